Context: an optimization exercise on an open-source flow, tuned for small area and a short achievable clock period. The choices shown serve that exercise and are no tape-out recipe. Function was checked by simulation only, so behaviour that the tests miss may differ from the original. Runs are listed by start time; runs that overlapped did not see each other's results, and the first one shown may already differ from the original design. The series may have gaps, and a smaller design here may also do less where the tests do not look. In runs 6 and 8 to 19 the design's own scripts or RTL, not TritonCTS, make the clock network. The clock port is modelled as an ideal driver, which makes a skipped or thinned clock tree look cheaper than it is; a real chip needs a root buffer or a tree. Power figures rest on the tool's default switching activity, not on a simulated workload.

==> design/flow/design.v <==
package que_hs_pkg;
   localparam int WORD_WIDTH    = 256;
   localparam int DEFAULT_DEPTH = 8;
   localparam int STATUS_CNT_W  = 16;
   typedef struct packed {
      logic [STATUS_CNT_W-1:0] count;
      logic                    almost_full;
      logic                    almost_empty;
      logic                    overflow;
   } que_status_t;
endpackage
module que_ptr
#(
   parameter int DEPTH = que_hs_pkg::DEFAULT_DEPTH,
   parameter int PW    = $clog2(DEPTH)
) (
   input  logic          clk,
   input  logic          rst,
   input  logic          inc,
   input  logic          clr,
   output logic [PW-1:0] ptr
);
   localparam logic [PW-1:0] LAST = PW'(DEPTH - 1);
   always_ff @(posedge clk) begin
      if (rst || clr) begin
         ptr <= '0;
      end else if (inc) begin
         ptr <= (ptr == LAST) ? '0 : ptr + PW'(1);
      end
   end
endmodule
module que_hs
#(
   parameter int WIDTH    = que_hs_pkg::WORD_WIDTH,
   parameter int DEPTH    = que_hs_pkg::DEFAULT_DEPTH,
   parameter int AF_LEVEL = DEPTH - 1,
   parameter int AE_LEVEL = 1
) (
   input  logic                       clk,
   input  logic                       rst,
   input  logic                       flush,
   input  logic                       in_valid,
   output logic                       in_ready,
   input  logic [WIDTH-1:0]           in_data,
   output logic                       out_valid,
   input  logic                       out_ready,
   output logic [WIDTH-1:0]           out_data,
   output logic [$clog2(DEPTH+1)-1:0] count,
   output logic                       almost_full,
   output logic                       almost_empty,
   output logic                       overflow
);
   localparam int CW = $clog2(DEPTH + 1);
   localparam int PW = $clog2(DEPTH);
   localparam logic [que_hs_pkg::STATUS_CNT_W-1:0] DEPTH_C = que_hs_pkg::STATUS_CNT_W'(DEPTH);
   localparam logic [que_hs_pkg::STATUS_CNT_W-1:0] AF_C    = que_hs_pkg::STATUS_CNT_W'(AF_LEVEL);
   localparam logic [que_hs_pkg::STATUS_CNT_W-1:0] AE_C    = que_hs_pkg::STATUS_CNT_W'(AE_LEVEL);
   localparam logic [que_hs_pkg::STATUS_CNT_W-1:0] ONE_C   = que_hs_pkg::STATUS_CNT_W'(1);
   if (DEPTH < 2) begin : g_bad_depth
      $error("que_hs: DEPTH must be >= 2");
   end
   if (CW > que_hs_pkg::STATUS_CNT_W) begin : g_bad_depth_max
      $error("que_hs: DEPTH too large for status count field");
   end
   if (AF_LEVEL < 1 || AF_LEVEL > DEPTH) begin : g_bad_af
      $error("que_hs: AF_LEVEL must be within 1..DEPTH");
   end
   if (AE_LEVEL < 0 || AE_LEVEL > DEPTH - 1) begin : g_bad_ae
      $error("que_hs: AE_LEVEL must be within 0..DEPTH-1");
   end
   logic [WIDTH-1:0] mem [DEPTH];
   logic [PW-1:0]    head;
   logic [PW-1:0]    tail;
   que_hs_pkg::que_status_t      status_q;
   que_hs_pkg::que_status_t      status_d;
   logic             push;
   logic             pop;
   logic             drop;
   assign in_ready  = (status_q.count != DEPTH_C);
   assign out_valid = (status_q.count != '0);
   assign push = in_valid & in_ready;
   assign pop  = out_valid & out_ready;
   assign drop = in_valid & ~in_ready;
   always_comb begin
      status_d = status_q;
      if (flush) begin
         status_d.count    = '0;
         status_d.overflow = 1'b0;
      end else begin
         case ({push, pop})
            2'b10:   status_d.count = status_q.count + ONE_C;
            2'b01:   status_d.count = status_q.count - ONE_C;
            default: status_d.count = status_q.count;
         endcase
         if (drop) begin
            status_d.overflow = 1'b1;
         end
      end
      status_d.almost_full  = (status_d.count >= AF_C);
      status_d.almost_empty = (status_d.count <= AE_C);
   end
   always_ff @(posedge clk) begin
      if (rst) begin
         status_q.count        <= '0;
         status_q.almost_full  <= 1'b0;
         status_q.almost_empty <= 1'b1;
         status_q.overflow     <= 1'b0;
      end else begin
         status_q <= status_d;
      end
   end
   always_ff @(posedge clk) begin
      if (push && !flush && !rst) begin
         mem[tail] <= in_data;
      end
   end
   que_ptr #(
      .DEPTH (DEPTH),
      .PW    (PW)
   ) u_head (
      .clk   (clk),
      .rst   (rst),
      .inc   (pop & ~flush),
      .clr   (flush),
      .ptr   (head)
   );
   que_ptr #(
      .DEPTH (DEPTH),
      .PW    (PW)
   ) u_tail (
      .clk   (clk),
      .rst   (rst),
      .inc   (push & ~flush),
      .clr   (flush),
      .ptr   (tail)
   );
   assign out_data     = mem[head];
   assign count        = status_q.count[CW-1:0];
   assign almost_full  = status_q.almost_full;
   assign almost_empty = status_q.almost_empty;
   assign overflow     = status_q.overflow;
endmodule
==> design/flow/run.sh <==
#!/bin/bash
# synth_recipe.tcl (not shown) runs the flow's synth.tcl, then flattens the netlist and writes it again
# the make line also repeats each setting of config.mk as NAME=value (left out here)
make -C /OpenROAD-flow-scripts/flow DESIGN_CONFIG=/design/flow/config.mk WORK_HOME=/design/flow/orfs CLKGATE_MAP_FILE= SYNTH_SCRIPT=/design/flow/synth_recipe.tcl finish
==> design/flow/config.mk <==
export PLATFORM = sky130hd
export DESIGN_NAME = que_hs
export DESIGN_NICKNAME = que_hs
export VERILOG_FILES = /design/flow/design.v
export SDC_FILE = /design/flow/constraint.sdc
export NUM_CORES = 4
export LEC_CHECK = 0
export CAP_MARGIN = 20
export CORE_MARGIN = 2
export CORE_UTILIZATION = 40
export SLEW_MARGIN = 20
==> design/flow/constraint.sdc <==
create_clock -name core_clock -period 5.0 [get_ports {clk}]
set_input_delay 1.0000 -clock core_clock [delete_from_list [all_inputs] [get_ports {clk}]]
set_output_delay 1.0000 -clock core_clock [all_outputs]
set_load 0.01 [all_outputs]
==> results_dict.tcl, run 1 <==
set metrics [dict create \
    hold_violations 0 \
    port_buffers 525 \
    drtPass1Iterations 5 \
    start_util 0.403 \
    ctsHtreeMaxLevel 4 \
    ys.flop_type "edfxtp_1" \
    cts_tree "done" \
    drt_wl_total_um 173000 \
    maxCapViolations 0 \
    cts.hold.buffers_added 0 \
    synthCells 3241 \
    fill_cells 15763 \
    drt_iter0_markers 2375 \
    layout_commonest_cell "edfxtp_1" \
    grt_first_pass_wirelength_um 252000 \
    place_congestion 0.771 \
    num_io_pins 526 \
    slew_headroom 0.468 \
    synth_seq_cells 2076 \
    synth.cell_area_mm2 0.0787 \
    synth_comb_area_leader "multiplexers" \
    die_w_um 448 \
    synthMuxAreaShare 0.184 \
    cts-root-buf "clkbuf_16" \
    final_max_slew_viol_count 0 \
    globalRoute.totalOverflow 0 \
    viasPerCell 5.28 \
    slowest_stage "dfxtp_4" \
    clkTransAtPathRegs_ns 0.06 \
    clockBufferDepth 3 \
    power_mw 42.1 \
    p_sw_frac 0.245 \
    vias 35602 \
    dp_hpwl_um 98600 \
    fin_cells 6741 \
    p_switching_mw 10.3 \
    grt_max_degree 97 \
    core_region_area_mm2 0.195 \
    area_growth_pct 20.3 \
    ys_top_cells_by_area "edfxtp_1 78%, mux4_2 15%, mux2_2 3.7%" \
    slowest_delay_ns 0.65 \
    outcome "complete, no violations" \
    die_y_um 448 \
    synth_warnings 2 \
    clock_latency_ns 0.85 \
    path_max_fanout 25 \
    worstSetupStartpointType "flip-flop" \
    placed_cells 6346 \
    drive_gt1_frac 0.287 \
    cts.sinks 2076 \
    rows 162 \
    p_leak_nw 28.8 \
    yosys.area_share.adder 0.00327 \
    tightest_slew_ns 0.798 \
    syn_nets 3522 \
    rr_startpoint "status_q[13]$_SDFF_PP0_" \
    fmax_mhz 218 \
    cts_buffers 209 \
    crit_family "buffers and inverters" \
    end_kind "output pin" \
    layout_common_cells "2048 x edfxtp_1, 525 x clkdlybuf4s50_1, 512 x mux4_2" \
    clkPwrFrac 0.346 \
    internal_power_mw 31.8 \
    hold_class "reg2reg" \
    syn_area_per_cell_um2 24.3 \
    hp-start "status_q[0]$_SDFFE_PP0P_" \
    synth_xor_area_frac 0.000667 \
    power_density_mw_per_mm2 445 \
    grt_pass1_vias 37287 \
    path_cells "buf_12, buf_4, mux4_2, mux2_2, clkdlybuf4s50_1" \
    cp_data_arrival_time_ns 3.59 \
    route.detailed.drc 0 \
    final_antenna_net_count 0 \
    synthSimpleGateAreaFrac 0.00707 \
    clock_skew_ns 0.0456 \
    grt_usage 0.172 \
    pwr-share-comb 0.191 \
    ys_seq_area_frac 0.788 \
    fin_crit_sh 0.919 \
    synth_edf_count 2048 \
    p_seq_frac 0.463 \
    rsz0062_at_grt "false" \
    critical_path_buf_inv_count 3 \
    vdd_drop_max_mv 0.304 \
    synth_top_area_frac 0.781 \
    finalSetupViolCount 0 \
    post-cts-setup-buffer-count 0 \
    yosysTopAreaCell "edfxtp_1" \
    synth_compound_area_frac 0.00747 \
    synth.distinct_cells 65 \
    criticalPathCategory "reg2out" \
    async_reset_ff_frac 0 \
    antenna_found_initial 32 \
    min_period_ns 4.59 \
    finish.net_count 4214 \
    cp_data_required_time_ns 4.00 \
    cts_resized 0 \
    dieArea_mm2 0.200 \
    wl_per_cell_um 25.7 \
]
## stage by stage
step	TNS (ns)	setup slack [ns]	hold WS (ns)	cell area, um2	utilization
after floorplan	-3120.10	-3.27	0.454	78800	-
after global placement	0	0.544	0.480	88200	0.452
after detailed placement	0	0.528	0.463	88200	0.452
after CTS	0	0.187	0.493	94700	0.485
after global routing	0	0.178	0.519	94700	0.485
final	0	0.406	0.497	94700	0.485
## logic make-up after synthesis
| kind of cell | after synthesis |
|---|---|
| AOI/OAI and AO/OA | 82 |
| xor gates and xnor gates | 6 |
| adders and majority gates | 20 |
| buffers and inverters | 170 |
| DFF | 2076 |
| muxes | 774 |
| and+or+nand+nor | 113 |
## synthesized netlist by cell type, drive strengths merged, types with 6 or more instances
cell,instances
mux2,256
buf,77
clkbuf,79
nand2b,6
edfxtp,2048
nand3,7
a21oi,28
mux2i,6
a31oi,7
o21ai,9
ha,19
nand2,20
nor3,12
mux4,512
nor2,41
dfxtp,28
inv,14
## worst reg2reg max path, cell delays in order, from the launching register on
cell,delay (ns)
dfxtp_1,0.35
nor4_1,0.41
nand2_1,0.19
or3_1,0.41
nand2_1,0.17
inv_1,0.11
ha_1,0.26
buf_4,0.22
ha_1,0.39
a21o_1,0.21
a31oi_1,0.27
o221ai_1,0.17
a31oi_1,0.23
mux2i_1,0.28
nand4b_1,0.14
o31ai_1,0.30
a21boi_1,0.20
## state kept, by name (all words and copies together), names as in the netlist, named ones only
name and flops:
status_q 19, u_tail.ptr 3, u_head.ptr 3, mem 2048
## cell type report
type	count	area, um2	share of cell area
multi-input cells	995	16000	0.169
flip-flops and latches	2076	62100	0.655
clock buffers	264	5470	0.0577
diodes	10	25.0	0.000264
well taps	2624	3280	0.0347
repair buffers	637	6820	0.0720
inverters	14	55.1	0.000581
clock inverters	121	961	0.0101
## path summary, 6_finish.rpt
| kind | endpoint | slack (ns) | cells past startpoint |
|---|---|---|---|
| max | out_data[9] | 0.41 | 5 |
| min | status_q[0]$_SDFFE_PP0P_ | 0.50 | 2 |
| max reg2reg | status_q[1]$_SDFF_PP1_ | 0.63 | 16 |
| min reg2reg | status_q[0]$_SDFFE_PP0P_ | 0.50 | 2 |
## power groups by stage
| stage | Sequential (mW) | Clock [mW] | Combinational (mW) |
|---|---|---|---|
| after floorplan | 19.8 | 0 | 5.26 |
| after global placement | 19.9 | 0 | 8.20 |
| after detailed placement | 19.9 | 0 | 8.20 |
| after CTS | 19.5 | 15.0 | 8.24 |
| after global routing | 19.5 | 15.7 | 8.70 |
| final | 19.5 | 14.6 | 8.06 |
## routing by layer
layer | global-route usage | part of all wire | wire (um) | vias to the layer above
li1 | - | - | - | 15305
met1 | 0.219 | 0.41 | 70600 | 19158
met2 | 0.292 | 0.51 | 88200 | 826
met3 | 0.0379 | 0.051 | 8880 | 289
met4 | 0.0576 | 0.030 | 5120 | 24
met5 | 0 | 0.00091 | 157 | -
==> run 2: changes to the inputs <==
==> design/flow/design.v (replaced) <==
package que_hs_pkg;
   localparam int WORD_WIDTH    = 256;
   localparam int DEFAULT_DEPTH = 8;
endpackage
module que_ptr
#(
   parameter int N = que_hs_pkg::DEFAULT_DEPTH - 1
) (
   input  logic         clk,
   input  logic         rst,
   input  logic         inc,
   input  logic         clr,
   output logic [N-1:0] ptr,
   output logic [N-1:0] ptr_d
);
   always_comb begin
      if (rst || clr) begin
         ptr_d = N'(1);
      end else if (inc) begin
         ptr_d = {ptr[N-2:0], ptr[N-1]};
      end else begin
         ptr_d = ptr;
      end
   end
   always_ff @(posedge clk) begin
      ptr <= ptr_d;
   end
endmodule
module que_hs
#(
   parameter int WIDTH    = que_hs_pkg::WORD_WIDTH,
   parameter int DEPTH    = que_hs_pkg::DEFAULT_DEPTH,
   parameter int AF_LEVEL = DEPTH - 1,
   parameter int AE_LEVEL = 1
) (
   input  logic                       clk,
   input  logic                       rst,
   input  logic                       flush,
   input  logic                       in_valid,
   output logic                       in_ready,
   input  logic [WIDTH-1:0]           in_data,
   output logic                       out_valid,
   input  logic                       out_ready,
   output logic [WIDTH-1:0]           out_data,
   output logic [$clog2(DEPTH+1)-1:0] count,
   output logic                       almost_full,
   output logic                       almost_empty,
   output logic                       overflow
);
   localparam int CW = $clog2(DEPTH + 1);
   localparam int MD = DEPTH - 1;    
   logic [CW-1:0] cnt_q, cnt_d;
   logic          in_ready_q;       
   logic          out_valid_q;      
   logic          one_q;            
   logic          af_q, ae_q, ovf_q;
   logic push, pop, drop;
   assign push = in_valid  & in_ready_q;
   assign pop  = out_ready & out_valid_q;
   assign drop = in_valid  & ~in_ready_q;
   always_comb begin
      if (flush) begin
         cnt_d = '0;
      end else begin
         case ({push, pop})
            2'b10:   cnt_d = cnt_q + CW'(1);
            2'b01:   cnt_d = cnt_q - CW'(1);
            default: cnt_d = cnt_q;
         endcase
      end
   end
   always_ff @(posedge clk) begin
      if (rst) begin
         cnt_q       <= '0;
         in_ready_q  <= 1'b1;
         out_valid_q <= 1'b0;
         one_q       <= 1'b0;
         af_q        <= 1'b0;
         ae_q        <= 1'b1;
         ovf_q       <= 1'b0;
      end else begin
         cnt_q       <= cnt_d;
         in_ready_q  <= (cnt_d != CW'(DEPTH));
         out_valid_q <= (cnt_d != '0);
         one_q       <= (cnt_d == CW'(1));
         af_q        <= (cnt_d >= CW'(AF_LEVEL));
         ae_q        <= (cnt_d <= CW'(AE_LEVEL));
         ovf_q       <= flush ? 1'b0 : (ovf_q | drop);
      end
   end
   logic          wr_inc, rd_inc;
   logic [MD-1:0] wr_oh, rd_oh, rd_oh_d;
   logic [MD-1:0] rdm_q;            
   assign wr_inc = push & out_valid_q & ~(one_q & out_ready);
   assign rd_inc = out_ready & (|rdm_q);
   que_ptr #(.N(MD)) u_wr (
      .clk   (clk),
      .rst   (rst),
      .inc   (wr_inc),
      .clr   (flush),
      .ptr   (wr_oh),
      .ptr_d ()
   );
   que_ptr #(.N(MD)) u_rd (
      .clk   (clk),
      .rst   (rst),
      .inc   (rd_inc),
      .clr   (flush),
      .ptr   (rd_oh),
      .ptr_d (rd_oh_d)
   );
   always_ff @(posedge clk) begin
      if (rst) begin
         rdm_q <= '0;
      end else begin
         rdm_q <= (cnt_d >= CW'(2)) ? rd_oh_d : '0;
      end
   end
   logic [MD-1:0][WIDTH-1:0] mem_q;
   logic [WIDTH-1:0]         out_q, out_d;
   for (genvar k = 0; k < MD; k++) begin : g_mem
      always_ff @(posedge clk) begin
         if (wr_oh[k] & in_ready_q) begin
            mem_q[k] <= in_data;
         end
      end
   end
   logic          sel_in, sel_hold;
   logic [MD-1:0] sel_mem;
   assign sel_in   = ~out_valid_q | (out_ready & one_q);
   assign sel_hold = out_valid_q & ~out_ready;
   assign sel_mem  = {MD{out_ready}} & rdm_q;
   always_comb begin
      out_d = ({WIDTH{sel_in}} & in_data) | ({WIDTH{sel_hold}} & out_q);
      for (int k = 0; k < MD; k++) begin
         out_d = out_d | ({WIDTH{sel_mem[k]}} & mem_q[k]);
      end
   end
   always_ff @(posedge clk) begin
      out_q <= out_d;
   end
   assign in_ready     = in_ready_q;
   assign out_valid    = out_valid_q;
   assign out_data     = out_q;
   assign count        = cnt_q;
   assign almost_full  = af_q;
   assign almost_empty = ae_q;
   assign overflow     = ovf_q;
endmodule
==> results_dict.tcl, run 2 <==
set metrics [dict create \
    outcome "complete, no violations" \
    regToRegSetupSlack_ns 2.00 \
    yosysTopAreaCell "edfxtp_1" \
    cts-root-buf "clkbuf_16" \
    antenna_found_initial 33 \
    hold_class "reg2reg" \
    cp_data_required_time_ns 5.70 \
    final_max_slew_viol_count 0 \
    synth_edf_count 1792 \
    grt_first_pass_wirelength_um 280000 \
    cp_num_cells 10 \
    setup_ws_ns 1.67 \
    p_switching_mw 7.47 \
    post-cts-setup-buffer-count 0 \
    ctsHtreeMaxLevel 4 \
    wl_per_cell_um 27.1 \
    drive_gt1_frac 0.0907 \
    fill_cells 14767 \
    port_buffers 525 \
    maxCapViolations 0 \
    met1_length_um 78500 \
    slowest_stage "clkdlybuf4s50_1" \
    path_cells "clkdlybuf4s50_1, and2_1, ha_1, xor2_1, ha_1, nor3b_1, nand2_1, or2_2, o21ai_0, or4b_2" \
    worstSetupStartpointType "primary input" \
    crit-reg2reg-capture "in_ready_q$_SDFF_PP1_" \
    dieArea_mm2 0.184 \
    globalRoute.totalOverflow 0 \
    grt_max_degree 91 \
    viasPerCell 5.75 \
    ys.flop_type "edfxtp_1" \
    fmax_mhz 300 \
    cts.sinks 2079 \
    async_reset_ff_frac 0 \
    synth.distinct_cells 38 \
    drt_iter0_markers 3554 \
    placed_cells 6696 \
    place_ws_ns 0.876 \
    clkPwrFrac 0.421 \
    synthCells 3986 \
    tightest_slew_ns 1.10 \
    critical_path_buf_inv_count 1 \
    cts.hold.buffers_added 0 \
    vdd_drop_max_mv 0.341 \
    cts_buffers 206 \
    p_seq_frac 0.538 \
    path_max_fanout 11 \
    route.detailed.drc 0 \
    hold_violations 0 \
    whs_ns 0.442 \
    internal_power_mw 28.6 \
    reg2regPathDepth 9 \
    wl_met3_um 12000 \
    post-route-util 0.490 \
    synth_top_area_frac 0.746 \
    fin_crit_sh 0.666 \
    syn_nets 4250 \
    cp_data_arrival_time_ns 4.03 \
    synth.cell_area_mm2 0.0722 \
    pwr-share-comb 0.041 \
    dr_wl_met2_um 96200 \
    die_y_um 429 \
    synth_most_common_cell "edfxtp_1" \
    place_congestion 0.793 \
    dp_hpwl_um 101000 \
    clkTransAtPathRegs_ns 0.06 \
    criticalPathCategory "in2reg" \
    slowest_delay_ns 0.77 \
    core_region_area_mm2 0.179 \
    cts_tree "done" \
    synth_warnings 2 \
    critPathMostFrequentCell "ha_1" \
    final_antenna_net_count 0 \
    drtPass1Iterations 6 \
    crit_family "simple AND/OR/NAND/NOR gates" \
    slew_headroom 0.266 \
    finalSetupViolCount 0 \
    cts_resized 0 \
    layout_common_cells "1792 x edfxtp_1, 525 x clkdlybuf4s50_1, 513 x a22oi_1" \
    clock_skew_ns 0.0369 \
    grt_pass1_vias 40430 \
    min_period_ns 3.33 \
    endpoint "in_ready_q$_SDFF_PP1_" \
    grt_usage 0.204 \
    crit_start "out_ready" \
    start_util 0.404 \
    reg_top3 "mem_q: 1792 flops, out_q: 256 flops" \
    rr_startpoint "in_ready_q$_SDFF_PP1_" \
    vias 40836 \
    die_w_um 429 \
    syn_area_per_cell_um2 18.1 \
    rsz0062_at_grt "false" \
    largest_register_ffs 1792 \
    drt_wl_total_um 193000 \
    rows 155 \
    num_io_pins 526 \
    finish.net_count 4813 \
    clockBufferDepth 3 \
    p_sw_frac 0.207 \
    fin_cells 7101 \
    clock_latency_ns 0.86 \
    synth_seq_cells 2079 \
    ys_top_cells_by_area "edfxtp_1 75%, dfxtp_1 8.0%, a22oi_1 5.3%" \
    largest-register "mem_q" \
    area_growth_pct 21.3 \
    p_leak_nw 28.3 \
    highest_layer "met5" \
    synth_common_cells "1792 x edfxtp_1, 513 x a22oi_1, 287 x dfxtp_1" \
    end_kind "flip-flop" \
    power_density_mw_per_mm2 412 \
    layout_commonest_cell "edfxtp_1" \
    ys_seq_area_frac 0.825 \
]
-- run 2: cell count changes in the layout (fill, tap and decap cells not counted), moves of 253 or more --
cell,previous run,this run
a22oi_1,0,513
mux4_2,512,0
dfxtp_1,25,287
a221oi_1,0,256
a22o_1,0,256
edfxtp_1,2048,1792
mux2_2,256,0
nand2_1,19,274
nand4_1,4,257
-- run 2: final cells by class --
cell class                      count  area, um2  share of cell area
Clock buffer                      311       5910              0.0676
Clock inverter                     78        771             0.00881
Timing Repair Buffer              621       6660              0.0761
Tap cell                         2355       2950              0.0337
Sequential cell                  2079      59600               0.680
Multi-Input combinational cell   1639      11600               0.133
Inverter                            2       7.51           0.0000858
Antenna cell                       16       40.0            0.000457
-- run 2: per-layer routing --
layer / global-route usage / vias to the layer above
met3: 0.0380 / 318
li1: - / 17817
met1: 0.264 / 21238
met5: 0 / -
met2: 0.342 / 1449
met4: 0.0745 / 14
-- run 2: stage by stage --
stage               total power [mW]  area, um2  TNS [ns]
finish                          36.0      87500         0
global route                    37.2      87500         0
CTS                             36.4      87500         0
detailed placement              21.2      80800         0
global placement                21.2      80800         0
floorplan                       20.1      72200   -538.76
-- run 2: worst register-to-register path, stage by stage, from the launching register on --
cell and delay (ns):
dfxtp_1 0.56, nand2_1 0.17, ha_1 0.30, xor2_1 0.18, ha_1 0.30, nor3b_1 0.29, nand2_1 0.09, or2_2 0.27
o21ai_0 0.10, or4b_2 0.60
-- run 2: logic make-up (layout without fill, tap and decap cells) --
logic type | Yosys count | after routing | share of synthesized area
and+or+nand+nor | 574 | 574 | 0.0401
xor gates and xnor gates | 4 | 4 | 0.000485
buffers and inverters | 268 | 1012 | 0.0143
other | 0 | 16 | 0
muxes | 8 | 8 | 0.00111
AOI/OAI and AO/OA | 1050 | 1050 | 0.118
adders and majority gates | 3 | 3 | 0.000520
DFF | 2079 | 2079 | 0.825
-- run 2: power by group through the flow --
stage          Combinational [mW]  Sequential [mW]  Clock [mW]
2_1_floorplan               0.337             19.8           0
3_3_place_gp                 1.46             19.8           0
3_5_place_dp                 1.48             19.8           0
4_1_cts                      1.49             19.4        15.5
5_1_grt                      1.58             19.4        16.2
6_report                     1.48             19.4        15.2
-- run 2: worst min-delay path by stage --
| stage | slack, ns | to | from | cells after the start |
|---|---|---|---|---|
| global placement | 0.46 | u_wr.ptr[6]$_SDFFE_PN0P_ | u_wr.ptr[5]$_SDFFE_PN0P_ | 2 |
| floorplan | 0.44 | u_wr.ptr[1]$_SDFFE_PN0P_ | u_wr.ptr[0]$_SDFFE_PN1P_ | 2 |
| CTS | 0.46 | out_q[191]$_DFF_P_ | mem_q[1215]$_DFFE_PP_ | 2 |
| detailed placement | 0.46 | u_wr.ptr[4]$_SDFFE_PN0P_ | u_wr.ptr[3]$_SDFFE_PN0P_ | 2 |
| global route | 0.49 | out_q[191]$_DFF_P_ | mem_q[1215]$_DFFE_PP_ | 2 |
| finish | 0.44 | out_q[191]$_DFF_P_ | mem_q[1215]$_DFFE_PP_ | 2 |
==> run 3: changes to the inputs <==
--- a/design/flow/design.v
+++ b/design/flow/design.v
@@ -58,17 +58,40 @@
    assign push = in_valid  & in_ready_q;
    assign pop  = out_ready & out_valid_q;
    assign drop = in_valid  & ~in_ready_q;
+   logic          up, dn;
+   logic [CW-1:0] cnt_up, cnt_dn;
+   assign up     = push & ~pop;
+   assign dn     = pop & ~push;
+   assign cnt_up = cnt_q + CW'(1);
+   assign cnt_dn = cnt_q - CW'(1);
    always_comb begin
-      if (flush) begin
-         cnt_d = '0;
-      end else begin
-         case ({push, pop})
-            2'b10:   cnt_d = cnt_q + CW'(1);
-            2'b01:   cnt_d = cnt_q - CW'(1);
-            default: cnt_d = cnt_q;
-         endcase
-      end
+      if (flush)   cnt_d = '0;
+      else if (up) cnt_d = cnt_up;
+      else if (dn) cnt_d = cnt_dn;
+      else         cnt_d = cnt_q;
    end
+   logic in_ready_up, in_ready_dn, out_valid_up, out_valid_dn;
+   logic one_up, one_dn, af_up, af_dn, ae_up, ae_dn, ge2_up, ge2_dn, ge2_q;
+   assign in_ready_up  = (cnt_up != CW'(DEPTH));
+   assign in_ready_dn  = 1'b1;
+   assign out_valid_up = 1'b1;
+   assign out_valid_dn = (cnt_dn != '0);
+   assign one_up       = (cnt_up == CW'(1));
+   assign one_dn       = (cnt_dn == CW'(1));
+   assign af_up        = (cnt_up >= CW'(AF_LEVEL));
+   assign af_dn        = (cnt_dn >= CW'(AF_LEVEL));
+   assign ae_up        = (cnt_up <= CW'(AE_LEVEL));
+   assign ae_dn        = (cnt_dn <= CW'(AE_LEVEL));
+   assign ge2_up       = (cnt_up >= CW'(2));
+   assign ge2_dn       = (cnt_dn >= CW'(2));
+   assign ge2_q        = out_valid_q & ~one_q;
+   function automatic logic pick(input logic fl, input logic u, input logic d,
+                                 input logic f_flush, input logic f_up,
+                                 input logic f_dn, input logic f_q);
+      pick = fl ? f_flush : u ? f_up : d ? f_dn : f_q;
+   endfunction
+   logic ge2_d;
+   assign ge2_d = pick(flush, up, dn, 1'b0, ge2_up, ge2_dn, ge2_q);
    always_ff @(posedge clk) begin
       if (rst) begin
          cnt_q       <= '0;
@@ -80,11 +103,11 @@
          ovf_q       <= 1'b0;
       end else begin
          cnt_q       <= cnt_d;
-         in_ready_q  <= (cnt_d != CW'(DEPTH));
-         out_valid_q <= (cnt_d != '0);
-         one_q       <= (cnt_d == CW'(1));
-         af_q        <= (cnt_d >= CW'(AF_LEVEL));
-         ae_q        <= (cnt_d <= CW'(AE_LEVEL));
+         in_ready_q  <= pick(flush, up, dn, 1'b1, in_ready_up, in_ready_dn, in_ready_q);
+         out_valid_q <= pick(flush, up, dn, 1'b0, out_valid_up, out_valid_dn, out_valid_q);
+         one_q       <= pick(flush, up, dn, 1'b0, one_up, one_dn, one_q);
+         af_q        <= pick(flush, up, dn, AF_LEVEL == 0, af_up, af_dn, af_q);
+         ae_q        <= pick(flush, up, dn, 1'b1, ae_up, ae_dn, ae_q);
          ovf_q       <= flush ? 1'b0 : (ovf_q | drop);
       end
    end
@@ -113,7 +136,7 @@
       if (rst) begin
          rdm_q <= '0;
       end else begin
-         rdm_q <= (cnt_d >= CW'(2)) ? rd_oh_d : '0;
+         rdm_q <= ge2_d ? rd_oh_d : '0;
       end
    end
    logic [MD-1:0][WIDTH-1:0] mem_q;
--- a/design/flow/config.mk
+++ b/design/flow/config.mk
@@ -7,5 +7,6 @@
 export LEC_CHECK = 0
 export CAP_MARGIN = 20
 export CORE_MARGIN = 2
-export CORE_UTILIZATION = 40
+export CORE_UTILIZATION = 55
+export SETUP_SLACK_MARGIN = 2.5
 export SLEW_MARGIN = 20
==> results_dict.tcl, run 3 <==
set metrics [dict create \
    criticalPathCategory "reg2out" \
    drt_wl_total_um 187000 \
    power_density_mw_per_mm2 411 \
    rr_startpoint "in_ready_q$_SDFFE_PN1P_" \
    synthCells 4023 \
    cts_tree "done" \
    slowest_delay_ns 0.39 \
    cp_data_required_time_ns 4.00 \
    grt_pass1_vias 40493 \
    clock_latency_ns 0.81 \
    synth_warnings 2 \
    cts.sinks 2079 \
    grt_usage 0.276 \
    ctsHtreeMaxLevel 4 \
    drt_iter0_markers 3700 \
    route.detailed.drc 0 \
    place_ws_ns 1.46 \
    p_leak_nw 28.6 \
    final_max_slew_viol_count 0 \
    rsz0062_at_grt "true" \
    synth_most_common_cell "edfxtp_1" \
    syn_nets 4293 \
    tns_ns 0 \
    finish.net_count 4853 \
    die_y_um 367 \
    layout_commonest_cell "edfxtp_1" \
    setup_ws_ns 2.54 \
    die_w_um 367 \
    fin_cells 6526 \
    synth_top_area_frac 0.744 \
    drtPass1Iterations 8 \
    maxCapViolations 0 \
    synth_edf_count 1792 \
    end_kind "output pin" \
    syn_area_per_cell_um2 18.0 \
    crit-reg2reg-capture "mem_q[1162]$_DFFE_PP_" \
    viasPerCell 6.25 \
    reg_top3 "mem_q: 1792 flops, out_q: 256 flops" \
    core_region_area_mm2 0.131 \
    whs_ns 0.473 \
    largest-register "mem_q" \
    synth.cell_area_mm2 0.0724 \
    ys_top_cells_by_area "edfxtp_1 74%, dfxtp_1 7.9%, a22oi_1 5.3%" \
    cp_num_cells 1 \
    final_antenna_net_count 0 \
    fmax_mhz 407 \
    placed_cells 6126 \
    async_reset_ff_frac 0 \
    rows 133 \
    crit_family "flip-flops" \
    cp_data_arrival_time_ns 1.46 \
    ys_seq_area_frac 0.823 \
    wl_per_cell_um 28.7 \
    globalRoute.totalOverflow 0 \
    synth_seq_cells 2079 \
    port_buffers 525 \
    start_util 0.552 \
    grt_max_degree 110 \
    path_max_fanout 2 \
    slew_headroom 0.338 \
    finalSetupViolCount 0 \
    dp_hpwl_um 97200 \
    slowest_stage "dfxtp_2" \
    worstSetupStartpointType "flip-flop" \
    vias 40755 \
    outcome "complete, no violations" \
    path_cells "clkdlybuf4s15_2" \
    fill_cells 8923 \
    area_growth_pct 20.0 \
    hold_violations 0 \
    grt_first_pass_wirelength_um 274000 \
    reg2regPathDepth 3 \
    min_period_ns 2.46 \
    critical_path_buf_inv_count 1 \
    num_io_pins 526 \
    synth_common_cells "1792 x edfxtp_1, 512 x a22oi_1, 287 x dfxtp_1" \
    tightest_slew_ns 0.993 \
    cts.hold.buffers_added 0 \
    fin_crit_sh 0.492 \
    clock_skew_ns 0.0184 \
    endpoint "out_data[73]" \
    ys.flop_type "edfxtp_1" \
    crit_start "out_q[73]$_DFF_P_" \
    place_congestion 0.779 \
    antenna_found_initial 46 \
    hold_class "reg2reg" \
    cts-root-buf "clkbuf_16" \
    layout_common_cells "1792 x edfxtp_1, 512 x a22oi_1, 283 x nand2_1" \
    clockBufferDepth 3 \
    regToRegSetupSlack_ns 2.57 \
    dieArea_mm2 0.134 \
    cts_buffers 202 \
    synth.distinct_cells 40 \
    yosysTopAreaCell "edfxtp_1" \
    largest_register_ffs 1792 \
    vdd_drop_max_mv 0.341 \
    drive_gt1_frac 0.130 \
    clkTransAtPathRegs_ns 0.06 \
]
-- run 3: changes by cell type after synthesis, moves of 4 or more --
cell	change
buf_2	-8
ha_1	+6
inv_1	+6
a21boi_2	-6
clkbuf_1	+4
nand2_1	+9
o21ai_0	+6
and2_1	+5
-- run 3: how the worst min path moves through the flow --
stage                                  start                       end  slack [ns]  cells past startpoint
floorplan           u_wr.ptr[0]$_SDFFE_PN1P_  u_wr.ptr[1]$_SDFFE_PN0P_        0.45                      2
global placement    u_wr.ptr[2]$_SDFFE_PN0P_  u_wr.ptr[3]$_SDFFE_PN0P_        0.45                      2
detailed placement  u_wr.ptr[1]$_SDFFE_PN0P_  u_wr.ptr[2]$_SDFFE_PN0P_        0.46                      2
CTS                 u_wr.ptr[1]$_SDFFE_PN0P_  u_wr.ptr[2]$_SDFFE_PN0P_        0.47                      2
global route             mem_q[81]$_DFFE_PP_         out_q[81]$_DFF_P_        0.50                      2
finish              u_wr.ptr[2]$_SDFFE_PN0P_  u_wr.ptr[3]$_SDFFE_PN0P_        0.47                      2
-- run 3: worst min-delay path, stage by stage, from the launching register on --
cell,delay [ns]
dfxtp_1,0.32
nand2_1,0.06
a21oi_1,0.05
-- run 3: cells by family (layout without fill, tap and decap cells) --
kind of cell,count (synthesis),after routing,share of synthesized area
AOI/OAI and AO/OA,1057,1057,0.118
xor gates and xnor gates,3,3,0.000363
adders and majority gates,9,9,0.00156
buffers and inverters,273,1001,0.0145
DFF,2079,2079,0.823
muxes,8,8,0.00111
other,0,16,0
and+or+nand+nor,594,598,0.0412
-- run 3: power breakdown --
group          leakage (nW)  switching (mW)  total [mW]  internal (mW)
registers              18.9           0.213        19.4           19.2
logic                  6.42           0.768        1.34          0.568
clock network          3.22            6.22        15.0           8.74
total                  28.6            7.20        35.7           28.5
-- run 3: metal layers --
metal | vias to the layer above | wire (um) | GRT usage
met5 | - | 276 | 0
met4 | 44 | 4910 | 0.0949
met3 | 296 | 14400 | 0.0691
met2 | 1424 | 89900 | 0.439
met1 | 21077 | 77600 | 0.375
li1 | 17914 | - | -
-- run 3: repair_timing --
item	CTS	global route
setup buffers	4	0
pin swaps	4	0
endpoints found under the setup margin	442	53
gates resized for setup	723	41
cloned	4	0
-- run 3: stage by stage --
| stage | utilization | cell area [um2] | power [mW] |
|---|---|---|---|
| 4_1_cts | 0.663 | 86800 | 35.9 |
| 3_3_place_gp | 0.612 | 80100 | 21.2 |
| 6_report | 0.663 | 86800 | 35.7 |
| 3_5_place_dp | 0.612 | 80100 | 21.2 |
| 2_1_floorplan | - | 72400 | 20.1 |
| 5_1_grt | 0.663 | 86800 | 36.7 |
-- run 3: final cells by class --
| class | instances | area (um2) | area share |
|---|---|---|---|
| timing repair buffer | 617 | 6430 | 0.0741 |
| clock inverter | 65 | 611 | 0.00703 |
| clock buffer | 311 | 5960 | 0.0687 |
| tap | 1755 | 2200 | 0.0253 |
| antenna | 16 | 40.0 | 0.000461 |
| sequential | 2079 | 59700 | 0.688 |
| inverter | 8 | 30.0 | 0.000346 |
| multi-input combinational | 1675 | 11800 | 0.136 |
==> run 4: changes to the inputs <==
==> design/flow/flow/run.sh (new file) <==
#!/bin/bash
# Standard ORFS layout (standard.sh, standard synthesis unchanged) with
# two layout choices changed: ports are buffered with plain buffers
# (sky130_fd_sc_hd__buf_2) instead of the resizer's default pick, and the
# resizer may change a cell's footprint when it sizes it.
set -euo pipefail
bash standard.sh \
  "BUFFER_PORTS_ARGS=-buffer_cell sky130_fd_sc_hd__buf_2" \
  MATCH_CELL_FOOTPRINT=0 \
  finish > flow_make.log 2>&1
==> design/flow/standard.sh (new file) <==
#!/bin/bash
# synth_recipe.tcl (not shown) runs the flow's synth.tcl, then flattens the netlist and writes it again
# the make line also repeats each setting of config.mk as NAME=value (left out here)
make -C /OpenROAD-flow-scripts/flow DESIGN_CONFIG=/design/flow/config.mk WORK_HOME=/design/flow/orfs CLKGATE_MAP_FILE= SYNTH_SCRIPT=/design/flow/synth_recipe.tcl "${@:-finish}"
removed: design/flow/run.sh
==> results_dict.tcl, run 4 <==
set metrics [dict create \
    largest-register "mem_q" \
    drive_gt1_frac 0.196 \
    clockBufferDepth 3 \
    slowest_delay_ns 0.45 \
    layout_commonest_cell "edfxtp_1" \
    rsz0062_at_grt "false" \
    syn_area_per_cell_um2 18.0 \
    synthSimpleGateAreaFrac 0.0412 \
    finish.net_count 4827 \
    tns_ns 0 \
    syn_nets 4293 \
    grt_max_degree 124 \
    min_period_ns 2.44 \
    ys_seq_area_frac 0.823 \
    clock_latency_ns 0.82 \
    synth.distinct_cells 40 \
    synth_warnings 2 \
    viasPerCell 6.26 \
    place_ws_ns 1.93 \
    antenna_found_initial 79 \
    dieArea_mm2 0.134 \
    slowest_stage "dfxtp_1" \
    synth_compound_area_frac 0.118 \
    drt_iter0_markers 3643 \
    ys.flop_type "edfxtp_1" \
    yosysTopAreaCell "edfxtp_1" \
    crit-reg2reg-capture "mem_q[1700]$_DFFE_PP_" \
    die_w_um 367 \
    port_buffers 525 \
    reg2regPathDepth 2 \
    critical_path_buf_inv_count 1 \
    async_reset_ff_frac 0 \
    ctsHtreeMaxLevel 4 \
    synth.cell_area_mm2 0.0724 \
    endpoint "out_data[58]" \
    cts.hold.buffers_added 0 \
    largest_register_ffs 1792 \
    layout_common_cells "1792 x edfxtp_1, 525 x buf_2, 512 x a22oi_1" \
    finalSetupViolCount 0 \
    rr_startpoint "in_ready_q$_SDFFE_PN1P_" \
    synth_most_common_cell "edfxtp_1" \
    fin_crit_sh 0.488 \
    worstSetupStartpointType "flip-flop" \
    cts.sinks 2079 \
    num_io_pins 526 \
    start_util 0.552 \
    wl_per_cell_um 28.0 \
    final_max_slew_viol_count 0 \
    area_growth_pct 16.1 \
    core_region_area_mm2 0.131 \
    drtPass1Iterations 6 \
    grt_first_pass_wirelength_um 268000 \
    p_leak_nw 28.3 \
    fmax_mhz 410 \
    cp_num_cells 1 \
    hold_class "in2reg" \
    die_y_um 367 \
    criticalPathCategory "reg2out" \
    place_congestion 0.797 \
    crit_start "out_q[58]$_DFF_P_" \
    cts-root-buf "clkbuf_16" \
    regToRegSetupSlack_ns 2.77 \
    end_kind "output pin" \
    synth_comb_area_leader "compound AO/OA/AOI/OAI gates" \
    synthCells 4023 \
    grt_usage 0.268 \
    rows 133 \
    tightest_slew_ns 0.942 \
    power_density_mw_per_mm2 423 \
    synth_edf_count 1792 \
    synth_common_cells "1792 x edfxtp_1, 512 x a22oi_1, 287 x dfxtp_1" \
    dp_hpwl_um 93700 \
    route.detailed.drc 0 \
    cp_data_arrival_time_ns 1.44 \
    path_cells "buf_2" \
    hold_violations 0 \
    synth_top_area_frac 0.744 \
    yosys.area_share.adder 0.00156 \
    clock_skew_ns 0.0299 \
    cts_buffers 203 \
    clkTransAtPathRegs_ns 0.06 \
    vias 40809 \
    final_antenna_net_count 0 \
    maxCapViolations 0 \
    slew_headroom 0.372 \
    synthMuxAreaShare 0.00111 \
    reg_top3 "mem_q: 1792 flops, out_q: 256 flops" \
    grt_pass1_vias 40502 \
    globalRoute.totalOverflow 0 \
    cts_tree "done" \
    crit_family "flip-flops" \
    synth_xor_area_frac 0.000363 \
    drt_wl_total_um 182000 \
    vdd_drop_max_mv 0.347 \
    ys_top_cells_by_area "edfxtp_1 74%, dfxtp_1 7.9%, a22oi_1 5.3%" \
    path_max_fanout 2 \
    setup_ws_ns 2.56 \
    cp_data_required_time_ns 4.00 \
    outcome "complete, no violations" \
    synth_seq_cells 2079 \
]
==> run 4: cell counts after synthesis <==
Identical to the previous run, type by type.
==> run 4: repair_timing <==
action                     4_1_cts  5_1_grt
gates resized for setup          5        2
setup endpoints to repair       12        8
setup buffers                    0        0
==> run 4: stage by stage <==
| stage | utilization | power, mW | area, um2 | hold slack [ns] | cells |
|---|---|---|---|---|---|
| global placement | 0.590 | 20.8 | 77300 | 0.443 | 6107 |
| finish | 0.642 | 35.5 | 84000 | 0.451 | 6516 |
| floorplan | - | 20.1 | 72400 | 0.445 | 4023 |
| global route | 0.641 | 36.6 | 84000 | 0.420 | 6511 |
| detailed placement | 0.590 | 20.9 | 77300 | 0.450 | 6107 |
| CTS | 0.641 | 35.8 | 83900 | 0.389 | 6487 |
==> run 4: area by class of cell <==
type                       instances  area [um2]
fill                            9219       46900
clock inverter                    78         742
clock buffer                     302        5880
sequential                      2079       59600
multi-input combinational       1671       11800
tap                             1755        2200
antenna                           29        72.6
timing repair buffer             594        3730
inverter                           8        30.0
==> run 4: worst min path at each step <==
| stage | startpoint | end | slack [ns] | cells after the start |
|---|---|---|---|---|
| 2_1_floorplan | u_wr.ptr[0]$_SDFFE_PN1P_ | u_wr.ptr[1]$_SDFFE_PN0P_ | 0.45 | 2 |
| 4_1_cts | in_data[90] | mem_q[346]$_DFFE_PP_ | 0.39 | 1 |
| 3_3_place_gp | ovf_q$_SDFF_PN0_ | ovf_q$_SDFF_PN0_ | 0.44 | 2 |
| 6_report | in_data[101] | mem_q[101]$_DFFE_PP_ | 0.45 | 1 |
| 5_1_grt | in_data[112] | mem_q[112]$_DFFE_PP_ | 0.42 | 1 |
| 3_5_place_dp | ovf_q$_SDFF_PN0_ | ovf_q$_SDFF_PN0_ | 0.45 | 2 |
==> run 4: cell families (layout without fill, tap and decap cells) <==
kind of cell / count (synthesis) / after routing
multiplexers: 8 / 8
flip-flops: 2079 / 2079
other: 0 / 29
XOR/XNOR: 3 / 3
adder cells (fa/ha/maj): 9 / 9
AND/OR/NAND/NOR: 594 / 594
buffers and inverters: 273 / 982
AO/OA/AOI/OAI: 1057 / 1057
==> run 4: where the power goes <==
| part | switching, mW | internal (mW) |
|---|---|---|
| logic | 0.761 | 0.378 |
| registers | 0.201 | 19.2 |
| clock network | 6.25 | 8.78 |
| total | 7.22 | 28.3 |
==> run 4: routing by layer <==
metal  up-vias  global-route usage  share of wire
li1      17875                   -              -
met1     21106               0.359           0.41
met2      1404               0.427           0.48
met3       356              0.0710          0.078
met4        68              0.0945          0.029
met5         -                   0         0.0025
==> run 5: changes to the inputs <==
--- a/design/flow/config.mk
+++ b/design/flow/config.mk
@@ -8,5 +8,7 @@
 export CAP_MARGIN = 20
 export CORE_MARGIN = 2
 export CORE_UTILIZATION = 55
+export CTS_CLUSTER_DIAMETER = 100
+export CTS_CLUSTER_SIZE = 30
 export SETUP_SLACK_MARGIN = 2.5
 export SLEW_MARGIN = 20
==> results_dict.tcl, run 5 <==
set metrics [dict create \
    outcome "complete, no violations" \
    hold_class "reg2reg" \
    antenna_found_initial 75 \
    placedInstanceArea_mm2 0.0773 \
    grt_first_pass_wirelength_um 263000 \
    fmax_mhz 417 \
    whs_ns 0.474 \
    cts_tree "done" \
    async_reset_ff_frac 0 \
    start_util 0.552 \
    cp_data_arrival_time_ns 1.40 \
    route.detailed.drc 0 \
    cts.hold.buffers_added 0 \
    core_region_area_mm2 0.131 \
    grt_usage 0.262 \
    drt_wl_total_um 180000 \
    port_buffers 525 \
    crit_family "flip-flops" \
    synth_most_common_cell "edfxtp_1" \
    post-cts-setup-buffer-count 0 \
    synth_warnings 2 \
    end_kind "output pin" \
    synth_top_area_frac 0.744 \
    syn_nets 4293 \
    grt_max_degree 124 \
    p_leak_nw 26.1 \
    synthCells 4023 \
    drt_iter0_markers 3717 \
    final_antenna_net_count 0 \
    yosysTopAreaCell "edfxtp_1" \
    synth_common_cells "1792 x edfxtp_1, 512 x a22oi_1, 287 x dfxtp_1" \
    critical_path_buf_inv_count 1 \
    num_io_pins 526 \
    clockBufferDepth 3 \
    cts_buffers 79 \
    layout_common_cells "1792 x edfxtp_1, 525 x buf_2, 512 x a22oi_1" \
    die_w_um 367 \
    final_max_slew_viol_count 0 \
    fill_cells 9599 \
    fin_crit_sh 0.480 \
    syn_area_per_cell_um2 18.0 \
    slowest_stage "dfxtp_1" \
    dp_hpwl_um 93700 \
    reg_top3 "mem_q: 1792 flops, out_q: 256 flops" \
    ys_top_cells_by_area "edfxtp_1 74%, dfxtp_1 7.9%, a22oi_1 5.3%" \
    wl_per_cell_um 28.6 \
    path_cells "buf_2" \
    largest_register_ffs 1792 \
    fin_cells 6278 \
    finish.net_count 4703 \
    drtPass1Iterations 6 \
    rows 133 \
    tns_ns 0 \
    place_congestion 0.797 \
    die_y_um 367 \
    clock_skew_ns 0.0202 \
    synth.cell_area_mm2 0.0724 \
    synth_seq_cells 2079 \
    slowest_delay_ns 0.49 \
    largest-register "mem_q" \
    grt_pass1_vias 38899 \
    power_density_mw_per_mm2 359 \
    final_area_mm2 0.0797 \
    clock_latency_ns 0.72 \
    post-route-util 0.609 \
    placed_cells 6107 \
    cp_data_required_time_ns 4.00 \
    vdd_drop_max_mv 0.304 \
    maxCapViolations 0 \
    min_period_ns 2.40 \
    dieArea_mm2 0.134 \
    drive_gt1_frac 0.159 \
    viasPerCell 6.37 \
    rsz0062_at_grt "false" \
    hold_violations 0 \
    finalSetupViolCount 0 \
    synth_edf_count 1792 \
    criticalPathCategory "reg2out" \
    worstSetupStartpointType "flip-flop" \
    ys_seq_area_frac 0.823 \
    layout_commonest_cell "edfxtp_1" \
    ys.flop_type "edfxtp_1" \
    synth.distinct_cells 40 \
    path_max_fanout 2 \
    vias 39975 \
    slew_headroom 0.394 \
    clkTransAtPathRegs_ns 0.11 \
    cts-root-buf "clkbuf_16" \
    area_growth_pct 10.2 \
    tightest_slew_ns 0.909 \
    globalRoute.totalOverflow 0 \
    cts.sinks 2079 \
    ctsHtreeMaxLevel 3 \
]
-- run 5: layout make-up --
cell class,instances,area (um2),area share
clock buffer,133,2260,0.0284
multi-input combinational,1671,11800,0.148
timing repair buffer,594,3730,0.0468
inverter,8,30.0,0.000377
antenna,32,80.1,0.00100
clock inverter,6,55.1,0.000691
tap,1755,2200,0.0275
sequential,2079,59600,0.747
-- run 5: kinds of logic (layout without fill, tap and decap cells) --
group	count (synthesis)	in the layout	share of synthesized area
flops	2079	2079	0.823
buf+inv	273	741	0.0145
compound gates	1057	1057	0.118
other cells	0	32	0
simple gates	594	594	0.0412
xor+xnor	3	3	0.000363
fa+ha+maj	9	9	0.00156
mux	8	8	0.00111
-- run 5: path summary, 6_finish.rpt --
check	from	to	slack, ns	cells past startpoint
min	ovf_q$_SDFF_PN0_	ovf_q$_SDFF_PN0_	0.47	2
max	out_q[10]$_DFF_P_	out_data[10]	2.60	1
max reg2reg	cnt_q[0]$_SDFFE_PN0P_	rdm_q[1]$_SDFF_PP0_	2.73	7
min reg2reg	ovf_q$_SDFF_PN0_	ovf_q$_SDFF_PN0_	0.47	2
-- run 5: report_power, final --
| group | total, mW | internal, mW | switching (mW) |
|---|---|---|---|
| combinational | 1.14 | 0.378 | 0.759 |
| sequential | 19.3 | 19.1 | 0.200 |
| clock | 8.15 | 3.17 | 4.98 |
-- run 5: per-layer routing --
layer / up-vias / wire length (um) / track usage
met4: 66 / 4490 / 0.0800
met1: 20784 / 73300 / 0.358
met3: 271 / 14500 / 0.0579
li1: 17499 / - / -
met2: 1355 / 86900 / 0.424
met5: - / 439 / 0
-- run 5: repair_timing --
action                     CTS  global route
cloned                       0             0
setup endpoints to repair   10             1
resized for setup            4             1
-- run 5: through the flow --
step	worst slack (ns)	total power, mW
global route	2.56	29.5
global placement	1.93	20.8
finish	2.60	28.6
CTS	2.50	28.8
floorplan	2.34	20.1
detailed placement	1.93	20.9
==> run 6: changes to the inputs <==
==> design/flow/design.v (replaced) <==
package que_hs_pkg;
   localparam int WORD_WIDTH    = 256;
   localparam int DEFAULT_DEPTH = 8;
endpackage
module que_ptr
#(
   parameter int N = que_hs_pkg::DEFAULT_DEPTH - 1
) (
   input  logic         clk,
   input  logic         rst,
   input  logic         inc,
   input  logic         clr,
   output logic [N-1:0] ptr,
   output logic [N-1:0] ptr_d
);
   always_comb begin
      if (rst || clr) begin
         ptr_d = N'(1);
      end else if (inc) begin
         ptr_d = {ptr[N-2:0], ptr[N-1]};
      end else begin
         ptr_d = ptr;
      end
   end
   always_ff @(posedge clk) begin
      ptr <= ptr_d;
   end
endmodule
module que_hs
#(
   parameter int WIDTH    = que_hs_pkg::WORD_WIDTH,
   parameter int DEPTH    = que_hs_pkg::DEFAULT_DEPTH,
   parameter int AF_LEVEL = DEPTH - 1,
   parameter int AE_LEVEL = 1
) (
   input  logic                       clk,
   input  logic                       rst,
   input  logic                       flush,
   input  logic                       in_valid,
   output logic                       in_ready,
   input  logic [WIDTH-1:0]           in_data,
   output logic                       out_valid,
   input  logic                       out_ready,
   output logic [WIDTH-1:0]           out_data,
   output logic [$clog2(DEPTH+1)-1:0] count,
   output logic                       almost_full,
   output logic                       almost_empty,
   output logic                       overflow
);
   localparam int CW = $clog2(DEPTH + 1);
   localparam int MD = DEPTH - 1;    
   logic [DEPTH:0] occ_q, occ_d;
   logic [CW-1:0]  cnt_q;
   logic           in_ready_q, out_valid_q, af_q, ae_q, ovf_q;
   logic push, pop, drop, up, dn;
   assign push = in_valid  & ~occ_q[DEPTH];
   assign pop  = out_ready & ~occ_q[0];
   assign drop = in_valid  &  occ_q[DEPTH];
   assign up   = push & ~pop;
   assign dn   = pop & ~push;
   always_comb begin
      if (flush)   occ_d = (DEPTH+1)'(1);
      else if (up) occ_d = {occ_q[DEPTH-1:0], 1'b0};
      else if (dn) occ_d = {1'b0, occ_q[DEPTH:1]};
      else         occ_d = occ_q;
   end
   function automatic logic [CW-1:0] occ_count(input logic [DEPTH:0] oh);
      occ_count = '0;
      for (int n = 0; n <= DEPTH; n++) begin
         occ_count = occ_count | ({CW{oh[n]}} & CW'(n));
      end
   endfunction
   function automatic logic occ_ge(input logic [DEPTH:0] oh, input int lvl);
      occ_ge = 1'b0;
      for (int n = 0; n <= DEPTH; n++) begin
         if (n >= lvl) occ_ge = occ_ge | oh[n];
      end
   endfunction
   function automatic logic occ_le(input logic [DEPTH:0] oh, input int lvl);
      occ_le = 1'b0;
      for (int n = 0; n <= DEPTH; n++) begin
         if (n <= lvl) occ_le = occ_le | oh[n];
      end
   endfunction
   always_ff @(posedge clk) begin
      if (rst) begin
         occ_q       <= (DEPTH+1)'(1);
         cnt_q       <= '0;
         in_ready_q  <= 1'b1;
         out_valid_q <= 1'b0;
         af_q        <= 1'b0;
         ae_q        <= 1'b1;
         ovf_q       <= 1'b0;
      end else begin
         occ_q       <= occ_d;
         cnt_q       <= occ_count(occ_d);
         in_ready_q  <= ~occ_d[DEPTH];
         out_valid_q <= ~occ_d[0];
         af_q        <= occ_ge(occ_d, AF_LEVEL);
         ae_q        <= occ_le(occ_d, AE_LEVEL);
         ovf_q       <= flush ? 1'b0 : (ovf_q | drop);
      end
   end
   logic          wr_inc, rd_inc;
   logic [MD-1:0] wr_oh, rd_oh, rd_oh_d;
   logic [MD-1:0] rdm_q;            
   assign wr_inc = push & ~occ_q[0] & ~(occ_q[1] & out_ready);
   assign rd_inc = out_ready & (|rdm_q);
   que_ptr #(.N(MD)) u_wr (
      .clk   (clk),
      .rst   (rst),
      .inc   (wr_inc),
      .clr   (flush),
      .ptr   (wr_oh),
      .ptr_d ()
   );
   que_ptr #(.N(MD)) u_rd (
      .clk   (clk),
      .rst   (rst),
      .inc   (rd_inc),
      .clr   (flush),
      .ptr   (rd_oh),
      .ptr_d (rd_oh_d)
   );
   always_ff @(posedge clk) begin
      if (rst) begin
         rdm_q <= '0;
      end else begin
         rdm_q <= (occ_d[0] | occ_d[1]) ? '0 : rd_oh_d;
      end
   end
   logic [MD-1:0][WIDTH-1:0] mem_q;
   logic [WIDTH-1:0]         out_q, out_d;
   for (genvar k = 0; k < MD; k++) begin : g_mem
      always_ff @(posedge clk) begin
         if (wr_oh[k] & ~occ_q[DEPTH]) begin
            mem_q[k] <= in_data;
         end
      end
   end
   logic          sel_in, sel_hold;
   logic [MD-1:0] sel_mem;
   assign sel_in   = occ_q[0] | (out_ready & occ_q[1]);
   assign sel_hold = ~occ_q[0] & ~out_ready;
   assign sel_mem  = {MD{out_ready}} & rdm_q;
   always_comb begin
      out_d = ({WIDTH{sel_in}} & in_data) | ({WIDTH{sel_hold}} & out_q);
      for (int k = 0; k < MD; k++) begin
         out_d = out_d | ({WIDTH{sel_mem[k]}} & mem_q[k]);
      end
   end
   always_ff @(posedge clk) begin
      out_q <= out_d;
   end
   assign in_ready     = in_ready_q;
   assign out_valid    = out_valid_q;
   assign out_data     = out_q;
   assign count        = cnt_q;
   assign almost_full  = af_q;
   assign almost_empty = ae_q;
   assign overflow     = ovf_q;
endmodule
==> design/flow/flow/run.sh (replaced) <==
#!/bin/bash
# Standard ORFS layout (standard.sh, standard synthesis unchanged) with
# three layout choices changed:
#  - ports are buffered with plain buffers (sky130_fd_sc_hd__buf_2) instead of
#    the resizer's default pick;
#  - the resizer may change a cell's footprint when it sizes it;
#  - the clock tree is a balanced two-level tree (flow/my_cts.tcl, hooked in
#    through PRE_CTS_TCL) instead of TritonCTS's tree.
set -euo pipefail
here=$(cd "$(dirname "$0")" && pwd)
bash standard.sh \
  "BUFFER_PORTS_ARGS=-buffer_cell sky130_fd_sc_hd__buf_2" \
  MATCH_CELL_FOOTPRINT=0 \
  "PRE_CTS_TCL=$here/cts_hook.tcl" \
  finish > flow_make.log 2>&1
==> design/flow/flow/cts_hook.tcl (new file) <==
# PRE_CTS hook: cts.tcl's clock_tree_synthesis call builds the balanced
# two-level tree of my_cts.tcl instead of TritonCTS's three-level H-tree.
# The rest of cts.tcl (legalisation, timing repair) runs as usual.
source [file join [file dirname [info script]] my_cts.tcl]

proc clock_tree_synthesis {args} {
  my_cts_build clk 4 128 sky130_fd_sc_hd__clkbuf_16 sky130_fd_sc_hd__clkbuf_8
  set_propagated_clock [all_clocks]
}
==> design/flow/flow/my_cts.tcl (new file) <==
# Balanced two-level clock tree built by recursive bisection of the clock
# sinks. The clock port feeds $N1 first-level buffers; each feeds the leaf
# buffers of its part of the die; each leaf buffer feeds up to $LEAF sinks.
# Every sink sees the same number of buffers (2) and similar loads.
proc my_cts_split {pts nparts} {
  # pts: list of {x y iterm}; split into nparts (power of two) balanced groups
  if {$nparts <= 1} { return [list $pts] }
  set xs [lmap p $pts {lindex $p 0}]
  set ys [lmap p $pts {lindex $p 1}]
  set dx [expr {[tcl::mathfunc::max {*}$xs] - [tcl::mathfunc::min {*}$xs]}]
  set dy [expr {[tcl::mathfunc::max {*}$ys] - [tcl::mathfunc::min {*}$ys]}]
  set k [expr {$dx >= $dy ? 0 : 1}]
  set s [lsort -integer -index $k $pts]
  set h [expr {[llength $s] / 2}]
  set a [lrange $s 0 [expr {$h - 1}]]
  set b [lrange $s $h end]
  set half [expr {$nparts / 2}]
  return [concat [my_cts_split $a $half] [my_cts_split $b $half]]
}

proc my_cts_centroid {pts} {
  set sx 0; set sy 0
  foreach p $pts { set sx [expr {$sx + [lindex $p 0]}]; set sy [expr {$sy + [lindex $p 1]}] }
  set n [llength $pts]
  return [list [expr {$sx / $n}] [expr {$sy / $n}]]
}

proc my_cts_place {inst xy} {
  set m [$inst getMaster]
  set x [expr {[lindex $xy 0] - [$m getWidth] / 2}]
  set y [expr {[lindex $xy 1] - [$m getHeight] / 2}]
  $inst setLocation $x $y
  $inst setPlacementStatus PLACED
}

proc my_cts_build {clk_port n1 nleaf l1_cell leaf_cell} {
  set block [ord::get_db_block]
  set db [ord::get_db]
  set net [$block findNet $clk_port]
  set pts {}
  foreach it [$net getITerms] {
    set inst [$it getInst]
    set bb [$inst getBBox]
    set x [expr {([$bb xMin] + [$bb xMax]) / 2}]
    set y [expr {([$bb yMin] + [$bb yMax]) / 2}]
    lappend pts [list $x $y $it]
  }
  puts "my_cts: [llength $pts] sinks, $n1 first-level buffers, $nleaf leaf buffers"
  set m1 [$db findMaster $l1_cell]
  set ml [$db findMaster $leaf_cell]
  set groups [my_cts_split $pts $nleaf]
  set per [expr {$nleaf / $n1}]
  for {set i 0} {$i < $n1} {incr i} {
    set l1net [odb::dbNet_create $block "clknet_l1_$i"]
    $l1net setSigType CLOCK
    set l1 [odb::dbInst_create $block $m1 "clkbuf_l1_$i"]
    set l1pts {}
    for {set j [expr {$i * $per}]} {$j < ($i + 1) * $per} {incr j} {
      set g [lindex $groups $j]
      set lnet [odb::dbNet_create $block "clknet_leaf_$j"]
      $lnet setSigType CLOCK
      set lb [odb::dbInst_create $block $ml "clkbuf_leaf_$j"]
      foreach p $g {
        set it [lindex $p 2]
        $it disconnect
        $it connect $lnet
      }
      set c [my_cts_centroid $g]
      my_cts_place $lb $c
      lappend l1pts [list {*}$c 0]
      [$lb findITerm A] connect $l1net
      [$lb findITerm X] connect $lnet
    }
    my_cts_place $l1 [my_cts_centroid $l1pts]
    [$l1 findITerm A] connect $net
    [$l1 findITerm X] connect $l1net
  }
}
--- a/design/flow/config.mk
+++ b/design/flow/config.mk
@@ -8,7 +8,5 @@
 export CAP_MARGIN = 20
 export CORE_MARGIN = 2
 export CORE_UTILIZATION = 55
-export CTS_CLUSTER_DIAMETER = 100
-export CTS_CLUSTER_SIZE = 30
-export SETUP_SLACK_MARGIN = 2.5
+export SETUP_SLACK_MARGIN = 3.2
 export SLEW_MARGIN = 20
==> results_dict.tcl, run 6 <==
set metrics [dict create \
    criticalPathCategory "reg2out" \
    internal_power_mw 22.3 \
    globalRoute.totalOverflow 0 \
    p_seq_frac 0.690 \
    cp_data_required_time_ns 4.00 \
    finish.net_count 5086 \
    ys_seq_area_frac 0.825 \
    synthCells 4007 \
    syn_area_per_cell_um2 18.0 \
    cts.hold.buffers_added 0 \
    reg2regPathDepth 7 \
    antenna_found_initial 73 \
    drt_wl_total_um 230000 \
    p_leak_nw 29.6 \
    yosysTopAreaCell "edfxtp_1" \
    fin_cells 6607 \
    area_growth_pct 22.0 \
    route.detailed.drc 0 \
    syn_nets 4268 \
    final_max_slew_viol_count 0 \
    largest_register_ffs 1792 \
    min_period_ns 2.10 \
    synth_top_area_frac 0.744 \
    start_util 0.552 \
    critical_path_buf_inv_count 1 \
    slowest_delay_ns 0.41 \
    rows 133 \
    drive_gt1_frac 0.327 \
    tns_ns 0 \
    drtPass1Iterations 6 \
    place_congestion 0.769 \
    ys_top_cells_by_area "edfxtp_1 74%, dfxtp_1 8.1%, a22oi_1 5.3%" \
    slew_headroom 0.424 \
    tightest_slew_ns 0.864 \
    layout_commonest_cell "edfxtp_1" \
    hold_class "reg2reg" \
    cp_data_arrival_time_ns 1.10 \
    synth.distinct_cells 33 \
    synth_most_common_cell "edfxtp_1" \
    regToRegSetupSlack_ns 3.13 \
    crit_family "flip-flops" \
    final_antenna_net_count 0 \
    drt_iter0_markers 5561 \
    rsz0062_at_grt "true" \
    num_io_pins 526 \
    grt_usage 0.303 \
    die_y_um 367 \
    vdd_drop_max_mv 0.326 \
    maxCapViolations 0 \
    core_region_area_mm2 0.131 \
    whs_ns 0.473 \
    wl_per_cell_um 34.8 \
    grt_pass1_vias 40320 \
    path_cells "buf_6" \
    clkPwrFrac 0.259 \
    synth_edf_count 1792 \
    hp-start "mem_q[1020]$_DFFE_PP_" \
    async_reset_ff_frac 0 \
    dieArea_mm2 0.134 \
    vias 43776 \
    largest-register "mem_q" \
    clkTransAtPathRegs_ns 0.11 \
    synth_common_cells "1792 x edfxtp_1, 512 x a22oi_1, 294 x dfxtp_1" \
    hold_violations 0 \
    clock_latency_ns 0.57 \
    slowest_stage "dfxtp_4" \
    fin_crit_sh 0.419 \
    p_switching_mw 5.86 \
    die_w_um 367 \
    power_density_mw_per_mm2 319 \
    dp_hpwl_um 94800 \
    viasPerCell 6.63 \
    hold_path_end "out_q[252]$_DFF_P_" \
    rr_startpoint "rdm_q[6]$_SDFF_PP0_" \
    clock_skew_ns 0.0318 \
    worstHoldPathCells 2 \
    synth_seq_cells 2086 \
    reg_top3 "mem_q: 1792 flops, out_q: 256 flops, occ_q: 8 flops" \
    layout_common_cells "1792 x edfxtp_1, 506 x a22oi_1, 304 x buf_6" \
    port_buffers 525 \
    grt_max_degree 95 \
    path_max_fanout 2 \
    placed_cells 6103 \
    grt_first_pass_wirelength_um 297000 \
    ys.flop_type "edfxtp_1" \
    p_sw_frac 0.208 \
    pwr-share-comb 0.050 \
    worstSetupStartpointType "flip-flop" \
    fmax_mhz 477 \
    outcome "complete, no violations" \
    synth_warnings 2 \
    finalSetupViolCount 0 \
    synth.cell_area_mm2 0.0723 \
    crit-reg2reg-capture "out_q[171]$_DFF_P_" \
    end_kind "output pin" \
]
## run 6: area by class of cell
type	count	area, um2
Sequential cell	2086	60100
Fill cell	8771	42700
Multi-Input combinational cell	1665	13100
Timing Repair Buffer	936	10900
Tap cell	1755	2200
Buffer	132	1860
Antenna cell	29	72.6
Inverter	4	15.0
## run 6: metal layers
| metal | vias up | wire (um) | GRT usage | share of wire |
|---|---|---|---|---|
| met2 | 2273 | 110000 | 0.483 | 0.48 |
| met3 | 388 | 22800 | 0.0639 | 0.099 |
| met4 | 62 | 8230 | 0.0988 | 0.036 |
| li1 | 18275 | - | - | - |
| met1 | 22778 | 88100 | 0.421 | 0.38 |
| met5 | - | 383 | 0 | 0.0017 |
## run 6: kinds of logic (layout without fill, tap and decap cells)
kind of cell,count (synthesis),in the layout,share of synthesized area
simple gates,579,594,0.0400
other cells,0,29,0
mux,14,14,0.00194
buf+inv,273,1072,0.0144
compound gates,1055,1057,0.118
flops,2086,2086,0.825
## run 6: per-stage QoR
| stage | power, mW | area [um2] | setup slack [ns] | util |
|---|---|---|---|---|
| 2_1_floorplan | 20.0 | 72400 | 0.313 | - |
| 3_3_place_gp | 20.7 | 77400 | 1.81 | 0.591 |
| 3_5_place_dp | 20.7 | 77500 | 1.79 | 0.592 |
| 4_1_cts | 28.1 | 85000 | 2.87 | 0.649 |
| 5_1_grt | 28.9 | 88200 | 2.87 | 0.674 |
| 6_report | 28.1 | 88200 | 2.90 | 0.674 |
## run 6: worst max-delay path by stage
| stage | startpoint | end | slack [ns] | depth (start not counted) |
|---|---|---|---|---|
| finish | out_q[44]$_DFF_P_ | out_data[44] | 2.90 | 1 |
| global route | out_q[44]$_DFF_P_ | out_data[44] | 2.87 | 1 |
| CTS | out_q[44]$_DFF_P_ | out_data[44] | 2.87 | 1 |
| detailed placement | out_ready | out_q[145]$_DFF_P_ | 1.79 | 6 |
| global placement | out_ready | out_q[134]$_DFF_P_ | 1.81 | 6 |
| floorplan | cnt_q[3]$_SDFF_PP0_ | mem_q[0]$_DFFE_PP_ | 0.31 | 2 |
## run 6: power by group through the flow
stage	clock network [mW]	registers (mW)	logic [mW]
6_report	7.29	19.4	1.42
5_1_grt	7.92	19.4	1.50
4_1_cts	7.34	19.4	1.33
3_5_place_dp	0	19.7	1.00
3_3_place_gp	0	19.7	0.980
2_1_floorplan	0	19.8	0.260
## run 6: repair_timing
item | in CTS | in global routing
cloned | 73 | 66
setup buffers | 143 | 61
gates resized for setup | 884 | 216
endpoints found under the setup margin | 1728 | 1578
pin swaps | 72 | 123
==> run 7: changes to the inputs <==
==> design/flow/flow/run.sh (replaced) <==
#!/bin/bash
# Standard ORFS layout (standard.sh, standard synthesis unchanged) with
# two layout choices changed: ports are buffered with plain buffers
# (sky130_fd_sc_hd__buf_2) instead of the resizer's default pick, and the
# resizer may change a cell's footprint when it sizes it.
set -euo pipefail
bash standard.sh \
  "BUFFER_PORTS_ARGS=-buffer_cell sky130_fd_sc_hd__buf_2" \
  MATCH_CELL_FOOTPRINT=0 \
  finish > flow_make.log 2>&1
--- a/design/flow/config.mk
+++ b/design/flow/config.mk
@@ -8,5 +8,7 @@
 export CAP_MARGIN = 20
 export CORE_MARGIN = 2
 export CORE_UTILIZATION = 55
-export SETUP_SLACK_MARGIN = 3.2
+export CTS_CLUSTER_DIAMETER = 100
+export CTS_CLUSTER_SIZE = 30
+export SETUP_SLACK_MARGIN = 3.0
 export SLEW_MARGIN = 20
removed: design/flow/flow/cts_hook.tcl
removed: design/flow/flow/my_cts.tcl
==> results_dict.tcl, run 7 <==
set metrics [dict create \
    outcome "complete, no violations" \
    drt_wl_total_um 192000 \
    p_leak_nw 27.3 \
    worstSetupStartpointType "flip-flop" \
    num_io_pins 526 \
    synth_compound_area_frac 0.118 \
    internal_power_mw 22.9 \
    yosys.area_share.adder 0 \
    ys_seq_area_frac 0.825 \
    synth_top_area_frac 0.744 \
    die_y_um 367 \
    async_reset_ff_frac 0 \
    port_buffers 525 \
    largest-register "mem_q" \
    place_congestion 0.769 \
    clock_latency_ns 0.71 \
    cts_buffers 79 \
    crit_family "flip-flops" \
    drive_gt1_frac 0.236 \
    syn_nets 4268 \
    reg_top3 "mem_q: 1792 flops, out_q: 256 flops, occ_q: 8 flops" \
    p_sw_frac 0.205 \
    slew_headroom 0.298 \
    p_seq_frac 0.673 \
    clkTransAtPathRegs_ns 0.11 \
    grt_first_pass_wirelength_um 275000 \
    clock_skew_ns 0.0226 \
    end_kind "output pin" \
    synth.distinct_cells 33 \
    rows 133 \
    grt_pass1_vias 38915 \
    synth_warnings 2 \
    p_switching_mw 5.91 \
    die_w_um 367 \
    fmax_mhz 448 \
    cp_data_arrival_time_ns 1.23 \
    ctsHtreeMaxLevel 3 \
    criticalPathCategory "reg2out" \
    hp-start "mem_q[802]$_DFFE_PP_" \
    viasPerCell 6.41 \
    ys.flop_type "edfxtp_1" \
    path_cells "buf_6" \
    final_max_slew_viol_count 0 \
    finalSetupViolCount 0 \
    synthMuxAreaShare 0.00194 \
    layout_common_cells "1792 x edfxtp_1, 512 x a22oi_1, 273 x nand2_1" \
    cts.sinks 2086 \
    antenna_found_initial 77 \
    area_growth_pct 14.8 \
    yosysTopAreaCell "edfxtp_1" \
    maxCapViolations 0 \
    synth.cell_area_mm2 0.0723 \
    synth_comb_area_leader "compound AO/OA/AOI/OAI gates" \
    start_util 0.552 \
    hold_violations 0 \
    vias 40847 \
    crit_start "out_q[44]$_DFF_P_" \
    core_region_area_mm2 0.131 \
    tns_ns 0 \
    dp_hpwl_um 94800 \
    path_max_fanout 2 \
    layout_commonest_cell "edfxtp_1" \
    wl_per_cell_um 30.0 \
    synth_xor_area_frac 0 \
    cts.hold.buffers_added 0 \
    slowest_delay_ns 0.41 \
    critical_path_buf_inv_count 1 \
    fin_cells 6376 \
    ys_top_cells_by_area "edfxtp_1 74%, dfxtp_1 8.1%, a22oi_1 5.3%" \
    largest_register_ffs 1792 \
    hold_class "reg2reg" \
    synthCells 4007 \
    globalRoute.totalOverflow 0 \
    cp_data_required_time_ns 4.00 \
    grt_max_degree 120 \
    finish.net_count 4795 \
    cts-root-buf "clkbuf_16" \
    slowest_stage "dfxtp_4" \
    route.detailed.drc 0 \
    synthSimpleGateAreaFrac 0.0400 \
    synth_edf_count 1792 \
    min_period_ns 2.23 \
    vdd_drop_max_mv 0.316 \
    synth_most_common_cell "edfxtp_1" \
    cts_tree "done" \
    final_antenna_net_count 0 \
    clkPwrFrac 0.284 \
    fin_crit_sh 0.446 \
    drt_iter0_markers 4160 \
    final_area_mm2 0.0830 \
    grt_usage 0.277 \
    dieArea_mm2 0.134 \
    rr_startpoint "cnt_q[3]$_SDFF_PP0_" \
    tightest_slew_ns 1.05 \
    drtPass1Iterations 7 \
    syn_area_per_cell_um2 18.0 \
    synth_common_cells "1792 x edfxtp_1, 512 x a22oi_1, 294 x dfxtp_1" \
    clockBufferDepth 3 \
    power_density_mw_per_mm2 348 \
    pwr-share-comb 0.044 \
    rsz0062_at_grt "true" \
    synth_seq_cells 2086 \
    placed_cells 6103 \
    placedInstanceArea_mm2 0.0775 \
]
==> run 7: per-layer routing <==
layer / routed length (um) / share of wire / track usage
met2: 91500 / 0.48 / 0.435
met1: 77900 / 0.41 / 0.387
met5: 392 / 0.0020 / 0
met4: 4980 / 0.026 / 0.0830
met3: 16800 / 0.088 / 0.0675
==> run 7: kinds of logic (layout without fill, tap and decap cells) <==
kind of cell | count (synthesis) | after routing
flops | 2086 | 2086
compound gates | 1055 | 1057
simple gates | 579 | 591
buf+inv | 273 | 844
mux | 14 | 14
other cells | 0 | 29
==> run 7: power groups by stage <==
stage,Clock [mW],Combinational [mW],Sequential [mW]
2_1_floorplan,0,0.260,19.8
6_report,8.18,1.26,19.4
5_1_grt,8.90,1.35,19.4
3_3_place_gp,0,0.980,19.7
4_1_cts,8.33,1.25,19.4
3_5_place_dp,0,1.00,19.7
==> run 7: worst paths after layout <==
check | cells after the start | slack [ns] | to
setup / recovery | 1 | 2.77 | out_data[44]
hold / removal | 2 | 0.48 | out_q[34]$_DFF_P_
setup reg to reg | 5 | 2.93 | mem_q[717]$_DFFE_PP_
hold reg to reg | 2 | 0.48 | out_q[34]$_DFF_P_
==> run 7: final cells by class <==
| type | instances | area, um2 |
|---|---|---|
| sequential | 2086 | 60100 |
| fill | 9340 | 47900 |
| multi-input combinational | 1662 | 11800 |
| timing repair buffer | 701 | 6560 |
| clock buffer | 135 | 2270 |
| tap | 1755 | 2200 |
| antenna | 29 | 72.6 |
| clock inverter | 4 | 42.5 |
| inverter | 4 | 15.0 |
==> run 7: timing repair <==
action	in CTS	in global routing
setup buffers	72	12
gates resized for setup	698	18
pin swaps	9	1
setup endpoints to repair	1072	703
gates cloned	16	5
==> run 7: per-stage QoR <==
step                      power [mW]  utilization  setup slack [ns]  hold WS (ns)
after floorplan                 20.0            -             0.313         0.445
after global placement          20.7        0.591              1.81         0.447
after detailed placement        20.7        0.592              1.79         0.461
after CTS                       29.0        0.631              2.72         0.474
after global routing            29.7        0.634              2.73         0.508
final                           28.9        0.634              2.77         0.477
==> run 8: changes to the inputs <==
==> design/flow/flow/run.sh (replaced) <==
#!/bin/bash
# Standard ORFS layout (standard.sh, standard synthesis unchanged) with
# three layout choices changed:
#  - ports are buffered with plain buffers (sky130_fd_sc_hd__buf_2) instead of
#    the resizer's default pick;
#  - the resizer may change a cell's footprint when it sizes it;
#  - the clock tree is a balanced two-level tree (flow/my_cts.tcl, hooked in
#    through PRE_CTS_TCL) instead of TritonCTS's tree.
set -euo pipefail
here=$(cd "$(dirname "$0")" && pwd)
bash standard.sh \
  "BUFFER_PORTS_ARGS=-buffer_cell sky130_fd_sc_hd__buf_2" \
  MATCH_CELL_FOOTPRINT=0 \
  "PRE_CTS_TCL=$here/cts_hook.tcl" \
  finish > flow_make.log 2>&1
==> design/flow/flow/cts_hook.tcl (new file) <==
# PRE_CTS hook: cts.tcl's clock_tree_synthesis call builds the balanced
# two-level tree of my_cts.tcl instead of TritonCTS's three-level H-tree.
# The rest of cts.tcl (legalisation, timing repair) runs as usual.
source [file join [file dirname [info script]] my_cts.tcl]

proc clock_tree_synthesis {args} {
  my_cts_build clk 4 128 sky130_fd_sc_hd__clkbuf_16 sky130_fd_sc_hd__clkbuf_8
  set_propagated_clock [all_clocks]
}
==> design/flow/flow/my_cts.tcl: back to that of run 6 <==
--- a/design/flow/config.mk
+++ b/design/flow/config.mk
@@ -8,7 +8,5 @@
 export CAP_MARGIN = 20
 export CORE_MARGIN = 2
 export CORE_UTILIZATION = 55
-export CTS_CLUSTER_DIAMETER = 100
-export CTS_CLUSTER_SIZE = 30
-export SETUP_SLACK_MARGIN = 3.0
+export SETUP_SLACK_MARGIN = 2.9
 export SLEW_MARGIN = 20
==> results_dict.tcl, run 8 <==
set metrics [dict create \
    ys_top_cells_by_area "edfxtp_1 74%, dfxtp_1 8.1%, a22oi_1 5.3%" \
    fmax_mhz 465 \
    synth.distinct_cells 33 \
    async_reset_ff_frac 0 \
    dp_hpwl_um 94800 \
    reg_top3 "mem_q: 1792 flops, out_q: 256 flops, occ_q: 8 flops" \
    synthSimpleGateAreaFrac 0.0400 \
    cts.hold.buffers_added 0 \
    largest_register_ffs 1792 \
    finish.net_count 4802 \
    tns_ns 0 \
    criticalPathCategory "reg2reg" \
    critical_path_buf_inv_count 4 \
    outcome "complete, no violations" \
    tightest_slew_ns 0.972 \
    synth_top_area_frac 0.744 \
    drive_gt1_frac 0.218 \
    globalRoute.totalOverflow 0 \
    syn_nets 4268 \
    grt_pass1_vias 38795 \
    synthCells 4007 \
    synthMuxAreaShare 0.00194 \
    ys.flop_type "edfxtp_1" \
    place_congestion 0.769 \
    path_cells "buf_12, buf_4, buf_4, nor2b_4, buf_12" \
    synth_comb_area_leader "compound AO/OA/AOI/OAI gates" \
    min_period_ns 2.15 \
    vias 40743 \
    die_y_um 367 \
    synth.cell_area_mm2 0.0723 \
    cp_data_arrival_time_ns 2.35 \
    die_w_um 367 \
    maxCapViolations 0 \
    grt_first_pass_wirelength_um 273000 \
    final_antenna_net_count 0 \
    p_leak_nw 26.6 \
    viasPerCell 6.44 \
    start_util 0.552 \
    yosysTopAreaCell "edfxtp_1" \
    final_max_slew_viol_count 0 \
    hold_violations 0 \
    rsz0062_at_grt "true" \
    route.detailed.drc 0 \
    drtPass1Iterations 6 \
    yosys.area_share.adder 0 \
    clkTransAtPathRegs_ns 0.10 \
    end_kind "flip-flop" \
    slew_headroom 0.352 \
    grt_usage 0.272 \
    synth_seq_cells 2086 \
    syn_area_per_cell_um2 18.0 \
    synth_compound_area_frac 0.118 \
    layout_common_cells "1792 x edfxtp_1, 512 x a22oi_1, 401 x buf_2" \
    num_io_pins 526 \
    ys_seq_area_frac 0.825 \
    path_max_fanout 71 \
    worstSetupStartpointType "flip-flop" \
    power_mw 27.6 \
    layout_commonest_cell "edfxtp_1" \
    grt_max_degree 123 \
    port_buffers 525 \
    drt_iter0_markers 4038 \
    synth_warnings 2 \
    slowest_delay_ns 0.42 \
    largest-register "mem_q" \
    synth_most_common_cell "edfxtp_1" \
    core_region_area_mm2 0.131 \
    synth_edf_count 1792 \
    rows 133 \
    clock_latency_ns 0.57 \
    dieArea_mm2 0.134 \
    synth_xor_area_frac 0 \
    finalSetupViolCount 0 \
    placedInstanceArea_mm2 0.0775 \
    power_density_mw_per_mm2 342 \
    area_growth_pct 11.9 \
    synth_common_cells "1792 x edfxtp_1, 512 x a22oi_1, 294 x dfxtp_1" \
    clock_skew_ns 0.0305 \
    drt_wl_total_um 190000 \
    antenna_found_initial 77 \
    hold_class "reg2reg" \
    final_area_mm2 0.0809 \
    fin_crit_sh 0.430 \
    crit_family "buffers and inverters" \
    slowest_stage "buf_12" \
    wl_per_cell_um 30.0 \
    cp_data_required_time_ns 5.20 \
    vdd_drop_max_mv 0.311 \
]
==> run 8: cell counts after synthesis <==
Identical to the previous run, type by type.
==> run 8: area by class of cell <==
class	instances	area [um2]
timing repair buffer	655	5050
buffer	132	1860
tap	1755	2200
antenna	28	70.1
sequential	2086	59900
multi-input combinational	1662	11800
fill	9538	50000
inverter	4	15.0
==> run 8: final timing paths <==
check	depth (start not counted)	from	end	slack, ns
worst max-delay path	5	cnt_q[3]$_SDFF_PP0_	mem_q[935]$_DFFE_PP_	2.85
worst min-delay path	2	mem_q[1020]$_DFFE_PP_	out_q[252]$_DFF_P_	0.47
worst max register to register	5	cnt_q[3]$_SDFF_PP0_	mem_q[935]$_DFFE_PP_	2.85
worst min register to register	2	mem_q[1020]$_DFFE_PP_	out_q[252]$_DFF_P_	0.47
==> run 8: routing by layer <==
metal,share of wire,wire (um),GRT usage,up-vias
li1,-,-,-,17613
met1,0.41,78300,0.388,21139
met2,0.47,89800,0.431,1607
met3,0.085,16000,0.0575,314
met4,0.027,5150,0.0715,70
met5,0.0023,430,0,-
==> run 8: cell families after synthesis <==
kind of cell,count (synthesis)
compound gates,1055
buf+inv,273
mux,14
flops,2086
simple gates,579
==> run 8: stage by stage <==
stage | setup WS, ns | utilization | instances | hold WS, ns
after detailed placement | 1.79 | 0.592 | 6103 | 0.461
after CTS | 2.81 | 0.614 | 6288 | 0.465
after floorplan | 0.313 | - | 4007 | 0.445
after global routing | 2.82 | 0.618 | 6315 | 0.497
after global placement | 1.81 | 0.591 | 6101 | 0.447
final | 2.85 | 0.618 | 6322 | 0.471
==> run 8: power breakdown <==
group / internal [mW] / leakage, nW / switching (mW)
combinational: 0.391 / 6.64 / 0.693
clock: 2.41 / 0.970 / 4.78
sequential: 19.2 / 19.0 / 0.173
==> run 8: worst reg2reg max path, cell delays in order (launching register included) <==
cell	delay, ns
dfxtp_4	0.37
buf_12	0.14
buf_4	0.14
buf_4	0.16
nor2b_4	0.41
buf_12	0.42
==> run 8: timing repair <==
| action | in CTS | in global routing |
|---|---|---|
| hold endpoints to repair | 0 | 0 |
| gates cloned | 16 | 2 |
| endpoints found under the setup margin | 704 | 565 |
| pin swaps | 9 | 1 |
| resized for setup | 256 | 131 |
| setup buffers | 37 | 4 |
==> run 9: changes to the inputs <==
--- a/design/flow/config.mk
+++ b/design/flow/config.mk
@@ -7,6 +7,7 @@
 export LEC_CHECK = 0
 export CAP_MARGIN = 20
 export CORE_MARGIN = 2
-export CORE_UTILIZATION = 55
-export SETUP_SLACK_MARGIN = 2.9
+export CORE_UTILIZATION = 65
+export PLACE_DENSITY = 0.75
+export SETUP_SLACK_MARGIN = 3.0
 export SLEW_MARGIN = 20
==> results_dict.tcl, run 9 <==
set metrics [dict create \
    end_kind "flip-flop" \
    slowest_delay_ns 0.30 \
    start_util 0.654 \
    synth_edf_count 1792 \
    worstHoldPathCells 2 \
    cp_data_required_time_ns 5.42 \
    layout_common_cells "1792 x edfxtp_1, 512 x a22oi_1, 273 x nand2_1" \
    vias 42077 \
    vdd_drop_max_mv 0.356 \
    largest-register "mem_q" \
    globalRoute.totalOverflow 0 \
    hold_violations 0 \
    power_density_mw_per_mm2 337 \
    synth_most_common_cell "edfxtp_1" \
    synthCells 4007 \
    synth.distinct_cells 33 \
    place_congestion 0.803 \
    layout_commonest_cell "edfxtp_1" \
    drt_iter0_markers 4823 \
    cts.hold.buffers_added 0 \
    outcome "complete, no violations" \
    criticalPathCategory "in2reg" \
    finalSetupViolCount 0 \
    maxCapViolations 0 \
    num_io_pins 526 \
    ys_seq_area_frac 0.825 \
    viasPerCell 6.85 \
    route.detailed.drc 0 \
    largest_register_ffs 1792 \
    reg2regPathDepth 3 \
    tightest_slew_ns 1.02 \
    rows 122 \
    clkTransAtPathRegs_ns 0.10 \
    p_leak_nw 27.4 \
    slowest_stage "a221oi_1" \
    synth_warnings 2 \
    syn_nets 4268 \
    drtPass1Iterations 5 \
    async_reset_ff_frac 0 \
    clock_latency_ns 0.58 \
    clock_skew_ns 0.0428 \
    grt_usage 0.312 \
    synth_top_area_frac 0.744 \
    final_antenna_net_count 0 \
    worstSetupStartpointType "primary input" \
    path_cells "buf_12, and2_4, buf_12, buf_16, a22o_1, a221oi_1, nand4_1" \
    whs_ns 0.480 \
    antenna_found_initial 66 \
    path_max_fanout 31 \
    final_max_slew_viol_count 0 \
    slew_headroom 0.320 \
    dp_hpwl_um 88500 \
    fin_crit_sh 0.420 \
    cp_data_arrival_time_ns 2.52 \
    tns_ns 0 \
    ys_top_cells_by_area "edfxtp_1 74%, dfxtp_1 8.1%, a22oi_1 5.3%" \
    area_growth_pct 14.5 \
    finish.net_count 4876 \
    grt_first_pass_wirelength_um 262000 \
    ys.flop_type "edfxtp_1" \
    core_region_area_mm2 0.111 \
    drive_gt1_frac 0.259 \
    syn_area_per_cell_um2 18.0 \
    grt_max_degree 130 \
    crit_family "compound AO/OA/AOI/OAI gates" \
    yosysTopAreaCell "edfxtp_1" \
    hold_class "reg2reg" \
    post-route-util 0.749 \
    synth_common_cells "1792 x edfxtp_1, 512 x a22oi_1, 294 x dfxtp_1" \
    synth_seq_cells 2086 \
    die_y_um 338 \
    drt_wl_total_um 188000 \
    wl_per_cell_um 30.7 \
    reg_top3 "mem_q: 1792 flops, out_q: 256 flops, occ_q: 8 flops" \
    critPathMostFrequentCell "buf_12" \
    die_w_um 338 \
    min_period_ns 2.10 \
    dieArea_mm2 0.114 \
    fmax_mhz 476 \
    rsz0062_at_grt "true" \
    grt_pass1_vias 40564 \
    port_buffers 525 \
    critical_path_buf_inv_count 3 \
    synth.cell_area_mm2 0.0723 \
    cp_num_cells 7 \
]
## run 9: cells by family after synthesis
family	after synthesis	synth area share
muxes	14	0.00194
DFF	2086	0.825
buffers and inverters	273	0.0144
and+or+nand+nor	579	0.0400
AOI/OAI and AO/OA	1055	0.118
## run 9: final cells by class
class	count	area (um2)
Sequential cell	2086	60000
Fill cell	6271	27700
Multi-Input combinational cell	1662	12000
Timing Repair Buffer	729	6870
Buffer	132	1860
Tap cell	1488	1860
Antenna cell	40	100
Inverter	4	15.0
## run 9: worst register-to-register path, stage by stage (launching register included)
cell and delay [ns]:
dfxtp_4 0.37, buf_4 0.20, nor2b_4 0.41, buf_12 0.50
## run 9: path summary, 6_finish.rpt
| path | slack (ns) | from | to |
|---|---|---|---|
| max | 2.90 | out_ready | out_q[135]$_DFF_P_ |
| min | 0.48 | u_wr.ptr[4]$_SDFFE_PN0P_ | u_wr.ptr[5]$_SDFFE_PN0P_ |
| max reg2reg | 2.94 | cnt_q[3]$_SDFF_PP0_ | mem_q[148]$_DFFE_PP_ |
| min reg2reg | 0.48 | u_wr.ptr[4]$_SDFFE_PN0P_ | u_wr.ptr[5]$_SDFFE_PN0P_ |
## run 9: routing by layer
layer	routed length, um	GRT usage	vias to the layer above
met4	5770	0.100	54
met2	91800	0.519	2496
met1	68600	0.413	21348
met3	21900	0.0710	374
li1	-	-	17805
met5	323	0	-
## run 9: timing repair
| item | 4_1_cts | 5_1_grt |
|---|---|---|
| gates cloned | 20 | 11 |
| endpoints found under the setup margin | 946 | 991 |
| pin swaps | 8 | 5 |
| setup buffers | 84 | 32 |
| hold endpoints to repair | 0 | 0 |
| resized for setup | 689 | 52 |
## run 9: per-stage QoR
step	std cells	cell area (um2)	total power, mW	setup slack (ns)
after floorplan	4007	72400	20.0	0.313
after global placement	5822	76900	20.7	1.94
after detailed placement	5822	76900	20.7	1.89
after CTS	6058	81900	27.8	2.82
after global routing	6125	82700	28.6	2.88
final	6141	82800	27.9	2.90
## run 9: power breakdown
| group | internal (mW) | switching (mW) |
|---|---|---|
| Sequential | 19.2 | 0.195 |
| Clock | 2.41 | 4.73 |
| Combinational | 0.583 | 0.729 |
| Total | 22.2 | 5.65 |
==> run 10: changes to the inputs <==
--- a/design/flow/design.v
+++ b/design/flow/design.v
@@ -102,7 +102,8 @@
       end
    end
    logic          wr_inc, rd_inc;
-   logic [MD-1:0] wr_oh, rd_oh, rd_oh_d;
+   logic [MD-1:0] wr_oh, wr_oh_d, rd_oh, rd_oh_d;
+   logic [MD-1:0] we_q;             
    logic [MD-1:0] rdm_q;            
    assign wr_inc = push & ~occ_q[0] & ~(occ_q[1] & out_ready);
    assign rd_inc = out_ready & (|rdm_q);
@@ -112,7 +113,7 @@
       .inc   (wr_inc),
       .clr   (flush),
       .ptr   (wr_oh),
-      .ptr_d ()
+      .ptr_d (wr_oh_d)
    );
    que_ptr #(.N(MD)) u_rd (
       .clk   (clk),
@@ -124,8 +125,10 @@
    );
    always_ff @(posedge clk) begin
       if (rst) begin
+         we_q  <= MD'(1);
          rdm_q <= '0;
       end else begin
+         we_q  <= occ_d[DEPTH] ? '0 : wr_oh_d;
          rdm_q <= (occ_d[0] | occ_d[1]) ? '0 : rd_oh_d;
       end
    end
@@ -133,7 +136,7 @@
    logic [WIDTH-1:0]         out_q, out_d;
    for (genvar k = 0; k < MD; k++) begin : g_mem
       always_ff @(posedge clk) begin
-         if (wr_oh[k] & ~occ_q[DEPTH]) begin
+         if (we_q[k]) begin
             mem_q[k] <= in_data;
          end
       end
--- a/design/flow/config.mk
+++ b/design/flow/config.mk
@@ -7,7 +7,7 @@
 export LEC_CHECK = 0
 export CAP_MARGIN = 20
 export CORE_MARGIN = 2
-export CORE_UTILIZATION = 65
-export PLACE_DENSITY = 0.75
-export SETUP_SLACK_MARGIN = 3.0
+export CORE_UTILIZATION = 60
+export PLACE_DENSITY = 0.7
+export SETUP_SLACK_MARGIN = 3.05
 export SLEW_MARGIN = 20
==> results_dict.tcl, run 10 <==
set metrics [dict create \
    synth_top_area_frac 0.742 \
    cp_data_arrival_time_ns 1.08 \
    post-route-util 0.695 \
    dieArea_mm2 0.124 \
    clkTransAtPathRegs_ns 0.10 \
    start_util 0.605 \
    largest-register "mem_q" \
    dp_hpwl_um 94700 \
    power_density_mw_per_mm2 334 \
    cts.hold.buffers_added 0 \
    grt_first_pass_wirelength_um 275000 \
    vdd_drop_max_mv 0.372 \
    path_max_fanout 2 \
    placed_cells 5967 \
    synth.cell_area_mm2 0.0725 \
    rsz0062_at_grt "true" \
    end_kind "output pin" \
    synth_edf_count 1792 \
    die_y_um 352 \
    criticalPathCategory "reg2out" \
    maxCapViolations 0 \
    hold_violations 0 \
    min_period_ns 2.08 \
    grt_pass1_vias 40600 \
    power_mw 27.9 \
    ys_seq_area_frac 0.825 \
    core_region_area_mm2 0.120 \
    slowest_delay_ns 0.40 \
    port_buffers 525 \
    synth_common_cells "1792 x edfxtp_1, 512 x a22oi_1, 301 x dfxtp_1" \
    hold_class "reg2reg" \
    fmax_mhz 481 \
    num_io_pins 526 \
    path_cells "buf_6" \
    slowest_stage "dfxtp_4" \
    synth_seq_cells 2093 \
    drive_gt1_frac 0.263 \
    final_max_slew_viol_count 0 \
    ys_top_cells_by_area "edfxtp_1 74%, dfxtp_1 8.3%, a22oi_1 5.3%" \
    finalSetupViolCount 0 \
    final_area_mm2 0.0834 \
    largest_register_ffs 1792 \
    critical_path_buf_inv_count 1 \
    synthCells 4019 \
    wl_per_cell_um 30.7 \
    antenna_found_initial 60 \
    viasPerCell 6.72 \
    final_antenna_net_count 0 \
    vias 42145 \
    rows 127 \
    cp_data_required_time_ns 4.00 \
    finish.net_count 4894 \
    crit_family "flip-flops" \
    synth_most_common_cell "edfxtp_1" \
    synth_warnings 2 \
    ys.flop_type "edfxtp_1" \
    outcome "complete, no violations" \
    drtPass1Iterations 7 \
    placedInstanceArea_mm2 0.0774 \
    async_reset_ff_frac 0 \
    grt_max_degree 123 \
    syn_area_per_cell_um2 18.0 \
    grt_usage 0.301 \
    tightest_slew_ns 1.14 \
    layout_commonest_cell "edfxtp_1" \
    tns_ns 0 \
    place_congestion 0.779 \
    drt_wl_total_um 192000 \
    reg_top3 "mem_q: 1792 flops, out_q: 256 flops, occ_q: 8 flops" \
    drt_iter0_markers 4982 \
    synth.distinct_cells 33 \
    yosysTopAreaCell "edfxtp_1" \
    clock_skew_ns 0.0409 \
    slew_headroom 0.243 \
    regToRegSetupSlack_ns 3.07 \
    area_growth_pct 15.0 \
    worstSetupStartpointType "flip-flop" \
    route.detailed.drc 0 \
    die_w_um 352 \
    globalRoute.totalOverflow 0 \
    fin_cells 6273 \
    fin_crit_sh 0.415 \
    syn_nets 4280 \
    fill_cells 7463 \
    layout_common_cells "1792 x edfxtp_1, 512 x a22oi_1, 268 x buf_6" \
    clock_latency_ns 0.58 \
    p_leak_nw 27.6 \
]
==> run 10: logic make-up after synthesis <==
kind of cell	share of synthesized area
mux	0.00221
buf+inv	0.0144
simple gates	0.0403
compound gates	0.118
flops	0.825
==> run 10: cell type report <==
| class | count | area (um2) | share of cell area |
|---|---|---|---|
| diodes | 30 | 75.1 | 0.000900 |
| flip-flops and latches | 2093 | 60300 | 0.723 |
| multi-input cells | 1669 | 12100 | 0.146 |
| inverters | 4 | 15.0 | 0.000180 |
| plain buffers | 132 | 1860 | 0.0223 |
| repair buffers | 733 | 6990 | 0.0838 |
| well taps | 1612 | 2020 | 0.0242 |
==> run 10: final timing paths <==
| check | start | to | depth (start not counted) |
|---|---|---|---|
| max | out_q[227]$_DFF_P_ | out_data[227] | 1 |
| min | mem_q[668]$_DFFE_PP_ | out_q[156]$_DFF_P_ | 2 |
| max reg2reg | we_q[5]$_SDFF_PP0_ | mem_q[1387]$_DFFE_PP_ | 1 |
| min reg2reg | mem_q[668]$_DFFE_PP_ | out_q[156]$_DFF_P_ | 2 |
==> run 10: repair_timing <==
item                       in CTS  in global routing
gates resized for setup       698                 65
setup endpoints to repair     855                555
gates cloned                   33                  5
setup buffers                  90                 16
pin swaps                      10                  3
==> run 10: routing by layer <==
layer	track usage	vias up	share of wire
met5	0	-	0.0013
met4	0.0992	38	0.038
met3	0.0548	382	0.10
met2	0.482	2387	0.47
met1	0.425	21491	0.38
li1	-	17847	-
==> run 10: stage by stage <==
stage | setup slack, ns | hold WS (ns)
after floorplan | 2.57 | 0.452
after global placement | 1.97 | 0.448
after detailed placement | 1.94 | 0.457
after CTS | 2.91 | 0.483
after global routing | 2.89 | 0.508
final | 2.92 | 0.482
==> run 10: power by group <==
part           leakage (nW)  total, mW  internal [mW]  switching, mW
combinational          7.56       1.28          0.578          0.702
sequential             19.1       19.5           19.2          0.219
clock                 0.970       7.16           2.41           4.75
total                  27.6       27.9           22.2           5.67
==> run 11: changes to the inputs <==
--- a/design/flow/config.mk
+++ b/design/flow/config.mk
@@ -7,7 +7,6 @@
 export LEC_CHECK = 0
 export CAP_MARGIN = 20
 export CORE_MARGIN = 2
-export CORE_UTILIZATION = 60
-export PLACE_DENSITY = 0.7
-export SETUP_SLACK_MARGIN = 3.05
+export CORE_UTILIZATION = 55
+export SETUP_SLACK_MARGIN = 2.9
 export SLEW_MARGIN = 20
==> results_dict.tcl, run 11 <==
set metrics [dict create \
    cp_num_cells 1 \
    pwr-share-comb 0.039 \
    place_congestion 0.758 \
    layout_commonest_cell "edfxtp_1" \
    syn_area_per_cell_um2 18.0 \
    rsz0062_at_grt "true" \
    async_reset_ff_frac 0 \
    p_switching_mw 5.66 \
    slew_headroom 0.279 \
    core_region_area_mm2 0.131 \
    wl_per_cell_um 29.8 \
    end_kind "output pin" \
    p_leak_nw 26.5 \
    die_w_um 367 \
    globalRoute.totalOverflow 0 \
    hp-start "ovf_q$_SDFF_PN0_" \
    synth_edf_count 1792 \
    grt_usage 0.270 \
    regToRegSetupSlack_ns 2.94 \
    path_max_fanout 2 \
    min_period_ns 2.08 \
    maxCapViolations 0 \
    fmax_mhz 480 \
    port_buffers 525 \
    rr_startpoint "we_q[0]$_SDFF_PP1_" \
    fin_crit_sh 0.417 \
    synth_warnings 2 \
    tightest_slew_ns 1.08 \
    viasPerCell 6.43 \
    grt_pass1_vias 39235 \
    synth_top_area_frac 0.742 \
    crit-reg2reg-capture "mem_q[151]$_DFFE_PP_" \
    vias 40535 \
    synth.distinct_cells 33 \
    dieArea_mm2 0.135 \
    reg_top3 "mem_q: 1792 flops, out_q: 256 flops, occ_q: 8 flops" \
    hold_violations 0 \
    cp_data_required_time_ns 4.00 \
    vdd_drop_max_mv 0.339 \
    ys_top_cells_by_area "edfxtp_1 74%, dfxtp_1 8.3%, a22oi_1 5.3%" \
    die_y_um 367 \
    finalSetupViolCount 0 \
    p_seq_frac 0.700 \
    antenna_found_initial 70 \
    hold_path_end "ovf_q$_SDFF_PN0_" \
    ys_seq_area_frac 0.825 \
    route.detailed.drc 0 \
    slowest_delay_ns 0.38 \
    grt_max_degree 117 \
    placedInstanceArea_mm2 0.0776 \
    whs_ns 0.479 \
    criticalPathCategory "reg2out" \
    final_area_mm2 0.0809 \
    path_cells "buf_2" \
    rows 133 \
    largest_register_ffs 1792 \
    synth_seq_cells 2093 \
    largest-register "mem_q" \
    hold_class "reg2reg" \
    grt_first_pass_wirelength_um 272000 \
    area_growth_pct 11.5 \
    finish.net_count 4794 \
    fill_cells 9643 \
    drt_iter0_markers 3915 \
    final_max_slew_viol_count 0 \
    tns_ns 0 \
    reg2regPathDepth 1 \
    synth_common_cells "1792 x edfxtp_1, 512 x a22oi_1, 301 x dfxtp_1" \
    dp_hpwl_um 97800 \
    power_density_mw_per_mm2 343 \
    slowest_stage "dfxtp_1" \
    internal_power_mw 22.1 \
    num_io_pins 526 \
    cp_data_arrival_time_ns 1.08 \
    critical_path_buf_inv_count 1 \
    clkPwrFrac 0.260 \
    ys.flop_type "edfxtp_1" \
    yosysTopAreaCell "edfxtp_1" \
    p_sw_frac 0.204 \
    crit_family "flip-flops" \
    clock_skew_ns 0.0328 \
    start_util 0.553 \
    drt_wl_total_um 188000 \
    syn_nets 4280 \
    worstHoldPathCells 2 \
    drive_gt1_frac 0.221 \
    synth.cell_area_mm2 0.0725 \
    layout_common_cells "1792 x edfxtp_1, 512 x a22oi_1, 383 x buf_2" \
    cts.hold.buffers_added 0 \
    worstSetupStartpointType "flip-flop" \
    synth_most_common_cell "edfxtp_1" \
    clock_latency_ns 0.58 \
    outcome "complete, no violations" \
    clkTransAtPathRegs_ns 0.10 \
    synthCells 4019 \
    drtPass1Iterations 5 \
    final_antenna_net_count 0 \
]
[run 11: layout make-up]
type / count / area [um2] / share of cell area
Antenna cell: 19 / 47.5 / 0.000588
Buffer: 132 / 1860 / 0.0230
Inverter: 4 / 15.0 / 0.000186
Multi-Input combinational cell: 1665 / 11800 / 0.146
Sequential cell: 2093 / 60100 / 0.744
Tap cell: 1755 / 2200 / 0.0271
Timing Repair Buffer: 637 / 4810 / 0.0594
[run 11: worst max-delay path by stage]
stage	from	endpoint
2_1_floorplan	we_q[0]$_SDFF_PP1_	mem_q[0]$_DFFE_PP_
3_3_place_gp	out_ready	out_q[84]$_DFF_P_
3_5_place_dp	out_ready	out_q[33]$_DFF_P_
4_1_cts	out_q[250]$_DFF_P_	out_data[250]
5_1_grt	out_q[237]$_DFF_P_	out_data[237]
6_report	out_q[33]$_DFF_P_	out_data[33]
[run 11: power by group through the flow]
stage / sequential, mW / clock [mW] / combinational (mW)
after floorplan: 19.8 / 0 / 0.242
after global placement: 19.8 / 0 / 0.971
after detailed placement: 19.8 / 0 / 0.994
after CTS: 19.4 / 7.36 / 1.07
after global routing: 19.4 / 7.93 / 1.18
final: 19.4 / 7.22 / 1.09
[run 11: kinds of logic (layout without fill, tap and decap cells)]
group | after synthesis | after routing | synth area share
DFF | 2093 | 2093 | 0.825
AOI/OAI and AO/OA | 1060 | 1062 | 0.118
and+or+nand+nor | 576 | 587 | 0.0403
buffers and inverters | 274 | 773 | 0.0144
muxes | 16 | 16 | 0.00221
other | 0 | 19 | 0
[run 11: per-stage QoR]
step / setup slack (ns) / util / cells / power (mW)
2_1_floorplan: 2.57 / - / 4019 / 20.1
3_3_place_gp: 1.73 / 0.592 / 6116 / 20.7
3_5_place_dp: 1.74 / 0.592 / 6116 / 20.8
4_1_cts: 2.90 / 0.614 / 6280 / 27.8
5_1_grt: 2.89 / 0.617 / 6301 / 28.6
6_report: 2.92 / 0.617 / 6305 / 27.7
[run 11: routing by layer]
metal	GRT usage	vias to the layer above	wire [um]
met3	0.0621	323	15900
met5	0	-	353
li1	-	17628	-
met4	0.0675	56	5060
met2	0.429	1525	89300
met1	0.380	21003	77200
[run 11: repair_timing]
action                     4_1_cts  5_1_grt
resized for setup              330      124
setup endpoints to repair      418      212
cloned                          13        0
hold endpoints to repair         0        0
setup buffers                   19        6
pin swaps                       10        0
==> run 12: changes to the inputs <==
--- a/design/flow/config.mk
+++ b/design/flow/config.mk
@@ -8,5 +8,5 @@
 export CAP_MARGIN = 20
 export CORE_MARGIN = 2
 export CORE_UTILIZATION = 55
-export SETUP_SLACK_MARGIN = 2.9
+export SETUP_SLACK_MARGIN = 2.8
 export SLEW_MARGIN = 20
==> results_dict.tcl, run 12 <==
set metrics [dict create \
    path_cells "or4_4, o41ai_4, buf_4, mux2i_1, nor3_2" \
    ys.flop_type "edfxtp_1" \
    fin_crit_sh 0.434 \
    cp_data_required_time_ns 5.44 \
    drt_iter0_markers 3941 \
    hold_class "reg2reg" \
    tightest_slew_ns 1.07 \
    syn_area_per_cell_um2 18.0 \
    layout_commonest_cell "edfxtp_1" \
    port_buffers 525 \
    final_max_slew_viol_count 0 \
    place_congestion 0.758 \
    slowest_delay_ns 0.61 \
    yosysTopAreaCell "edfxtp_1" \
    layout_common_cells "1792 x edfxtp_1, 523 x buf_2, 512 x a22oi_1" \
    clock_latency_ns 0.58 \
    cts.hold.buffers_added 0 \
    grt_pass1_vias 39073 \
    synth_most_common_cell "edfxtp_1" \
    async_reset_ff_frac 0 \
    clock_skew_ns 0.0355 \
    power_density_mw_per_mm2 346 \
    final_area_mm2 0.0798 \
    area_growth_pct 10.1 \
    placedInstanceArea_mm2 0.0776 \
    synth_edf_count 1792 \
    reg_top3 "mem_q: 1792 flops, out_q: 256 flops, occ_q: 8 flops" \
    num_io_pins 526 \
    vdd_drop_max_mv 0.336 \
    tns_ns 0 \
    synth.cell_area_mm2 0.0725 \
    maxCapViolations 0 \
    vias 40389 \
    path_max_fanout 7 \
    drive_gt1_frac 0.178 \
    die_y_um 367 \
    ys_top_cells_by_area "edfxtp_1 74%, dfxtp_1 8.3%, a22oi_1 5.3%" \
    largest-register "mem_q" \
    fill_cells 9768 \
    finalSetupViolCount 0 \
    largest_register_ffs 1792 \
    p_leak_nw 26.2 \
    criticalPathCategory "reg2reg" \
    final_antenna_net_count 0 \
    grt_max_degree 117 \
    synth.distinct_cells 33 \
    outcome "complete, no violations" \
    rows 133 \
    setup_ws_ns 2.83 \
    syn_nets 4280 \
    slowest_stage "or4_4" \
    synthCells 4019 \
    drtPass1Iterations 5 \
    fmax_mhz 461 \
    synth_warnings 2 \
    viasPerCell 6.42 \
    finish.net_count 4783 \
    route.detailed.drc 0 \
    wl_per_cell_um 29.7 \
    cp_data_arrival_time_ns 2.61 \
    rsz0062_at_grt "false" \
    crit_family "simple AND/OR/NAND/NOR gates" \
    die_w_um 367 \
    synth_top_area_frac 0.742 \
    start_util 0.553 \
    min_period_ns 2.17 \
    ys_seq_area_frac 0.825 \
    end_kind "flip-flop" \
    worstSetupStartpointType "flip-flop" \
    grt_first_pass_wirelength_um 271000 \
    core_region_area_mm2 0.131 \
    dp_hpwl_um 97800 \
    fin_cells 6295 \
    globalRoute.totalOverflow 0 \
    drt_wl_total_um 187000 \
    clkTransAtPathRegs_ns 0.10 \
    placed_cells 6116 \
    antenna_found_initial 71 \
    synth_common_cells "1792 x edfxtp_1, 512 x a22oi_1, 301 x dfxtp_1" \
    synth_seq_cells 2093 \
    power_mw 27.6 \
    dieArea_mm2 0.135 \
    place_ws_ns 1.74 \
    hold_violations 0 \
    grt_usage 0.269 \
    slew_headroom 0.290 \
    critical_path_buf_inv_count 1 \
]
[run 12: worst register-to-register path, cell delays in order, from the launching register on]
cell and delay, ns:
dfxtp_1 0.47, or4_4 0.61, o41ai_4 0.36, buf_4 0.23, mux2i_1 0.30, nor3_2 0.08
[run 12: cell families (layout without fill, tap and decap cells)]
group | after synthesis | in the layout | share of synthesized area
compound gates | 1060 | 1062 | 0.118
buf+inv | 274 | 762 | 0.0144
flops | 2093 | 2093 | 0.825
mux | 16 | 16 | 0.00221
other cells | 0 | 20 | 0
simple gates | 576 | 587 | 0.0403
[run 12: metrics by stage]
stage,hold slack [ns],util
finish,0.478,0.609
global route,0.502,0.609
CTS,0.485,0.608
detailed placement,0.465,0.592
global placement,0.448,0.592
floorplan,0.452,-
[run 12: final cells by class]
cell class / count / area [um2] / area share
Inverter: 4 / 15.0 / 0.000188
Tap cell: 1755 / 2200 / 0.0275
Antenna cell: 20 / 50.0 / 0.000627
Timing Repair Buffer: 626 / 4050 / 0.0508
Buffer: 132 / 1860 / 0.0233
Sequential cell: 2093 / 59900 / 0.750
Multi-Input combinational cell: 1665 / 11800 / 0.148
[run 12: power by group]
part | switching (mW) | leakage [nW] | internal (mW)
logic | 0.676 | 6.24 | 0.323
clock network | 4.81 | 0.970 | 2.41
registers | 0.163 | 19.0 | 19.2
[run 12: routing by layer]
layer / vias up / global-route usage / share of wire
met5: - / 0 / 0.0018
li1: 17602 / - / -
met4: 54 / 0.0676 / 0.027
met2: 1532 / 0.428 / 0.48
met1: 20883 / 0.380 / 0.41
met3: 318 / 0.0620 / 0.085
[run 12: path summary, 6_finish.rpt]
check | startpoint | endpoint | slack [ns] | depth (start not counted)
worst max-delay path | rdm_q[0]$_SDFF_PP0_ | rdm_q[1]$_SDFF_PP0_ | 2.83 | 5
worst min-delay path | mem_q[1508]$_DFFE_PP_ | out_q[228]$_DFF_P_ | 0.48 | 2
worst max register to register | rdm_q[0]$_SDFF_PP0_ | rdm_q[1]$_SDFF_PP0_ | 2.83 | 5
worst min register to register | mem_q[1508]$_DFFE_PP_ | out_q[228]$_DFF_P_ | 0.48 | 2
[run 12: what timing repair did]
action | in CTS | in global routing
pin swaps | 9 | 1
gates cloned | 13 | 0
gates resized for setup | 18 | 5
setup buffers | 13 | 1
setup endpoints to repair | 262 | 22
==> run 13: changes to the inputs <==
==> design/flow/flow/run.sh (replaced) <==
#!/bin/bash
# Standard ORFS layout (standard.sh, standard synthesis unchanged) with
# three layout choices changed:
#  - ports are buffered with plain buffers (sky130_fd_sc_hd__buf_1) instead of
#    the resizer's default pick;
#  - the resizer may change a cell's footprint when it sizes it;
#  - the clock tree is a balanced two-level tree (flow/my_cts.tcl, hooked in
#    through PRE_CTS_TCL) instead of TritonCTS's tree.
set -euo pipefail
here=$(cd "$(dirname "$0")" && pwd)
bash standard.sh \
  "BUFFER_PORTS_ARGS=-buffer_cell sky130_fd_sc_hd__buf_1" \
  MATCH_CELL_FOOTPRINT=0 \
  "PRE_CTS_TCL=$here/cts_hook.tcl" \
  finish > flow_make.log 2>&1
--- a/design/flow/config.mk
+++ b/design/flow/config.mk
@@ -8,5 +8,5 @@
 export CAP_MARGIN = 20
 export CORE_MARGIN = 2
 export CORE_UTILIZATION = 55
-export SETUP_SLACK_MARGIN = 2.8
+export SETUP_SLACK_MARGIN = 2.9
 export SLEW_MARGIN = 20
==> results_dict.tcl, run 13 <==
set metrics [dict create \
    syn_nets 4280 \
    viasPerCell 6.44 \
    die_y_um 367 \
    reg_top3 "mem_q: 1792 flops, out_q: 256 flops, occ_q: 8 flops" \
    rows 133 \
    syn_area_per_cell_um2 18.0 \
    start_util 0.553 \
    place_ws_ns 1.63 \
    largest_register_ffs 1792 \
    core_region_area_mm2 0.131 \
    finish.net_count 4787 \
    tns_ns 0 \
    ys.flop_type "edfxtp_1" \
    maxCapViolations 0 \
    ys_top_cells_by_area "edfxtp_1 74%, dfxtp_1 8.3%, a22oi_1 5.3%" \
    slowest_stage "dfxtp_4" \
    clock_latency_ns 0.58 \
    synthCells 4019 \
    wl_per_cell_um 29.6 \
    synth.cell_area_mm2 0.0725 \
    largest-register "mem_q" \
    grt_pass1_vias 38994 \
    cts.hold.buffers_added 0 \
    globalRoute.totalOverflow 0 \
    min_period_ns 2.11 \
    fin_crit_sh 0.421 \
    grt_max_degree 117 \
    clock_skew_ns 0.0392 \
    route.detailed.drc 0 \
    drt_iter0_markers 4130 \
    tightest_slew_ns 1.10 \
    async_reset_ff_frac 0 \
    hold_path_end "out_q[164]$_DFF_P_" \
    grt_usage 0.268 \
    antenna_found_initial 60 \
    slowest_delay_ns 0.42 \
    crit-reg2reg-capture "mem_q[1136]$_DFFE_PP_" \
    worstHoldPathCells 2 \
    end_kind "output pin" \
    synth_seq_cells 2093 \
    hp-start "mem_q[1444]$_DFFE_PP_" \
    cp_data_arrival_time_ns 1.11 \
    setup_ws_ns 2.89 \
    area_growth_pct 11.0 \
    worstSetupStartpointType "flip-flop" \
    hold_violations 0 \
    finalSetupViolCount 0 \
    synth_most_common_cell "edfxtp_1" \
    path_cells "buf_6" \
    vdd_drop_max_mv 0.329 \
    fmax_mhz 475 \
    synth_warnings 2 \
    rr_startpoint "we_q[4]$_SDFF_PP0_" \
    drive_gt1_frac 0.163 \
    dp_hpwl_um 97200 \
    outcome "complete, no violations" \
    synth.distinct_cells 33 \
    place_congestion 0.778 \
    die_w_um 367 \
    layout_common_cells "1792 x edfxtp_1, 512 x a22oi_1, 264 x buf_1" \
    num_io_pins 526 \
    yosysTopAreaCell "edfxtp_1" \
    slew_headroom 0.265 \
    dieArea_mm2 0.135 \
    drtPass1Iterations 5 \
    p_leak_nw 25.8 \
    final_antenna_net_count 0 \
    synth_edf_count 1792 \
    synth_top_area_frac 0.742 \
    criticalPathCategory "reg2out" \
    whs_ns 0.484 \
    drt_wl_total_um 187000 \
    grt_first_pass_wirelength_um 271000 \
    hold_class "reg2reg" \
    vias 40555 \
    crit_family "flip-flops" \
    path_max_fanout 2 \
    synth_common_cells "1792 x edfxtp_1, 512 x a22oi_1, 301 x dfxtp_1" \
    clkTransAtPathRegs_ns 0.10 \
    cp_data_required_time_ns 4.00 \
    reg2regPathDepth 1 \
    port_buffers 525 \
    regToRegSetupSlack_ns 2.94 \
    rsz0062_at_grt "true" \
    ys_seq_area_frac 0.825 \
    final_max_slew_viol_count 0 \
    critical_path_buf_inv_count 1 \
    layout_commonest_cell "edfxtp_1" \
    power_density_mw_per_mm2 344 \
]
run 13: cell counts after synthesis:
Identical to the previous run, type by type.
run 13: area by class of cell:
| type | count | area, um2 |
|---|---|---|
| inverters | 4 | 15.0 |
| multi-input cells | 1662 | 11800 |
| fillers | 9669 | 50600 |
| plain buffers | 132 | 1860 |
| well taps | 1755 | 2200 |
| flip-flops and latches | 2093 | 60200 |
| repair buffers | 633 | 4410 |
| diodes | 23 | 57.6 |
run 13: worst max path at each step:
stage | cells after the start | slack, ns | from | end
final | 1 | 2.89 | out_q[240]$_DFF_P_ | out_data[240]
after global routing | 1 | 2.85 | out_q[184]$_DFF_P_ | out_data[184]
after CTS | 1 | 2.87 | out_q[240]$_DFF_P_ | out_data[240]
after detailed placement | 6 | 1.63 | out_ready | out_q[34]$_DFF_P_
after global placement | 6 | 1.65 | out_ready | out_q[26]$_DFF_P_
after floorplan | 0 | 2.57 | we_q[0]$_SDFF_PP1_ | mem_q[0]$_DFFE_PP_
run 13: what timing repair did:
| action | CTS | global route |
|---|---|---|
| resized for setup | 688 | 157 |
| endpoints found under the setup margin | 521 | 216 |
| setup buffers | 15 | 5 |
| pin swaps | 7 | 1 |
| gates cloned | 10 | 0 |
run 13: metal layers:
metal	global-route usage	part of all wire
met3	0.0594	0.089
met5	0	0.0021
met4	0.0805	0.032
met1	0.383	0.41
met2	0.418	0.47
run 13: stage by stage:
stage	cells	util	cell area (um2)	power, mW
2_1_floorplan	4019	-	72600	20.1
3_3_place_gp	6117	0.588	77000	20.7
3_5_place_dp	6117	0.588	77000	20.7
4_1_cts	6274	0.611	80200	27.8
5_1_grt	6297	0.614	80500	28.5
6_report	6302	0.614	80500	27.7
run 13: kinds of logic after synthesis:
logic type	after synthesis	share of synthesized area
simple gates	576	0.0403
flops	2093	0.825
mux	16	0.00221
buf+inv	274	0.0144
compound gates	1060	0.118
run 13: power by group:
| group | internal [mW] | leakage [nW] | total (mW) | switching [mW] |
|---|---|---|---|---|
| Combinational | 0.370 | 5.74 | 1.04 | 0.672 |
| Sequential | 19.2 | 19.1 | 19.4 | 0.188 |
| Clock | 2.41 | 0.970 | 7.22 | 4.81 |
| Total | 22.0 | 25.8 | 27.7 | 5.67 |
==> run 14: changes to the inputs <==
==> design/flow/flow/run.sh (replaced) <==
#!/bin/bash
# Standard ORFS layout (standard.sh, standard synthesis unchanged) with
# three layout choices changed:
#  - ports are buffered with plain buffers (sky130_fd_sc_hd__buf_2) instead of
#    the resizer's default pick;
#  - the resizer may change a cell's footprint when it sizes it;
#  - the clock tree is a balanced two-level tree (flow/my_cts.tcl, hooked in
#    through PRE_CTS_TCL) instead of TritonCTS's tree.
set -euo pipefail
here=$(cd "$(dirname "$0")" && pwd)
bash standard.sh \
  "BUFFER_PORTS_ARGS=-buffer_cell sky130_fd_sc_hd__buf_2" \
  MATCH_CELL_FOOTPRINT=0 \
  "PRE_CTS_TCL=$here/cts_hook.tcl" \
  finish > flow_make.log 2>&1
--- a/design/flow/config.mk
+++ b/design/flow/config.mk
@@ -10,3 +10,4 @@
 export CORE_UTILIZATION = 55
 export SETUP_SLACK_MARGIN = 2.9
 export SLEW_MARGIN = 20
+export TNS_END_PERCENT = 0
==> results_dict.tcl, run 14 <==
set metrics [dict create \
    syn_area_per_cell_um2 18.0 \
    final_max_slew_viol_count 0 \
    synth_seq_cells 2093 \
    hp-start "mem_q[1508]$_DFFE_PP_" \
    power_mw 27.6 \
    hold_class "reg2reg" \
    maxCapViolations 0 \
    die_w_um 367 \
    rsz0062_at_grt "true" \
    tns_ns 0 \
    synth_most_common_cell "edfxtp_1" \
    p_leak_nw 26.3 \
    slowest_delay_ns 0.35 \
    cp_data_required_time_ns 5.43 \
    die_y_um 367 \
    synth.cell_area_mm2 0.0725 \
    drt_wl_total_um 187000 \
    path_max_fanout 61 \
    area_growth_pct 10.1 \
    crit_start "out_ready" \
    seq_area_mm2 0.0599 \
    antenna_found_initial 71 \
    synth_top_area_frac 0.742 \
    path_cells "buf_4, nor2_4, buf_12, buf_12, a22o_1, a221oi_1, nand4_1" \
    regToRegSetupSlack_ns 2.83 \
    rr_startpoint "occ_q[0]$_SDFF_PP1_" \
    power_density_mw_per_mm2 345 \
    ys_seq_area_frac 0.825 \
    reg_top3 "mem_q: 1792 flops, out_q: 256 flops, occ_q: 8 flops" \
    synthCells 4019 \
    hold_path_end "out_q[228]$_DFF_P_" \
    slew_headroom 0.296 \
    rows 133 \
    tightest_slew_ns 1.06 \
    num_io_pins 526 \
    ys.flop_type "edfxtp_1" \
    fin_crit_sh 0.446 \
    multiInputGateArea_mm2 0.0118 \
    crit-reg2reg-capture "out_q[139]$_DFF_P_" \
    viasPerCell 6.41 \
    final_antenna_net_count 0 \
    dieArea_mm2 0.135 \
    synth_common_cells "1792 x edfxtp_1, 512 x a22oi_1, 301 x dfxtp_1" \
    start_util 0.553 \
    clkTransAtPathRegs_ns 0.10 \
    grt_pass1_vias 39091 \
    slowest_stage "buf_4" \
    async_reset_ff_frac 0 \
    criticalPathCategory "in2reg" \
    dp_hpwl_um 97800 \
    critical_path_buf_inv_count 3 \
    port_buffers 525 \
    drt_iter0_markers 3793 \
    min_period_ns 2.23 \
    route.detailed.drc 0 \
    syn_nets 4280 \
    layout_commonest_cell "edfxtp_1" \
    post-route-util 0.609 \
    grt_max_degree 117 \
    clock_latency_ns 0.58 \
    globalRoute.totalOverflow 0 \
    cts.hold.buffers_added 0 \
    vdd_drop_max_mv 0.340 \
    drive_gt1_frac 0.180 \
    place_ws_ns 1.74 \
    cp_num_cells 7 \
    reg2regPathDepth 6 \
    critPathMostFrequentCell "buf_12" \
    grt_usage 0.269 \
    ys_top_cells_by_area "edfxtp_1 74%, dfxtp_1 8.3%, a22oi_1 5.3%" \
    finish.net_count 4786 \
    layout_common_cells "1792 x edfxtp_1, 524 x buf_2, 512 x a22oi_1" \
    core_region_area_mm2 0.131 \
    yosysTopAreaCell "edfxtp_1" \
    place_congestion 0.758 \
    vias 40331 \
    clock_skew_ns 0.0394 \
    worstSetupStartpointType "primary input" \
    crit_family "buffers and inverters" \
    setup_ws_ns 2.77 \
    hold_violations 0 \
    outcome "complete, no violations" \
    largest-register "mem_q" \
    fill_cells 9762 \
    finalSetupViolCount 0 \
    synth.distinct_cells 33 \
    worstHoldPathCells 2 \
    end_kind "flip-flop" \
    largest_register_ffs 1792 \
    drtPass1Iterations 5 \
    wl_per_cell_um 29.7 \
    cp_data_arrival_time_ns 2.66 \
    fmax_mhz 449 \
    grt_first_pass_wirelength_um 271000 \
    synth_edf_count 1792 \
    synth_warnings 2 \
]
-- run 14: cell counts after synthesis --
Identical to the previous run, type by type.
-- run 14: repair_timing --
| item | in CTS | in global routing |
|---|---|---|
| endpoints found under the hold margin | 0 | 0 |
| pin swaps | 10 | 0 |
| endpoints found under the setup margin | 418 | 462 |
| setup buffers | 17 | 0 |
| cloned | 13 | 0 |
| gates resized for setup | 22 | 1 |
-- run 14: stage by stage --
stage	hold slack (ns)	std cells	instance area, um2
6_report	0.477	6296	79900
5_1_grt	0.502	6292	79900
4_1_cts	0.485	6278	79800
3_5_place_dp	0.465	6116	77600
3_3_place_gp	0.448	6116	77600
2_1_floorplan	0.452	4019	72600
-- run 14: worst max path at each step --
stage                               to
floorplan           mem_q[0]$_DFFE_PP_
global placement     out_q[84]$_DFF_P_
detailed placement   out_q[33]$_DFF_P_
CTS                       out_data[61]
global route        out_q[131]$_DFF_P_
finish              out_q[139]$_DFF_P_
-- run 14: cells by family after synthesis --
family | count (synthesis) | synth area share
AO/OA/AOI/OAI | 1060 | 0.118
AND/OR/NAND/NOR | 576 | 0.0403
multiplexers | 16 | 0.00221
flip-flops | 2093 | 0.825
buffers and inverters | 274 | 0.0144
-- run 14: where the power goes --
| part | internal (mW) | leakage, nW | switching, mW |
|---|---|---|---|
| combinational | 0.323 | 6.26 | 0.676 |
| clock | 2.41 | 0.970 | 4.81 |
| sequential | 19.2 | 19.0 | 0.163 |
-- run 14: metal layers --
metal | track usage | vias up | routed length [um]
li1 | - | 17608 | -
met1 | 0.380 | 20792 | 76100
met2 | 0.428 | 1560 | 89100
met3 | 0.0624 | 315 | 16400
met4 | 0.0676 | 56 | 5020
met5 | 0 | - | 353
-- run 14: final cells by class --
| cell class | instances | share of cell area |
|---|---|---|
| sequential | 2093 | 0.750 |
| multi-input combinational | 1665 | 0.148 |
| timing repair buffer | 629 | 0.0510 |
| tap | 1755 | 0.0275 |
| buffer | 132 | 0.0233 |
| antenna | 18 | 0.000564 |
| inverter | 4 | 0.000188 |
-- run 14: tightest hold or removal path, stage by stage, from the launching register on --
cell and delay (ns):
edfxtp_1 0.33, a22oi_1 0.06, nand4_1 0.08
==> run 15: changes to the inputs <==
--- a/design/flow/config.mk
+++ b/design/flow/config.mk
@@ -7,7 +7,6 @@
 export LEC_CHECK = 0
 export CAP_MARGIN = 20
 export CORE_MARGIN = 2
-export CORE_UTILIZATION = 55
+export CORE_UTILIZATION = 50
 export SETUP_SLACK_MARGIN = 2.9
 export SLEW_MARGIN = 20
-export TNS_END_PERCENT = 0
==> results_dict.tcl, run 15 <==
set metrics [dict create \
    area_growth_pct 12.4 \
    worstSetupStartpointType "primary input" \
    cp_data_arrival_time_ns 2.55 \
    fill_cells 10930 \
    syn_area_per_cell_um2 18.0 \
    hp-start "mem_q[1499]$_DFFE_PP_" \
    route.detailed.drc 0 \
    drt_iter0_markers 3716 \
    start_util 0.504 \
    synthSimpleGateAreaFrac 0.0403 \
    dieArea_mm2 0.148 \
    vdd_drop_max_mv 0.368 \
    tns_ns 0 \
    place_congestion 0.756 \
    critPathMostFrequentCell "buf_12" \
    slowest_delay_ns 0.38 \
    end_kind "flip-flop" \
    rows 139 \
    layout_commonest_cell "edfxtp_1" \
    tightest_slew_ns 1.02 \
    syn_nets 4280 \
    fin_crit_sh 0.420 \
    synthMuxAreaShare 0.00221 \
    placed_cells 6269 \
    yosys.area_share.adder 0 \
    final_max_slew_viol_count 0 \
    synth.distinct_cells 33 \
    grt_usage 0.251 \
    critical_path_buf_inv_count 3 \
    ys.flop_type "edfxtp_1" \
    drive_gt1_frac 0.232 \
    largest-register "mem_q" \
    grt_pass1_vias 39409 \
    clkTransAtPathRegs_ns 0.10 \
    cts.hold.buffers_added 0 \
    ys_seq_area_frac 0.825 \
    synth_seq_cells 2093 \
    drt_wl_total_um 193000 \
    synth_warnings 2 \
    ys_top_cells_by_area "edfxtp_1 74%, dfxtp_1 8.3%, a22oi_1 5.3%" \
    final_antenna_net_count 0 \
    crit_family "compound AO/OA/AOI/OAI gates" \
    dp_hpwl_um 99800 \
    regToRegSetupSlack_ns 2.94 \
    synth_edf_count 1792 \
    synth.cell_area_mm2 0.0725 \
    criticalPathCategory "in2reg" \
    viasPerCell 6.29 \
    fmax_mhz 476 \
    finish.net_count 4814 \
    hold_path_end "out_q[219]$_DFF_P_" \
    port_buffers 525 \
    globalRoute.totalOverflow 0 \
    worstHoldPathCells 2 \
    clock_skew_ns 0.0184 \
    wl_per_cell_um 29.8 \
    yosysTopAreaCell "edfxtp_1" \
    async_reset_ff_frac 0 \
    reg2regPathDepth 5 \
    rr_startpoint "rdm_q[1]$_SDFF_PP0_" \
    synth_common_cells "1792 x edfxtp_1, 512 x a22oi_1, 301 x dfxtp_1" \
    reg_top3 "mem_q: 1792 flops, out_q: 256 flops, occ_q: 8 flops" \
    num_io_pins 526 \
    path_max_fanout 85 \
    maxCapViolations 0 \
    die_w_um 385 \
    p_leak_nw 26.7 \
    synthCells 4019 \
    slowest_stage "a22o_1" \
    clock_latency_ns 0.57 \
    synth_compound_area_frac 0.118 \
    power_density_mw_per_mm2 341 \
    slew_headroom 0.321 \
    place_ws_ns 1.76 \
    antenna_found_initial 72 \
    largest_register_ffs 1792 \
    fin_cells 6472 \
    finalSetupViolCount 0 \
    grt_first_pass_wirelength_um 276000 \
    synth_xor_area_frac 0 \
    cp_data_required_time_ns 5.45 \
    vias 40725 \
    hold_class "reg2reg" \
    grt_max_degree 105 \
    rsz0062_at_grt "true" \
    outcome "complete, no violations" \
    drtPass1Iterations 5 \
    whs_ns 0.484 \
    hold_violations 0 \
    synth_comb_area_leader "compound AO/OA/AOI/OAI gates" \
    die_y_um 385 \
    synth_top_area_frac 0.742 \
    path_cells "buf_12, nor2_4, buf_12, buf_12, a22o_1, a221oi_1, nand4_1" \
    core_region_area_mm2 0.144 \
    setup_ws_ns 2.90 \
    layout_common_cells "1792 x edfxtp_1, 512 x a22oi_1, 362 x buf_2" \
    crit-reg2reg-capture "rdm_q[3]$_SDFF_PP0_" \
    min_period_ns 2.10 \
    synth_most_common_cell "edfxtp_1" \
]
==> run 15: cell counts after synthesis <==
Identical to the previous run, type by type.
==> run 15: how the worst max path moves through the flow <==
stage / from / slack, ns / cells after the start / endpoint
CTS: out_q[119]$_DFF_P_ / 2.87 / 1 / out_data[119]
finish: out_ready / 2.90 / 7 / out_q[125]$_DFF_P_
floorplan: we_q[0]$_SDFF_PP1_ / 2.57 / 0 / mem_q[0]$_DFFE_PP_
global route: out_q[119]$_DFF_P_ / 2.87 / 1 / out_data[119]
global placement: out_ready / 1.81 / 6 / out_q[206]$_DFF_P_
detailed placement: out_ready / 1.76 / 6 / out_q[211]$_DFF_P_
==> run 15: worst reg2reg max path: stages, from the launching register on <==
cell     delay, ns
dfxtp_1       0.42
or4_4         0.57
o41ai_4       0.36
buf_4         0.23
mux2i_1       0.30
nor3_2        0.07
==> run 15: report_power, final <==
part	total [mW]	switching [mW]	internal, mW	leakage, nW
combinational	1.12	0.685	0.434	6.68
sequential	19.4	0.181	19.2	19.1
clock	7.27	4.85	2.41	0.970
total	27.8	5.72	22.1	26.7
==> run 15: cell families (layout without fill, tap and decap cells) <==
logic type      after synthesis  count (layout)
flops                      2093            2093
compound gates             1060            1061
other cells                   0              18
buf+inv                     274             794
simple gates                576             587
mux                          16              16
==> run 15: layout make-up <==
class,count,area [um2],area share
Antenna cell,18,45.0,0.000553
Buffer,132,1860,0.0228
Inverter,4,15.0,0.000184
Multi-Input combinational cell,1664,11800,0.145
Sequential cell,2093,60200,0.738
Tap cell,1903,2380,0.0292
Timing Repair Buffer,658,5210,0.0640
==> run 15: timing repair <==
| action | CTS | global route |
|---|---|---|
| setup buffers | 28 | 12 |
| endpoints found under the setup margin | 452 | 290 |
| gates cloned | 12 | 1 |
| resized for setup | 376 | 133 |
| pin swaps | 10 | 3 |
==> run 15: metal layers <==
metal / track usage / share of wire / wire (um)
met5: 0 / 0.0017 / 322
met4: 0.0543 / 0.023 / 4440
met1: 0.350 / 0.41 / 78800
met3: 0.0443 / 0.077 / 14800
met2: 0.415 / 0.49 / 94500
==> run 15: stage by stage <==
stage	total power, mW	util	area, um2
after CTS	27.9	0.563	81000
after global routing	28.6	0.567	81500
after detailed placement	20.8	0.542	77900
after floorplan	20.1	-	72600
after global placement	20.7	0.542	77900
final	27.8	0.567	81500
==> run 16: changes to the inputs <==
--- a/design/flow/config.mk
+++ b/design/flow/config.mk
@@ -7,6 +7,6 @@
 export LEC_CHECK = 0
 export CAP_MARGIN = 20
 export CORE_MARGIN = 2
-export CORE_UTILIZATION = 50
-export SETUP_SLACK_MARGIN = 2.9
+export CORE_UTILIZATION = 55
+export SETUP_SLACK_MARGIN = 2.95
 export SLEW_MARGIN = 20
==> results_dict.tcl, run 16 <==
set metrics [dict create \
    outcome "complete, no violations" \
    fmax_mhz 478 \
    grt_max_degree 117 \
    ys.flop_type "edfxtp_1" \
    cp_data_arrival_time_ns 2.51 \
    route.detailed.drc 0 \
    critical_path_buf_inv_count 2 \
    drt_wl_total_um 191000 \
    die_y_um 367 \
    slew_headroom 0.323 \
    path_max_fanout 35 \
    fin_crit_sh 0.418 \
    grt_usage 0.274 \
    synth_edf_count 1792 \
    synth_common_cells "1792 x edfxtp_1, 512 x a22oi_1, 301 x dfxtp_1" \
    whs_ns 0.469 \
    path_cells "buf_8, and2_4, buf_16, a22o_1, a221oi_1, nand4_1" \
    clock_latency_ns 0.59 \
    antenna_found_initial 71 \
    drive_gt1_frac 0.251 \
    reg_top3 "mem_q: 1792 flops, out_q: 256 flops, occ_q: 8 flops" \
    yosysTopAreaCell "edfxtp_1" \
    tightest_slew_ns 1.02 \
    reg2regPathDepth 6 \
    place_ws_ns 1.74 \
    maxCapViolations 0 \
    viasPerCell 6.42 \
    layout_common_cells "1792 x edfxtp_1, 512 x a22oi_1, 264 x buf_6, 264 x buf_2, 259 x nand2_1" \
    vias 40832 \
    final_antenna_net_count 0 \
    worstSetupStartpointType "primary input" \
    power_density_mw_per_mm2 338 \
    hold_class "reg2reg" \
    min_period_ns 2.09 \
    area_growth_pct 13.9 \
    slowest_delay_ns 0.32 \
    end_kind "flip-flop" \
    synthCells 4019 \
    criticalPathCategory "in2reg" \
    ys_seq_area_frac 0.825 \
    port_buffers 525 \
    grt_first_pass_wirelength_um 276000 \
    synth_warnings 2 \
    finish.net_count 4847 \
    globalRoute.totalOverflow 0 \
    vdd_drop_max_mv 0.339 \
    num_io_pins 526 \
    cp_num_cells 6 \
    die_w_um 367 \
    place_congestion 0.758 \
    grt_pass1_vias 39694 \
    syn_area_per_cell_um2 18.0 \
    core_region_area_mm2 0.131 \
    rows 133 \
    start_util 0.553 \
    tns_ns 0 \
    synth.cell_area_mm2 0.0725 \
    async_reset_ff_frac 0 \
    synth.distinct_cells 33 \
    ys_top_cells_by_area "edfxtp_1 74%, dfxtp_1 8.3%, a22oi_1 5.3%" \
    layout_commonest_cell "edfxtp_1" \
    final_max_slew_viol_count 0 \
    cp_data_required_time_ns 5.42 \
    setup_ws_ns 2.91 \
    largest_register_ffs 1792 \
    clock_skew_ns 0.0426 \
    synth_most_common_cell "edfxtp_1" \
    hold_violations 0 \
    drtPass1Iterations 5 \
    synth_top_area_frac 0.742 \
    syn_nets 4280 \
    dp_hpwl_um 97800 \
    drt_iter0_markers 3943 \
    crit_family "compound AO/OA/AOI/OAI gates" \
    p_leak_nw 27.2 \
    largest-register "mem_q" \
    dieArea_mm2 0.135 \
    synth_seq_cells 2093 \
    worstHoldPathCells 2 \
    clkTransAtPathRegs_ns 0.11 \
    slowest_stage "and2_4" \
    finalSetupViolCount 0 \
    rsz0062_at_grt "true" \
    wl_per_cell_um 30.1 \
]
## run 16: changes by cell type in the layout (fill, tap and decap cells not counted), sizes merged
cell	previous run	this run
buf	657	688
a21o	2	3
clkbuf	133	134
diode	18	19
## run 16: where the power goes
part           switching, mW  internal, mW
clock network           4.81          2.41
logic                  0.697         0.557
registers              0.201          19.2
## run 16: routing by layer
metal  global-route usage  vias up  share of wire
li1                     -    17733              -
met1                0.384    21078           0.41
met2                0.439     1626           0.48
met3               0.0644      337          0.088
met4               0.0681       58          0.028
met5                    0        -         0.0019
## run 16: final cells by class
| cell class | instances | area, um2 |
|---|---|---|
| Antenna cell | 19 | 47.5 |
| Buffer | 132 | 1860 |
| Sequential cell | 2093 | 60300 |
| Tap cell | 1755 | 2200 |
| Inverter | 4 | 15.0 |
| Multi-Input combinational cell | 1665 | 11900 |
| Timing Repair Buffer | 690 | 6300 |
| Fill cell | 9445 | 48500 |
## run 16: cells by family (layout without fill, tap and decap cells)
logic type | after synthesis | in the layout | synth area share
DFF | 2093 | 2093 | 0.825
AOI/OAI and AO/OA | 1060 | 1062 | 0.118
and+or+nand+nor | 576 | 587 | 0.0403
buffers and inverters | 274 | 826 | 0.0144
muxes | 16 | 16 | 0.00221
other | 0 | 19 | 0
## run 16: path summary, 6_finish.rpt
kind,start,end,slack [ns]
max,out_ready,out_q[102]$_DFF_P_,2.91
min,mem_q[1508]$_DFFE_PP_,out_q[228]$_DFF_P_,0.47
max reg2reg,rdm_q[6]$_SDFF_PP0_,out_q[238]$_DFF_P_,2.96
min reg2reg,mem_q[1508]$_DFFE_PP_,out_q[228]$_DFF_P_,0.47
## run 16: stage by stage
| step | power [mW] | util | instances | area, um2 |
|---|---|---|---|---|
| global route | 28.8 | 0.630 | 6353 | 82600 |
| floorplan | 20.1 | - | 4019 | 72600 |
| CTS | 28.0 | 0.627 | 6326 | 82200 |
| detailed placement | 20.8 | 0.592 | 6116 | 77600 |
| global placement | 20.7 | 0.592 | 6116 | 77600 |
| finish | 27.9 | 0.630 | 6358 | 82600 |
## run 16: timing repair
item,CTS,global route
setup endpoints to repair,571,417
hold buffers,0,0
pin swaps,10,3
cloned,16,1
gates resized for setup,700,52
setup buffers,62,12
## run 16: worst register-to-register path: cells and delay by family, from the launching register on
| kind | cells | cell delay [ns] |
|---|---|---|
| compound gates | 2 | 0.26 |
| simple gates | 2 | 0.64 |
| flops | 1 | 0.64 |
| buf+inv | 2 | 0.44 |
==> run 17: changes to the inputs <==
--- a/design/flow/config.mk
+++ b/design/flow/config.mk
@@ -8,5 +8,6 @@
 export CAP_MARGIN = 20
 export CORE_MARGIN = 2
 export CORE_UTILIZATION = 55
-export SETUP_SLACK_MARGIN = 2.95
+export GPL_TIMING_DRIVEN = 0
+export SETUP_SLACK_MARGIN = 2.9
 export SLEW_MARGIN = 20
==> results_dict.tcl, run 17 <==
set metrics [dict create \
    outcome "complete, no violations" \
    p_seq_frac 0.696 \
    fin_cells 6542 \
    ys.flop_type "edfxtp_1" \
    drt_wl_total_um 205000 \
    use_met1 0.419 \
    worstSetupStartpointType "flip-flop" \
    final_max_slew_viol_count 0 \
    reg2regPathDepth 3 \
    synthCells 4019 \
    largest_register_ffs 1792 \
    crit_start "cnt_q[3]$_SDFF_PP0_" \
    cp_data_required_time_ns 4.00 \
    seq_area_mm2 0.0601 \
    placed_cells 6351 \
    synth_warnings 2 \
    clkTransAtPathRegs_ns 0.10 \
    wl_per_cell_um 31.4 \
    globalRoute.totalOverflow 0 \
    p_sw_frac 0.208 \
    reg_top3 "mem_q: 1792 flops, out_q: 256 flops, occ_q: 8 flops" \
    port_buffers 525 \
    dieArea_mm2 0.135 \
    path_max_fanout 2 \
    fmax_mhz 466 \
    end_kind "output pin" \
    final_area_mm2 0.0833 \
    clkPwrFrac 0.262 \
    slowest_delay_ns 0.36 \
    core_region_area_mm2 0.131 \
    synth.distinct_cells 33 \
    place_ws_ns 0.451 \
    grt_first_pass_wirelength_um 287000 \
    final_antenna_net_count 0 \
    syn_area_per_cell_um2 18.0 \
    drtPass1Iterations 6 \
    syn_nets 4280 \
    crit_family "flip-flops" \
    drive_gt1_frac 0.272 \
    slowest_stage "dfxtp_4" \
    internal_power_mw 22.1 \
    async_reset_ff_frac 0 \
    met3_usage 0.0688 \
    die_y_um 367 \
    layout_commonest_cell "edfxtp_1" \
    synth_top_area_frac 0.742 \
    largest-register "mem_q" \
    grt_busiest_layer "met2" \
    synth_seq_cells 2093 \
    criticalPathCategory "reg2out" \
    p_leak_nw 28.0 \
    synth_edf_count 1792 \
    power_density_mw_per_mm2 334 \
    path_cells "buf_6, buf_6" \
    antenna_found_initial 82 \
    grt_max_degree 43 \
    fin_crit_sh 0.430 \
    drt_iter0_markers 4838 \
    maxCapViolations 0 \
    grt_pass1_vias 40068 \
    slew_headroom 0.526 \
    grt_usage 0.293 \
    tightest_slew_ns 0.712 \
    pwr-share-comb 0.042 \
    clock_latency_ns 0.57 \
    die_w_um 367 \
    vias 41868 \
    hold_violations 0 \
    endpoint "count[3]" \
    placedInstanceArea_mm2 0.0787 \
    layout_common_cells "1792 x edfxtp_1, 501 x a22oi_1, 440 x buf_2" \
    viasPerCell 6.40 \
    place_congestion 0.786 \
    vdd_drop_max_mv 0.325 \
    rows 133 \
    finalSetupViolCount 0 \
    setup_ws_ns 2.85 \
    synth_most_common_cell "edfxtp_1" \
    crit-reg2reg-capture "mem_q[1686]$_DFFE_PP_" \
    route.detailed.drc 0 \
    rr_startpoint "we_q[6]$_SDFF_PP0_" \
    area_growth_pct 14.9 \
    cp_num_cells 2 \
    finish.net_count 5016 \
    dp_hpwl_um 132000 \
    critical_path_buf_inv_count 2 \
    multiInputGateArea_mm2 0.0123 \
    cp_data_arrival_time_ns 1.15 \
    clock_skew_ns 0.0187 \
    p_switching_mw 5.78 \
    rsz0062_at_grt "true" \
    synth.cell_area_mm2 0.0725 \
    start_util 0.553 \
    fill_cells 9554 \
    post-route-util 0.635 \
    synth_common_cells "1792 x edfxtp_1, 512 x a22oi_1, 301 x dfxtp_1" \
    critPathMostFrequentCell "buf_6" \
    yosysTopAreaCell "edfxtp_1" \
    hold_class "reg2reg" \
    ys_seq_area_frac 0.825 \
    grt_use_met2 0.449 \
    ys_top_cells_by_area "edfxtp_1 74%, dfxtp_1 8.3%, a22oi_1 5.3%" \
    num_io_pins 526 \
    min_period_ns 2.15 \
    regToRegSetupSlack_ns 2.98 \
]
## run 17: routing by layer
layer,routed length (um),share of wire
met2,95300,0.46
met4,6440,0.031
met3,20400,0.099
met5,364,0.0018
met1,82700,0.40
## run 17: what timing repair did
action / 4_1_cts / 5_1_grt
pin swaps: 1 / 4
resized for setup: 1132 / 382
endpoints found under the setup margin: 463 / 414
hold buffers: 0 / 0
setup buffers: 6 / 17
hold endpoints to repair: 0 / 0
cloned: 0 / 2
## run 17: worst min path at each step
stage          cells after the start  slack, ns             endpoint                  start
6_report                           2       0.48   out_q[216]$_DFF_P_  mem_q[1496]$_DFFE_PP_
5_1_grt                            2       0.51   out_q[180]$_DFF_P_   mem_q[692]$_DFFE_PP_
4_1_cts                            2       0.48   out_q[112]$_DFF_P_  mem_q[1392]$_DFFE_PP_
3_5_place_dp                       2       0.47   out_q[164]$_DFF_P_  mem_q[1444]$_DFFE_PP_
3_3_place_gp                       2       0.45     ovf_q$_SDFF_PN0_       ovf_q$_SDFF_PN0_
2_1_floorplan                      2       0.45  u_wr.ptr[2]$_DFF_P_    u_wr.ptr[1]$_DFF_P_
## run 17: power groups by stage
stage | Combinational, mW | Sequential (mW) | Clock (mW)
3_5_place_dp | 1.03 | 19.8 | 0
3_3_place_gp | 0.977 | 19.8 | 0
5_1_grt | 1.25 | 19.4 | 7.95
6_report | 1.17 | 19.4 | 7.29
4_1_cts | 1.11 | 19.4 | 7.36
2_1_floorplan | 0.242 | 19.8 | 0
## run 17: cells by family (layout without fill, tap and decap cells)
kind of cell / count (synthesis) / in the layout / synth area share
multiplexers: 16 / 16 / 0.00221
flip-flops: 2093 / 2093 / 0.825
other: 0 / 34 / 0
buffers and inverters: 274 / 1008 / 0.0144
AO/OA/AOI/OAI: 1060 / 1060 / 0.118
AND/OR/NAND/NOR: 576 / 576 / 0.0403
## run 17: per-stage QoR
| step | setup TNS (ns) | hold slack, ns | power [mW] |
|---|---|---|---|
| floorplan | 0 | 0.452 | 20.1 |
| global placement | -9.44 | 0.448 | 20.7 |
| detailed placement | 0 | 0.469 | 20.8 |
| CTS | 0 | 0.483 | 27.8 |
| global route | 0 | 0.509 | 28.6 |
| finish | 0 | 0.477 | 27.9 |
## run 17: final cells by class
type                    instances  area share
well taps                    1755      0.0264
flip-flops and latches       2093       0.722
repair buffers                602      0.0574
inverters                       4    0.000180
diodes                         34     0.00102
multi-input cells            1652       0.147
plain buffers                 402      0.0464
## run 17: worst register-to-register path: cells and delay by family (launching register included)
family,cells,cell delay (ns)
flip-flops,1,0.71
buffers and inverters,3,0.94
==> run 18: changes to the inputs <==
==> design/flow/config.mk (replaced) <==
export PLATFORM = sky130hd
export DESIGN_NAME = que_hs
export DESIGN_NICKNAME = que_hs
export VERILOG_FILES = /design/flow/design.v
export SDC_FILE = /design/flow/constraint.sdc
export NUM_CORES = 4
export LEC_CHECK = 0
export CAP_MARGIN = 5
export CORE_MARGIN = 2
export CORE_UTILIZATION = 55
export SETUP_SLACK_MARGIN = 2.9
export SLEW_MARGIN = 5
==> results_dict.tcl, run 18 <==
set metrics [dict create \
    outcome "complete, no violations" \
    finish.net_count 4794 \
    grt_pass1_vias 39235 \
    seq_area_mm2 0.0601 \
    fin_cells 6305 \
    end_kind "output pin" \
    reg_top3 "mem_q: 1792 flops, out_q: 256 flops, occ_q: 8 flops" \
    dp_hpwl_um 97800 \
    vdd_drop_max_mv 0.339 \
    yosysTopAreaCell "edfxtp_1" \
    die_w_um 367 \
    finalSetupViolCount 0 \
    maxCapViolations 0 \
    synth_warnings 2 \
    ys_seq_area_frac 0.825 \
    slowest_stage "dfxtp_1" \
    crit_family "flip-flops" \
    layout_commonest_cell "edfxtp_1" \
    synth_common_cells "1792 x edfxtp_1, 512 x a22oi_1, 301 x dfxtp_1" \
    synth_seq_cells 2093 \
    cp_data_required_time_ns 4.00 \
    clkTransAtPathRegs_ns 0.10 \
    grt_usage 0.270 \
    port_buffers 525 \
    globalRoute.totalOverflow 0 \
    ys.flop_type "edfxtp_1" \
    fin_crit_sh 0.417 \
    syn_nets 4280 \
    slowest_delay_ns 0.38 \
    cp_data_arrival_time_ns 1.08 \
    yosys.area_share.adder 0 \
    drtPass1Iterations 5 \
    dieArea_mm2 0.135 \
    clock_latency_ns 0.58 \
    power_density_mw_per_mm2 343 \
    synthSimpleGateAreaFrac 0.0403 \
    grt_max_degree 117 \
    criticalPathCategory "reg2out" \
    area_growth_pct 11.5 \
    synth_most_common_cell "edfxtp_1" \
    p_leak_nw 26.5 \
    final_max_slew_viol_count 0 \
    slew_headroom 0.279 \
    final_area_mm2 0.0809 \
    synth_compound_area_frac 0.118 \
    drt_wl_total_um 188000 \
    cts.hold.buffers_added 0 \
    path_max_fanout 2 \
    placedInstanceArea_mm2 0.0776 \
    clock_skew_ns 0.0328 \
    tightest_slew_ns 1.08 \
    synth.distinct_cells 33 \
    antenna_found_initial 70 \
    final_antenna_net_count 0 \
    hold_class "reg2reg" \
    vias 40535 \
    whs_ns 0.479 \
    synth_edf_count 1792 \
    layout_common_cells "1792 x edfxtp_1, 512 x a22oi_1, 383 x buf_2" \
    ys_top_cells_by_area "edfxtp_1 74%, dfxtp_1 8.3%, a22oi_1 5.3%" \
    rsz0062_at_grt "true" \
    synth_comb_area_leader "compound AO/OA/AOI/OAI gates" \
    wl_per_cell_um 29.8 \
    place_congestion 0.758 \
    syn_area_per_cell_um2 18.0 \
    fmax_mhz 480 \
    min_period_ns 2.08 \
    place_ws_ns 1.74 \
    setup_ws_ns 2.92 \
    hold_violations 0 \
    post-route-util 0.617 \
    synthMuxAreaShare 0.00221 \
    drive_gt1_frac 0.221 \
    largest-register "mem_q" \
    grt_first_pass_wirelength_um 272000 \
    power_mw 27.7 \
    largest_register_ffs 1792 \
    start_util 0.553 \
    placed_cells 6116 \
    drt_iter0_markers 3915 \
    path_cells "buf_2" \
    die_y_um 367 \
    tns_ns 0 \
    fill_cells 9643 \
    synth_top_area_frac 0.742 \
    rows 133 \
    synth.cell_area_mm2 0.0725 \
    synthCells 4019 \
    core_region_area_mm2 0.131 \
    critical_path_buf_inv_count 1 \
    async_reset_ff_frac 0 \
    worstSetupStartpointType "flip-flop" \
    route.detailed.drc 0 \
    multiInputGateArea_mm2 0.0118 \
    synth_xor_area_frac 0 \
    viasPerCell 6.43 \
    num_io_pins 526 \
]
==> run 18: cells by family (layout without fill, tap and decap cells) <==
| logic type | Yosys count | in the layout |
|---|---|---|
| other | 0 | 19 |
| muxes | 16 | 16 |
| and+or+nand+nor | 576 | 587 |
| DFF | 2093 | 2093 |
| AOI/OAI and AO/OA | 1060 | 1062 |
| buffers and inverters | 274 | 773 |
==> run 18: per-layer routing <==
| metal | global-route usage | wire [um] |
|---|---|---|
| met5 | 0 | 353 |
| met4 | 0.0675 | 5060 |
| met3 | 0.0621 | 15900 |
| met2 | 0.429 | 89300 |
| met1 | 0.380 | 77200 |
==> run 18: what timing repair did <==
action	in CTS	in global routing
cloned	13	0
endpoints found under the setup margin	418	212
pin swaps	10	0
setup buffers	19	6
resized for setup	330	124
==> run 18: worst paths after layout <==
path,from,endpoint,slack (ns),cells past startpoint
max,out_q[33]$_DFF_P_,out_data[33],2.92,1
min,ovf_q$_SDFF_PN0_,ovf_q$_SDFF_PN0_,0.48,2
min reg2reg,ovf_q$_SDFF_PN0_,ovf_q$_SDFF_PN0_,0.48,2
max reg2reg,we_q[0]$_SDFF_PP1_,mem_q[151]$_DFFE_PP_,2.94,1
==> run 18: area by class of cell <==
type	instances	area share
Inverter	4	0.000186
Timing Repair Buffer	637	0.0594
Buffer	132	0.0230
Antenna cell	19	0.000588
Multi-Input combinational cell	1665	0.146
Tap cell	1755	0.0271
Sequential cell	2093	0.744
==> run 18: power breakdown <==
group | total (mW) | internal [mW] | leakage (nW) | switching, mW
sequential | 19.4 | 19.2 | 19.0 | 0.177
clock | 7.22 | 2.41 | 0.970 | 4.81
combinational | 1.09 | 0.410 | 6.48 | 0.679
==> run 19: changes to the inputs <==
--- a/design/flow/flow/cts_hook.tcl
+++ b/design/flow/flow/cts_hook.tcl
@@ -4,6 +4,6 @@
 source [file join [file dirname [info script]] my_cts.tcl]
 
 proc clock_tree_synthesis {args} {
-  my_cts_build clk 4 128 sky130_fd_sc_hd__clkbuf_16 sky130_fd_sc_hd__clkbuf_8
+  my_cts_build clk 4 64 sky130_fd_sc_hd__clkbuf_16 sky130_fd_sc_hd__clkbuf_16
   set_propagated_clock [all_clocks]
 }
--- a/design/flow/config.mk
+++ b/design/flow/config.mk
@@ -5,8 +5,8 @@
 export SDC_FILE = /design/flow/constraint.sdc
 export NUM_CORES = 4
 export LEC_CHECK = 0
-export CAP_MARGIN = 5
+export CAP_MARGIN = 20
 export CORE_MARGIN = 2
 export CORE_UTILIZATION = 55
 export SETUP_SLACK_MARGIN = 2.9
-export SLEW_MARGIN = 5
+export SLEW_MARGIN = 20
==> results_dict.tcl, run 19 <==
set metrics [dict create \
    multiInputGateArea_mm2 0.0118 \
    layout_commonest_cell "edfxtp_1" \
    synth_warnings 2 \
    ys.flop_type "edfxtp_1" \
    start_util 0.553 \
    crit-reg2reg-capture "mem_q[95]$_DFFE_PP_" \
    final_antenna_net_count 0 \
    final_max_slew_viol_count 0 \
    cp_data_arrival_time_ns 1.08 \
    worstSetupStartpointType "flip-flop" \
    tightest_slew_ns 1.01 \
    fmax_mhz 481 \
    end_kind "output pin" \
    path_cells "buf_2" \
    regToRegSetupSlack_ns 2.92 \
    die_w_um 367 \
    grt_pass1_vias 38188 \
    port_buffers 525 \
    synth.cell_area_mm2 0.0725 \
    critical_path_buf_inv_count 1 \
    cts.hold.buffers_added 0 \
    largest-register "mem_q" \
    route.detailed.drc 0 \
    slowest_stage "dfxtp_1" \
    path_max_fanout 2 \
    drt_wl_total_um 187000 \
    vdd_drop_max_mv 0.291 \
    synth_top_area_frac 0.742 \
    synth.distinct_cells 33 \
    dieArea_mm2 0.135 \
    drive_gt1_frac 0.187 \
    async_reset_ff_frac 0 \
    clock_skew_ns 0.0211 \
    layout_common_cells "1792 x edfxtp_1, 512 x a22oi_1, 464 x buf_2" \
    finalSetupViolCount 0 \
    ys_seq_area_frac 0.825 \
    rsz0062_at_grt "true" \
    num_io_pins 526 \
    synth_seq_cells 2093 \
    cp_data_required_time_ns 4.00 \
    wl_met3_um 15400 \
    place_congestion 0.758 \
    finish.net_count 4731 \
    criticalPathCategory "reg2out" \
    crit_start "out_q[147]$_DFF_P_" \
    endpoint "out_data[147]" \
    tns_ns 0 \
    ys_top_cells_by_area "edfxtp_1 74%, dfxtp_1 8.3%, a22oi_1 5.3%" \
    fill_cells 9711 \
    slew_headroom 0.329 \
    cp_num_cells 1 \
    maxCapViolations 0 \
    drt_iter0_markers 4486 \
    p_leak_nw 26.2 \
    dp_hpwl_um 97800 \
    power_mw 27.5 \
    reg_top3 "mem_q: 1792 flops, out_q: 256 flops, occ_q: 8 flops" \
    globalRoute.totalOverflow 0 \
    outcome "complete, no violations" \
    hold_violations 0 \
    synth_common_cells "1792 x edfxtp_1, 512 x a22oi_1, 301 x dfxtp_1" \
    grt_usage 0.268 \
    seq_area_mm2 0.0600 \
    yosysTopAreaCell "edfxtp_1" \
    grt_first_pass_wirelength_um 270000 \
    largest_register_ffs 1792 \
    reg2regPathDepth 1 \
    dr_wl_met2_um 90000 \
    synth_edf_count 1792 \
    synthCells 4019 \
    highest_layer "met5" \
    clock_latency_ns 0.54 \
    syn_nets 4280 \
    grt_max_degree 117 \
    viasPerCell 6.44 \
    die_y_um 367 \
    min_period_ns 2.08 \
    fin_crit_sh 0.416 \
    area_growth_pct 10.6 \
    antenna_found_initial 73 \
    slowest_delay_ns 0.39 \
    rr_startpoint "we_q[0]$_SDFF_PP1_" \
    hold_class "reg2reg" \
    clkTransAtPathRegs_ns 0.12 \
    synth_most_common_cell "edfxtp_1" \
    wl_per_cell_um 30.0 \
    syn_area_per_cell_um2 18.0 \
    rows 133 \
    power_density_mw_per_mm2 343 \
    met1_length_um 77100 \
    drtPass1Iterations 5 \
    core_region_area_mm2 0.131 \
    crit_family "flip-flops" \
    vias 40218 \
]
run 19: cell counts after synthesis:
No cell type changed its count.
run 19: worst min path at each step:
stage	slack [ns]	cells after the start	endpoint	startpoint
finish	0.48	2	out_q[150]$_DFF_P_	mem_q[662]$_DFFE_PP_
global placement	0.45	2	ovf_q$_SDFF_PN0_	ovf_q$_SDFF_PN0_
CTS	0.49	2	out_q[228]$_DFF_P_	mem_q[1508]$_DFFE_PP_
detailed placement	0.46	2	ovf_q$_SDFF_PN0_	ovf_q$_SDFF_PN0_
global route	0.50	2	out_q[29]$_DFF_P_	mem_q[1309]$_DFFE_PP_
floorplan	0.45	2	u_wr.ptr[2]$_DFF_P_	u_wr.ptr[1]$_DFF_P_
run 19: cell families after synthesis:
group | after synthesis | synth area share
muxes | 16 | 0.00221
and+or+nand+nor | 576 | 0.0403
DFF | 2093 | 0.825
AOI/OAI and AO/OA | 1060 | 0.118
buffers and inverters | 274 | 0.0144
run 19: routing by layer:
metal  vias to the layer above  GRT usage
met2                      1461      0.429
met4                        56     0.0587
met3                       256     0.0589
met1                     20912      0.382
met5                         -          0
li1                      17533          -
run 19: area by class of cell:
| cell class | count | area share |
|---|---|---|
| sequential | 2093 | 0.748 |
| timing repair buffer | 637 | 0.0549 |
| antenna | 19 | 0.000593 |
| inverter | 4 | 0.000187 |
| buffer | 68 | 0.0212 |
| tap | 1755 | 0.0274 |
| multi-input combinational | 1666 | 0.148 |
run 19: timing repair:
item / 4_1_cts / 5_1_grt
setup buffers: 22 / 1
pin swaps: 10 / 0
resized for setup: 133 / 78
setup endpoints to repair: 345 / 195
gates cloned: 16 / 0
run 19: metrics by stage:
step / instance area, um2 / util / instances / setup slack [ns] / hold WS, ns
detailed placement: 77600 / 0.592 / 6116 / 1.74 / 0.465
floorplan: 72600 / - / 4019 / 2.57 / 0.452
CTS: 80000 / 0.610 / 6222 / 2.85 / 0.488
global placement: 77600 / 0.592 / 6116 / 1.73 / 0.448
finish: 80200 / 0.612 / 6242 / 2.92 / 0.481
global route: 80200 / 0.612 / 6238 / 2.85 / 0.500
run 19: where the power goes:
group / leakage, nW / internal (mW) / switching, mW / total, mW
combinational: 6.36 / 0.348 / 0.676 / 1.02
clock: 0.838 / 2.45 / 4.65 / 7.10
sequential: 19.0 / 19.2 / 0.166 / 19.4

-- what the ideal ports hide --
How much do the figures lean on ideal ports? The routed layouts below were timed once more, with nothing changed but the port constraints.
Step 1 assumes that a clkbuf_16 drives the clock port and a buf_2 every other input.
Step 2 also shifts input and output timing later by t, the mid clock arrival at the registers, as if the neighbouring blocks saw the same clock.
Slacks: ideal / step 1 / step 2; pairs: ideal / step 1.
run | t (ns) | slack for setup (ns) | worst setup path at the end | worst slew at a driven data input, ns
run 1 | 0.911 | 0.406 / 0.318 / 0.469 | input to register | 0.17
run 2 | 0.920 | 1.669 / 1.728 / 0.808 | input to register | 0.21
run 3 | 0.881 | 2.542 / 2.463 / 1.750 | input to register | 0.15
run 4 | 0.879 | 2.560 / 2.481 / 1.914 | input to register | 0.15
run 5 | 0.786 | 2.599 / 2.521 / 1.949 | input to register | 0.14
run 6 | 0.735 | 2.904 / 2.728 / 2.350 | input to register | 0.27
run 7 | 0.782 | 2.770 / 2.689 / 2.298 | input to register | 0.16
run 8 | 0.718 | 2.848 / 2.747 / 2.342 | input to register | 0.16
run 9 | 0.720 | 2.898 / 2.750 / 2.287 | input to register | 0.15
run 10 | 0.740 | 2.923 / 2.743 / 2.289 | input to register | 0.21
run 11 | 0.730 | 2.916 / 2.749 / 2.321 | input to register | 0.15
run 12 | 0.728 | 2.830 / 2.682 / 2.301 | input to register | 0.15
run 13 | 0.725 | 2.893 / 2.729 / 2.275 | input to register | 0.17
run 14 | 0.729 | 2.770 / 2.674 / 2.185 | input to register | 0.15
run 15 | 0.736 | 2.899 / 2.739 / 2.266 | input to register | 0.16
run 16 | 0.732 | 2.910 / 2.750 / 2.302 | input to register | 0.16
run 17 | 0.744 | 2.852 / 2.674 / 2.266 | input to register | 0.18
run 18 | 0.730 | 2.916 / 2.749 / 2.321 | input to register | 0.15
run 19 | 0.702 | 2.920 / 2.747 / 2.339 | input to register | 0.16
After both steps setup and hold are still met in every run listed. For run 2, which loses most, drivers alone change the setup slack by +0.059 ns; drivers and shift together by -0.861 ns.
